Source: an optimization exercise on an open RTL-to-GDS flow (aim: small area, a short achievable clock period and few clock cycles per item). Production flows keep margins and buffers that such runs may drop. Where RTL was checked, it was by simulation tests only, not by an equivalence proof against the original. Runs are listed by start time; runs that overlapped did not see each other's results, and the first one shown may already differ from the original design. Some runs may be left out. An edit can pass the tests and still lose a function that they never use. Function not checked in runs 1, 8, 9, 13 and 14: the RTL went through the layout flow alone.

## flow/run.sh

```bash
#!/bin/bash
# synth_recipe.tcl (not shown) runs the flow's synth.tcl, then flattens the netlist and writes it again
# the make line also repeats each setting of config.mk as NAME=value (left out here)
make -C /OpenROAD-flow-scripts/flow DESIGN_CONFIG=/design/flow/config.mk WORK_HOME=/design/flow/orfs CLKGATE_MAP_FILE= SYNTH_SCRIPT=/design/flow/synth_recipe.tcl finish
```

## flow/config.mk

```make
export PLATFORM = sky130hd
export DESIGN_NAME = aes128_round_seq
export DESIGN_NICKNAME = aes128_round_seq
export VERILOG_FILES = /design/flow/design.v
export SDC_FILE = /design/flow/constraint.sdc
export NUM_CORES = 4
export LEC_CHECK = 0
export CAP_MARGIN = 20
export CORE_MARGIN = 2
export CORE_UTILIZATION = 50
export SETUP_SLACK_MARGIN = 0.4
export SLEW_MARGIN = 20
export SYNTH_HIERARCHICAL = 1
```

## flow/constraint.sdc

```tcl
create_clock -name core_clock -period 20.0 [get_ports {clk}]
set_input_delay 4.0000 -clock core_clock [delete_from_list [all_inputs] [get_ports {clk}]]
set_output_delay 4.0000 -clock core_clock [all_outputs]
set_load 0.01 [all_outputs]
```

## flow/design.v

```verilog
package aes_pkg;
    localparam int BLK_W  = 128;
    localparam int AES_NR = 10;
endpackage
module aes_xor2 (input logic a, input logic b, output logic y);
    assign y = a ^ b;
endmodule
module aes_xnor2 (input logic a, input logic b, output logic y);
    assign y = ~(a ^ b);
endmodule
module aes_nand2 (input logic a, input logic b, output logic y);
    assign y = ~(a & b);
endmodule
module aes_nand3 (input logic a, input logic b, input logic c, output logic y);
    assign y = ~(a & b & c);
endmodule
module aes_xor8 (input logic [7:0] a, input logic [7:0] b, output logic [7:0] y);
    for (genvar i = 0; i < 8; i++) begin : g_x
        aes_xor2 u_x (.a(a[i]), .b(b[i]), .y(y[i]));
    end
endmodule
module aes_xor32 (input logic [31:0] a, input logic [31:0] b, output logic [31:0] y);
    for (genvar i = 0; i < 32; i++) begin : g_x
        aes_xor2 u_x (.a(a[i]), .b(b[i]), .y(y[i]));
    end
endmodule
module sub_bytes
(
    input  logic [7:0] din,
    output logic [7:0] dout
);
    logic T1, T2, T3, T4, T5, T6, T7, T8, T9, T10, T11, T12;
    logic T13, T14, T15, T16, T17, T18, T19, T20, T21, T22, T23, T24;
    logic T25, T26, T27, M1, M2, M3, M4, M5, M6, M7, M8, M9;
    logic M10, M11, M12, M13, M14, M15, M16, M17, M18, M19, M20, M21;
    logic M22, M23, M24, M25, M26, M27, M28, M29, M30, M32, M33, M35;
    logic M36, M37, M38, M39, M40, M41, M42, M43, M44, M45, M46, M47;
    logic M48, M49, M50, M51, M52, M53, M54, M55, M56, M57, M58, M59;
    logic M60, M61, M62, M63, L0, L1, L2, L3, L4, L5, L6, L7;
    logic L8, L9, L10, L11, L12, L13, L14, L15, L16, L17, L18, L19;
    logic L20, L21, L22, L23, L24, L25, L26, L27, L28, L29;
    aes_xor2 u_T1 (.a(din[7]), .b(din[4]), .y(T1));
    aes_xor2 u_T2 (.a(din[7]), .b(din[2]), .y(T2));
    aes_xor2 u_T3 (.a(din[7]), .b(din[1]), .y(T3));
    aes_xor2 u_T4 (.a(din[4]), .b(din[2]), .y(T4));
    aes_xor2 u_T5 (.a(din[3]), .b(din[1]), .y(T5));
    aes_xor2 u_T6 (.a(T1), .b(T5), .y(T6));
    aes_xor2 u_T7 (.a(din[6]), .b(din[5]), .y(T7));
    aes_xor2 u_T8 (.a(din[0]), .b(T6), .y(T8));
    aes_xor2 u_T9 (.a(din[0]), .b(T7), .y(T9));
    aes_xor2 u_T10 (.a(T6), .b(T7), .y(T10));
    aes_xor2 u_T11 (.a(din[6]), .b(din[2]), .y(T11));
    aes_xor2 u_T12 (.a(din[5]), .b(din[2]), .y(T12));
    aes_xor2 u_T13 (.a(T3), .b(T4), .y(T13));
    aes_xor2 u_T14 (.a(T6), .b(T11), .y(T14));
    aes_xor2 u_T15 (.a(T5), .b(T11), .y(T15));
    aes_xor2 u_T16 (.a(T5), .b(T12), .y(T16));
    aes_xor2 u_T17 (.a(T9), .b(T16), .y(T17));
    aes_xor2 u_T18 (.a(din[4]), .b(din[0]), .y(T18));
    aes_xor2 u_T19 (.a(T7), .b(T18), .y(T19));
    aes_xor2 u_T20 (.a(T1), .b(T19), .y(T20));
    aes_xor2 u_T21 (.a(din[1]), .b(din[0]), .y(T21));
    aes_xor2 u_T22 (.a(T7), .b(T21), .y(T22));
    aes_xor2 u_T23 (.a(T2), .b(T22), .y(T23));
    aes_xor2 u_T24 (.a(T2), .b(T10), .y(T24));
    aes_xor2 u_T25 (.a(T20), .b(T17), .y(T25));
    aes_xor2 u_T26 (.a(T3), .b(T16), .y(T26));
    aes_xor2 u_T27 (.a(T1), .b(T12), .y(T27));
    aes_nand2 u_M1 (.a(T13), .b(T6), .y(M1));
    aes_nand2 u_M2 (.a(T23), .b(T8), .y(M2));
    aes_xnor2 u_M3 (.a(T14), .b(M1), .y(M3));
    aes_nand2 u_M4 (.a(T19), .b(din[0]), .y(M4));
    aes_xor2 u_M5 (.a(M4), .b(M1), .y(M5));
    aes_nand2 u_M6 (.a(T3), .b(T16), .y(M6));
    aes_nand2 u_M7 (.a(T22), .b(T9), .y(M7));
    aes_xnor2 u_M8 (.a(T26), .b(M6), .y(M8));
    aes_nand2 u_M9 (.a(T20), .b(T17), .y(M9));
    aes_xor2 u_M10 (.a(M9), .b(M6), .y(M10));
    aes_nand2 u_M11 (.a(T1), .b(T15), .y(M11));
    aes_nand2 u_M12 (.a(T4), .b(T27), .y(M12));
    aes_xor2 u_M13 (.a(M12), .b(M11), .y(M13));
    aes_nand2 u_M14 (.a(T2), .b(T10), .y(M14));
    aes_xor2 u_M15 (.a(M14), .b(M11), .y(M15));
    aes_xnor2 u_M16 (.a(M3), .b(M2), .y(M16));
    aes_xor2 u_M17 (.a(M5), .b(T24), .y(M17));
    aes_xnor2 u_M18 (.a(M8), .b(M7), .y(M18));
    aes_xor2 u_M19 (.a(M10), .b(M15), .y(M19));
    aes_xor2 u_M20 (.a(M16), .b(M13), .y(M20));
    aes_xor2 u_M21 (.a(M17), .b(M15), .y(M21));
    aes_xor2 u_M22 (.a(M18), .b(M13), .y(M22));
    aes_xor2 u_M23 (.a(M19), .b(T25), .y(M23));
    aes_xor2 u_M24 (.a(M22), .b(M23), .y(M24));
    aes_nand2 u_M25 (.a(M22), .b(M20), .y(M25));
    aes_xnor2 u_M26 (.a(M21), .b(M25), .y(M26));
    aes_xor2 u_M27 (.a(M20), .b(M21), .y(M27));
    aes_xnor2 u_M28 (.a(M23), .b(M25), .y(M28));
    aes_nand2 u_M29 (.a(M28), .b(M27), .y(M29));
    aes_nand2 u_M30 (.a(M26), .b(M24), .y(M30));
    aes_nand3 u_M32 (.a(M27), .b(M20), .c(M23), .y(M32));
    aes_xnor2 u_M33 (.a(M27), .b(M25), .y(M33));
    aes_nand3 u_M35 (.a(M24), .b(M21), .c(M22), .y(M35));
    aes_xnor2 u_M36 (.a(M24), .b(M25), .y(M36));
    aes_xnor2 u_M37 (.a(M21), .b(M29), .y(M37));
    aes_xnor2 u_M38 (.a(M32), .b(M33), .y(M38));
    aes_xnor2 u_M39 (.a(M23), .b(M30), .y(M39));
    aes_xnor2 u_M40 (.a(M35), .b(M36), .y(M40));
    aes_xor2 u_M41 (.a(M38), .b(M40), .y(M41));
    aes_xor2 u_M42 (.a(M37), .b(M39), .y(M42));
    aes_xor2 u_M43 (.a(M37), .b(M38), .y(M43));
    aes_xor2 u_M44 (.a(M39), .b(M40), .y(M44));
    aes_xor2 u_M45 (.a(M42), .b(M41), .y(M45));
    aes_nand2 u_M46 (.a(M44), .b(T6), .y(M46));
    aes_nand2 u_M47 (.a(M40), .b(T8), .y(M47));
    aes_nand2 u_M48 (.a(M39), .b(din[0]), .y(M48));
    aes_nand2 u_M49 (.a(M43), .b(T16), .y(M49));
    aes_nand2 u_M50 (.a(M38), .b(T9), .y(M50));
    aes_nand2 u_M51 (.a(M37), .b(T17), .y(M51));
    aes_nand2 u_M52 (.a(M42), .b(T15), .y(M52));
    aes_nand2 u_M53 (.a(M45), .b(T27), .y(M53));
    aes_nand2 u_M54 (.a(M41), .b(T10), .y(M54));
    aes_nand2 u_M55 (.a(M44), .b(T13), .y(M55));
    aes_nand2 u_M56 (.a(M40), .b(T23), .y(M56));
    aes_nand2 u_M57 (.a(M39), .b(T19), .y(M57));
    aes_nand2 u_M58 (.a(M43), .b(T3), .y(M58));
    aes_nand2 u_M59 (.a(M38), .b(T22), .y(M59));
    aes_nand2 u_M60 (.a(M37), .b(T20), .y(M60));
    aes_nand2 u_M61 (.a(M42), .b(T1), .y(M61));
    aes_nand2 u_M62 (.a(M45), .b(T4), .y(M62));
    aes_nand2 u_M63 (.a(M41), .b(T2), .y(M63));
    aes_xor2 u_L0 (.a(M61), .b(M62), .y(L0));
    aes_xor2 u_L1 (.a(M50), .b(M56), .y(L1));
    aes_xor2 u_L2 (.a(M46), .b(M48), .y(L2));
    aes_xor2 u_L3 (.a(M47), .b(M55), .y(L3));
    aes_xor2 u_L4 (.a(M54), .b(M58), .y(L4));
    aes_xor2 u_L5 (.a(M49), .b(M61), .y(L5));
    aes_xnor2 u_L6 (.a(M62), .b(L5), .y(L6));
    aes_xnor2 u_L7 (.a(M46), .b(L3), .y(L7));
    aes_xor2 u_L8 (.a(M51), .b(M59), .y(L8));
    aes_xor2 u_L9 (.a(M52), .b(M53), .y(L9));
    aes_xnor2 u_L10 (.a(M53), .b(L4), .y(L10));
    aes_xnor2 u_L11 (.a(M60), .b(L2), .y(L11));
    aes_xor2 u_L12 (.a(M48), .b(M51), .y(L12));
    aes_xnor2 u_L13 (.a(M50), .b(L0), .y(L13));
    aes_xor2 u_L14 (.a(M52), .b(M61), .y(L14));
    aes_xnor2 u_L15 (.a(M55), .b(L1), .y(L15));
    aes_xnor2 u_L16 (.a(M56), .b(L0), .y(L16));
    aes_xnor2 u_L17 (.a(M57), .b(L1), .y(L17));
    aes_xnor2 u_L18 (.a(M58), .b(L8), .y(L18));
    aes_xnor2 u_L19 (.a(M63), .b(L4), .y(L19));
    aes_xor2 u_L20 (.a(L0), .b(L1), .y(L20));
    aes_xor2 u_L21 (.a(L1), .b(L7), .y(L21));
    aes_xor2 u_L22 (.a(L3), .b(L12), .y(L22));
    aes_xor2 u_L23 (.a(L18), .b(L2), .y(L23));
    aes_xor2 u_L24 (.a(L15), .b(L9), .y(L24));
    aes_xor2 u_L25 (.a(L6), .b(L10), .y(L25));
    aes_xor2 u_L26 (.a(L7), .b(L9), .y(L26));
    aes_xor2 u_L27 (.a(L8), .b(L10), .y(L27));
    aes_xor2 u_L28 (.a(L11), .b(L14), .y(L28));
    aes_xor2 u_L29 (.a(L11), .b(L17), .y(L29));
    aes_xor2 u_S0 (.a(L6), .b(L24), .y(dout[7]));
    aes_xnor2 u_S1 (.a(L16), .b(L26), .y(dout[6]));
    aes_xnor2 u_S2 (.a(L19), .b(L28), .y(dout[5]));
    aes_xor2 u_S3 (.a(L6), .b(L21), .y(dout[4]));
    aes_xor2 u_S4 (.a(L20), .b(L22), .y(dout[3]));
    aes_xor2 u_S5 (.a(L25), .b(L29), .y(dout[2]));
    aes_xnor2 u_S6 (.a(L13), .b(L27), .y(dout[1]));
    aes_xnor2 u_S7 (.a(L6), .b(L23), .y(dout[0]));
endmodule
import aes_pkg::*;
module shift_rows
(
    input  logic [BLK_W-1:0] din,
    output logic [BLK_W-1:0] dout
);
    always_comb begin
        dout = '0;
        for (int c = 0; c < 4; c++) begin
            for (int r = 0; r < 4; r++) begin
                dout[127 - 8*(r + 4*c) -: 8] = din[127 - 8*(r + 4*((c + r) % 4)) -: 8];
            end
        end
    end
endmodule
import aes_pkg::*;
module aes_key_step
(
    input  logic [BLK_W-1:0] key_in,
    input  logic [7:0]       rc,
    output logic [BLK_W-1:0] key_out
);
    logic [31:0] w0, w1, w2, w3;
    logic [31:0] w0r;
    logic [31:0] sub_w;
    logic [31:0] n0, n1, n2, n3;
    assign w0 = key_in[127:96];
    assign w1 = key_in[95:64];
    assign w2 = key_in[63:32];
    assign w3 = key_in[31:0];
    sub_bytes u_sb0 (.din(w3[23:16]), .dout(sub_w[31:24]));
    sub_bytes u_sb1 (.din(w3[15:8]),  .dout(sub_w[23:16]));
    sub_bytes u_sb2 (.din(w3[7:0]),   .dout(sub_w[15:8]));
    sub_bytes u_sb3 (.din(w3[31:24]), .dout(sub_w[7:0]));
    aes_xor8 u_rc (.a(w0[31:24]), .b(rc), .y(w0r[31:24]));
    assign w0r[23:0] = w0[23:0];
    aes_xor32 u_n0 (.a(w0r), .b(sub_w), .y(n0));
    aes_xor32 u_n1 (.a(w1),  .b(n0),    .y(n1));
    aes_xor32 u_n2 (.a(w2),  .b(n1),    .y(n2));
    aes_xor32 u_n3 (.a(w3),  .b(n2),    .y(n3));
    assign key_out = {n0, n1, n2, n3};
endmodule
import aes_pkg::*;
module aes_mc_byte
(
    input  logic [7:0] p,
    input  logic [7:0] b,
    input  logic [7:0] c,
    output logic [7:0] y
);
    logic [7:0] bc;
    logic [7:0] xt;
    aes_xor8 u_bc (.a(b), .b(c), .y(bc));
    assign xt[0] = p[7];
    assign xt[2] = p[1];
    assign xt[5] = p[4];
    assign xt[6] = p[5];
    assign xt[7] = p[6];
    aes_xor2 u_x1 (.a(p[0]), .b(p[7]), .y(xt[1]));
    aes_xor2 u_x3 (.a(p[2]), .b(p[7]), .y(xt[3]));
    aes_xor2 u_x4 (.a(p[3]), .b(p[7]), .y(xt[4]));
    aes_xor8 u_y (.a(xt), .b(bc), .y(y));
endmodule
module aes_mix_column
(
    input  logic [31:0] din,
    output logic [31:0] dout
);
    logic [7:0] a0, a1, a2, a3;
    logic [7:0] p01, p12, p23, p30;
    assign a0 = din[31:24];
    assign a1 = din[23:16];
    assign a2 = din[15:8];
    assign a3 = din[7:0];
    aes_xor8 u_p01 (.a(a0), .b(a1), .y(p01));
    aes_xor8 u_p12 (.a(a1), .b(a2), .y(p12));
    aes_xor8 u_p23 (.a(a2), .b(a3), .y(p23));
    aes_xor8 u_p30 (.a(a3), .b(a0), .y(p30));
    aes_mc_byte u_b0 (.p(p01), .b(a1), .c(p23), .y(dout[31:24]));
    aes_mc_byte u_b1 (.p(p12), .b(a2), .c(p30), .y(dout[23:16]));
    aes_mc_byte u_b2 (.p(p23), .b(a3), .c(p01), .y(dout[15:8]));
    aes_mc_byte u_b3 (.p(p30), .b(a0), .c(p12), .y(dout[7:0]));
endmodule
module aes128_round_seq
#(
    parameter int CNT_W = 32,
    parameter int NR    = 10
) (
    input  logic               clk,
    input  logic               rst,
    input  logic               in_valid,
    output logic               in_ready,
    input  logic [BLK_W-1:0]   in_text,
    input  logic [BLK_W-1:0]   in_key,
    output logic               out_valid,
    input  logic               out_ready,
    output logic [BLK_W-1:0]   out_data,
    output logic               busy
);
    function automatic logic [7:0] rcon(input logic [3:0] idx);
        case (idx)
            4'd1:    rcon = 8'h01;
            4'd2:    rcon = 8'h02;
            4'd3:    rcon = 8'h04;
            4'd4:    rcon = 8'h08;
            4'd5:    rcon = 8'h10;
            4'd6:    rcon = 8'h20;
            4'd7:    rcon = 8'h40;
            4'd8:    rcon = 8'h80;
            4'd9:    rcon = 8'h1b;
            4'd10:   rcon = 8'h36;
            default: rcon = 8'h00;
        endcase
    endfunction
    if (NR != AES_NR || CNT_W < 1) begin : g_bad_cfg
        $error("aes128_round_seq: NR must be 10 and CNT_W at least 1");
    end
    logic [BLK_W-1:0] st_q, st_d;
    logic [BLK_W-1:0] key_q, key_d;
    logic [BLK_W-1:0] out_q, out_d;
    logic       busy_q, busy_d;     
    logic [3:0] rnd_q, rnd_d;       
    logic       ov_q, ov_d;         
    logic       rdy_q, rdy_d;       
    logic       hold_q, hold_d;     
    logic [BLK_W-1:0] ark;
    logic [BLK_W-1:0] sr;
    logic [BLK_W-1:0] mc;
    logic [BLK_W-1:0] nk;
    logic [BLK_W-1:0] ct;
    for (genvar i = 0; i < 4; i++) begin : g_ark
        aes_xor32 u_ark (.a(st_q[32*i +: 32]), .b(key_q[32*i +: 32]), .y(ark[32*i +: 32]));
    end
    for (genvar c = 0; c < 4; c++) begin : g_col
        for (genvar r = 0; r < 4; r++) begin : g_row
            sub_bytes u_sb (
                .din  (ark[127 - 8*(r + 4*((c + r) % 4)) -: 8]),
                .dout (sr[127 - 8*(r + 4*c) -: 8])
            );
        end
    end
    for (genvar i = 0; i < 4; i++) begin : g_mc
        aes_mix_column u_mc (.din(sr[32*i +: 32]), .dout(mc[32*i +: 32]));
    end
    aes_key_step u_key_step (
        .key_in  (key_q),
        .rc      (rcon(rnd_q)),
        .key_out (nk)
    );
    logic [95:0] srw;
    for (genvar i = 0; i < 3; i++) begin : g_srw
        aes_xor32 u_srw (.a(sr[32*i +: 32]), .b(key_q[32*i +: 32]), .y(srw[32*i +: 32]));
    end
    aes_xor32 u_ct0 (.a(sr[127:96]), .b(nk[127:96]), .y(ct[127:96]));
    aes_xor32 u_ct1 (.a(srw[95:64]), .b(nk[127:96]), .y(ct[95:64]));
    aes_xor32 u_ct2 (.a(srw[63:32]), .b(nk[95:64]),  .y(ct[63:32]));
    aes_xor32 u_ct3 (.a(srw[31:0]),  .b(nk[63:32]),  .y(ct[31:0]));
    logic last;        
    logic fin;         
    logic take;        
    logic step;        
    logic out_fire;
    assign last     = busy_q && (rnd_q == 4'd10);
    assign fin      = last && !ov_q;
    assign take     = rdy_q && in_valid;
    assign step     = !rdy_q && !hold_q;
    assign out_fire = ov_q && out_ready;
    assign st_d  = ({BLK_W{rdy_q}}  & in_text)
                 | ({BLK_W{hold_q}} & st_q)
                 | ({BLK_W{step}}   & mc);
    assign key_d = ({BLK_W{rdy_q}}  & in_key)
                 | ({BLK_W{hold_q}} & key_q)
                 | ({BLK_W{step}}   & nk);
    logic out_keep;
    assign out_keep = !fin && !out_ready && !rst;
    assign out_d = ({BLK_W{fin && !rst}} & ct) | ({BLK_W{out_keep}} & out_q);
    always_comb begin
        busy_d = take || (busy_q && !fin);
        rnd_d  = take ? 4'd1 : (busy_q && !last) ? rnd_q + 4'd1 : rnd_q;
        ov_d   = fin || (ov_q && !out_ready);
        rdy_d  = !busy_d || ((rnd_d == 4'd10) && !ov_d);
        hold_d = busy_d && (rnd_d == 4'd10) && ov_d;
    end
    always_ff @(posedge clk) begin
        st_q  <= st_d;
        key_q <= key_d;
        out_q <= out_d;
    end
    always_ff @(posedge clk or posedge rst) begin
        if (rst) begin
            busy_q <= 1'b0;
            rnd_q  <= 4'd0;
            ov_q   <= 1'b0;
            rdy_q  <= 1'b1;
            hold_q <= 1'b0;
        end else begin
            busy_q <= busy_d;
            rnd_q  <= rnd_d;
            ov_q   <= ov_d;
            rdy_q  <= rdy_d;
            hold_q <= hold_d;
        end
    end
    assign in_ready  = rdy_q;
    assign out_valid = ov_q;
    assign busy      = busy_q;
    assign out_data  = out_q;
endmodule
```

==> impl_metrics.prom, run 1 <==
# TYPE chip_impl_metric gauge
chip_impl_metric{name="die_boundary_width",unit="um"} 289
chip_impl_metric{name="synth_seq_cells",unit=""} 392
chip_impl_metric{name="drtPass1Iterations",unit=""} 6
chip_impl_metric{name="worst-slew-pin-transition",unit="ps"} 1170
chip_impl_metric{name="dieArea",unit="sq um"} 83800
chip_impl_metric{name="syn_area",unit="sq um"} 40700
chip_impl_metric{name="vias_per_cell",unit=""} 5.27
chip_impl_metric{name="drtIter0Drc",unit=""} 2734
chip_impl_metric{name="synth_top_cell_area_share",unit=""} 0.490
chip_impl_metric{name="finalHoldViolations",unit=""} 0
chip_impl_info{name="regToRegStartpoint",value="key_q[28]$_DFF_P_"} 1
chip_impl_metric{name="post-cts-setup-buffers",unit=""} 0
chip_impl_metric{name="grt_first_pass_wirelength",unit="um"} 209000
chip_impl_metric{name="antenna_found_initial",unit=""} 0
chip_impl_metric{name="place.detailed.hpwl",unit="um"} 117000
chip_impl_metric{name="setup_viol_count_final",unit=""} 0
chip_impl_metric{name="clkLatencyLatePin",unit="ps"} 630
chip_impl_metric{name="cts_max_path_buffers",unit=""} 3
chip_impl_info{name="synth_top_cells_by_area",value="xor2_1 49%, dfxtp_1 19%, xnor2_1 11%, nand2_1 10%, a22oi_1 4.7%"} 1
chip_impl_metric{name="post_cts_resized",unit=""} 0
chip_impl_metric{name="nNetsFinal",unit=""} 5529
chip_impl_metric{name="synth.net_count",unit=""} 5160
chip_impl_info{name="grt_setup_unrepaired",value="no"} 1
chip_impl_metric{name="synth-seq-area-share",unit=""} 0.194
chip_impl_metric{name="worst-endpoint-arrival",unit="ps"} 8160
chip_impl_metric{name="htree_levels",unit=""} 2
chip_impl_metric{name="initial_util",unit=""} 0.506
chip_impl_metric{name="critPathMaxFanout",unit=""} 7
chip_impl_metric{name="wirelength",unit="um"} 144000
chip_impl_info{name="final_common_cell",value="xor2_1"} 1
chip_impl_metric{name="finalCritPeriodShare",unit=""} 0.383
chip_impl_info{name="highest_count_cells_in_the_layout_ignoring_fill_and_taps",value="2,278 x xor2_1, 1,119 x nand2_1, 522 x xnor2_1"} 1
chip_impl_metric{name="ioPinCount",unit=""} 391
chip_impl_metric{name="max_cap_violations",unit=""} 0
chip_impl_metric{name="ff2ff_setup_slack",unit="ps"} 12330
chip_impl_metric{name="tritoncts_num_sinks",unit=""} 392
chip_impl_metric{name="yosys.cell_types.count",unit=""} 34
chip_impl_metric{name="num_antenna_cells",unit=""} 0
chip_impl_metric{name="synth.avg_cell_area",unit="sq um"} 8.32
chip_impl_metric{name="dr_total_vias",unit=""} 33500
chip_impl_info{name="run_status",value="timing/DRC/antenna clean"} 1
chip_impl_metric{name="synth_cells",unit=""} 4894
chip_impl_metric{name="die-height",unit="um"} 289
chip_impl_info{name="min-delay-start",value="out_q[66]$_DFF_P_"} 1
chip_impl_metric{name="gp_congestion",unit=""} 1.00
chip_impl_metric{name="routed_wire_length_per_instance",unit="um"} 22.6
chip_impl_metric{name="overflow",unit=""} 0
chip_impl_metric{name="drt_drc_violations_left",unit=""} 0
chip_impl_metric{name="area_of_the_core",unit="sq um"} 80500
chip_impl_info{name="root_buffer",value="clkbuf_16"} 1
chip_impl_metric{name="post_cts_hold_buffer_count",unit=""} 0
chip_impl_metric{name="grt_pass1_vias",unit=""} 32700
chip_impl_metric{name="timing_max_transition_violations_final",unit=""} 0
chip_impl_metric{name="cts_buffers",unit=""} 49
chip_impl_metric{name="hold_depth",unit=""} 1
chip_impl_metric{name="sum_of_negative_setup_slack",unit="ps"} 0
chip_impl_info{name="worst_r2r_endpoint",value="out_q[3]$_DFF_P_"} 1
chip_impl_metric{name="fin_crit",unit="ps"} 7670
chip_impl_info{name="cts_tree",value="built"} 1
chip_impl_metric{name="drt.antenna.violating_nets",unit=""} 0
chip_impl_metric{name="synthesis_warning_total",unit=""} 7
chip_impl_metric{name="syn2layout_area_growth",unit="%"} 16.6
chip_impl_metric{name="slew-limit-headroom",unit=""} 0.217
chip_impl_metric{name="clkTransAtPathRegs",unit="ps"} 60
chip_impl_metric{name="timing.clock.skew",unit="ps"} 37.9
chip_impl_metric{name="clock.fmax",unit="GHz"} 0.130
chip_impl_info{name="path_class",value="reg -> reg"} 1
chip_impl_metric{name="grt.total_usage",unit=""} 0.333
chip_impl_metric{name="grt_max_degree",unit=""} 189
chip_impl_info{name="worst_setup_path_end_kind",value="register"} 1
chip_impl_metric{name="io_buffer_count",unit=""} 390
chip_impl_metric{name="post_route_cells_drive_above_1_share",unit=""} 0.0262
chip_impl_metric{name="row_count",unit=""} 104
chip_impl_info{name="min-delay-path-class",value="reg -> reg"} 1
chip_impl_info{name="whs_endpoint",value="out_q[66]$_DFF_P_"} 1
chip_impl_info{name="most_area_hungry_cell_type_in_the_yosys_netlist",value="xor2_1"} 1
chip_impl_info{name="startpoint_type",value="register"} 1
chip_impl_metric{name="timing.critical_path.required",unit="ps"} 20490
chip_impl_metric{name="length_in_cells_of_the_worst_reg_to_reg_path",unit=""} 21
==> synth_stat cells <==
| cell | count |
|---|---|
| a211oi_1 | 1 |
| a21oi_1 | 3 |
| a22o_1 | 129 |
| a22oi_1 | 256 |
| and2_1 | 2 |
| and3b_1 | 1 |
| and4_1 | 1 |
| buf_1 | 6 |
| buf_2 | 20 |
| buf_4 | 1 |
| buf_6 | 14 |
| clkbuf_1 | 75 |
| dfrtp_1 | 7 |
| dfstp_2 | 1 |
| dfxtp_1 | 384 |
| ha_1 | 6 |
| inv_1 | 6 |
| mux2i_1 | 1 |
| nand2_1 | 1119 |
| nand2b_1 | 1 |
| nand3_1 | 40 |
| nand3b_1 | 1 |
| nand4_1 | 2 |
| nor2_1 | 3 |
| nor2b_1 | 2 |
| nor2b_4 | 1 |
| nor3b_2 | 1 |
| o2111ai_1 | 1 |
| o211ai_1 | 1 |
| o21a_1 | 1 |
| o21ai_0 | 4 |
| o22ai_1 | 1 |
| xnor2_1 | 522 |
| xor2_1 | 2280 |
==> worst max-delay path: stages (launching register included) <==
cell and delay, ps:
dfxtp_1 610, xor2_1 520, xor2_1 620, xor2_1 360, nand2_1 110, xor2_1 250, xor2_1 190, xor2_1 400
xor2_1 290, nand3_1 130, xnor2_1 390, xor2_1 300, xor2_1 220, nand2_1 120, xor2_1 370, xor2_1 220
xor2_1 220, xor2_1 920, xor2_1 570, xor2_1 400, xor2_1 120, a22o_1 210
==> cell type report <==
type                       count  area (sq um)
timing repair buffer         434          4250
clock buffer                  68          1440
clock inverter                24           278
multi-input combinational   4380         32300
tap                         1060          1330
sequential                   392          7900
fill                        7572         33000
inverter                       6          22.5
==> cell families after synthesis <==
logic type	synth area share
compound gates	0.0767
fa+ha+maj	0.00184
xor+xnor	0.602
simple gates	0.111
flops	0.194
mux	0.000246
buf+inv	0.0145
==> metal layers <==
layer / vias to the layer above / track usage / share of wire
met5: - / 0 / 0
met3: 171 / 0.0365 / 0.056
met2: 1044 / 0.529 / 0.45
li1: 16300 / - / -
met4: 0 / 0.127 / 0.041
met1: 16000 / 0.462 / 0.46
==> modules after synthesis, one instance, submodules excluded, excerpt <==
module            times used  cell area (sq um)  flops+latches
aes_xor2                2280               8.76              0
aes_xnor2                520               8.76              0
aes128_round_seq           1              13800            392
aes_nand3                 40               5.00              0
aes_nand2                600               3.75              0
==> worst max path at each step <==
stage | startpoint | to | slack, ps | cells past startpoint
2_1_floorplan | key_q[4]$_DFF_P_ | out_q[10]$_DFF_P_ | 14270 | 21
3_3_place_gp | key_q[28]$_DFF_P_ | out_q[3]$_DFF_P_ | 12460 | 21
3_5_place_dp | key_q[28]$_DFF_P_ | out_q[3]$_DFF_P_ | 12540 | 21
4_1_cts | key_q[28]$_DFF_P_ | out_q[3]$_DFF_P_ | 12470 | 21
5_1_grt | key_q[28]$_DFF_P_ | out_q[2]$_DFF_P_ | 11950 | 21
6_report | key_q[28]$_DFF_P_ | out_q[3]$_DFF_P_ | 12330 | 21
==> registers in the layout, indices dropped and copies added (netlist names) <==
| signal | count |
|---|---|
| busy_q | 1 |
| hold_q | 1 |
| key_q | 128 |
| out_q | 128 |
| ov_q | 1 |
| rdy_q | 1 |
| rnd_q | 4 |
| st_q | 128 |
==> metrics by stage <==
step                hold WS, ps  cell area, sq um  setup slack, ps  cells  utilization
CTS                         480             47500            12470   6364        0.590
global placement            463             45800            12460   6272        0.568
global route                490             47500            11950   6364        0.590
finish                      477             47500            12330   6364        0.590
detailed placement          464             45800            12540   6272        0.568
floorplan                   457             40700            14270   4894            -
Power of run 1 is not shown: default switching activity piles up to over one toggle a cycle in this logic, so the estimate is an artifact.
==> run 2, diff against run 1 <==
--- a/flow/design.v
+++ b/flow/design.v
@@ -202,10 +202,14 @@
     sub_bytes u_sb3 (.din(w3[31:24]), .dout(sub_w[7:0]));
     aes_xor8 u_rc (.a(w0[31:24]), .b(rc), .y(w0r[31:24]));
     assign w0r[23:0] = w0[23:0];
+    logic [31:0] p1, p2, p3;
+    aes_xor32 u_p1 (.a(w0r), .b(w1), .y(p1));
+    aes_xor32 u_p2 (.a(p1),  .b(w2), .y(p2));
+    aes_xor32 u_p3 (.a(p2),  .b(w3), .y(p3));
     aes_xor32 u_n0 (.a(w0r), .b(sub_w), .y(n0));
-    aes_xor32 u_n1 (.a(w1),  .b(n0),    .y(n1));
-    aes_xor32 u_n2 (.a(w2),  .b(n1),    .y(n2));
-    aes_xor32 u_n3 (.a(w3),  .b(n2),    .y(n3));
+    aes_xor32 u_n1 (.a(p1),  .b(sub_w), .y(n1));
+    aes_xor32 u_n2 (.a(p2),  .b(sub_w), .y(n2));
+    aes_xor32 u_n3 (.a(p3),  .b(sub_w), .y(n3));
     assign key_out = {n0, n1, n2, n3};
 endmodule
 import aes_pkg::*;
@@ -315,24 +319,17 @@
         .rc      (rcon(rnd_q)),
         .key_out (nk)
     );
-    logic [95:0] srw;
-    for (genvar i = 0; i < 3; i++) begin : g_srw
-        aes_xor32 u_srw (.a(sr[32*i +: 32]), .b(key_q[32*i +: 32]), .y(srw[32*i +: 32]));
-    end
-    aes_xor32 u_ct0 (.a(sr[127:96]), .b(nk[127:96]), .y(ct[127:96]));
-    aes_xor32 u_ct1 (.a(srw[95:64]), .b(nk[127:96]), .y(ct[95:64]));
-    aes_xor32 u_ct2 (.a(srw[63:32]), .b(nk[95:64]),  .y(ct[63:32]));
-    aes_xor32 u_ct3 (.a(srw[31:0]),  .b(nk[63:32]),  .y(ct[31:0]));
+    for (genvar i = 0; i < 4; i++) begin : g_ct
+        aes_xor32 u_ct (.a(sr[32*i +: 32]), .b(nk[32*i +: 32]), .y(ct[32*i +: 32]));
+    end
     logic last;        
     logic fin;         
     logic take;        
     logic step;        
-    logic out_fire;
     assign last     = busy_q && (rnd_q == 4'd10);
     assign fin      = last && !ov_q;
     assign take     = rdy_q && in_valid;
     assign step     = !rdy_q && !hold_q;
-    assign out_fire = ov_q && out_ready;
     assign st_d  = ({BLK_W{rdy_q}}  & in_text)
                  | ({BLK_W{hold_q}} & st_q)
                  | ({BLK_W{step}}   & mc);
@@ -340,8 +337,8 @@
                  | ({BLK_W{hold_q}} & key_q)
                  | ({BLK_W{step}}   & nk);
     logic out_keep;
-    assign out_keep = !fin && !out_ready && !rst;
-    assign out_d = ({BLK_W{fin && !rst}} & ct) | ({BLK_W{out_keep}} & out_q);
+    assign out_keep = !fin && !out_ready;
+    assign out_d = ({BLK_W{fin}} & ct) | ({BLK_W{out_keep}} & out_q);
     always_comb begin
         busy_d = take || (busy_q && !fin);
         rnd_d  = take ? 4'd1 : (busy_q && !last) ? rnd_q + 4'd1 : rnd_q;
@@ -352,7 +349,6 @@
     always_ff @(posedge clk) begin
         st_q  <= st_d;
         key_q <= key_d;
-        out_q <= out_d;
     end
     always_ff @(posedge clk or posedge rst) begin
         if (rst) begin
@@ -361,12 +357,14 @@
             ov_q   <= 1'b0;
             rdy_q  <= 1'b1;
             hold_q <= 1'b0;
+            out_q  <= '0;
         end else begin
             busy_q <= busy_d;
             rnd_q  <= rnd_d;
             ov_q   <= ov_d;
             rdy_q  <= rdy_d;
             hold_q <= hold_d;
+            out_q  <= out_d;
         end
     end
     assign in_ready  = rdy_q;
==> flow/flow/run.sh (new file) <==
#!/bin/bash
# Standard layout, with setup repair aimed below the achieved period and
# faster port buffers. Each tool's log stays in orfs/logs; make's output in
# flow_make.log here.
set -euo pipefail
bash standard.sh SETUP_SLACK_MARGIN=14 \
    "BUFFER_PORTS_ARGS=-buffer_cell sky130_fd_sc_hd__buf_2" \
    finish > flow_make.log 2>&1
==> flow/standard.sh (new file) <==
#!/bin/bash
# synth_recipe.tcl (not shown) runs the flow's synth.tcl, then flattens the netlist and writes it again
# the make line also repeats each setting of config.mk as NAME=value (left out here)
make -C /OpenROAD-flow-scripts/flow DESIGN_CONFIG=/design/flow/config.mk WORK_HOME=/design/flow/orfs CLKGATE_MAP_FILE= SYNTH_SCRIPT=/design/flow/synth_recipe.tcl "${@:-finish}"
--- a/flow/config.mk
+++ b/flow/config.mk
@@ -8,6 +8,5 @@
 export CAP_MARGIN = 20
 export CORE_MARGIN = 2
 export CORE_UTILIZATION = 50
-export SETUP_SLACK_MARGIN = 0.4
 export SLEW_MARGIN = 20
 export SYNTH_HIERARCHICAL = 1
removed: flow/run.sh
==> impl_metrics.prom, run 2 <==
# TYPE chip_impl_metric gauge
chip_impl_info{name="run_status",value="timing/DRC/antenna clean"} 1
chip_impl_metric{name="synth-simple-area-share",unit=""} 0.130
chip_impl_info{name="crit_family",value="XOR/XNOR gates"} 1
chip_impl_metric{name="io_buffer_count",unit=""} 390
chip_impl_metric{name="drt_drc_violations_left",unit=""} 0
chip_impl_info{name="critPathMostFrequentCell",value="xor2_1"} 1
chip_impl_metric{name="synth.net_count",unit=""} 5427
chip_impl_metric{name="ioPinCount",unit=""} 391
chip_impl_info{name="min-delay-path-class",value="reg -> reg"} 1
chip_impl_metric{name="die-height",unit="um"} 293
chip_impl_metric{name="routed_wire_length_per_instance",unit="um"} 23.7
chip_impl_metric{name="synth_cells",unit=""} 5161
chip_impl_metric{name="timing_max_transition_violations_final",unit=""} 0
chip_impl_metric{name="antenna_found_initial",unit=""} 1
chip_impl_metric{name="max_cap_violations",unit=""} 0
chip_impl_info{name="synth_top_cells_by_count",value="2,280 x xor2_1, 1,374 x nand2_1, 522 x xnor2_1"} 1
chip_impl_info{name="critPathLaunch",value="key_q[10]$_DFF_P_"} 1
chip_impl_metric{name="row_count",unit=""} 106
chip_impl_metric{name="wirelength",unit="um"} 167000
chip_impl_metric{name="place.detailed.instances",unit=""} 6537
chip_impl_info{name="main_combinational_cell_family_by_area_after_synthesis",value="XOR/XNOR gates"} 1
chip_impl_metric{name="num_antenna_cells",unit=""} 0
chip_impl_metric{name="cp_num_buf_inv",unit=""} 2
chip_impl_metric{name="wl_met1",unit="um"} 65700
chip_impl_metric{name="initial_util",unit=""} 0.503
chip_impl_metric{name="yosys.cell_types.count",unit=""} 36
chip_impl_metric{name="htree_levels",unit=""} 2
chip_impl_info{name="regToRegStartpoint",value="key_q[10]$_DFF_P_"} 1
chip_impl_metric{name="worst-slew-pin-transition",unit="ps"} 1090
chip_impl_info{name="root_buffer",value="clkbuf_16"} 1
chip_impl_metric{name="finalCritPeriodShare",unit=""} 0.299
chip_impl_info{name="min-delay-start",value="st_q[94]$_DFF_P_"} 1
chip_impl_metric{name="area_of_the_core",unit="sq um"} 83300
chip_impl_metric{name="timing.clock.skew",unit="ps"} 20.8
chip_impl_metric{name="clkTransAtPathRegs",unit="ps"} 60
chip_impl_metric{name="post_route_cells_drive_above_1_share",unit=""} 0.322
chip_impl_info{name="largestRegisters",value="key_q (128), out_q (128), st_q (128)"} 1
chip_impl_metric{name="syn_area",unit="sq um"} 41900
chip_impl_metric{name="grt_pass1_vias",unit=""} 36200
chip_impl_metric{name="synth_seq_cells",unit=""} 392
chip_impl_info{name="cts_tree",value="built"} 1
chip_impl_metric{name="post_cts_hold_buffer_count",unit=""} 0
chip_impl_info{name="most_area_hungry_cell_type_in_the_yosys_netlist",value="xor2_1"} 1
chip_impl_metric{name="async_flop_share",unit=""} 0.347
chip_impl_metric{name="timing.critical_path.required",unit="ps"} 20560
chip_impl_metric{name="setup_viol_count_final",unit=""} 0
chip_impl_metric{name="drtPass1Iterations",unit=""} 6
chip_impl_metric{name="max_stage_delay",unit="ps"} 480
chip_impl_metric{name="clock.fmax",unit="GHz"} 0.167
chip_impl_metric{name="cts_max_path_buffers",unit=""} 3
chip_impl_metric{name="tritoncts_num_sinks",unit=""} 392
chip_impl_metric{name="grt_max_degree",unit=""} 193
chip_impl_info{name="crit_path_cell_trace",value="xor2_4 > xor2_1 > xor2_1 > nand2_1 > xor2_1 > xor2_1 > buf_4 > nand2_1 > xnor2_1 > nand2_1 > xnor2_4 > xor2_2 > nand2_2 > xor2_2 > xnor2_4 > xor2_1 > xor2_2 > buf_4 > xor2_1 > xor2_1 > xor2_1 > nand2_1 > nand2_1"} 1
chip_impl_metric{name="critPathMaxFanout",unit=""} 7
chip_impl_metric{name="synth-seq-area-share",unit=""} 0.204
chip_impl_metric{name="cts_buffers",unit=""} 49
chip_impl_metric{name="grt_first_pass_wirelength",unit="um"} 229000
chip_impl_info{name="final_common_cell",value="xor2_1"} 1
chip_impl_metric{name="dieArea",unit="sq um"} 86100
chip_impl_info{name="path_class",value="reg -> reg"} 1
chip_impl_info{name="worst_setup_path_end_kind",value="register"} 1
chip_impl_metric{name="fin_crit",unit="ps"} 5990
chip_impl_metric{name="dr_total_vias",unit=""} 38200
chip_impl_info{name="startpoint_type",value="register"} 1
chip_impl_metric{name="worst-endpoint-arrival",unit="ps"} 6550
chip_impl_info{name="highest_count_cells_in_the_layout_ignoring_fill_and_taps",value="1,593 x xor2_1, 1,363 x nand2_1, 482 x xor2_2"} 1
chip_impl_metric{name="post_synth_mux_area_share",unit=""} 0.000239
chip_impl_metric{name="synth_edf_count",unit=""} 0
chip_impl_metric{name="vias_per_cell",unit=""} 5.42
chip_impl_metric{name="slew-limit-headroom",unit=""} 0.268
chip_impl_metric{name="sum_of_negative_setup_slack",unit="ps"} 0
chip_impl_metric{name="met3WireLength",unit="um"} 12900
chip_impl_metric{name="grt.total_usage",unit=""} 0.357
chip_impl_metric{name="syn2layout_area_growth",unit="%"} 42.3
chip_impl_info{name="worst_path_max_delay_cell",value="dfxtp_2"} 1
chip_impl_metric{name="die_boundary_width",unit="um"} 293
chip_impl_info{name="grt_setup_unrepaired",value="yes"} 1
chip_impl_metric{name="synth.avg_cell_area",unit="sq um"} 8.12
chip_impl_metric{name="finalHoldViolations",unit=""} 0
chip_impl_metric{name="overflow",unit=""} 0
chip_impl_metric{name="final_cells",unit=""} 7054
chip_impl_metric{name="clkLatencyLatePin",unit="ps"} 630
chip_impl_metric{name="synthXorXnorAreaFrac",unit=""} 0.586
chip_impl_metric{name="place.detailed.hpwl",unit="um"} 123000
chip_impl_metric{name="drt.antenna.violating_nets",unit=""} 0
chip_impl_metric{name="gp_congestion",unit=""} 1.02
chip_impl_metric{name="nNetsFinal",unit=""} 6200
chip_impl_metric{name="synthesis_warning_total",unit=""} 7
chip_impl_info{name="synth_top_cells_by_area",value="xor2_1 48%, nand2_1 12%, dfxtp_1 12%, xnor2_1 11%, dfrtp_1 8.1%"} 1
chip_impl_info{name="synth_top_flop_cell",value="dfxtp_1"} 1
chip_impl_metric{name="drtIter0Drc",unit=""} 3672
chip_impl_info{name="synthMostInstantiatedCell",value="xor2_1"} 1
chip_impl_info{name="route.top_layer_used",value="met5"} 1
chip_impl_metric{name="met2_wire_len",unit="um"} 76200
chip_impl_metric{name="synth_top_cell_area_share",unit=""} 0.477
chip_impl_metric{name="post_synth_fa_ha_maj_area_fraction",unit=""} 0.00179
chip_impl_metric{name="synthesized_area_fraction_occupied_by_ao_oa_aoi_and_oai_cells",unit=""} 0.0631
## run 2: routing by layer
metal	vias up	global-route usage
met2	1782	0.550
met1	18900	0.482
met4	2	0.218
li1	17200	-
met5	-	0
met3	386	0.0359
## run 2: layout make-up
type | count | area, sq um
clock buffers | 64 | 1380
clock inverters | 27 | 305
fillers | 6141 | 23700
inverters | 7 | 32.5
multi-input cells | 4633 | 42100
flip-flops and latches | 392 | 8690
well taps | 1080 | 1350
repair buffers | 851 | 5770
## run 2: Yosys stat by module, one instance, submodules excluded, excerpt
| module | times used | cells inside |
|---|---|---|
| aes_xor2 | 2280 | 1 |
| aes_nand2 | 600 | 1 |
| aes_nand3 | 40 | 1 |
| aes_xnor2 | 520 | 1 |
| aes128_round_seq | 1 | 1721 |
## run 2: path summary, 6_finish.rpt
kind / slack [ps] / endpoint / cells after the start
min: 500 / st_q[94]$_DFF_P_ / 2
max: 14010 / st_q[75]$_DFF_P_ / 23
min in group asynchronous: 3510 / out_q[55]$_DFF_PP0_ / 2
max in group asynchronous: 15170 / hold_q$_DFF_PP0_ / 3
max reg2reg: 14010 / st_q[75]$_DFF_P_ / 23
min reg2reg: 500 / st_q[94]$_DFF_P_ / 2
## run 2: timing repair
action                                  CTS  global route
setup buffers                           174           252
endpoints found under the setup margin  314           292
pin swaps                                83           220
endpoints found under the hold margin     0             0
gates resized for setup                 543           685
## run 2: cells by family after synthesis
logic type	after synthesis
xor+xnor	2802
simple gates	1427
compound gates	397
flops	392
buf+inv	136
fa+ha+maj	6
mux	1
## run 2: metrics by stage
stage | setup WS (ps) | instance area (sq um) | hold slack, ps | utilization
finish | 14010 | 59600 | 500 | 0.716
global route | 13740 | 59600 | 531 | 0.716
CTS | 13940 | 52300 | 497 | 0.627
detailed placement | 12830 | 45000 | 477 | 0.540
global placement | 12820 | 45000 | 468 | 0.540
floorplan | 14310 | 41900 | 457 | -
## run 2: worst register-to-register path: stages, from the launching register on
cell and delay (ps):
dfxtp_2 480, xor2_4 360, xor2_1 360, xor2_1 280, nand2_1 230, xor2_1 420, xor2_1 220, buf_4 160
nand2_1 160, xnor2_1 220, nand2_1 170, xnor2_4 250, xor2_2 230, nand2_2 160, xor2_2 330, xnor2_4 200
xor2_1 260, xor2_2 350, buf_4 220, xor2_1 260, xor2_1 230, xor2_1 200, nand2_1 70, nand2_1 90
Testbench counts for the RTL of run 2, summed over its fixed seeds: cycles 20,496, items 2,048.
Power of run 2 is left out for the same reason.
==> run 3, diff against run 2 <==
==> flow/run.sh (new file) <==
#!/bin/bash
# synth_recipe.tcl (not shown) runs the flow's synth.tcl, then flattens the netlist and writes it again
# the make line also repeats each setting of config.mk as NAME=value (left out here)
make -C /OpenROAD-flow-scripts/flow DESIGN_CONFIG=/design/flow/config.mk WORK_HOME=/design/flow/orfs CLKGATE_MAP_FILE= SYNTH_SCRIPT=/design/flow/synth_recipe.tcl finish
--- a/flow/config.mk
+++ b/flow/config.mk
@@ -8,5 +8,6 @@
 export CAP_MARGIN = 20
 export CORE_MARGIN = 2
 export CORE_UTILIZATION = 50
+export SETUP_SLACK_MARGIN = 0.4
 export SLEW_MARGIN = 20
 export SYNTH_HIERARCHICAL = 1
removed: flow/flow/run.sh
removed: flow/standard.sh
==> impl_metrics.prom, run 3 <==
# TYPE chip_impl_metric gauge
chip_impl_metric{name="finalHoldViolations",unit=""} 0
chip_impl_metric{name="cts_max_path_buffers",unit=""} 3
chip_impl_metric{name="setup_viol_count_final",unit=""} 0
chip_impl_metric{name="critPathMaxFanout",unit=""} 6
chip_impl_metric{name="nNetsFinal",unit=""} 5775
chip_impl_metric{name="post_cts_hold_buffer_count",unit=""} 0
chip_impl_metric{name="dieArea",unit="sq um"} 86100
chip_impl_info{name="grt_setup_unrepaired",value="no"} 1
chip_impl_metric{name="synth-seq-area-share",unit=""} 0.204
chip_impl_metric{name="drtPass1Iterations",unit=""} 6
chip_impl_metric{name="tritoncts_num_sinks",unit=""} 392
chip_impl_metric{name="ff2ff_setup_slack",unit="ps"} 12720
chip_impl_metric{name="length_in_cells_of_the_worst_reg_to_reg_path",unit=""} 21
chip_impl_metric{name="finalHoldWorstSlack",unit="ps"} 488
chip_impl_metric{name="global_route_met2_usage",unit=""} 0.549
chip_impl_metric{name="synth_top_cell_area_share",unit=""} 0.477
chip_impl_info{name="synth_top_flop_cell",value="dfxtp_1"} 1
chip_impl_metric{name="drt_drc_violations_left",unit=""} 0
chip_impl_metric{name="worst-endpoint-arrival",unit="ps"} 7830
chip_impl_metric{name="worst-slew-pin-transition",unit="ps"} 1290
chip_impl_info{name="synth_top_cells_by_area",value="xor2_1 48%, nand2_1 12%, dfxtp_1 12%, xnor2_1 11%, dfrtp_1 8.1%"} 1
chip_impl_info{name="worst_r2r_endpoint",value="st_q[127]$_DFF_P_"} 1
chip_impl_metric{name="htree_levels",unit=""} 2
chip_impl_info{name="root_buffer",value="clkbuf_16"} 1
chip_impl_metric{name="cts_buffers",unit=""} 49
chip_impl_metric{name="area_of_the_core",unit="sq um"} 83300
chip_impl_metric{name="max_cap_violations",unit=""} 0
chip_impl_info{name="cts_tree",value="built"} 1
chip_impl_info{name="final_common_cell",value="xor2_1"} 1
chip_impl_metric{name="row_count",unit=""} 106
chip_impl_info{name="whs_endpoint",value="st_q[93]$_DFF_P_"} 1
chip_impl_metric{name="synth.net_count",unit=""} 5427
chip_impl_metric{name="ioPinCount",unit=""} 391
chip_impl_metric{name="vias_per_cell",unit=""} 5.30
chip_impl_info{name="synth_top_cells_by_count",value="2,280 x xor2_1, 1,374 x nand2_1, 522 x xnor2_1"} 1
chip_impl_metric{name="overflow",unit=""} 0
chip_impl_metric{name="synth.avg_cell_area",unit="sq um"} 8.12
chip_impl_metric{name="timing.clock.skew",unit="ps"} 30.8
chip_impl_metric{name="stdcell_area",unit="sq um"} 48700
chip_impl_metric{name="antenna_found_initial",unit=""} 0
chip_impl_metric{name="syn2layout_area_growth",unit="%"} 16.3
chip_impl_info{name="min-delay-path-class",value="reg -> reg"} 1
chip_impl_metric{name="synth_seq_cells",unit=""} 392
chip_impl_metric{name="clkLatencyLatePin",unit="ps"} 630
chip_impl_info{name="highest_count_cells_in_the_layout_ignoring_fill_and_taps",value="2,275 x xor2_1, 1,374 x nand2_1, 511 x xnor2_1"} 1
chip_impl_info{name="min-delay-start",value="st_q[93]$_DFF_P_"} 1
chip_impl_info{name="most_area_hungry_cell_type_in_the_yosys_netlist",value="xor2_1"} 1
chip_impl_metric{name="drtIter0Drc",unit=""} 2927
chip_impl_metric{name="clkTransAtPathRegs",unit="ps"} 60
chip_impl_metric{name="fin_crit",unit="ps"} 7280
chip_impl_metric{name="dpl-instance-area",unit="sq um"} 47000
chip_impl_metric{name="grt_max_degree",unit=""} 164
chip_impl_metric{name="timing.critical_path.required",unit="ps"} 20550
chip_impl_info{name="startpoint_type",value="register"} 1
chip_impl_metric{name="grt_pass1_vias",unit=""} 34500
chip_impl_info{name="synthMostInstantiatedCell",value="xor2_1"} 1
chip_impl_metric{name="routed_wire_length_per_instance",unit="um"} 23.3
chip_impl_metric{name="slew-limit-headroom",unit=""} 0.137
chip_impl_info{name="path_class",value="reg -> reg"} 1
chip_impl_info{name="crit_path_cell_trace",value="xor2_1 > xor2_1 > xor2_1 > xor2_1 > nand2_1 > xor2_1 > xor2_1 > xor2_1 > xor2_1 > nand2_1 > xnor2_1 > xor2_1 > nand2_1 > xor2_1 > xnor2_1 > xor2_1 > xor2_1 > xor2_1 > xor2_1 > nand2_1 > nand2_1"} 1
chip_impl_metric{name="final_cells",unit=""} 6630
chip_impl_metric{name="gr-usage-met3",unit=""} 0.0511
chip_impl_metric{name="die-height",unit="um"} 293
chip_impl_info{name="crit_family",value="XOR/XNOR gates"} 1
chip_impl_info{name="global_routing_s_busiest_layer",value="met2"} 1
chip_impl_metric{name="io_buffer_count",unit=""} 390
chip_impl_metric{name="cp_num_buf_inv",unit=""} 0
chip_impl_metric{name="post_route_cells_drive_above_1_share",unit=""} 0.0252
chip_impl_metric{name="grt_first_pass_wirelength",unit="um"} 225000
chip_impl_metric{name="async_flop_share",unit=""} 0.347
chip_impl_metric{name="sum_of_negative_setup_slack",unit="ps"} 0
chip_impl_info{name="run_status",value="timing/DRC/antenna clean"} 1
chip_impl_metric{name="num_antenna_cells",unit=""} 0
chip_impl_info{name="largestRegisters",value="key_q (128), out_q (128), st_q (128)"} 1
chip_impl_metric{name="yosys.cell_types.count",unit=""} 36
chip_impl_metric{name="synthesis_warning_total",unit=""} 7
chip_impl_metric{name="gp_congestion",unit=""} 0.998
chip_impl_info{name="critPathMostFrequentCell",value="xor2_1"} 1
chip_impl_metric{name="finalCritPeriodShare",unit=""} 0.364
chip_impl_metric{name="drt.antenna.violating_nets",unit=""} 0
chip_impl_metric{name="synth_edf_count",unit=""} 0
chip_impl_metric{name="dr_total_vias",unit=""} 35100
chip_impl_metric{name="post_cts_resized",unit=""} 0
chip_impl_metric{name="synth_cells",unit=""} 5161
chip_impl_metric{name="hold_depth",unit=""} 2
chip_impl_metric{name="syn_area",unit="sq um"} 41900
chip_impl_metric{name="initial_util",unit=""} 0.503
chip_impl_info{name="worst_path_max_delay_cell",value="xor2_1"} 1
chip_impl_metric{name="die_boundary_width",unit="um"} 293
chip_impl_metric{name="timing_max_transition_violations_final",unit=""} 0
chip_impl_metric{name="place.detailed.instances",unit=""} 6538
chip_impl_metric{name="post-cts-setup-buffers",unit=""} 0
chip_impl_metric{name="place.detailed.hpwl",unit="um"} 127000
chip_impl_metric{name="wirelength",unit="um"} 155000
chip_impl_metric{name="globalRouteMet1Util",unit=""} 0.476
chip_impl_info{name="regToRegStartpoint",value="key_q[4]$_DFF_P_"} 1
chip_impl_metric{name="clock.fmax",unit="GHz"} 0.137
chip_impl_info{name="worst_setup_path_end_kind",value="register"} 1
chip_impl_metric{name="max_stage_delay",unit="ps"} 610
chip_impl_metric{name="grt.total_usage",unit=""} 0.350
run 3: cell counts after synthesis:
No cell type changed its count.
run 3: area by class of cell:
| type | count | area (sq um) |
|---|---|---|
| Tap cell | 1080 | 1350 |
| Sequential cell | 392 | 8540 |
| Inverter | 7 | 33.8 |
| Clock inverter | 21 | 292 |
| Multi-Input combinational cell | 4633 | 32900 |
| Clock buffer | 71 | 1420 |
| Fill cell | 7953 | 34600 |
| Timing Repair Buffer | 426 | 4210 |
run 3: cell families after synthesis:
group                    after synthesis  share of synthesized area
multiplexers                           1                   0.000239
adder cells (fa/ha/maj)                6                    0.00179
XOR/XNOR                            2802                      0.586
AND/OR/NAND/NOR                     1427                      0.130
flip-flops                           392                      0.204
AO/OA/AOI/OAI                        397                     0.0631
buffers and inverters                136                     0.0149
run 3: modules after synthesis, one instance, submodules excluded, a selection:
module / copies in the design / cells
aes_nand2: 600 / 1
aes128_round_seq: 1 / 1721
aes_xnor2: 520 / 1
aes_nand3: 40 / 1
aes_xor2: 2280 / 1
run 3: tightest hold or removal path, stage by stage (launching register included):
cell and delay (ps):
dfxtp_1 340, a22oi_1 70, nand2_1 50
run 3: how the worst max path moves through the flow:
| stage | startpoint | endpoint | slack [ps] | depth (start not counted) |
|---|---|---|---|---|
| after floorplan | rst | busy_q$_DFF_PP0_ | 12360 | 1 |
| after global placement | key_q[119]$_DFF_P_ | st_q[2]$_DFF_P_ | 12870 | 22 |
| after detailed placement | key_q[119]$_DFF_P_ | st_q[2]$_DFF_P_ | 12890 | 22 |
| after CTS | key_q[119]$_DFF_P_ | st_q[2]$_DFF_P_ | 12840 | 22 |
| after global routing | key_q[119]$_DFF_P_ | st_q[2]$_DFF_P_ | 12280 | 22 |
| final | key_q[4]$_DFF_P_ | st_q[127]$_DFF_P_ | 12720 | 21 |
run 3: metrics by stage:
step                 util  setup WS, ps
finish              0.585         12720
global route        0.585         12280
CTS                 0.585         12840
detailed placement  0.564         12890
global placement    0.564         12870
floorplan               -         12360
run 3: per-layer routing:
metal	wire (um)	part of all wire
met2	68500	0.44
met5	0	0
met3	10100	0.065
met1	68400	0.44
met4	7700	0.050
Power of run 3 is left out for the same reason.
==> run 4, diff against run 3 <==
--- a/flow/design.v
+++ b/flow/design.v
@@ -336,9 +336,11 @@
     assign key_d = ({BLK_W{rdy_q}}  & in_key)
                  | ({BLK_W{hold_q}} & key_q)
                  | ({BLK_W{step}}   & nk);
+    logic out_load;
     logic out_keep;
-    assign out_keep = !fin && !out_ready;
-    assign out_d = ({BLK_W{fin}} & ct) | ({BLK_W{out_keep}} & out_q);
+    assign out_load = fin && !rst;
+    assign out_keep = !fin && !out_ready && !rst;
+    assign out_d = ({BLK_W{out_load}} & ct) | ({BLK_W{out_keep}} & out_q);
     always_comb begin
         busy_d = take || (busy_q && !fin);
         rnd_d  = take ? 4'd1 : (busy_q && !last) ? rnd_q + 4'd1 : rnd_q;
@@ -349,6 +351,7 @@
     always_ff @(posedge clk) begin
         st_q  <= st_d;
         key_q <= key_d;
+        out_q <= out_d;
     end
     always_ff @(posedge clk or posedge rst) begin
         if (rst) begin
@@ -357,14 +360,12 @@
             ov_q   <= 1'b0;
             rdy_q  <= 1'b1;
             hold_q <= 1'b0;
-            out_q  <= '0;
         end else begin
             busy_q <= busy_d;
             rnd_q  <= rnd_d;
             ov_q   <= ov_d;
             rdy_q  <= rdy_d;
             hold_q <= hold_d;
-            out_q  <= out_d;
         end
     end
     assign in_ready  = rdy_q;
==> flow/flow/run.sh (new file) <==
#!/bin/bash
set -euo pipefail
PORTBUF="BUFFER_PORTS_ARGS=-buffer_cell sky130_fd_sc_hd__buf_1"
bash standard.sh SETUP_SLACK_MARGIN=14.5 "$PORTBUF" cts > flow_make_cts.log 2>&1
bash standard.sh "$PORTBUF" finish > flow_make_finish.log 2>&1
==> flow/standard.sh (new file) <==
#!/bin/bash
# synth_recipe.tcl (not shown) runs the flow's synth.tcl, then flattens the netlist and writes it again
# the make line also repeats each setting of config.mk as NAME=value (left out here)
make -C /OpenROAD-flow-scripts/flow DESIGN_CONFIG=/design/flow/config.mk WORK_HOME=/design/flow/orfs CLKGATE_MAP_FILE= SYNTH_SCRIPT=/design/flow/synth_recipe.tcl "${@:-finish}"
--- a/flow/config.mk
+++ b/flow/config.mk
@@ -7,7 +7,7 @@
 export LEC_CHECK = 0
 export CAP_MARGIN = 20
 export CORE_MARGIN = 2
-export CORE_UTILIZATION = 50
+export CORE_UTILIZATION = 60
 export SETUP_SLACK_MARGIN = 0.4
 export SLEW_MARGIN = 20
 export SYNTH_HIERARCHICAL = 1
removed: flow/run.sh
==> impl_metrics.prom, run 4 <==
# TYPE chip_impl_metric gauge
chip_impl_info{name="run_status",value="timing/DRC/antenna clean"} 1
chip_impl_metric{name="nNetsFinal",unit=""} 5962
chip_impl_metric{name="synth_cells",unit=""} 4894
chip_impl_metric{name="synth.net_count",unit=""} 5160
chip_impl_info{name="crit_path_cell_trace",value="xor2_2 > xor2_2 > buf_4 > xor2_1 > xor2_1 > nand2_1 > xnor2_1 > xor2_1 > nand2_1 > xnor2_1 > nand2_1 > xnor2_2 > xor2_2 > xor2_1 > nand2_1 > xor2_2 > xor2_1 > xor2_2 > buf_4 > xor2_4 > xor2_1 > xor2_1 > nand2_1 > nand2_1"} 1
chip_impl_info{name="synth_top_cells_by_area",value="xor2_1 49%, dfxtp_1 19%, xnor2_1 11%, nand2_1 10%, a22oi_1 4.7%"} 1
chip_impl_metric{name="sum_of_negative_setup_slack",unit="ps"} 0
chip_impl_metric{name="grt.total_usage",unit=""} 0.472
chip_impl_metric{name="htree_levels",unit=""} 2
chip_impl_info{name="worst_path_max_delay_cell",value="dfxtp_1"} 1
chip_impl_metric{name="finalCritPeriodShare",unit=""} 0.303
chip_impl_metric{name="die-height",unit="um"} 265
chip_impl_info{name="critPathMostFrequentCell",value="xor2_1"} 1
chip_impl_metric{name="die_boundary_width",unit="um"} 265
chip_impl_info{name="synth_top_cells_by_count",value="2,280 x xor2_1, 1,119 x nand2_1, 522 x xnor2_1"} 1
chip_impl_metric{name="synth_edf_count",unit=""} 0
chip_impl_metric{name="timing.critical_path.required",unit="ps"} 20530
chip_impl_info{name="worst_setup_path_end_kind",value="register"} 1
chip_impl_info{name="root_buffer",value="clkbuf_16"} 1
chip_impl_metric{name="clkTransAtPathRegs",unit="ps"} 60
chip_impl_metric{name="dr_total_vias",unit=""} 38600
chip_impl_metric{name="clock.fmax",unit="GHz"} 0.165
chip_impl_metric{name="syn2layout_area_growth",unit="%"} 39.8
chip_impl_metric{name="tritoncts_num_sinks",unit=""} 392
chip_impl_info{name="most_area_hungry_cell_type_in_the_yosys_netlist",value="xor2_1"} 1
chip_impl_metric{name="finalHoldViolations",unit=""} 0
chip_impl_metric{name="vias_per_cell",unit=""} 5.83
chip_impl_info{name="final_common_cell",value="xor2_1"} 1
chip_impl_info{name="cts_tree",value="built"} 1
chip_impl_metric{name="post_cts_hold_buffer_count",unit=""} 0
chip_impl_metric{name="io_buffer_count",unit=""} 390
chip_impl_metric{name="timing_max_transition_violations_final",unit=""} 0
chip_impl_metric{name="routed_wire_length_per_instance",unit="um"} 25.4
chip_impl_info{name="synthMostInstantiatedCell",value="xor2_1"} 1
chip_impl_metric{name="synth_top_cell_area_share",unit=""} 0.490
chip_impl_metric{name="cts_max_path_buffers",unit=""} 3
chip_impl_metric{name="synth.avg_cell_area",unit="sq um"} 8.32
chip_impl_info{name="min-delay-path-class",value="reg -> reg"} 1
chip_impl_metric{name="cts_buffers",unit=""} 48
chip_impl_metric{name="antenna_found_initial",unit=""} 10
chip_impl_metric{name="final_cells",unit=""} 6615
chip_impl_metric{name="drtPass1Iterations",unit=""} 6
chip_impl_metric{name="synth-seq-area-share",unit=""} 0.194
chip_impl_metric{name="yosys.cell_types.count",unit=""} 34
chip_impl_metric{name="drt_drc_violations_left",unit=""} 0
chip_impl_info{name="path_class",value="reg -> reg"} 1
chip_impl_metric{name="max_stage_delay",unit="ps"} 450
chip_impl_metric{name="setup_viol_count_final",unit=""} 0
chip_impl_metric{name="gp_congestion",unit=""} 1.05
chip_impl_metric{name="place.detailed.instances",unit=""} 6066
chip_impl_metric{name="async_flop_share",unit=""} 0.0204
chip_impl_metric{name="place.detailed.hpwl",unit="um"} 115000
chip_impl_metric{name="wirelength",unit="um"} 168000
chip_impl_metric{name="initial_util",unit=""} 0.607
chip_impl_metric{name="cp_num_buf_inv",unit=""} 2
chip_impl_metric{name="area_of_the_core",unit="sq um"} 67200
chip_impl_metric{name="drt.antenna.violating_nets",unit=""} 0
chip_impl_info{name="startpoint_type",value="register"} 1
chip_impl_metric{name="worst-slew-pin-transition",unit="ps"} 1180
chip_impl_metric{name="critPathMaxFanout",unit=""} 5
chip_impl_metric{name="row_count",unit=""} 95
chip_impl_metric{name="synthesis_warning_total",unit=""} 7
chip_impl_metric{name="post_route_cells_drive_above_1_share",unit=""} 0.258
chip_impl_metric{name="num-fill-cells",unit=""} 3783
chip_impl_info{name="crit_family",value="XOR/XNOR gates"} 1
chip_impl_metric{name="dieArea",unit="sq um"} 70000
chip_impl_info{name="min-delay-start",value="out_q[80]$_DFF_P_"} 1
chip_impl_info{name="critPathLaunch",value="key_q[61]$_DFF_P_"} 1
chip_impl_metric{name="syn_area",unit="sq um"} 40700
chip_impl_metric{name="timing.clock.skew",unit="ps"} 43.6
chip_impl_info{name="regToRegStartpoint",value="key_q[61]$_DFF_P_"} 1
chip_impl_info{name="highest_count_cells_in_the_layout_ignoring_fill_and_taps",value="1,670 x xor2_1, 1,109 x nand2_1, 443 x buf_4"} 1
chip_impl_metric{name="slew-limit-headroom",unit=""} 0.209
chip_impl_info{name="synth_top_flop_cell",value="dfxtp_1"} 1
chip_impl_metric{name="finalHoldWorstSlack",unit="ps"} 474
chip_impl_metric{name="worst-endpoint-arrival",unit="ps"} 6600
chip_impl_metric{name="max_cap_violations",unit=""} 0
chip_impl_metric{name="overflow",unit=""} 0
chip_impl_info{name="grt_setup_unrepaired",value="no"} 1
chip_impl_info{name="largestRegisters",value="key_q (128), out_q (128), st_q (128)"} 1
chip_impl_metric{name="grt_pass1_vias",unit=""} 40000
chip_impl_metric{name="drtIter0Drc",unit=""} 4483
chip_impl_metric{name="final_core_utilization",unit=""} 0.848
chip_impl_metric{name="grt_max_degree",unit=""} 183
chip_impl_metric{name="fin_crit",unit="ps"} 6070
chip_impl_metric{name="clkLatencyLatePin",unit="ps"} 630
chip_impl_metric{name="grt_first_pass_wirelength",unit="um"} 248000
chip_impl_metric{name="ioPinCount",unit=""} 391
chip_impl_metric{name="synth_seq_cells",unit=""} 392
[run 4: changes by cell type after synthesis, sizes merged, moves of 13 or more]
cell / previous run / this run
buf: 54 / 41
dfrtp: 135 / 7
nand2: 1374 / 1119
a22o: 1 / 129
o21ai: 132 / 4
dfxtp: 256 / 384
[run 4: cell families (layout without fill, tap and decap cells)]
kind of cell | count (synthesis) | count (layout) | share of synthesized area
compound gates | 397 | 397 | 0.0767
xor+xnor | 2802 | 2802 | 0.602
fa+ha+maj | 6 | 6 | 0.00184
buf+inv | 122 | 962 | 0.0145
flops | 392 | 392 | 0.194
mux | 1 | 1 | 0.000246
other cells | 0 | 8 | 0
simple gates | 1174 | 1174 | 0.111
[run 4: final cells by class]
class | instances | area [sq um] | share of cell area
clock buffer | 58 | 1330 | 0.0234
timing repair buffer | 868 | 5480 | 0.0963
sequential | 392 | 8100 | 0.142
tap | 873 | 1090 | 0.0192
multi-input combinational | 4380 | 40600 | 0.713
inverter | 6 | 22.5 | 0.000396
antenna | 8 | 20.0 | 0.000352
clock inverter | 30 | 280 | 0.00492
[run 4: path summary, 6_finish.rpt]
path | slack, ps | to | cells past startpoint
min in group asynchronous | 3390 | rnd_q[2]$_DFF_PP0_ | 2
worst min-delay path | 470 | out_q[80]$_DFF_P_ | 1
max in group asynchronous | 16320 | rdy_q$_DFF_PP1_ | 2
worst min register to register | 470 | out_q[80]$_DFF_P_ | 1
worst max register to register | 13930 | st_q[60]$_DFF_P_ | 24
worst max-delay path | 13930 | st_q[60]$_DFF_P_ | 24
[run 4: timing repair]
item / 4_1_cts / 5_1_grt
endpoints found under the setup margin: 380 / 0
setup buffers: 453 / 0
resized for setup: 1071 / 0
[run 4: Yosys stat by module, one instance, submodules excluded, a selection]
module	cell area, sq um	times used
aes_nand3	5.00	40
aes_xnor2	8.76	520
aes_nand2	3.75	600
aes128_round_seq	13800	1
aes_xor2	8.76	2280
[run 4: through the flow]
step	setup slack [ps]	cell area (sq um)
2_1_floorplan	14510	41200
3_3_place_gp	13020	43500
3_5_place_dp	13100	43500
4_1_cts	14430	56900
5_1_grt	13700	56900
6_report	13930	56900
[run 4: routing by layer]
metal	wire length (um)	part of all wire	track usage	vias up
li1	-	-	-	16700
met1	60600	0.36	0.573	18900
met2	74600	0.44	0.736	2426
met3	17600	0.10	0.103	643
met4	15400	0.091	0.361	4
met5	22	0.00013	0	-
Testbench counts for the RTL of run 4, summed over its fixed seeds: cycles 20,496, items 2,048.
Power of run 4 is left out for the same reason.
==> run 5, diff against run 4 <==
==> flow/flow/run.sh (replaced) <==
#!/bin/bash
set -euo pipefail
PORTBUF="BUFFER_PORTS_ARGS=-buffer_cell sky130_fd_sc_hd__buf_1"
bash standard.sh SETUP_SLACK_MARGIN=13.5 "$PORTBUF" cts > flow_make_cts.log 2>&1
bash standard.sh "$PORTBUF" finish > flow_make_finish.log 2>&1
--- a/flow/config.mk
+++ b/flow/config.mk
@@ -7,7 +7,8 @@
 export LEC_CHECK = 0
 export CAP_MARGIN = 20
 export CORE_MARGIN = 2
-export CORE_UTILIZATION = 60
+export CORE_UTILIZATION = 65
+export CTS_BUF_LIST = sky130_fd_sc_hd__clkbuf_4 sky130_fd_sc_hd__clkbuf_8
 export SETUP_SLACK_MARGIN = 0.4
 export SLEW_MARGIN = 20
 export SYNTH_HIERARCHICAL = 1
==> impl_metrics.prom, run 5 <==
# TYPE chip_impl_metric gauge
chip_impl_metric{name="post-place-ws",unit="ps"} 12900
chip_impl_metric{name="post_route_cells_drive_above_1_share",unit=""} 0.0671
chip_impl_metric{name="drtPass1Iterations",unit=""} 6
chip_impl_metric{name="grt_pass1_vias",unit=""} 33700
chip_impl_metric{name="finalHoldViolations",unit=""} 0
chip_impl_metric{name="clkTransAtPathRegs",unit="ps"} 60
chip_impl_metric{name="timing.clock.skew",unit="ps"} 27.8
chip_impl_metric{name="post_cts_hold_buffer_count",unit=""} 0
chip_impl_metric{name="gp_congestion",unit=""} 1.07
chip_impl_metric{name="synth-simple-area-share",unit=""} 0.111
chip_impl_metric{name="cts_buffers",unit=""} 74
chip_impl_metric{name="drt.antenna.violating_nets",unit=""} 0
chip_impl_metric{name="htree_levels",unit=""} 3
chip_impl_metric{name="die-height",unit="um"} 254
chip_impl_info{name="largestRegisters",value="key_q (128), out_q (128), st_q (128)"} 1
chip_impl_metric{name="max_cap_violations",unit=""} 0
chip_impl_metric{name="synth_cells",unit=""} 4894
chip_impl_metric{name="sum_of_negative_setup_slack",unit="ps"} 0
chip_impl_metric{name="synth-seq-area-share",unit=""} 0.194
chip_impl_info{name="main_combinational_cell_family_by_area_after_synthesis",value="XOR/XNOR gates"} 1
chip_impl_metric{name="grt.total_usage",unit=""} 0.424
chip_impl_metric{name="synthXorXnorAreaFrac",unit=""} 0.602
chip_impl_metric{name="post_synth_mux_area_share",unit=""} 0.000246
chip_impl_metric{name="grt_first_pass_wirelength",unit="um"} 204000
chip_impl_metric{name="drt_drc_violations_left",unit=""} 0
chip_impl_metric{name="timing_max_transition_violations_final",unit=""} 0
chip_impl_metric{name="critPathMaxFanout",unit=""} 4
chip_impl_info{name="run_status",value="timing/DRC/antenna clean"} 1
chip_impl_info{name="synth_top_flop_cell",value="dfxtp_1"} 1
chip_impl_metric{name="setup_slack",unit="ps"} 13260
chip_impl_metric{name="setup_viol_count_final",unit=""} 0
chip_impl_metric{name="clock.fmax",unit="GHz"} 0.148
chip_impl_metric{name="synth.avg_cell_area",unit="sq um"} 8.32
chip_impl_metric{name="drtIter0Drc",unit=""} 3436
chip_impl_metric{name="synth.net_count",unit=""} 5160
chip_impl_metric{name="worst-slew-pin-transition",unit="ps"} 1290
chip_impl_metric{name="post_synth_fa_ha_maj_area_fraction",unit=""} 0.00184
chip_impl_metric{name="synth_edf_count",unit=""} 0
chip_impl_info{name="worst_setup_path_end_kind",value="register"} 1
chip_impl_metric{name="async_flop_share",unit=""} 0.0204
chip_impl_metric{name="row_count",unit=""} 91
chip_impl_metric{name="vias_per_cell",unit=""} 5.67
chip_impl_metric{name="area_of_the_core",unit="sq um"} 61800
chip_impl_metric{name="fin_crit",unit="ps"} 6740
chip_impl_metric{name="overflow",unit=""} 0
chip_impl_info{name="most_area_hungry_cell_type_in_the_yosys_netlist",value="xor2_1"} 1
chip_impl_metric{name="nNetsFinal",unit=""} 5540
chip_impl_info{name="path_class",value="reg -> reg"} 1
chip_impl_metric{name="worst-endpoint-arrival",unit="ps"} 7330
chip_impl_metric{name="dieArea",unit="sq um"} 64700
chip_impl_info{name="final_common_cell",value="xor2_1"} 1
chip_impl_metric{name="io_buffer_count",unit=""} 390
chip_impl_metric{name="wirelength",unit="um"} 141000
chip_impl_metric{name="finalCritPeriodShare",unit=""} 0.337
chip_impl_metric{name="die_boundary_width",unit="um"} 254
chip_impl_metric{name="grt_max_degree",unit=""} 175
chip_impl_metric{name="dr_total_vias",unit=""} 35000
chip_impl_metric{name="final_core_utilization",unit=""} 0.747
chip_impl_info{name="min-delay-path-class",value="reg -> reg"} 1
chip_impl_metric{name="slew-limit-headroom",unit=""} 0.134
chip_impl_metric{name="routed_wire_length_per_instance",unit="um"} 22.9
chip_impl_metric{name="tritoncts_num_sinks",unit=""} 392
chip_impl_metric{name="stdcell_area",unit="sq um"} 46200
chip_impl_info{name="synth_top_cells_by_count",value="2,280 x xor2_1, 1,119 x nand2_1, 522 x xnor2_1"} 1
chip_impl_info{name="synthMostInstantiatedCell",value="xor2_1"} 1
chip_impl_metric{name="cts_max_path_buffers",unit=""} 3
chip_impl_info{name="root_buffer",value="clkbuf_8"} 1
chip_impl_metric{name="synth_top_cell_area_share",unit=""} 0.490
chip_impl_metric{name="ioPinCount",unit=""} 391
chip_impl_info{name="startpoint_type",value="register"} 1
chip_impl_metric{name="initial_util",unit=""} 0.659
chip_impl_info{name="grt_setup_unrepaired",value="no"} 1
chip_impl_info{name="synth_top_cells_by_area",value="xor2_1 49%, dfxtp_1 19%, xnor2_1 11%, nand2_1 10%, a22oi_1 4.7%"} 1
chip_impl_metric{name="num-fill-cells",unit=""} 4991
chip_impl_metric{name="timing.critical_path.required",unit="ps"} 20600
chip_impl_metric{name="dpl-instance-area",unit="sq um"} 43000
chip_impl_metric{name="synthesis_warning_total",unit=""} 7
chip_impl_info{name="cts_tree",value="built"} 1
chip_impl_info{name="highest_count_cells_in_the_layout_ignoring_fill_and_taps",value="2,139 x xor2_1, 1,119 x nand2_1, 470 x xnor2_1"} 1
chip_impl_metric{name="yosys.cell_types.count",unit=""} 34
chip_impl_metric{name="synthesized_area_fraction_occupied_by_ao_oa_aoi_and_oai_cells",unit=""} 0.0767
chip_impl_metric{name="syn_area",unit="sq um"} 40700
chip_impl_metric{name="syn2layout_area_growth",unit="%"} 13.4
chip_impl_metric{name="place.detailed.hpwl",unit="um"} 113000
chip_impl_metric{name="antenna_found_initial",unit=""} 10
chip_impl_metric{name="clkLatencyLatePin",unit="ps"} 680
chip_impl_metric{name="synth_seq_cells",unit=""} 392
[run 5: cell counts after synthesis]
Identical to the previous run, type by type.
[run 5: path summary, 6_finish.rpt]
check | startpoint | end | slack [ps] | depth (start not counted)
max | key_q[37]$_DFF_P_ | st_q[22]$_DFF_P_ | 13260 | 22
min | out_q[87]$_DFF_P_ | out_q[87]$_DFF_P_ | 480 | 1
max reg2reg | key_q[37]$_DFF_P_ | st_q[22]$_DFF_P_ | 13260 | 22
min reg2reg | out_q[87]$_DFF_P_ | out_q[87]$_DFF_P_ | 480 | 1
max in group asynchronous | rst | rdy_q$_DFF_PP1_ | 16360 | 2
min in group asynchronous | rst | rnd_q[2]$_DFF_PP0_ | 3350 | 2
[run 5: Yosys stat by module (local to each module, per instance), excerpt]
module            cells inside  flops+latches  cell area, sq um  times used
aes128_round_seq          1454            392             13800           1
aes_nand2                    1              0              3.75         600
aes_nand3                    1              0              5.00          40
aes_xnor2                    1              0              8.76         520
aes_xor2                     1              0              8.76        2280
[run 5: metrics by stage]
stage	hold WS (ps)	cells
2_1_floorplan	457	4894
3_3_place_gp	459	6027
5_1_grt	486	6171
4_1_cts	478	6161
3_5_place_dp	462	6029
6_report	475	6171
[run 5: area by class of cell]
class / instances / area (sq um) / share of cell area
well taps: 837 / 1050 / 0.0227
flip-flops and latches: 392 / 7900 / 0.171
clock inverters: 24 / 380 / 0.00823
clock buffers: 102 / 1300 / 0.0281
diodes: 10 / 25.0 / 0.000542
repair buffers: 420 / 1730 / 0.0373
multi-input cells: 4380 / 33800 / 0.732
inverters: 6 / 22.5 / 0.000487
[run 5: what timing repair did]
action	in CTS	in global routing
gates resized for setup	188	0
setup endpoints to repair	186	0
setup buffers	6	0
[run 5: cell families after synthesis]
| family | count (synthesis) |
|---|---|
| buffers and inverters | 122 |
| multiplexers | 1 |
| XOR/XNOR | 2802 |
| AO/OA/AOI/OAI | 397 |
| adder cells (fa/ha/maj) | 6 |
| AND/OR/NAND/NOR | 1174 |
| flip-flops | 392 |
[run 5: layer usage]
layer	part of all wire	up-vias	track usage
li1	-	16200	-
met1	0.41	16800	0.548
met2	0.43	1663	0.639
met3	0.093	337	0.0864
met4	0.073	0	0.286
met5	0	-	0
[run 5: worst max-delay path: stages, from the launching register on]
cell and delay (ps):
dfxtp_1 480, xor2_2 520, xor2_1 370, xor2_1 460, xor2_1 320, nand2_1 120, xor2_1 180, xor2_1 200
xor2_1 400, xor2_1 290, nand3_1 130, xnor2_1 370, xor2_1 330, xor2_1 210, nand2_1 150, xor2_1 420
xnor2_1 140, xnor2_1 520, xor2_1 280, xor2_1 200, xor2_1 270, nand2_1 160, nand2_1 110
Power of run 5 is left out for the same reason.
==> run 6, diff against run 5 <==
==> flow/flow/run.sh (replaced) <==
#!/bin/bash
set -euo pipefail
PORTBUF="BUFFER_PORTS_ARGS=-buffer_cell sky130_fd_sc_hd__buf_1"
bash standard.sh SETUP_SLACK_MARGIN=13.8 "$PORTBUF" cts > flow_make_cts.log 2>&1
bash standard.sh "$PORTBUF" finish > flow_make_finish.log 2>&1
==> impl_metrics.prom, run 6 <==
# TYPE chip_impl_metric gauge
chip_impl_info{name="run_status",value="timing/DRC/antenna clean"} 1
chip_impl_metric{name="drt.antenna.violating_nets",unit=""} 0
chip_impl_metric{name="max_stage_delay",unit="ps"} 560
chip_impl_metric{name="area_of_the_core",unit="sq um"} 61800
chip_impl_metric{name="grt_first_pass_wirelength",unit="um"} 210000
chip_impl_metric{name="timing.clock.skew",unit="ps"} 35.2
chip_impl_metric{name="syn2layout_area_growth",unit="%"} 18.1
chip_impl_metric{name="synth_seq_cells",unit=""} 392
chip_impl_metric{name="grt.total_usage",unit=""} 0.437
chip_impl_metric{name="post_cts_hold_buffer_count",unit=""} 0
chip_impl_metric{name="max_cap_violations",unit=""} 0
chip_impl_metric{name="critPathMaxFanout",unit=""} 5
chip_impl_metric{name="nNetsFinal",unit=""} 5605
chip_impl_info{name="grt_setup_unrepaired",value="no"} 1
chip_impl_metric{name="synth_edf_count",unit=""} 0
chip_impl_metric{name="register_area",unit="sq um"} 7910
chip_impl_metric{name="tritoncts_num_sinks",unit=""} 392
chip_impl_metric{name="synth-seq-area-share",unit=""} 0.194
chip_impl_metric{name="drtPass1Iterations",unit=""} 7
chip_impl_metric{name="setup_viol_count_final",unit=""} 0
chip_impl_metric{name="finalHoldViolations",unit=""} 0
chip_impl_info{name="synthMostInstantiatedCell",value="xor2_1"} 1
chip_impl_metric{name="antenna_found_initial",unit=""} 9
chip_impl_metric{name="num-fill-cells",unit=""} 4588
chip_impl_metric{name="worst-endpoint-arrival",unit="ps"} 7160
chip_impl_info{name="path_class",value="reg -> reg"} 1
chip_impl_metric{name="async_flop_share",unit=""} 0.0204
chip_impl_info{name="largestRegisters",value="key_q (128), out_q (128), st_q (128)"} 1
chip_impl_metric{name="wirelength",unit="um"} 145000
chip_impl_metric{name="routed_wire_length_per_instance",unit="um"} 23.2
chip_impl_metric{name="die-height",unit="um"} 254
chip_impl_metric{name="synth_top_cell_area_share",unit=""} 0.490
chip_impl_metric{name="cts_buffers",unit=""} 74
chip_impl_metric{name="sum_of_negative_setup_slack",unit="ps"} 0
chip_impl_metric{name="fin_crit",unit="ps"} 6560
chip_impl_metric{name="place.detailed.hpwl",unit="um"} 113000
chip_impl_metric{name="finalCritPeriodShare",unit=""} 0.328
chip_impl_metric{name="syn_area",unit="sq um"} 40700
chip_impl_metric{name="grt_max_degree",unit=""} 175
chip_impl_metric{name="drtIter0Drc",unit=""} 3773
chip_impl_metric{name="synthesis_warning_total",unit=""} 7
chip_impl_metric{name="gp_congestion",unit=""} 1.07
chip_impl_info{name="worst_path_max_delay_cell",value="dfxtp_1"} 1
chip_impl_metric{name="synth_cells",unit=""} 4894
chip_impl_metric{name="row_count",unit=""} 91
chip_impl_info{name="root_buffer",value="clkbuf_8"} 1
chip_impl_metric{name="cts_max_path_buffers",unit=""} 3
chip_impl_metric{name="slew-limit-headroom",unit=""} 0.0932
chip_impl_metric{name="clkLatencyLatePin",unit="ps"} 690
chip_impl_metric{name="overflow",unit=""} 0
chip_impl_metric{name="die_boundary_width",unit="um"} 254
chip_impl_info{name="critPathMostFrequentCell",value="xor2_1"} 1
chip_impl_info{name="crit_path_cell_trace",value="xor2_4 > xor2_2 > xor2_1 > xor2_1 > nand2_1 > xor2_1 > xor2_1 > xor2_2 > xor2_1 > nand3_1 > xnor2_1 > xor2_1 > xor2_1 > nand2_1 > xor2_1 > xor2_1 > xor2_2 > xor2_2 > xor2_1 > xor2_1 > nand2_1 > nand2_1"} 1
chip_impl_metric{name="timing_max_transition_violations_final",unit=""} 0
chip_impl_metric{name="area_of_the_multi_input_gates",unit="sq um"} 35200
chip_impl_info{name="min-delay-path-class",value="reg -> reg"} 1
chip_impl_metric{name="initial_util",unit=""} 0.659
chip_impl_info{name="final_common_cell",value="xor2_1"} 1
chip_impl_metric{name="synth.avg_cell_area",unit="sq um"} 8.32
chip_impl_info{name="worst_setup_path_end_kind",value="register"} 1
chip_impl_info{name="most_area_hungry_cell_type_in_the_yosys_netlist",value="xor2_1"} 1
chip_impl_info{name="cts_tree",value="built"} 1
chip_impl_info{name="highest_count_cells_in_the_layout_ignoring_fill_and_taps",value="2,017 x xor2_1, 1,119 x nand2_1, 431 x xnor2_1"} 1
chip_impl_metric{name="post_route_cells_drive_above_1_share",unit=""} 0.110
chip_impl_info{name="synth_top_flop_cell",value="dfxtp_1"} 1
chip_impl_metric{name="synth.net_count",unit=""} 5160
chip_impl_metric{name="io_buffer_count",unit=""} 390
chip_impl_metric{name="grt_pass1_vias",unit=""} 34800
chip_impl_metric{name="drt_drc_violations_left",unit=""} 0
chip_impl_metric{name="vias_per_cell",unit=""} 5.68
chip_impl_metric{name="yosys.cell_types.count",unit=""} 34
chip_impl_metric{name="clock.fmax",unit="GHz"} 0.153
chip_impl_metric{name="dr_total_vias",unit=""} 35400
chip_impl_metric{name="clkTransAtPathRegs",unit="ps"} 60
chip_impl_metric{name="timing.critical_path.required",unit="ps"} 20600
chip_impl_metric{name="htree_levels",unit=""} 3
chip_impl_info{name="startpoint_type",value="register"} 1
chip_impl_info{name="synth_top_cells_by_count",value="2,280 x xor2_1, 1,119 x nand2_1, 522 x xnor2_1"} 1
chip_impl_info{name="synth_top_cells_by_area",value="xor2_1 49%, dfxtp_1 19%, xnor2_1 11%, nand2_1 10%, a22oi_1 4.7%"} 1
chip_impl_metric{name="dieArea",unit="sq um"} 64700
chip_impl_metric{name="ioPinCount",unit=""} 391
chip_impl_metric{name="worst-slew-pin-transition",unit="ps"} 1350
[run 6: cell counts after synthesis]
No cell type changed its count.
[run 6: final timing paths]
kind / to / slack (ps) / from / depth (start not counted)
max in group asynchronous: rdy_q$_DFF_PP1_ / 16360 / rst / 2
min: out_q[91]$_DFF_P_ / 470 / out_q[91]$_DFF_P_ / 1
min in group asynchronous: rnd_q[2]$_DFF_PP0_ / 3350 / rst / 2
max reg2reg: st_q[3]$_DFF_P_ / 13440 / key_q[37]$_DFF_P_ / 22
max: st_q[3]$_DFF_P_ / 13440 / key_q[37]$_DFF_P_ / 22
min reg2reg: out_q[91]$_DFF_P_ / 470 / out_q[91]$_DFF_P_ / 1
[run 6: stage by stage]
step | utilization | cell area [sq um] | hold slack (ps) | std cells | setup WS (ps)
2_1_floorplan | - | 40700 | 457 | 4894 | 14310
3_3_place_gp | 0.695 | 43000 | 459 | 6027 | 12920
3_5_place_dp | 0.696 | 43000 | 462 | 6029 | 12900
4_1_cts | 0.778 | 48100 | 478 | 6226 | 13750
5_1_grt | 0.778 | 48100 | 486 | 6235 | 13030
6_report | 0.778 | 48100 | 475 | 6236 | 13440
[run 6: logic make-up (layout without fill, tap and decap cells)]
group / Yosys count / after routing / share of synthesized area
XOR/XNOR: 2802 / 2802 / 0.602
AND/OR/NAND/NOR: 1174 / 1174 / 0.111
AO/OA/AOI/OAI: 397 / 397 / 0.0767
flip-flops: 392 / 392 / 0.194
buffers and inverters: 122 / 617 / 0.0145
adder cells (fa/ha/maj): 6 / 6 / 0.00184
multiplexers: 1 / 1 / 0.000246
other: 0 / 10 / 0
[run 6: area by class of cell]
type	count	area share
diodes	10	0.000520
clock buffers	102	0.0270
clock inverters	24	0.00790
inverters	6	0.000468
multi-input cells	4380	0.732
flip-flops and latches	392	0.164
well taps	837	0.0218
repair buffers	485	0.0460
[run 6: per-layer routing]
metal / part of all wire / track usage / vias to the layer above
li1: - / - / 16200
met1: 0.40 / 0.565 / 17000
met2: 0.43 / 0.661 / 1811
met3: 0.095 / 0.0800 / 390
met4: 0.076 / 0.306 / 0
met5: 0 / 0 / -
[run 6: critical path, delay by kind of cell, from the launching register on]
kind / cells / cell delay, ps
xor gates and xnor gates: 17 / 5360
DFF: 1 / 560
and+or+nand+nor: 5 / 550
[run 6: modules after synthesis (local to each module, per instance), a selection]
module,flip-flops and latches,area (sq um),copies in the design,cells inside
aes_nand2,0,3.75,600,1
aes128_round_seq,392,13800,1,1454
aes_nand3,0,5.00,40,1
aes_xnor2,0,8.76,520,1
aes_xor2,0,8.76,2280,1
[run 6: what timing repair did]
| item | CTS | global route |
|---|---|---|
| setup endpoints to repair | 286 | 0 |
| gates resized for setup | 379 | 0 |
| setup buffers | 71 | 0 |
Power of run 6 is left out for the same reason.
==> run 7, diff against run 6 <==
==> flow/flow/run.sh (replaced) <==
#!/bin/bash
set -euo pipefail
PORTBUF="BUFFER_PORTS_ARGS=-buffer_cell sky130_fd_sc_hd__buf_1"
bash standard.sh SETUP_SLACK_MARGIN=13.5 "$PORTBUF" cts > flow_make_cts.log 2>&1
bash standard.sh "$PORTBUF" finish > flow_make_finish.log 2>&1
--- a/flow/config.mk
+++ b/flow/config.mk
@@ -7,8 +7,7 @@
 export LEC_CHECK = 0
 export CAP_MARGIN = 20
 export CORE_MARGIN = 2
-export CORE_UTILIZATION = 65
-export CTS_BUF_LIST = sky130_fd_sc_hd__clkbuf_4 sky130_fd_sc_hd__clkbuf_8
+export CORE_UTILIZATION = 60
 export SETUP_SLACK_MARGIN = 0.4
 export SLEW_MARGIN = 20
 export SYNTH_HIERARCHICAL = 1
==> impl_metrics.prom, run 7 <==
# TYPE chip_impl_metric gauge
chip_impl_metric{name="die_boundary_width",unit="um"} 265
chip_impl_metric{name="cp_num_buf_inv",unit=""} 0
chip_impl_info{name="largestRegisters",value="key_q (128), out_q (128), st_q (128)"} 1
chip_impl_metric{name="synth_cells",unit=""} 4894
chip_impl_metric{name="place.detailed.hpwl",unit="um"} 114000
chip_impl_metric{name="cts_buffers",unit=""} 48
chip_impl_metric{name="syn_area",unit="sq um"} 40700
chip_impl_info{name="final_common_cell",value="xor2_1"} 1
chip_impl_metric{name="yosys.cell_types.count",unit=""} 34
chip_impl_metric{name="slew-limit-headroom",unit=""} 0.173
chip_impl_metric{name="drtPass1Iterations",unit=""} 6
chip_impl_info{name="crit_family",value="XOR/XNOR gates"} 1
chip_impl_metric{name="sum_of_negative_setup_slack",unit="ps"} 0
chip_impl_metric{name="overflow",unit=""} 0
chip_impl_metric{name="synth.net_count",unit=""} 5160
chip_impl_info{name="critPathMostFrequentCell",value="xor2_1"} 1
chip_impl_metric{name="fin_crit",unit="ps"} 6750
chip_impl_metric{name="htree_levels",unit=""} 2
chip_impl_metric{name="die-height",unit="um"} 265
chip_impl_info{name="crit_path_cell_trace",value="xor2_1 > xor2_1 > xor2_2 > xor2_1 > nand2_1 > xor2_1 > xor2_1 > xor2_1 > xor2_1 > nand3_1 > xnor2_1 > xor2_1 > xor2_1 > nand2_1 > xor2_1 > xor2_1 > xor2_2 > xor2_1 > xor2_1 > xor2_1 > nand2_1 > nand2_1"} 1
chip_impl_metric{name="timing.critical_path.required",unit="ps"} 20540
chip_impl_metric{name="synth_top_cell_area_share",unit=""} 0.490
chip_impl_metric{name="syn2layout_area_growth",unit="%"} 13.2
chip_impl_metric{name="synth_edf_count",unit=""} 0
chip_impl_info{name="path_class",value="reg -> reg"} 1
chip_impl_metric{name="wirelength",unit="um"} 143000
chip_impl_metric{name="finalHoldViolations",unit=""} 0
chip_impl_info{name="synth_top_cells_by_area",value="xor2_1 49%, dfxtp_1 19%, xnor2_1 11%, nand2_1 10%, a22oi_1 4.7%"} 1
chip_impl_metric{name="dieArea",unit="sq um"} 70000
chip_impl_metric{name="timing_max_transition_violations_final",unit=""} 0
chip_impl_metric{name="setup_slack",unit="ps"} 13250
chip_impl_metric{name="ff2ff_setup_slack",unit="ps"} 13250
chip_impl_info{name="synth_top_flop_cell",value="dfxtp_1"} 1
chip_impl_metric{name="grt.total_usage",unit=""} 0.396
chip_impl_metric{name="cts_max_path_buffers",unit=""} 3
chip_impl_metric{name="post-place-ws",unit="ps"} 12950
chip_impl_metric{name="nNetsFinal",unit=""} 5515
chip_impl_metric{name="antenna_found_initial",unit=""} 4
chip_impl_metric{name="row_count",unit=""} 95
chip_impl_metric{name="register_area",unit="sq um"} 7900
chip_impl_metric{name="max_cap_violations",unit=""} 0
chip_impl_metric{name="critPathMaxFanout",unit=""} 5
chip_impl_metric{name="worst-endpoint-arrival",unit="ps"} 7290
chip_impl_info{name="whs_endpoint",value="out_q[92]$_DFF_P_"} 1
chip_impl_info{name="root_buffer",value="clkbuf_16"} 1
chip_impl_metric{name="routed_wire_length_per_instance",unit="um"} 23.2
chip_impl_metric{name="area_of_the_multi_input_gates",unit="sq um"} 33600
chip_impl_metric{name="post_route_cells_drive_above_1_share",unit=""} 0.0564
chip_impl_metric{name="length_in_cells_of_the_worst_reg_to_reg_path",unit=""} 22
chip_impl_info{name="worst_setup_path_end_kind",value="register"} 1
chip_impl_info{name="highest_count_cells_in_the_layout_ignoring_fill_and_taps",value="2,153 x xor2_1, 1,119 x nand2_1, 470 x xnor2_1"} 1
chip_impl_metric{name="timing.clock.skew",unit="ps"} 22.6
chip_impl_metric{name="grt_pass1_vias",unit=""} 33500
chip_impl_metric{name="finalCritPeriodShare",unit=""} 0.337
chip_impl_info{name="min-delay-path-class",value="reg -> reg"} 1
chip_impl_metric{name="tritoncts_num_sinks",unit=""} 392
chip_impl_info{name="most_area_hungry_cell_type_in_the_yosys_netlist",value="xor2_1"} 1
chip_impl_metric{name="hold_depth",unit=""} 1
chip_impl_info{name="startpoint_type",value="register"} 1
chip_impl_metric{name="synth.avg_cell_area",unit="sq um"} 8.32
chip_impl_info{name="min-delay-start",value="out_q[92]$_DFF_P_"} 1
chip_impl_metric{name="drtIter0Drc",unit=""} 2973
chip_impl_metric{name="async_flop_share",unit=""} 0.0204
chip_impl_metric{name="clkTransAtPathRegs",unit="ps"} 60
chip_impl_metric{name="io_buffer_count",unit=""} 390
chip_impl_metric{name="dr_total_vias",unit=""} 34400
chip_impl_info{name="cts_tree",value="built"} 1
chip_impl_metric{name="setup_viol_count_final",unit=""} 0
chip_impl_info{name="regToRegStartpoint",value="st_q[73]$_DFF_P_"} 1
chip_impl_info{name="worst_path_max_delay_cell",value="xor2_1"} 1
chip_impl_metric{name="drt.antenna.violating_nets",unit=""} 0
chip_impl_metric{name="vias_per_cell",unit=""} 5.58
chip_impl_metric{name="clock.fmax",unit="GHz"} 0.148
chip_impl_info{name="run_status",value="timing/DRC/antenna clean"} 1
chip_impl_metric{name="worst-slew-pin-transition",unit="ps"} 1240
chip_impl_metric{name="clkLatencyLatePin",unit="ps"} 620
chip_impl_info{name="worst_r2r_endpoint",value="st_q[20]$_DFF_P_"} 1
chip_impl_metric{name="ioPinCount",unit=""} 391
chip_impl_info{name="synth_top_cells_by_count",value="2,280 x xor2_1, 1,119 x nand2_1, 522 x xnor2_1"} 1
chip_impl_info{name="synthMostInstantiatedCell",value="xor2_1"} 1
chip_impl_info{name="grt_setup_unrepaired",value="no"} 1
chip_impl_metric{name="initial_util",unit=""} 0.607
chip_impl_metric{name="drt_drc_violations_left",unit=""} 0
chip_impl_metric{name="grt_first_pass_wirelength",unit="um"} 209000
chip_impl_metric{name="synthesis_warning_total",unit=""} 7
chip_impl_metric{name="synth_seq_cells",unit=""} 392
chip_impl_metric{name="gp_congestion",unit=""} 1.03
chip_impl_metric{name="synth-seq-area-share",unit=""} 0.194
chip_impl_metric{name="grt_max_degree",unit=""} 208
chip_impl_metric{name="area_of_the_core",unit="sq um"} 67200
chip_impl_metric{name="max_stage_delay",unit="ps"} 460
chip_impl_metric{name="num-fill-cells",unit=""} 5835
==> run 7: cell type report <==
cell class	count	share of cell area
flip-flops and latches	392	0.171
diodes	4	0.000217
multi-input cells	4380	0.729
clock buffers	64	0.0302
clock inverters	22	0.00724
well taps	873	0.0237
repair buffers	421	0.0374
inverters	6	0.000488
==> run 7: routing by layer <==
layer	global-route usage	vias up	part of all wire
li1	-	16100	-
met3	0.0638	274	0.077
met4	0.222	0	0.062
met1	0.524	16600	0.42
met5	0	-	0
met2	0.616	1405	0.44
==> run 7: per-stage QoR <==
| stage | utilization | instance area (sq um) | hold slack (ps) | std cells |
|---|---|---|---|---|
| floorplan | - | 40700 | 457 | 4894 |
| global placement | 0.641 | 43100 | 460 | 6065 |
| detailed placement | 0.641 | 43100 | 462 | 6065 |
| CTS | 0.686 | 46100 | 479 | 6157 |
| global route | 0.687 | 46100 | 490 | 6162 |
| finish | 0.687 | 46100 | 476 | 6162 |
==> run 7: repair_timing <==
item                                    in CTS  in global routing
gates resized for setup                    167                  0
setup buffers                                6                  0
endpoints found under the setup margin     148                  0
hold buffers                                 0                  0
==> run 7: worst max-delay path by stage <==
stage,from,to,slack (ps),cells past startpoint
finish,st_q[73]$_DFF_P_,st_q[20]$_DFF_P_,13250,22
global route,key_q[72]$_DFF_P_,st_q[20]$_DFF_P_,12740,22
CTS,key_q[7]$_DFF_P_,st_q[100]$_DFF_P_,13410,22
detailed placement,key_q[15]$_DFF_P_,st_q[95]$_DFF_P_,12950,21
global placement,st_q[76]$_DFF_P_,st_q[20]$_DFF_P_,12880,22
floorplan,key_q[20]$_DFF_P_,st_q[47]$_DFF_P_,14310,21
==> run 7: logic make-up after synthesis <==
family,count (synthesis),share of synthesized area
xor+xnor,2802,0.602
mux,1,0.000246
compound gates,397,0.0767
fa+ha+maj,6,0.00184
buf+inv,122,0.0145
simple gates,1174,0.111
flops,392,0.194
==> run 7: Yosys stat by module, one instance, submodules excluded, excerpt <==
module | cell area, sq um | flops+latches | copies in the design
aes128_round_seq | 13800 | 392 | 1
aes_xnor2 | 8.76 | 0 | 520
aes_xor2 | 8.76 | 0 | 2280
aes_nand2 | 3.75 | 0 | 600
aes_nand3 | 5.00 | 0 | 40
Power of run 7 is left out for the same reason.
==> run 8, diff against run 7 <==
--- a/flow/design.v
+++ b/flow/design.v
@@ -287,14 +287,18 @@
     if (NR != AES_NR || CNT_W < 1) begin : g_bad_cfg
         $error("aes128_round_seq: NR must be 10 and CNT_W at least 1");
     end
-    logic [BLK_W-1:0] st_q, st_d;
-    logic [BLK_W-1:0] key_q, key_d;
+    logic [BLK_W-1:0] st_q, st_d;       
+    logic [BLK_W-1:0] key_q, key_d;     
+    logic [BLK_W-1:0] psr_q, psr_d;     
+    logic [BLK_W-1:0] pnk_q, pnk_d;     
     logic [BLK_W-1:0] out_q, out_d;
-    logic       busy_q, busy_d;     
-    logic [3:0] rnd_q, rnd_d;       
-    logic       ov_q, ov_d;         
-    logic       rdy_q, rdy_d;       
-    logic       hold_q, hold_d;     
+    logic       va_q, va_d;             
+    logic [3:0] rnda_q, rnda_d;         
+    logic       vb_q, vb_d;             
+    logic [3:0] rndb_q, rndb_d;         
+    logic       ov_q, ov_d;             
+    logic       rdy_q, rdy_d;           
+    logic       busy_q, busy_d;
     logic [BLK_W-1:0] ark;
     logic [BLK_W-1:0] sr;
     logic [BLK_W-1:0] mc;
@@ -311,61 +315,80 @@
             );
         end
     end
-    for (genvar i = 0; i < 4; i++) begin : g_mc
-        aes_mix_column u_mc (.din(sr[32*i +: 32]), .dout(mc[32*i +: 32]));
-    end
     aes_key_step u_key_step (
         .key_in  (key_q),
-        .rc      (rcon(rnd_q)),
+        .rc      (rcon(rnda_q)),
         .key_out (nk)
     );
+    for (genvar i = 0; i < 4; i++) begin : g_mc
+        aes_mix_column u_mc (.din(psr_q[32*i +: 32]), .dout(mc[32*i +: 32]));
+    end
     for (genvar i = 0; i < 4; i++) begin : g_ct
-        aes_xor32 u_ct (.a(sr[32*i +: 32]), .b(nk[32*i +: 32]), .y(ct[32*i +: 32]));
+        aes_xor32 u_ct (.a(psr_q[32*i +: 32]), .b(pnk_q[32*i +: 32]), .y(ct[32*i +: 32]));
     end
-    logic last;        
+    logic lastb;       
+    logic hold;        
     logic fin;         
+    logic selb;        
     logic take;        
-    logic step;        
-    assign last     = busy_q && (rnd_q == 4'd10);
-    assign fin      = last && !ov_q;
-    assign take     = rdy_q && in_valid;
-    assign step     = !rdy_q && !hold_q;
-    assign st_d  = ({BLK_W{rdy_q}}  & in_text)
-                 | ({BLK_W{hold_q}} & st_q)
-                 | ({BLK_W{step}}   & mc);
-    assign key_d = ({BLK_W{rdy_q}}  & in_key)
-                 | ({BLK_W{hold_q}} & key_q)
-                 | ({BLK_W{step}}   & nk);
+    assign lastb = vb_q && (rndb_q == 4'd10);
+    assign hold  = lastb && ov_q && !out_ready;
+    assign fin   = lastb && !hold;
+    assign selb  = vb_q && !lastb;
+    assign take  = rdy_q && in_valid;
+    assign st_d  = ({BLK_W{rdy_q}} & in_text)
+                 | ({BLK_W{hold}}  & st_q)
+                 | ({BLK_W{selb}}  & mc);
+    assign key_d = ({BLK_W{rdy_q}} & in_key)
+                 | ({BLK_W{hold}}  & key_q)
+                 | ({BLK_W{selb}}  & pnk_q);
+    assign psr_d = hold ? psr_q : sr;
+    assign pnk_d = hold ? pnk_q : nk;
     logic out_load;
     logic out_keep;
     assign out_load = fin && !rst;
     assign out_keep = !fin && !out_ready && !rst;
     assign out_d = ({BLK_W{out_load}} & ct) | ({BLK_W{out_keep}} & out_q);
     always_comb begin
-        busy_d = take || (busy_q && !fin);
-        rnd_d  = take ? 4'd1 : (busy_q && !last) ? rnd_q + 4'd1 : rnd_q;
+        if (hold) begin
+            va_d   = va_q;
+            rnda_d = rnda_q;
+            vb_d   = vb_q;
+            rndb_d = rndb_q;
+        end else begin
+            va_d   = selb || take;
+            rnda_d = selb ? rndb_q + 4'd1 : 4'd1;
+            vb_d   = va_q;
+            rndb_d = rnda_q;
+        end
         ov_d   = fin || (ov_q && !out_ready);
-        rdy_d  = !busy_d || ((rnd_d == 4'd10) && !ov_d);
-        hold_d = busy_d && (rnd_d == 4'd10) && ov_d;
+        rdy_d  = !vb_d || ((rndb_d == 4'd10) && !ov_d);
+        busy_d = va_d || vb_d;
     end
     always_ff @(posedge clk) begin
         st_q  <= st_d;
         key_q <= key_d;
+        psr_q <= psr_d;
+        pnk_q <= pnk_d;
         out_q <= out_d;
     end
     always_ff @(posedge clk or posedge rst) begin
         if (rst) begin
-            busy_q <= 1'b0;
-            rnd_q  <= 4'd0;
+            va_q   <= 1'b0;
+            rnda_q <= 4'd0;
+            vb_q   <= 1'b0;
+            rndb_q <= 4'd0;
             ov_q   <= 1'b0;
             rdy_q  <= 1'b1;
-            hold_q <= 1'b0;
+            busy_q <= 1'b0;
         end else begin
-            busy_q <= busy_d;
-            rnd_q  <= rnd_d;
+            va_q   <= va_d;
+            rnda_q <= rnda_d;
+            vb_q   <= vb_d;
+            rndb_q <= rndb_d;
             ov_q   <= ov_d;
             rdy_q  <= rdy_d;
-            hold_q <= hold_d;
+            busy_q <= busy_d;
         end
     end
     assign in_ready  = rdy_q;
==> flow/flow/run.sh (replaced) <==
#!/bin/bash
set -euo pipefail
PORTBUF="BUFFER_PORTS_ARGS=-buffer_cell sky130_fd_sc_hd__buf_1"
bash standard.sh SETUP_SLACK_MARGIN=0.4 "$PORTBUF" cts > flow_make_cts.log 2>&1
bash standard.sh "$PORTBUF" finish > flow_make_finish.log 2>&1
==> impl_metrics.prom, run 8 <==
# TYPE chip_impl_metric gauge
chip_impl_info{name="run_status",value="timing/DRC/antenna clean"} 1
chip_impl_metric{name="routed_wire_length_per_instance",unit="um"} 23.8
chip_impl_metric{name="drt.antenna.violating_nets",unit=""} 0
chip_impl_metric{name="synth_cells",unit=""} 5190
chip_impl_metric{name="timing.critical_path.required",unit="ps"} 20570
chip_impl_metric{name="ioPinCount",unit=""} 391
chip_impl_info{name="worst_setup_path_end_kind",value="register"} 1
chip_impl_metric{name="max_stage_delay",unit="ps"} 920
chip_impl_info{name="synthMostInstantiatedCell",value="xor2_1"} 1
chip_impl_info{name="synth_top_cells_by_count",value="2,281 x xor2_1, 734 x nand2_1, 521 x xnor2_1"} 1
chip_impl_metric{name="grt_first_pass_wirelength",unit="um"} 232000
chip_impl_metric{name="post_route_cells_drive_above_1_share",unit=""} 0.0310
chip_impl_info{name="path_class",value="in -> reg"} 1
chip_impl_metric{name="post-cts-setup-buffers",unit=""} 0
chip_impl_metric{name="synth_top_cell_area_share",unit=""} 0.399
chip_impl_metric{name="finalHoldViolations",unit=""} 0
chip_impl_metric{name="drtPass1Iterations",unit=""} 5
chip_impl_info{name="final_common_cell",value="xor2_1"} 1
chip_impl_metric{name="antenna_found_initial",unit=""} 2
chip_impl_metric{name="drtIter0Drc",unit=""} 3505
chip_impl_metric{name="fin_crit",unit="ps"} 7570
chip_impl_metric{name="grt_pass1_vias",unit=""} 36500
chip_impl_info{name="min-delay-path-class",value="reg -> reg"} 1
chip_impl_metric{name="overflow",unit=""} 0
chip_impl_metric{name="worst-slew-pin-transition",unit="ps"} 1300
chip_impl_metric{name="timing_max_transition_violations_final",unit=""} 0
chip_impl_info{name="cts_tree",value="built"} 1
chip_impl_metric{name="die_boundary_width",unit="um"} 293
chip_impl_metric{name="drt_drc_violations_left",unit=""} 0
chip_impl_metric{name="worst-endpoint-arrival",unit="ps"} 8130
chip_impl_metric{name="finalCritPeriodShare",unit=""} 0.378
chip_impl_metric{name="synth_edf_count",unit=""} 256
chip_impl_metric{name="dieArea",unit="sq um"} 85700
chip_impl_metric{name="synth.avg_cell_area",unit="sq um"} 9.64
chip_impl_metric{name="tritoncts_num_sinks",unit=""} 653
chip_impl_info{name="most_area_hungry_cell_type_in_the_yosys_netlist",value="xor2_1"} 1
chip_impl_metric{name="vias_per_cell",unit=""} 5.63
chip_impl_metric{name="gp_congestion",unit=""} 1.01
chip_impl_metric{name="dr_total_vias",unit=""} 37600
chip_impl_metric{name="htree_levels",unit=""} 3
chip_impl_metric{name="async_flop_share",unit=""} 0.0199
chip_impl_metric{name="post_cts_hold_buffer_count",unit=""} 0
chip_impl_metric{name="cts_buffers",unit=""} 77
chip_impl_metric{name="row_count",unit=""} 105
chip_impl_metric{name="synthesis_warning_total",unit=""} 7
chip_impl_metric{name="setup_viol_count_final",unit=""} 0
chip_impl_metric{name="wirelength",unit="um"} 159000
chip_impl_metric{name="grt.total_usage",unit=""} 0.362
chip_impl_metric{name="post_cts_resized",unit=""} 0
chip_impl_info{name="synth_top_cells_by_area",value="xor2_1 40%, dfxtp_1 15%, edfxtp_1 15%, xnor2_1 9.1%, nand2_1 5.5%"} 1
chip_impl_metric{name="grt_max_degree",unit=""} 117
chip_impl_metric{name="synth_seq_cells",unit=""} 653
chip_impl_metric{name="critPathMaxFanout",unit=""} 90
chip_impl_info{name="worst_path_max_delay_cell",value="buf_4"} 1
chip_impl_metric{name="syn2layout_area_growth",unit="%"} 10.2
chip_impl_metric{name="stdcell_area",unit="sq um"} 55100
chip_impl_info{name="root_buffer",value="clkbuf_16"} 1
chip_impl_metric{name="final_core_utilization",unit=""} 0.670
chip_impl_metric{name="num_antenna_cells",unit=""} 0
chip_impl_metric{name="cts_max_path_buffers",unit=""} 3
chip_impl_metric{name="dpl-instance-area",unit="sq um"} 52500
chip_impl_metric{name="clock.fmax",unit="GHz"} 0.132
chip_impl_metric{name="timing.clock.skew",unit="ps"} 27.9
chip_impl_metric{name="clkLatencyLatePin",unit="ps"} 640
chip_impl_info{name="crit_path_cell_trace",value="buf_1 > nand2b_1 > nor2_4 > buf_4 > buf_4 > buf_4 > a221o_1"} 1
chip_impl_metric{name="synth-seq-area-share",unit=""} 0.314
chip_impl_metric{name="die-height",unit="um"} 293
chip_impl_info{name="highest_count_cells_in_the_layout_ignoring_fill_and_taps",value="2,274 x xor2_1, 734 x nand2_1, 511 x xnor2_1"} 1
chip_impl_metric{name="io_buffer_count",unit=""} 390
chip_impl_metric{name="syn_area",unit="sq um"} 50000
chip_impl_info{name="grt_setup_unrepaired",value="no"} 1
chip_impl_info{name="critPathMostFrequentCell",value="buf_4"} 1
chip_impl_metric{name="sum_of_negative_setup_slack",unit="ps"} 0
chip_impl_metric{name="place.detailed.hpwl",unit="um"} 124000
chip_impl_metric{name="yosys.cell_types.count",unit=""} 40
chip_impl_metric{name="area_of_the_core",unit="sq um"} 82200
chip_impl_metric{name="clkTransAtPathRegs",unit="ps"} 60
chip_impl_info{name="synth_top_flop_cell",value="dfxtp_1"} 1
chip_impl_metric{name="slew-limit-headroom",unit=""} 0.132
chip_impl_metric{name="max_cap_violations",unit=""} 0
chip_impl_info{name="startpoint_type",value="input pin"} 1
chip_impl_metric{name="synth.net_count",unit=""} 5456
chip_impl_metric{name="initial_util",unit=""} 0.608
chip_impl_metric{name="nNetsFinal",unit=""} 5811
-- run 8: cell types whose count changed after synthesis, moves of 127 or more --
cell      change
nand2_1     -385
a221o_1     +256
and2_1      +256
edfxtp_1    +256
a22oi_1     -255
o32ai_1     +128
a22o_1      -127
-- run 8: cell families (layout without fill, tap and decap cells) --
group                    after synthesis  count (layout)  synth area share
multiplexers                           2               2          0.000425
buffers and inverters                276             696            0.0237
XOR/XNOR                            2802            2802             0.491
AND/OR/NAND/NOR                     1054            1054            0.0944
adder cells (fa/ha/maj)                6               6           0.00150
flip-flops                           653             653             0.314
AO/OA/AOI/OAI                        397             397            0.0754
-- run 8: routing by layer --
layer  global-route usage  share of wire
met1                0.510           0.44
met3               0.0459          0.073
met5                    0       0.000069
met2                0.560           0.44
met4                0.149          0.044
-- run 8: cell type report --
| cell class | instances | area, sq um |
|---|---|---|
| inverter | 133 | 507 |
| sequential | 653 | 15700 |
| clock buffer | 113 | 2290 |
| multi-input combinational | 4261 | 33300 |
| clock inverter | 31 | 285 |
| timing repair buffer | 419 | 1690 |
| tap | 1070 | 1340 |
| fill | 6949 | 27100 |
-- run 8: worst paths after layout --
path / from / to / slack, ps / cells past startpoint
hold reg to reg: out_q[87]$_DFF_P_ / out_q[87]$_DFF_P_ / 470 / 2
hold / removal: out_q[87]$_DFF_P_ / out_q[87]$_DFF_P_ / 470 / 2
min in group asynchronous: rst / rndb_q[2]$_DFF_PP0_ / 4220 / 3
setup / recovery: out_ready / key_q[61]$_DFF_P_ / 12430 / 7
max in group asynchronous: rst / rdy_q$_DFF_PP1_ / 15420 / 3
setup reg to reg: key_q[20]$_DFF_P_ / pnk_q[124]$_DFFE_PP_ / 13390 / 16
-- run 8: metrics by stage --
stage          hold slack [ps]  setup WS [ps]  instances
6_report                   471          12430       6680
5_1_grt                    494          12280       6680
4_1_cts                    473          12600       6680
3_5_place_dp               463          11930       6536
3_3_place_gp               460          11960       6536
2_1_floorplan              432          12290       5190
-- run 8: modules after synthesis, one instance, submodules excluded, excerpt --
module	flops+latches	times used	cell area (sq um)	cells
aes128_round_seq	653	1	23000	1750
aes_nand2	0	600	3.75	1
aes_nand3	0	40	5.00	1
aes_xnor2	0	520	8.76	1
aes_xor2	0	2280	8.76	1
-- run 8: worst max-delay path, delay by kind of cell --
kind | cells | cell delay (ps)
buf+inv | 4 | 2660
simple gates | 2 | 1020
compound gates | 1 | 280
Power of run 8 is left out for the same reason.
==> run 9, diff against run 8 <==
==> flow/flow/run.sh (replaced) <==
#!/bin/bash
set -euo pipefail
PORTBUF="BUFFER_PORTS_ARGS=-buffer_cell sky130_fd_sc_hd__buf_1"
bash standard.sh SETUP_SLACK_MARGIN=14.4 "$PORTBUF" cts > flow_make_cts.log 2>&1
bash standard.sh "$PORTBUF" finish > flow_make_finish.log 2>&1
==> impl_metrics.prom, run 9 <==
# TYPE chip_impl_metric gauge
chip_impl_info{name="run_status",value="timing/DRC/antenna clean"} 1
chip_impl_metric{name="clkTransAtPathRegs",unit="ps"} 60
chip_impl_info{name="synth_top_cells_by_count",value="2,281 x xor2_1, 734 x nand2_1, 521 x xnor2_1"} 1
chip_impl_metric{name="grt_pass1_vias",unit=""} 36300
chip_impl_metric{name="max_cap_violations",unit=""} 0
chip_impl_metric{name="area_of_the_core",unit="sq um"} 82200
chip_impl_info{name="main_combinational_cell_family_by_area_after_synthesis",value="XOR/XNOR gates"} 1
chip_impl_info{name="worst_path_max_delay_cell",value="xnor2_2"} 1
chip_impl_metric{name="initial_util",unit=""} 0.608
chip_impl_metric{name="post_cts_hold_buffer_count",unit=""} 0
chip_impl_info{name="min-delay-path-class",value="reg -> reg"} 1
chip_impl_metric{name="stdcell_area",unit="sq um"} 56000
chip_impl_metric{name="grt_first_pass_wirelength",unit="um"} 232000
chip_impl_info{name="crit_path_cell_trace",value="xor2_1 > xor2_1 > xor2_1 > nand2_1 > xor2_1 > xor2_1 > xor2_1 > xor2_1 > nand3_1 > xnor2_1 > xor2_1 > xor2_1 > nand2_1 > xor2_1 > xnor2_1 > xnor2_2 > xor2_1"} 1
chip_impl_metric{name="post-place-ws",unit="ps"} 12780
chip_impl_metric{name="post_route_cells_drive_above_1_share",unit=""} 0.0489
chip_impl_metric{name="yosys.cell_types.count",unit=""} 40
chip_impl_metric{name="fin_crit",unit="ps"} 5790
chip_impl_metric{name="synth.avg_cell_area",unit="sq um"} 9.64
chip_impl_metric{name="async_flop_share",unit=""} 0.0199
chip_impl_metric{name="finalCritPeriodShare",unit=""} 0.290
chip_impl_metric{name="worst-slew-pin-transition",unit="ps"} 1130
chip_impl_info{name="regToRegStartpoint",value="key_q[25]$_DFF_P_"} 1
chip_impl_info{name="path_class",value="reg -> reg"} 1
chip_impl_metric{name="synthXorXnorAreaFrac",unit=""} 0.491
chip_impl_metric{name="synth.net_count",unit=""} 5456
chip_impl_metric{name="cts_max_path_buffers",unit=""} 3
chip_impl_metric{name="post_synth_mux_area_share",unit=""} 0.000425
chip_impl_metric{name="dpl-instance-area",unit="sq um"} 52500
chip_impl_metric{name="wirelength",unit="um"} 160000
chip_impl_metric{name="die-height",unit="um"} 293
chip_impl_metric{name="ff2ff_setup_slack",unit="ps"} 14210
chip_impl_info{name="synth_top_flop_cell",value="dfxtp_1"} 1
chip_impl_metric{name="drtPass1Iterations",unit=""} 6
chip_impl_metric{name="timing_max_transition_violations_final",unit=""} 0
chip_impl_info{name="most_area_hungry_cell_type_in_the_yosys_netlist",value="xor2_1"} 1
chip_impl_info{name="critPathMostFrequentCell",value="xor2_1"} 1
chip_impl_metric{name="hold_depth",unit=""} 2
chip_impl_metric{name="drt.antenna.violating_nets",unit=""} 0
chip_impl_metric{name="clkLatencyLatePin",unit="ps"} 640
chip_impl_info{name="min-delay-start",value="out_q[79]$_DFF_P_"} 1
chip_impl_metric{name="worst-endpoint-arrival",unit="ps"} 6130
chip_impl_metric{name="place.detailed.hpwl",unit="um"} 124000
chip_impl_metric{name="syn_area",unit="sq um"} 50000
chip_impl_metric{name="finalHoldViolations",unit=""} 0
chip_impl_metric{name="row_count",unit=""} 105
chip_impl_info{name="final_common_cell",value="xor2_1"} 1
chip_impl_info{name="critPathLaunch",value="key_q[25]$_DFF_P_"} 1
chip_impl_metric{name="timing.clock.skew",unit="ps"} 31.1
chip_impl_info{name="synth_top_cells_by_area",value="xor2_1 40%, dfxtp_1 15%, edfxtp_1 15%, xnor2_1 9.1%, nand2_1 5.5%"} 1
chip_impl_info{name="cts_tree",value="built"} 1
chip_impl_metric{name="clock.fmax",unit="GHz"} 0.173
chip_impl_info{name="worst_setup_path_end_kind",value="register"} 1
chip_impl_metric{name="ioPinCount",unit=""} 391
chip_impl_metric{name="num_antenna_cells",unit=""} 0
chip_impl_metric{name="die_boundary_width",unit="um"} 293
chip_impl_info{name="root_buffer",value="clkbuf_16"} 1
chip_impl_metric{name="sum_of_negative_setup_slack",unit="ps"} 0
chip_impl_metric{name="synth-simple-area-share",unit=""} 0.0944
chip_impl_metric{name="antenna_found_initial",unit=""} 1
chip_impl_metric{name="htree_levels",unit=""} 3
chip_impl_metric{name="place.detailed.instances",unit=""} 6539
chip_impl_metric{name="grt_max_degree",unit=""} 193
chip_impl_info{name="worst_r2r_endpoint",value="pnk_q[65]$_DFFE_PP_"} 1
chip_impl_metric{name="post_synth_fa_ha_maj_area_fraction",unit=""} 0.00150
chip_impl_metric{name="syn2layout_area_growth",unit="%"} 12.0
chip_impl_metric{name="synth_seq_cells",unit=""} 653
chip_impl_metric{name="drtIter0Drc",unit=""} 3725
chip_impl_info{name="startpoint_type",value="register"} 1
chip_impl_metric{name="synth_cells",unit=""} 5190
chip_impl_metric{name="tritoncts_num_sinks",unit=""} 653
chip_impl_metric{name="max_stage_delay",unit="ps"} 630
chip_impl_metric{name="drt_drc_violations_left",unit=""} 0
chip_impl_metric{name="routed_wire_length_per_instance",unit="um"} 23.9
chip_impl_info{name="critical_path.endpoint",value="pnk_q[65]$_DFFE_PP_"} 1
chip_impl_metric{name="dieArea",unit="sq um"} 85700
chip_impl_metric{name="synth_edf_count",unit=""} 256
chip_impl_metric{name="synth-seq-area-share",unit=""} 0.314
chip_impl_metric{name="cts_buffers",unit=""} 74
chip_impl_metric{name="final_cells",unit=""} 6691
chip_impl_metric{name="vias_per_cell",unit=""} 5.65
chip_impl_metric{name="slew-limit-headroom",unit=""} 0.248
chip_impl_info{name="highest_count_cells_in_the_layout_ignoring_fill_and_taps",value="2,209 x xor2_1, 734 x nand2_1, 496 x xnor2_1"} 1
chip_impl_info{name="synthMostInstantiatedCell",value="xor2_1"} 1
chip_impl_metric{name="gp_congestion",unit=""} 1.00
chip_impl_metric{name="nNetsFinal",unit=""} 5826
chip_impl_info{name="grt_setup_unrepaired",value="no"} 1
chip_impl_metric{name="dr_total_vias",unit=""} 37800
chip_impl_metric{name="synthesized_area_fraction_occupied_by_ao_oa_aoi_and_oai_cells",unit=""} 0.0754
chip_impl_metric{name="length_in_cells_of_the_worst_reg_to_reg_path",unit=""} 17
chip_impl_metric{name="grt.total_usage",unit=""} 0.364
chip_impl_metric{name="timing.critical_path.required",unit="ps"} 20340
chip_impl_metric{name="io_buffer_count",unit=""} 390
chip_impl_metric{name="critPathMaxFanout",unit=""} 6
chip_impl_metric{name="overflow",unit=""} 0
chip_impl_metric{name="setup_viol_count_final",unit=""} 0
chip_impl_metric{name="synth_top_cell_area_share",unit=""} 0.399
chip_impl_metric{name="setup_slack",unit="ps"} 14210
chip_impl_metric{name="synthesis_warning_total",unit=""} 7
==> run 9: logic make-up after synthesis <==
kind of cell             count (synthesis)
AND/OR/NAND/NOR                       1054
adder cells (fa/ha/maj)                  6
XOR/XNOR                              2802
multiplexers                             2
buffers and inverters                  276
flip-flops                             653
AO/OA/AOI/OAI                          397
==> run 9: cell type report <==
cell class,instances,area (sq um)
repair buffers,435,1880
fillers,6880,26200
well taps,1070,1340
clock inverters,35,365
flip-flops and latches,653,15700
clock buffers,102,2160
inverters,133,515
multi-input cells,4262,34000
repair inverters,1,8.76
==> run 9: worst min path at each step <==
| stage | slack, ps | end |
|---|---|---|
| finish | 470 | out_q[79]$_DFF_P_ |
| global route | 490 | out_q[111]$_DFF_P_ |
| CTS | 470 | out_q[49]$_DFF_P_ |
| detailed placement | 460 | out_q[82]$_DFF_P_ |
| global placement | 460 | out_q[63]$_DFF_P_ |
| floorplan | 430 | rdy_q$_DFF_PP1_ |
==> run 9: metal layers <==
| layer | share of wire | global-route usage | vias up |
|---|---|---|---|
| li1 | - | - | 17700 |
| met1 | 0.43 | 0.511 | 18400 |
| met2 | 0.44 | 0.564 | 1462 |
| met3 | 0.078 | 0.0510 | 239 |
| met4 | 0.045 | 0.150 | 0 |
| met5 | 0 | 0 | - |
==> run 9: critical path, delay by kind of cell, from the launching register on <==
kind | cells | cell delay [ps]
and+or+nand+nor | 3 | 380
xor gates and xnor gates | 14 | 4570
DFF | 1 | 560
==> run 9: stage by stage <==
stage,utilization,hold WS [ps]
final,0.681,475
after global routing,0.681,492
after CTS,0.681,474
after detailed placement,0.639,463
after global placement,0.639,460
after floorplan,-,432
==> run 9: repair_timing <==
item                                    4_1_cts  5_1_grt
setup buffers                                13        0
resized for setup                           104        0
endpoints found under the setup margin      345        0
==> run 9: per-module statistics from Yosys, one instance, submodules excluded, excerpt <==
module / copies in the design / area, sq um / cells inside
aes_xnor2: 520 / 8.76 / 1
aes_nand3: 40 / 5.00 / 1
aes_nand2: 600 / 3.75 / 1
aes128_round_seq: 1 / 23000 / 1750
aes_xor2: 2280 / 8.76 / 1
Power of run 9 is left out for the same reason.
==> run 10, diff against run 9 <==
==> flow/design.v: back to that of run 4 <==
==> flow/flow/run.sh (replaced) <==
#!/bin/bash
set -euo pipefail
PORTBUF="BUFFER_PORTS_ARGS=-buffer_cell sky130_fd_sc_hd__buf_1"
bash standard.sh SETUP_SLACK_MARGIN=13.5 "$PORTBUF" cts > flow_make_cts.log 2>&1
bash standard.sh "$PORTBUF" finish > flow_make_finish.log 2>&1
--- a/flow/config.mk
+++ b/flow/config.mk
@@ -8,6 +8,9 @@
 export CAP_MARGIN = 20
 export CORE_MARGIN = 2
 export CORE_UTILIZATION = 60
+export CTS_BUF_LIST = sky130_fd_sc_hd__clkbuf_8 sky130_fd_sc_hd__clkbuf_16
+export CTS_CLUSTER_DIAMETER = 60
+export CTS_CLUSTER_SIZE = 20
 export SETUP_SLACK_MARGIN = 0.4
 export SLEW_MARGIN = 20
 export SYNTH_HIERARCHICAL = 1
==> impl_metrics.prom, run 10 <==
# TYPE chip_impl_metric gauge
chip_impl_info{name="synth_top_flop_cell",value="dfxtp_1"} 1
chip_impl_metric{name="io_buffer_count",unit=""} 390
chip_impl_metric{name="critPathMaxFanout",unit=""} 4
chip_impl_metric{name="clkLatencyLatePin",unit="ps"} 610
chip_impl_metric{name="synth_seq_cells",unit=""} 392
chip_impl_metric{name="synth_cells",unit=""} 4894
chip_impl_info{name="main_combinational_cell_family_by_area_after_synthesis",value="XOR/XNOR gates"} 1
chip_impl_info{name="most_area_hungry_cell_type_in_the_yosys_netlist",value="xor2_1"} 1
chip_impl_metric{name="ff2ff_setup_slack",unit="ps"} 13230
chip_impl_metric{name="sum_of_negative_setup_slack",unit="ps"} 0
chip_impl_info{name="cts_tree",value="built"} 1
chip_impl_info{name="regToRegStartpoint",value="key_q[37]$_DFF_P_"} 1
chip_impl_info{name="crit_family",value="XOR/XNOR gates"} 1
chip_impl_metric{name="clkTransAtPathRegs",unit="ps"} 80
chip_impl_metric{name="drt.antenna.violating_nets",unit=""} 0
chip_impl_info{name="whs_endpoint",value="out_q[88]$_DFF_P_"} 1
chip_impl_metric{name="timing.clock.skew",unit="ps"} 25.7
chip_impl_metric{name="hold_depth",unit=""} 1
chip_impl_metric{name="post-place-ws",unit="ps"} 12950
chip_impl_metric{name="timing_max_transition_violations_final",unit=""} 0
chip_impl_metric{name="ioPinCount",unit=""} 391
chip_impl_metric{name="finalCritPeriodShare",unit=""} 0.338
chip_impl_metric{name="post_cts_hold_buffer_count",unit=""} 0
chip_impl_metric{name="setup_slack",unit="ps"} 13230
chip_impl_info{name="synth_top_cells_by_count",value="2,280 x xor2_1, 1,119 x nand2_1, 522 x xnor2_1"} 1
chip_impl_info{name="crit_path_cell_trace",value="xor2_1 > xor2_1 > xor2_1 > xor2_1 > nand2_1 > xor2_1 > xor2_1 > xor2_1 > xor2_1 > nand3_1 > xnor2_1 > xor2_1 > xor2_1 > nand2_1 > xnor2_1 > xor2_1 > xor2_1 > xor2_1 > xor2_1 > nand2_1 > nand2_1"} 1
chip_impl_info{name="largestRegisters",value="key_q (128), out_q (128), st_q (128)"} 1
chip_impl_metric{name="die_boundary_width",unit="um"} 265
chip_impl_metric{name="post_synth_fa_ha_maj_area_fraction",unit=""} 0.00184
chip_impl_info{name="worst_r2r_endpoint",value="st_q[20]$_DFF_P_"} 1
chip_impl_info{name="worst_setup_path_end_kind",value="register"} 1
chip_impl_metric{name="routed_wire_length_per_instance",unit="um"} 23.1
chip_impl_info{name="grt_setup_unrepaired",value="no"} 1
chip_impl_metric{name="finalHoldViolations",unit=""} 0
chip_impl_metric{name="wirelength",unit="um"} 142000
chip_impl_info{name="synth_top_cells_by_area",value="xor2_1 49%, dfxtp_1 19%, xnor2_1 11%, nand2_1 10%, a22oi_1 4.7%"} 1
chip_impl_metric{name="die-height",unit="um"} 265
chip_impl_metric{name="syn2layout_area_growth",unit="%"} 12.8
chip_impl_metric{name="area_of_the_core",unit="sq um"} 67200
chip_impl_metric{name="place.detailed.hpwl",unit="um"} 114000
chip_impl_metric{name="drtIter0Drc",unit=""} 2719
chip_impl_metric{name="slew-limit-headroom",unit=""} 0.139
chip_impl_metric{name="drtPass1Iterations",unit=""} 7
chip_impl_metric{name="grt.total_usage",unit=""} 0.394
chip_impl_info{name="startpoint_type",value="register"} 1
chip_impl_metric{name="fin_crit",unit="ps"} 6770
chip_impl_metric{name="synthesis_warning_total",unit=""} 7
chip_impl_metric{name="yosys.cell_types.count",unit=""} 34
chip_impl_info{name="highest_count_cells_in_the_layout_ignoring_fill_and_taps",value="2,157 x xor2_1, 1,119 x nand2_1, 470 x xnor2_1"} 1
chip_impl_metric{name="drt_drc_violations_left",unit=""} 0
chip_impl_metric{name="timing.critical_path.required",unit="ps"} 20550
chip_impl_metric{name="vias_per_cell",unit=""} 5.56
chip_impl_metric{name="finalHoldWorstSlack",unit="ps"} 477
chip_impl_metric{name="cp_num_buf_inv",unit=""} 0
chip_impl_info{name="min-delay-path-class",value="reg -> reg"} 1
chip_impl_metric{name="antenna_found_initial",unit=""} 4
chip_impl_metric{name="clock.fmax",unit="GHz"} 0.148
chip_impl_metric{name="tritoncts_num_sinks",unit=""} 392
chip_impl_metric{name="dpl-instance-area",unit="sq um"} 43100
chip_impl_metric{name="max_cap_violations",unit=""} 0
chip_impl_info{name="path_class",value="reg -> reg"} 1
chip_impl_info{name="worst_path_max_delay_cell",value="xor2_1"} 1
chip_impl_metric{name="grt_max_degree",unit=""} 208
chip_impl_metric{name="synthXorXnorAreaFrac",unit=""} 0.602
chip_impl_metric{name="synth.net_count",unit=""} 5160
chip_impl_info{name="critPathMostFrequentCell",value="xor2_1"} 1
chip_impl_info{name="final_common_cell",value="xor2_1"} 1
chip_impl_metric{name="initial_util",unit=""} 0.607
chip_impl_metric{name="cts_max_path_buffers",unit=""} 3
chip_impl_metric{name="setup_viol_count_final",unit=""} 0
chip_impl_metric{name="grt_pass1_vias",unit=""} 33400
chip_impl_metric{name="htree_levels",unit=""} 2
chip_impl_metric{name="gp_congestion",unit=""} 1.03
chip_impl_metric{name="max_stage_delay",unit="ps"} 610
chip_impl_metric{name="synth_top_cell_area_share",unit=""} 0.490
chip_impl_metric{name="post_route_cells_drive_above_1_share",unit=""} 0.0557
chip_impl_metric{name="length_in_cells_of_the_worst_reg_to_reg_path",unit=""} 21
chip_impl_metric{name="async_flop_share",unit=""} 0.0204
chip_impl_metric{name="cts_buffers",unit=""} 44
chip_impl_metric{name="synthesized_area_fraction_occupied_by_ao_oa_aoi_and_oai_cells",unit=""} 0.0767
chip_impl_metric{name="nNetsFinal",unit=""} 5514
chip_impl_metric{name="overflow",unit=""} 0
chip_impl_info{name="synthMostInstantiatedCell",value="xor2_1"} 1
chip_impl_metric{name="synth.avg_cell_area",unit="sq um"} 8.32
chip_impl_metric{name="post_synth_mux_area_share",unit=""} 0.000246
chip_impl_metric{name="synth-simple-area-share",unit=""} 0.111
chip_impl_info{name="run_status",value="timing/DRC/antenna clean"} 1
chip_impl_metric{name="dr_total_vias",unit=""} 34300
chip_impl_metric{name="stdcell_area",unit="sq um"} 46000
chip_impl_metric{name="worst-endpoint-arrival",unit="ps"} 7320
chip_impl_metric{name="worst-slew-pin-transition",unit="ps"} 1290
chip_impl_metric{name="syn_area",unit="sq um"} 40700
chip_impl_metric{name="grt_first_pass_wirelength",unit="um"} 208000
chip_impl_metric{name="dieArea",unit="sq um"} 70000
chip_impl_metric{name="row_count",unit=""} 95
chip_impl_metric{name="synth_edf_count",unit=""} 0
chip_impl_info{name="min-delay-start",value="out_q[88]$_DFF_P_"} 1
chip_impl_info{name="root_buffer",value="clkbuf_16"} 1
chip_impl_metric{name="synth-seq-area-share",unit=""} 0.194
run 10: cell types whose count changed in the layout (fill, tap and decap cells not counted), sizes merged, moves of 57 or more:
cell / delta
and2: -256
clkbuf: -57
a221o: -256
o32ai: -128
nand2: +385
a22o: +127
edfxtp: -256
inv: -114
a22oi: +255
run 10: metrics by stage:
step / util / std cells
floorplan: - / 4894
global placement: 0.641 / 6065
detailed placement: 0.641 / 6065
CTS: 0.684 / 6153
global route: 0.684 / 6157
finish: 0.684 / 6158
run 10: how the worst max path moves through the flow:
stage	cells after the start	slack, ps	end	from
finish	21	13230	st_q[20]$_DFF_P_	key_q[37]$_DFF_P_
global route	22	12780	st_q[84]$_DFF_P_	key_q[9]$_DFF_P_
CTS	22	13420	st_q[100]$_DFF_P_	key_q[4]$_DFF_P_
detailed placement	21	12950	st_q[95]$_DFF_P_	key_q[15]$_DFF_P_
global placement	22	12880	st_q[20]$_DFF_P_	st_q[76]$_DFF_P_
floorplan	21	14310	st_q[47]$_DFF_P_	key_q[20]$_DFF_P_
run 10: metal layers:
metal	GRT usage	up-vias	routed length, um
li1	-	16200	-
met1	0.521	16400	59700
met2	0.610	1370	62100
met3	0.0633	297	11000
met4	0.223	0	9110
met5	0	-	0
run 10: area by class of cell:
cell class,instances,area [sq um]
flip-flops and latches,392,7900
fillers,5877,21200
diodes,4,10.0
clock inverters,33,449
clock buffers,46,1140
well taps,873,1090
repair buffers,424,1750
multi-input cells,4380,33600
inverters,6,22.5
run 10: cells by family (layout without fill, tap and decap cells):
group | Yosys count | count (layout)
xor gates and xnor gates | 2802 | 2802
and+or+nand+nor | 1174 | 1174
AOI/OAI and AO/OA | 397 | 397
DFF | 392 | 392
buffers and inverters | 122 | 509
adders and majority gates | 6 | 6
muxes | 1 | 1
other | 0 | 4
run 10: what timing repair did:
item,CTS,global route
hold endpoints to repair,0,0
setup endpoints to repair,149,0
gates resized for setup,162,0
setup buffers,9,0
run 10: Yosys stat by module, one instance, submodules excluded, a selection:
module	cells	copies in the design	area [sq um]	flops+latches
aes128_round_seq	1454	1	13800	392
aes_nand2	1	600	3.75	0
aes_nand3	1	40	5.00	0
aes_xnor2	1	520	8.76	0
aes_xor2	1	2280	8.76	0
Testbench counts for the RTL of run 10, summed over its fixed seeds: cycles 20,496, items 2,048.
Power of run 10 is left out for the same reason.
==> run 11, diff against run 10 <==
==> flow/flow/run.sh (replaced) <==
#!/bin/bash
set -euo pipefail
PORTBUF="BUFFER_PORTS_ARGS=-buffer_cell sky130_fd_sc_hd__buf_1"
bash standard.sh SETUP_SLACK_MARGIN=13.5 "$PORTBUF" cts > flow_make_cts.log 2>&1
bash standard.sh SETUP_SLACK_MARGIN=13.25 "$PORTBUF" finish > flow_make_finish.log 2>&1
--- a/flow/config.mk
+++ b/flow/config.mk
@@ -8,9 +8,6 @@
 export CAP_MARGIN = 20
 export CORE_MARGIN = 2
 export CORE_UTILIZATION = 60
-export CTS_BUF_LIST = sky130_fd_sc_hd__clkbuf_8 sky130_fd_sc_hd__clkbuf_16
-export CTS_CLUSTER_DIAMETER = 60
-export CTS_CLUSTER_SIZE = 20
 export SETUP_SLACK_MARGIN = 0.4
 export SLEW_MARGIN = 20
 export SYNTH_HIERARCHICAL = 1
==> impl_metrics.prom, run 11 <==
# TYPE chip_impl_metric gauge
chip_impl_metric{name="synth.net_count",unit=""} 5160
chip_impl_metric{name="gp_congestion",unit=""} 1.03
chip_impl_info{name="crit_family",value="XOR/XNOR gates"} 1
chip_impl_metric{name="place.detailed.hpwl",unit="um"} 114000
chip_impl_metric{name="worstSetupPathDepth",unit=""} 19
chip_impl_metric{name="slew-limit-headroom",unit=""} 0.227
chip_impl_metric{name="syn_area",unit="sq um"} 40700
chip_impl_metric{name="die-height",unit="um"} 265
chip_impl_info{name="min-delay-path-class",value="reg -> reg"} 1
chip_impl_info{name="worst_setup_path_end_kind",value="register"} 1
chip_impl_metric{name="grt_max_degree",unit=""} 208
chip_impl_metric{name="finalCritPeriodShare",unit=""} 0.330
chip_impl_info{name="most_area_hungry_cell_type_in_the_yosys_netlist",value="xor2_1"} 1
chip_impl_metric{name="setup_viol_count_final",unit=""} 0
chip_impl_metric{name="dieArea",unit="sq um"} 70000
chip_impl_metric{name="syn2layout_area_growth",unit="%"} 17.7
chip_impl_metric{name="timing.critical_path.required",unit="ps"} 20500
chip_impl_metric{name="finalHoldViolations",unit=""} 0
chip_impl_metric{name="synth-seq-area-share",unit=""} 0.194
chip_impl_metric{name="finalHoldWorstSlack",unit="ps"} 476
chip_impl_metric{name="fin_crit",unit="ps"} 6610
chip_impl_info{name="worst_r2r_endpoint",value="out_q[63]$_DFF_P_"} 1
chip_impl_metric{name="critPathMaxFanout",unit=""} 6
chip_impl_metric{name="timing_max_transition_violations_final",unit=""} 0
chip_impl_metric{name="async_flop_share",unit=""} 0.0204
chip_impl_metric{name="sum_of_negative_setup_slack",unit="ps"} 0
chip_impl_metric{name="overflow",unit=""} 0
chip_impl_info{name="highest_count_cells_in_the_layout_ignoring_fill_and_taps",value="2,031 x xor2_1, 1,119 x nand2_1, 431 x xnor2_1"} 1
chip_impl_metric{name="register_area",unit="sq um"} 7900
chip_impl_metric{name="area_of_the_core",unit="sq um"} 67200
chip_impl_metric{name="vias_per_cell",unit=""} 5.60
chip_impl_info{name="synth_top_flop_cell",value="dfxtp_1"} 1
chip_impl_metric{name="post_route_cells_drive_above_1_share",unit=""} 0.0963
chip_impl_metric{name="synth.avg_cell_area",unit="sq um"} 8.32
chip_impl_info{name="critPathMostFrequentCell",value="xor2_1"} 1
chip_impl_metric{name="synth_edf_count",unit=""} 0
chip_impl_metric{name="cts_buffers",unit=""} 48
chip_impl_info{name="final_common_cell",value="xor2_1"} 1
chip_impl_metric{name="grt_pass1_vias",unit=""} 33500
chip_impl_info{name="worst_path_max_delay_cell",value="xor2_2"} 1
chip_impl_metric{name="die_boundary_width",unit="um"} 265
chip_impl_metric{name="io_buffer_count",unit=""} 390
chip_impl_metric{name="synth_top_cell_area_share",unit=""} 0.490
chip_impl_metric{name="routed_wire_length_per_instance",unit="um"} 23.4
chip_impl_info{name="root_buffer",value="clkbuf_16"} 1
chip_impl_metric{name="drtIter0Drc",unit=""} 3116
chip_impl_metric{name="worst-endpoint-arrival",unit="ps"} 7100
chip_impl_metric{name="tritoncts_num_sinks",unit=""} 392
chip_impl_metric{name="row_count",unit=""} 95
chip_impl_metric{name="drt.antenna.violating_nets",unit=""} 0
chip_impl_metric{name="max_stage_delay",unit="ps"} 780
chip_impl_metric{name="cts_max_path_buffers",unit=""} 3
chip_impl_metric{name="timing.clock.skew",unit="ps"} 27.4
chip_impl_info{name="critPathLaunch",value="key_q[20]$_DFF_P_"} 1
chip_impl_metric{name="grt_first_pass_wirelength",unit="um"} 209000
chip_impl_info{name="synthMostInstantiatedCell",value="xor2_1"} 1
chip_impl_metric{name="place.detailed.instances",unit=""} 6065
chip_impl_info{name="synth_top_cells_by_count",value="2,280 x xor2_1, 1,119 x nand2_1, 522 x xnor2_1"} 1
chip_impl_metric{name="dr_total_vias",unit=""} 34800
chip_impl_metric{name="ff2ff_setup_slack",unit="ps"} 13390
chip_impl_metric{name="wirelength",unit="um"} 145000
chip_impl_metric{name="ioPinCount",unit=""} 391
chip_impl_info{name="largestRegisters",value="key_q (128), out_q (128), st_q (128)"} 1
chip_impl_info{name="cts_tree",value="built"} 1
chip_impl_info{name="regToRegStartpoint",value="key_q[20]$_DFF_P_"} 1
chip_impl_metric{name="max_cap_violations",unit=""} 0
chip_impl_info{name="run_status",value="timing/DRC/antenna clean"} 1
chip_impl_metric{name="yosys.cell_types.count",unit=""} 34
chip_impl_metric{name="cp_num_buf_inv",unit=""} 1
chip_impl_metric{name="clkLatencyLatePin",unit="ps"} 620
chip_impl_info{name="grt_setup_unrepaired",value="yes"} 1
chip_impl_info{name="startpoint_type",value="register"} 1
chip_impl_metric{name="clkTransAtPathRegs",unit="ps"} 60
chip_impl_info{name="critical_path.endpoint",value="out_q[63]$_DFF_P_"} 1
chip_impl_metric{name="synth_cells",unit=""} 4894
chip_impl_metric{name="htree_levels",unit=""} 2
chip_impl_metric{name="drtPass1Iterations",unit=""} 6
chip_impl_metric{name="synthesis_warning_total",unit=""} 7
chip_impl_metric{name="antenna_found_initial",unit=""} 4
chip_impl_metric{name="clock.fmax",unit="GHz"} 0.151
chip_impl_metric{name="num-fill-cells",unit=""} 5548
chip_impl_metric{name="area_of_the_multi_input_gates",unit="sq um"} 35100
chip_impl_metric{name="nNetsFinal",unit=""} 5566
chip_impl_metric{name="final_cells",unit=""} 6213
chip_impl_metric{name="grt.total_usage",unit=""} 0.396
chip_impl_info{name="crit_path_cell_trace",value="xor2_1 > xor2_1 > xor2_1 > nand2_1 > xor2_1 > xor2_1 > xor2_1 > xor2_1 > nand2_1 > xnor2_1 > xor2_1 > nand2_1 > xor2_1 > xnor2_2 > xor2_2 > buf_4 > xor2_1 > xor2_1 > a22o_1"} 1
chip_impl_metric{name="synth_seq_cells",unit=""} 392
chip_impl_metric{name="length_in_cells_of_the_worst_reg_to_reg_path",unit=""} 19
chip_impl_metric{name="initial_util",unit=""} 0.607
chip_impl_metric{name="worst-slew-pin-transition",unit="ps"} 1160
chip_impl_info{name="path_class",value="reg -> reg"} 1
chip_impl_metric{name="drt_drc_violations_left",unit=""} 0
chip_impl_info{name="synth_top_cells_by_area",value="xor2_1 49%, dfxtp_1 19%, xnor2_1 11%, nand2_1 10%, a22oi_1 4.7%"} 1
==> run 11: cell counts after synthesis <==
No cell type changed its count.
==> run 11: per-layer routing <==
| metal | up-vias | GRT usage | share of wire | routed length (um) |
|---|---|---|---|---|
| met5 | - | 0 | 0 | 0 |
| met4 | 0 | 0.222 | 0.065 | 9390 |
| met3 | 305 | 0.0638 | 0.083 | 12000 |
| met2 | 1507 | 0.616 | 0.44 | 64400 |
| met1 | 16800 | 0.524 | 0.41 | 59400 |
| li1 | 16100 | - | - | - |
==> run 11: logic make-up after synthesis <==
| group | count (synthesis) | share of synthesized area |
|---|---|---|
| XOR/XNOR | 2802 | 0.602 |
| AND/OR/NAND/NOR | 1174 | 0.111 |
| AO/OA/AOI/OAI | 397 | 0.0767 |
| flip-flops | 392 | 0.194 |
| buffers and inverters | 122 | 0.0145 |
| adder cells (fa/ha/maj) | 6 | 0.00184 |
| multiplexers | 1 | 0.000246 |
==> run 11: per-module statistics from Yosys (local to each module, per instance), excerpt <==
module | area, sq um | cells inside | copies in the design | flops+latches
aes_xor2 | 8.76 | 1 | 2280 | 0
aes_nand3 | 5.00 | 1 | 40 | 0
aes_nand2 | 3.75 | 1 | 600 | 0
aes128_round_seq | 13800 | 1454 | 1 | 392
aes_xnor2 | 8.76 | 1 | 520 | 0
==> run 11: layout make-up <==
type,instances,area share
clock buffer,64,0.0291
inverter,6,0.000470
timing repair buffer,472,0.0445
tap,873,0.0228
sequential,392,0.165
clock inverter,22,0.00696
antenna,4,0.000209
multi-input combinational,4380,0.731
==> run 11: how the worst min path moves through the flow <==
stage,start,end,slack (ps),depth (start not counted)
floorplan,st_q[0]$_DFF_P_,st_q[0]$_DFF_P_,460,2
global placement,out_q[82]$_DFF_P_,out_q[82]$_DFF_P_,460,1
detailed placement,out_q[104]$_DFF_P_,out_q[104]$_DFF_P_,460,1
CTS,out_q[38]$_DFF_P_,out_q[38]$_DFF_P_,480,1
global route,out_q[78]$_DFF_P_,out_q[78]$_DFF_P_,490,1
finish,out_q[92]$_DFF_P_,out_q[92]$_DFF_P_,480,1
==> run 11: metrics by stage <==
stage / setup WS [ps] / util / area [sq um]
floorplan: 14310 / - / 40700
global placement: 12880 / 0.641 / 43100
detailed placement: 12950 / 0.641 / 43100
CTS: 13410 / 0.686 / 46100
global route: 13130 / 0.714 / 48000
finish: 13390 / 0.714 / 48000
==> run 11: worst reg2reg max path, cell delays in order, from the launching register on <==
cell     delay (ps)
dfxtp_1         530
xor2_1          450
xor2_1          470
xor2_1          330
nand2_1         130
xor2_1          270
xor2_1          200
xor2_1          390
xor2_1          310
nand2_1         110
xnor2_1         380
xor2_1          340
nand2_1         200
xor2_1          240
xnor2_2         470
xor2_2          780
buf_4           350
xor2_1          240
xor2_1          130
a22o_1          220
==> run 11: timing repair <==
item / in CTS / in global routing
setup buffers: 6 / 51
hold buffers: 0 / 0
resized for setup: 167 / 185
hold endpoints to repair: 0 / 0
pin swaps: 4 / 17
endpoints found under the setup margin: 148 / 160
Power of run 11 is left out for the same reason.
==> run 12, diff against run 11 <==
==> flow/flow/run.sh (replaced) <==
#!/bin/bash
set -euo pipefail
PORTBUF="BUFFER_PORTS_ARGS=-buffer_cell sky130_fd_sc_hd__buf_1"
bash standard.sh SETUP_SLACK_MARGIN=13.5 "$PORTBUF" cts > flow_make_cts.log 2>&1
bash standard.sh "$PORTBUF" finish > flow_make_finish.log 2>&1
--- a/flow/config.mk
+++ b/flow/config.mk
@@ -7,7 +7,8 @@
 export LEC_CHECK = 0
 export CAP_MARGIN = 20
 export CORE_MARGIN = 2
-export CORE_UTILIZATION = 60
+export CORE_UTILIZATION = 72
+export PLACE_DENSITY = 0.8
 export SETUP_SLACK_MARGIN = 0.4
 export SLEW_MARGIN = 20
 export SYNTH_HIERARCHICAL = 1
==> impl_metrics.prom, run 12 <==
# TYPE chip_impl_metric gauge
chip_impl_info{name="startpoint_type",value="register"} 1
chip_impl_metric{name="syn_area",unit="sq um"} 40700
chip_impl_info{name="worst_setup_path_end_kind",value="register"} 1
chip_impl_info{name="min-delay-path-class",value="reg -> reg"} 1
chip_impl_metric{name="synth.net_count",unit=""} 5160
chip_impl_metric{name="drt.antenna.violating_nets",unit=""} 0
chip_impl_info{name="synth_top_flop_cell",value="dfxtp_1"} 1
chip_impl_info{name="main_combinational_cell_family_by_area_after_synthesis",value="XOR/XNOR gates"} 1
chip_impl_metric{name="timing_max_transition_violations_final",unit=""} 0
chip_impl_metric{name="vias_per_cell",unit=""} 5.93
chip_impl_metric{name="timing.clock.skew",unit="ps"} 29.2
chip_impl_metric{name="routed_wire_length_per_instance",unit="um"} 23.4
chip_impl_metric{name="synthXorXnorAreaFrac",unit=""} 0.602
chip_impl_metric{name="clkTransAtPathRegs",unit="ps"} 70
chip_impl_info{name="highest_count_cells_in_the_layout_ignoring_fill_and_taps",value="2,168 x xor2_1, 1,119 x nand2_1, 474 x xnor2_1"} 1
chip_impl_info{name="final_common_cell",value="xor2_1"} 1
chip_impl_metric{name="synth_cells",unit=""} 4894
chip_impl_metric{name="htree_levels",unit=""} 2
chip_impl_metric{name="yosys.cell_types.count",unit=""} 34
chip_impl_info{name="synth_top_cells_by_count",value="2,280 x xor2_1, 1,119 x nand2_1, 522 x xnor2_1"} 1
chip_impl_info{name="grt_setup_unrepaired",value="no"} 1
chip_impl_metric{name="overflow",unit=""} 0
chip_impl_metric{name="die-height",unit="um"} 242
chip_impl_metric{name="grt.total_usage",unit=""} 0.468
chip_impl_metric{name="synth-seq-area-share",unit=""} 0.194
chip_impl_metric{name="tritoncts_num_sinks",unit=""} 392
chip_impl_metric{name="synth-simple-area-share",unit=""} 0.111
chip_impl_metric{name="io_buffer_count",unit=""} 390
chip_impl_info{name="run_status",value="timing/DRC/antenna clean"} 1
chip_impl_metric{name="post_synth_fa_ha_maj_area_fraction",unit=""} 0.00184
chip_impl_metric{name="drtIter0Drc",unit=""} 3926
chip_impl_metric{name="initial_util",unit=""} 0.725
chip_impl_metric{name="setup_viol_count_final",unit=""} 0
chip_impl_info{name="synthMostInstantiatedCell",value="xor2_1"} 1
chip_impl_metric{name="dieArea",unit="sq um"} 58500
chip_impl_metric{name="async_flop_share",unit=""} 0.0204
chip_impl_metric{name="dr_total_vias",unit=""} 35900
chip_impl_metric{name="syn2layout_area_growth",unit="%"} 12.4
chip_impl_info{name="root_buffer",value="clkbuf_16"} 1
chip_impl_metric{name="row_count",unit=""} 87
chip_impl_metric{name="synth_top_cell_area_share",unit=""} 0.490
chip_impl_metric{name="ff2ff_setup_slack",unit="ps"} 13030
chip_impl_metric{name="synth.avg_cell_area",unit="sq um"} 8.32
chip_impl_metric{name="clkLatencyLatePin",unit="ps"} 620
chip_impl_metric{name="area_of_the_core",unit="sq um"} 56200
chip_impl_metric{name="sum_of_negative_setup_slack",unit="ps"} 0
chip_impl_metric{name="ioPinCount",unit=""} 391
chip_impl_metric{name="finalCritPeriodShare",unit=""} 0.348
chip_impl_metric{name="drt_drc_violations_left",unit=""} 0
chip_impl_metric{name="clock.fmax",unit="GHz"} 0.144
chip_impl_metric{name="nNetsFinal",unit=""} 5513
chip_impl_metric{name="timing.critical_path.required",unit="ps"} 20510
chip_impl_metric{name="grt_max_degree",unit=""} 97
chip_impl_metric{name="cts_max_path_buffers",unit=""} 3
chip_impl_info{name="cts_tree",value="built"} 1
chip_impl_metric{name="finalHoldViolations",unit=""} 0
chip_impl_metric{name="worst-endpoint-arrival",unit="ps"} 7480
chip_impl_info{name="path_class",value="reg -> reg"} 1
chip_impl_metric{name="synthesized_area_fraction_occupied_by_ao_oa_aoi_and_oai_cells",unit=""} 0.0767
chip_impl_metric{name="synthesis_warning_total",unit=""} 7
chip_impl_metric{name="slew-limit-headroom",unit=""} 0.104
chip_impl_metric{name="drtPass1Iterations",unit=""} 6
chip_impl_info{name="synth_top_cells_by_area",value="xor2_1 49%, dfxtp_1 19%, xnor2_1 11%, nand2_1 10%, a22oi_1 4.7%"} 1
chip_impl_metric{name="fin_crit",unit="ps"} 6970
chip_impl_metric{name="max_cap_violations",unit=""} 0
chip_impl_metric{name="grt_pass1_vias",unit=""} 35400
chip_impl_metric{name="place.detailed.hpwl",unit="um"} 111000
chip_impl_info{name="route.top_layer_used",value="met5"} 1
chip_impl_metric{name="post_route_cells_drive_above_1_share",unit=""} 0.0519
chip_impl_metric{name="post_cts_hold_buffer_count",unit=""} 0
chip_impl_metric{name="finalHoldWorstSlack",unit="ps"} 477
chip_impl_metric{name="post_synth_mux_area_share",unit=""} 0.000246
chip_impl_metric{name="grt_first_pass_wirelength",unit="um"} 210000
chip_impl_metric{name="met3WireLength",unit="um"} 15900
chip_impl_info{name="largestRegisters",value="key_q (128), out_q (128), st_q (128)"} 1
chip_impl_metric{name="worst-slew-pin-transition",unit="ps"} 1340
chip_impl_metric{name="die_boundary_width",unit="um"} 242
chip_impl_info{name="most_area_hungry_cell_type_in_the_yosys_netlist",value="xor2_1"} 1
chip_impl_metric{name="wirelength",unit="um"} 142000
chip_impl_metric{name="synth_seq_cells",unit=""} 392
chip_impl_metric{name="antenna_found_initial",unit=""} 3
chip_impl_metric{name="gp_congestion",unit=""} 1.08
chip_impl_metric{name="cts_buffers",unit=""} 47
chip_impl_metric{name="critPathMaxFanout",unit=""} 6
chip_impl_metric{name="wl_met1",unit="um"} 53600
chip_impl_metric{name="synth_edf_count",unit=""} 0
chip_impl_metric{name="met2_wire_len",unit="um"} 60300
## run 12: changes by cell type in the layout (fill, tap and decap cells not counted), moves of 7 or more
cell | previous run | this run
xor2_1 | 2031 | 2168
xor2_2 | 236 | 106
buf_4 | 77 | 28
xnor2_1 | 431 | 474
xnor2_2 | 82 | 44
xor2_4 | 13 | 6
## run 12: through the flow
step | utilization | instance area [sq um] | std cells | worst slack, ps
floorplan | - | 40700 | 4894 | 14310
global placement | 0.764 | 42900 | 5951 | 12940
detailed placement | 0.764 | 42900 | 5951 | 12910
CTS | 0.815 | 45800 | 6040 | 13360
global route | 0.815 | 45800 | 6043 | 12730
finish | 0.815 | 45800 | 6045 | 13030
## run 12: path summary, 6_finish.rpt
check / startpoint / end / cells past startpoint
max: key_q[15]$_DFF_P_ / out_q[87]$_DFF_P_ / 19
min: out_q[87]$_DFF_P_ / out_q[87]$_DFF_P_ / 1
max reg2reg: key_q[15]$_DFF_P_ / out_q[87]$_DFF_P_ / 19
min reg2reg: out_q[87]$_DFF_P_ / out_q[87]$_DFF_P_ / 1
max in group asynchronous: rst / rdy_q$_DFF_PP1_ / 2
min in group asynchronous: rst / hold_q$_DFF_PP0_ / 2
## run 12: per-layer routing
layer  track usage  vias to the layer above
met5       0.00899                        -
met4         0.331                        2
met3         0.116                      478
met2         0.703                     2110
met1         0.586                    17100
li1              -                    16100
## run 12: area by class of cell
type	instances	area, sq um
Multi-Input combinational cell	4380	33600
Clock inverter	24	290
Fill cell	3857	10400
Timing Repair Buffer	420	1710
Inverter	6	22.5
Clock buffer	62	1310
Antenna cell	5	12.5
Tap cell	756	946
Sequential cell	392	7900
## run 12: kinds of logic (layout without fill, tap and decap cells)
group	after synthesis	in the layout
AO/OA/AOI/OAI	397	397
XOR/XNOR	2802	2802
adder cells (fa/ha/maj)	6	6
buffers and inverters	122	512
flip-flops	392	392
multiplexers	1	1
other	0	5
AND/OR/NAND/NOR	1174	1174
## run 12: Yosys stat by module (local to each module, per instance), a selection
| module | times used | flip-flops and latches |
|---|---|---|
| aes_nand2 | 600 | 0 |
| aes_xor2 | 2280 | 0 |
| aes_nand3 | 40 | 0 |
| aes_xnor2 | 520 | 0 |
| aes128_round_seq | 1 | 392 |
## run 12: repair_timing
item / CTS / global route
setup endpoints to repair: 178 / 0
setup buffers: 3 / 0
resized for setup: 157 / 0
## run 12: worst max-delay path, stage by stage, from the launching register on
cell     delay [ps]
dfxtp_1         550
xor2_1          480
xor2_1          560
xor2_1          350
nand2_1         110
xor2_1          280
xor2_1          210
xor2_1          390
xor2_1          310
nand3_1         150
xnor2_1         380
xor2_1          330
xor2_1          210
nand2_1         120
xor2_1          320
xor2_1          210
xor2_1         1000
xor2_1          360
xor2_1          290
a22o_1          230
Power of run 12 is left out for the same reason.
==> run 13, diff against run 12 <==
--- a/flow/design.v
+++ b/flow/design.v
@@ -186,12 +186,12 @@
 (
     input  logic [BLK_W-1:0] key_in,
     input  logic [7:0]       rc,
-    output logic [BLK_W-1:0] key_out
+    output logic [31:0]      sub_w,
+    output logic [BLK_W-1:0] pre
 );
     logic [31:0] w0, w1, w2, w3;
     logic [31:0] w0r;
-    logic [31:0] sub_w;
-    logic [31:0] n0, n1, n2, n3;
+    logic [31:0] p1, p2, p3;
     assign w0 = key_in[127:96];
     assign w1 = key_in[95:64];
     assign w2 = key_in[63:32];
@@ -202,15 +202,10 @@
     sub_bytes u_sb3 (.din(w3[31:24]), .dout(sub_w[7:0]));
     aes_xor8 u_rc (.a(w0[31:24]), .b(rc), .y(w0r[31:24]));
     assign w0r[23:0] = w0[23:0];
-    logic [31:0] p1, p2, p3;
     aes_xor32 u_p1 (.a(w0r), .b(w1), .y(p1));
     aes_xor32 u_p2 (.a(p1),  .b(w2), .y(p2));
     aes_xor32 u_p3 (.a(p2),  .b(w3), .y(p3));
-    aes_xor32 u_n0 (.a(w0r), .b(sub_w), .y(n0));
-    aes_xor32 u_n1 (.a(p1),  .b(sub_w), .y(n1));
-    aes_xor32 u_n2 (.a(p2),  .b(sub_w), .y(n2));
-    aes_xor32 u_n3 (.a(p3),  .b(sub_w), .y(n3));
-    assign key_out = {n0, n1, n2, n3};
+    assign pre = {w0r, p1, p2, p3};
 endmodule
 import aes_pkg::*;
 module aes_mc_byte
@@ -287,85 +282,117 @@
     if (NR != AES_NR || CNT_W < 1) begin : g_bad_cfg
         $error("aes128_round_seq: NR must be 10 and CNT_W at least 1");
     end
-    logic [BLK_W-1:0] st_q, st_d;
-    logic [BLK_W-1:0] key_q, key_d;
+    logic [BLK_W-1:0] st_q, st_d;       
+    logic [BLK_W-1:0] key_q, key_d;     
+    logic [BLK_W-1:0] psr_q, psr_d;     
+    logic [31:0]      psub_q, psub_d;   
+    logic [BLK_W-1:0] ppre_q, ppre_d;   
     logic [BLK_W-1:0] out_q, out_d;
-    logic       busy_q, busy_d;     
-    logic [3:0] rnd_q, rnd_d;       
-    logic       ov_q, ov_d;         
-    logic       rdy_q, rdy_d;       
-    logic       hold_q, hold_d;     
-    logic [BLK_W-1:0] ark;
+    logic       va_q, va_d;             
+    logic [3:0] rnda_q, rnda_d;         
+    logic       vb_q, vb_d;             
+    logic [3:0] rndb_q, rndb_d;         
+    logic       ov_q, ov_d;             
+    logic       rdy_q, rdy_d;           
+    logic       busy_q, busy_d;
     logic [BLK_W-1:0] sr;
-    logic [BLK_W-1:0] mc;
+    logic [31:0]      sub_w;
+    logic [BLK_W-1:0] pre;
     logic [BLK_W-1:0] nk;
+    logic [BLK_W-1:0] mc;
     logic [BLK_W-1:0] ct;
-    for (genvar i = 0; i < 4; i++) begin : g_ark
-        aes_xor32 u_ark (.a(st_q[32*i +: 32]), .b(key_q[32*i +: 32]), .y(ark[32*i +: 32]));
-    end
     for (genvar c = 0; c < 4; c++) begin : g_col
         for (genvar r = 0; r < 4; r++) begin : g_row
             sub_bytes u_sb (
-                .din  (ark[127 - 8*(r + 4*((c + r) % 4)) -: 8]),
+                .din  (st_q[127 - 8*(r + 4*((c + r) % 4)) -: 8]),
                 .dout (sr[127 - 8*(r + 4*c) -: 8])
             );
         end
     end
-    for (genvar i = 0; i < 4; i++) begin : g_mc
-        aes_mix_column u_mc (.din(sr[32*i +: 32]), .dout(mc[32*i +: 32]));
-    end
     aes_key_step u_key_step (
-        .key_in  (key_q),
-        .rc      (rcon(rnd_q)),
-        .key_out (nk)
+        .key_in (key_q),
+        .rc     (rcon(rnda_q)),
+        .sub_w  (sub_w),
+        .pre    (pre)
     );
+    for (genvar i = 0; i < 4; i++) begin : g_nk
+        aes_xor32 u_nk (.a(ppre_q[32*i +: 32]), .b(psub_q), .y(nk[32*i +: 32]));
+    end
+    for (genvar i = 0; i < 4; i++) begin : g_mc
+        aes_mix_column u_mc (.din(psr_q[32*i +: 32]), .dout(mc[32*i +: 32]));
+    end
     for (genvar i = 0; i < 4; i++) begin : g_ct
-        aes_xor32 u_ct (.a(sr[32*i +: 32]), .b(nk[32*i +: 32]), .y(ct[32*i +: 32]));
+        aes_xor32 u_ct (.a(psr_q[32*i +: 32]), .b(nk[32*i +: 32]), .y(ct[32*i +: 32]));
     end
-    logic last;        
+    logic lastb;       
+    logic hold;        
     logic fin;         
+    logic selb;        
     logic take;        
-    logic step;        
-    assign last     = busy_q && (rnd_q == 4'd10);
-    assign fin      = last && !ov_q;
-    assign take     = rdy_q && in_valid;
-    assign step     = !rdy_q && !hold_q;
-    assign st_d  = ({BLK_W{rdy_q}}  & in_text)
-                 | ({BLK_W{hold_q}} & st_q)
-                 | ({BLK_W{step}}   & mc);
-    assign key_d = ({BLK_W{rdy_q}}  & in_key)
-                 | ({BLK_W{hold_q}} & key_q)
-                 | ({BLK_W{step}}   & nk);
+    assign lastb = vb_q && (rndb_q == 4'd10);
+    assign hold  = lastb && ov_q && !out_ready;
+    assign fin   = lastb && !hold;
+    assign selb  = vb_q && !lastb;
+    assign take  = rdy_q && in_valid;
+    logic [BLK_W-1:0] nx;
+    logic [BLK_W-1:0] nkey;
+    logic [BLK_W-1:0] nst;
+    assign nx   = rdy_q ? in_text : mc;
+    assign nkey = rdy_q ? in_key  : nk;
+    for (genvar i = 0; i < 4; i++) begin : g_ark
+        aes_xor32 u_ark (.a(nx[32*i +: 32]), .b(nkey[32*i +: 32]), .y(nst[32*i +: 32]));
+    end
+    assign st_d   = hold ? st_q   : nst;
+    assign key_d  = hold ? key_q  : nkey;
+    assign psr_d  = hold ? psr_q  : sr;
+    assign psub_d = hold ? psub_q : sub_w;
+    assign ppre_d = hold ? ppre_q : pre;
     logic out_load;
     logic out_keep;
     assign out_load = fin && !rst;
     assign out_keep = !fin && !out_ready && !rst;
     assign out_d = ({BLK_W{out_load}} & ct) | ({BLK_W{out_keep}} & out_q);
     always_comb begin
-        busy_d = take || (busy_q && !fin);
-        rnd_d  = take ? 4'd1 : (busy_q && !last) ? rnd_q + 4'd1 : rnd_q;
+        if (hold) begin
+            va_d   = va_q;
+            rnda_d = rnda_q;
+            vb_d   = vb_q;
+            rndb_d = rndb_q;
+        end else begin
+            va_d   = selb || take;
+            rnda_d = selb ? rndb_q + 4'd1 : 4'd1;
+            vb_d   = va_q;
+            rndb_d = rnda_q;
+        end
         ov_d   = fin || (ov_q && !out_ready);
-        rdy_d  = !busy_d || ((rnd_d == 4'd10) && !ov_d);
-        hold_d = busy_d && (rnd_d == 4'd10) && ov_d;
+        rdy_d  = !vb_d || ((rndb_d == 4'd10) && !ov_d);
+        busy_d = va_d || vb_d;
     end
     always_ff @(posedge clk) begin
         st_q  <= st_d;
         key_q <= key_d;
+        psr_q  <= psr_d;
+        psub_q <= psub_d;
+        ppre_q <= ppre_d;
         out_q <= out_d;
     end
     always_ff @(posedge clk or posedge rst) begin
         if (rst) begin
-            busy_q <= 1'b0;
-            rnd_q  <= 4'd0;
+            va_q   <= 1'b0;
+            rnda_q <= 4'd0;
+            vb_q   <= 1'b0;
+            rndb_q <= 4'd0;
             ov_q   <= 1'b0;
             rdy_q  <= 1'b1;
-            hold_q <= 1'b0;
+            busy_q <= 1'b0;
         end else begin
-            busy_q <= busy_d;
-            rnd_q  <= rnd_d;
+            va_q   <= va_d;
+            rnda_q <= rnda_d;
+            vb_q   <= vb_d;
+            rndb_q <= rndb_d;
             ov_q   <= ov_d;
             rdy_q  <= rdy_d;
-            hold_q <= hold_d;
+            busy_q <= busy_d;
         end
     end
     assign in_ready  = rdy_q;
==> flow/flow/run.sh (replaced) <==
#!/bin/bash
set -euo pipefail
PORTBUF="BUFFER_PORTS_ARGS=-buffer_cell sky130_fd_sc_hd__buf_1"
bash standard.sh SETUP_SLACK_MARGIN=14.6 "$PORTBUF" cts > flow_make_cts.log 2>&1
bash standard.sh "$PORTBUF" finish > flow_make_finish.log 2>&1
--- a/flow/config.mk
+++ b/flow/config.mk
@@ -7,8 +7,7 @@
 export LEC_CHECK = 0
 export CAP_MARGIN = 20
 export CORE_MARGIN = 2
-export CORE_UTILIZATION = 72
-export PLACE_DENSITY = 0.8
+export CORE_UTILIZATION = 60
 export SETUP_SLACK_MARGIN = 0.4
 export SLEW_MARGIN = 20
 export SYNTH_HIERARCHICAL = 1
==> impl_metrics.prom, run 13 <==
# TYPE chip_impl_metric gauge
chip_impl_metric{name="routed_wire_length_per_instance",unit="um"} 24.3
chip_impl_info{name="synthMostInstantiatedCell",value="xor2_1"} 1
chip_impl_metric{name="clkTransAtPathRegs",unit="ps"} 60
chip_impl_metric{name="post_synth_mux_area_share",unit=""} 0.0556
chip_impl_info{name="root_buffer",value="clkbuf_16"} 1
chip_impl_metric{name="post_synth_fa_ha_maj_area_fraction",unit=""} 0.00144
chip_impl_metric{name="timing.clock.skew",unit="ps"} 34.2
chip_impl_metric{name="antenna_found_initial",unit=""} 0
chip_impl_metric{name="syn2layout_area_growth",unit="%"} 10.0
chip_impl_info{name="path_class",value="in -> reg"} 1
chip_impl_info{name="grt_setup_unrepaired",value="no"} 1
chip_impl_metric{name="syn_area",unit="sq um"} 52200
chip_impl_metric{name="yosys.cell_types.count",unit=""} 39
chip_impl_metric{name="grt_pass1_vias",unit=""} 34200
chip_impl_metric{name="dr_total_vias",unit=""} 35200
chip_impl_metric{name="clock.fmax",unit="GHz"} 0.182
chip_impl_metric{name="die_boundary_width",unit="um"} 299
chip_impl_metric{name="slew-limit-headroom",unit=""} 0.248
chip_impl_metric{name="sum_of_negative_setup_slack",unit="ps"} 0
chip_impl_info{name="synth_top_flop_cell",value="edfxtp_1"} 1
chip_impl_metric{name="place.detailed.hpwl",unit="um"} 122000
chip_impl_metric{name="critPathMaxFanout",unit=""} 73
chip_impl_metric{name="cts_buffers",unit=""} 77
chip_impl_info{name="critPathMostFrequentCell",value="buf_12"} 1
chip_impl_metric{name="drt_drc_violations_left",unit=""} 0
chip_impl_info{name="run_status",value="timing/DRC/antenna clean"} 1
chip_impl_metric{name="post_route_cells_drive_above_1_share",unit=""} 0.0772
chip_impl_metric{name="synth_cells",unit=""} 4802
chip_impl_metric{name="finalHoldViolations",unit=""} 0
chip_impl_metric{name="place.detailed.instances",unit=""} 6250
chip_impl_metric{name="ioPinCount",unit=""} 391
chip_impl_metric{name="grt.total_usage",unit=""} 0.340
chip_impl_metric{name="clkLatencyLatePin",unit="ps"} 640
chip_impl_metric{name="htree_levels",unit=""} 3
chip_impl_metric{name="wirelength",unit="um"} 156000
chip_impl_info{name="main_combinational_cell_family_by_area_after_synthesis",value="XOR/XNOR gates"} 1
chip_impl_metric{name="grt_max_degree",unit=""} 130
chip_impl_info{name="worst_path_max_delay_cell",value="buf_8"} 1
chip_impl_metric{name="nNetsFinal",unit=""} 5447
chip_impl_metric{name="max_cap_violations",unit=""} 0
chip_impl_metric{name="io_buffer_count",unit=""} 390
chip_impl_metric{name="final_cells",unit=""} 6402
chip_impl_metric{name="vias_per_cell",unit=""} 5.49
chip_impl_metric{name="overflow",unit=""} 0
chip_impl_metric{name="worst-slew-pin-transition",unit="ps"} 1130
chip_impl_metric{name="dieArea",unit="sq um"} 89400
chip_impl_metric{name="timing.critical_path.required",unit="ps"} 20270
chip_impl_metric{name="area_of_the_core",unit="sq um"} 86500
chip_impl_metric{name="worst-endpoint-arrival",unit="ps"} 5780
chip_impl_metric{name="synth_top_cell_area_share",unit=""} 0.383
chip_impl_metric{name="synth_seq_cells",unit=""} 685
chip_impl_info{name="synth_top_cells_by_area",value="xor2_1 38%, edfxtp_1 31%, xnor2_1 8.7%, mux2_2 5.5%, dfxtp_1 4.9%"} 1
chip_impl_metric{name="fin_crit",unit="ps"} 5510
chip_impl_metric{name="drtIter0Drc",unit=""} 3078
chip_impl_metric{name="tritoncts_num_sinks",unit=""} 685
chip_impl_metric{name="synthesis_warning_total",unit=""} 7
chip_impl_metric{name="synthesized_area_fraction_occupied_by_ao_oa_aoi_and_oai_cells",unit=""} 0.0263
chip_impl_info{name="highest_count_cells_in_the_layout_ignoring_fill_and_taps",value="2,277 x xor2_1, 605 x nand2_1, 544 x edfxtp_1"} 1
chip_impl_info{name="synth_top_cells_by_count",value="2,280 x xor2_1, 605 x nand2_1, 544 x edfxtp_1"} 1
chip_impl_info{name="min-delay-start",value="key_q[113]$_DFFE_PN_"} 1
chip_impl_metric{name="initial_util",unit=""} 0.604
chip_impl_info{name="startpoint_type",value="input pin"} 1
chip_impl_metric{name="synth.net_count",unit=""} 5068
chip_impl_metric{name="timing_max_transition_violations_final",unit=""} 0
chip_impl_metric{name="synth-simple-area-share",unit=""} 0.0656
chip_impl_metric{name="synthXorXnorAreaFrac",unit=""} 0.470
chip_impl_metric{name="synth.avg_cell_area",unit="sq um"} 10.9
chip_impl_metric{name="num-fill-cells",unit=""} 7012
chip_impl_info{name="crit_path_cell_trace",value="buf_1 > nand2b_4 > nor2_4 > buf_12 > clkinv_16 > buf_8 > buf_12"} 1
chip_impl_metric{name="row_count",unit=""} 108
chip_impl_info{name="final_common_cell",value="xor2_1"} 1
chip_impl_metric{name="max_stage_delay",unit="ps"} 490
chip_impl_info{name="most_area_hungry_cell_type_in_the_yosys_netlist",value="xor2_1"} 1
chip_impl_info{name="regToRegStartpoint",value="key_q[4]$_DFFE_PN_"} 1
chip_impl_metric{name="setup_viol_count_final",unit=""} 0
chip_impl_info{name="min-delay-path-class",value="reg -> reg"} 1
chip_impl_info{name="cts_tree",value="built"} 1
chip_impl_metric{name="synth_edf_count",unit=""} 544
chip_impl_metric{name="async_flop_share",unit=""} 0.0190
chip_impl_info{name="worst_setup_path_end_kind",value="register"} 1
chip_impl_metric{name="drtPass1Iterations",unit=""} 5
chip_impl_metric{name="cts_max_path_buffers",unit=""} 3
chip_impl_metric{name="die-height",unit="um"} 299
chip_impl_metric{name="synth-seq-area-share",unit=""} 0.368
chip_impl_metric{name="post_cts_hold_buffer_count",unit=""} 0
chip_impl_info{name="critPathLaunch",value="out_ready"} 1
chip_impl_metric{name="finalHoldWorstSlack",unit="ps"} 462
chip_impl_metric{name="grt_first_pass_wirelength",unit="um"} 223000
chip_impl_metric{name="gp_congestion",unit=""} 0.976
chip_impl_metric{name="finalCritPeriodShare",unit=""} 0.275
chip_impl_metric{name="drt.antenna.violating_nets",unit=""} 0
-- run 13: changes by cell type after synthesis, moves of 5 or more --
cell / change
edfxtp_1: +544
nand2_1: -514
mux2_2: +257
a22oi_1: -256
dfxtp_1: -256
and2_1: +129
a22o_1: -128
a32o_1: +128
clkbuf_1: -43
buf_4: +24
buf_2: +19
buf_1: -5
dfrtp_1: +5
-- run 13: layout make-up --
cell class / instances / area (sq um) / area share
multi-input combinational: 4002 / 32400 / 0.564
sequential: 685 / 19200 / 0.335
clock buffer: 109 / 2270 / 0.0395
timing repair buffer: 407 / 1670 / 0.0291
tap: 1155 / 1450 / 0.0252
clock inverter: 35 / 369 / 0.00643
inverter: 6 / 53.8 / 0.000937
timing repair inverter: 2 / 32.5 / 0.000566
antenna: 1 / 2.50 / 0.0000436
-- run 13: timing repair --
action / in CTS / in global routing
setup endpoints to repair: 306 / 0
setup buffers: 5 / 0
resized for setup: 10 / 0
-- run 13: final timing paths --
path	slack, ps	endpoint	cells after the start
max	14490	key_q[96]$_DFFE_PN_	7
max in group asynchronous	15950	rndb_q[3]$_DFF_PP0_	2
min reg2reg	460	ppre_q[113]$_DFFE_PN_	0
min in group asynchronous	3560	busy_q$_DFF_PP0_	2
min	460	ppre_q[113]$_DFFE_PN_	0
max reg2reg	14570	psub_q[10]$_DFFE_PN_	16
-- run 13: worst max-delay path, delay by kind of cell --
kind	cells	cell delay, ps
buffers and inverters	5	1260
and+or+nand+nor	2	250
-- run 13: logic make-up (layout without fill, tap and decap cells) --
kind of cell,after synthesis,in the layout
XOR/XNOR,2801,2801
AND/OR/NAND/NOR,796,796
flip-flops,685,685
multiplexers,258,258
AO/OA/AOI/OAI,141,141
buffers and inverters,115,559
adder cells (fa/ha/maj),6,6
other,0,1
-- run 13: per-stage QoR --
| step | worst slack, ps | util | cell area, sq um |
|---|---|---|---|
| 6_report | 14490 | 0.664 | 57400 |
| 5_1_grt | 14070 | 0.664 | 57400 |
| 4_1_cts | 14600 | 0.664 | 57400 |
| 3_5_place_dp | 12790 | 0.632 | 54600 |
| 3_3_place_gp | 12810 | 0.632 | 54600 |
| 2_1_floorplan | 14090 | - | 52200 |
-- run 13: layer usage --
metal / part of all wire / wire, um / global-route usage / vias up
met5: 0 / 0 / 0 / -
met4: 0.038 / 5850 / 0.125 / 0
met3: 0.066 / 10200 / 0.0370 / 208
met2: 0.46 / 71500 / 0.544 / 1254
met1: 0.44 / 68100 / 0.477 / 17200
li1: - / - / - / 16500
-- run 13: Yosys stat by module, one instance, submodules excluded, excerpt --
| module | cells inside | cell area, sq um | times used | flip-flops and latches |
|---|---|---|---|---|
| aes128_round_seq | 1338 | 25000 | 1 | 685 |
| aes_key_step | 24 | 180 | 1 | 0 |
| aes_xnor2 | 1 | 8.76 | 520 | 0 |
| aes_nand3 | 1 | 5.00 | 40 | 0 |
| aes_nand2 | 1 | 3.75 | 600 | 0 |
| aes_xor2 | 1 | 8.76 | 2280 | 0 |
Power of run 13 is left out for the same reason.
==> run 14, diff against run 13 <==
==> flow/flow/run.sh (replaced) <==
#!/bin/bash
set -euo pipefail
PORTBUF="BUFFER_PORTS_ARGS=-buffer_cell sky130_fd_sc_hd__buf_1"
bash standard.sh SETUP_SLACK_MARGIN=15.0 "$PORTBUF" cts > flow_make_cts.log 2>&1
bash standard.sh "$PORTBUF" finish > flow_make_finish.log 2>&1
==> impl_metrics.prom, run 14 <==
# TYPE chip_impl_metric gauge
chip_impl_info{name="run_status",value="timing/DRC/antenna clean"} 1
chip_impl_info{name="highest_count_cells_in_the_layout_ignoring_fill_and_taps",value="2,212 x xor2_1, 605 x nand2_1, 544 x edfxtp_1"} 1
chip_impl_info{name="critical_path.endpoint",value="in_ready"} 1
chip_impl_metric{name="length_in_cells_of_the_worst_reg_to_reg_path",unit=""} 16
chip_impl_metric{name="register_area",unit="sq um"} 19400
chip_impl_metric{name="worst-endpoint-arrival",unit="ps"} 1330
chip_impl_metric{name="clkLatencyLatePin",unit="ps"} 640
chip_impl_info{name="most_area_hungry_cell_type_in_the_yosys_netlist",value="xor2_1"} 1
chip_impl_info{name="min-delay-path-class",value="reg -> reg"} 1
chip_impl_metric{name="finalHoldViolations",unit=""} 0
chip_impl_metric{name="post_route_cells_drive_above_1_share",unit=""} 0.144
chip_impl_metric{name="area_of_the_multi_input_gates",unit="sq um"} 33100
chip_impl_metric{name="dieArea",unit="sq um"} 89400
chip_impl_metric{name="vias_per_cell",unit=""} 5.50
chip_impl_metric{name="ioPinCount",unit=""} 391
chip_impl_info{name="crit_family",value="flip-flops"} 1
chip_impl_metric{name="clock.fmax",unit="GHz"} 0.187
chip_impl_metric{name="max_stage_delay",unit="ps"} 620
chip_impl_metric{name="synth.net_count",unit=""} 5068
chip_impl_metric{name="finalHoldWorstSlack",unit="ps"} 462
chip_impl_info{name="final_common_cell",value="xor2_1"} 1
chip_impl_metric{name="wirelength",unit="um"} 158000
chip_impl_metric{name="sum_of_negative_setup_slack",unit="ps"} 0
chip_impl_metric{name="die_boundary_width",unit="um"} 299
chip_impl_info{name="path_class",value="reg -> out"} 1
chip_impl_metric{name="ff2ff_setup_slack",unit="ps"} 14910
chip_impl_metric{name="synth_top_cell_area_share",unit=""} 0.383
chip_impl_info{name="root_buffer",value="clkbuf_16"} 1
chip_impl_metric{name="nNetsFinal",unit=""} 5454
chip_impl_metric{name="cts_max_path_buffers",unit=""} 3
chip_impl_metric{name="grt_first_pass_wirelength",unit="um"} 227000
chip_impl_info{name="grt_setup_unrepaired",value="no"} 1
chip_impl_metric{name="overflow",unit=""} 0
chip_impl_metric{name="cts_buffers",unit=""} 77
chip_impl_metric{name="synth-seq-area-share",unit=""} 0.368
chip_impl_metric{name="max_cap_violations",unit=""} 0
chip_impl_metric{name="syn2layout_area_growth",unit="%"} 13.9
chip_impl_metric{name="synth_cells",unit=""} 4802
chip_impl_info{name="regToRegStartpoint",value="st_q[105]$_DFFE_PN_"} 1
chip_impl_metric{name="htree_levels",unit=""} 3
chip_impl_metric{name="slew-limit-headroom",unit=""} 0.293
chip_impl_metric{name="synth.avg_cell_area",unit="sq um"} 10.9
chip_impl_metric{name="antenna_found_initial",unit=""} 1
chip_impl_metric{name="worst-slew-pin-transition",unit="ps"} 1060
chip_impl_info{name="critPathLaunch",value="rdy_q$_DFF_PP1_"} 1
chip_impl_metric{name="yosys.cell_types.count",unit=""} 39
chip_impl_metric{name="cp_num_buf_inv",unit=""} 1
chip_impl_metric{name="drtIter0Drc",unit=""} 3079
chip_impl_metric{name="drtPass1Iterations",unit=""} 5
chip_impl_metric{name="synth_seq_cells",unit=""} 685
chip_impl_metric{name="die-height",unit="um"} 299
chip_impl_info{name="synth_top_cells_by_count",value="2,280 x xor2_1, 605 x nand2_1, 544 x edfxtp_1"} 1
chip_impl_info{name="worst_r2r_endpoint",value="psr_q[46]$_DFFE_PN_"} 1
chip_impl_info{name="crit_path_cell_trace",value="buf_6"} 1
chip_impl_metric{name="area_of_the_core",unit="sq um"} 86500
chip_impl_metric{name="hold_depth",unit=""} 0
chip_impl_metric{name="tritoncts_num_sinks",unit=""} 685
chip_impl_metric{name="syn_area",unit="sq um"} 52200
chip_impl_metric{name="post_cts_hold_buffer_count",unit=""} 0
chip_impl_metric{name="timing.clock.skew",unit="ps"} 29.8
chip_impl_metric{name="routed_wire_length_per_instance",unit="um"} 24.6
chip_impl_metric{name="grt.total_usage",unit=""} 0.346
chip_impl_metric{name="final_core_utilization",unit=""} 0.688
chip_impl_metric{name="dr_total_vias",unit=""} 35200
chip_impl_metric{name="gp_congestion",unit=""} 0.976
chip_impl_info{name="synth_top_flop_cell",value="edfxtp_1"} 1
chip_impl_metric{name="grt_max_degree",unit=""} 130
chip_impl_metric{name="fin_crit",unit="ps"} 5330
chip_impl_metric{name="num-fill-cells",unit=""} 6696
chip_impl_metric{name="drt.antenna.violating_nets",unit=""} 0
chip_impl_info{name="cts_tree",value="built"} 1
chip_impl_metric{name="timing_max_transition_violations_final",unit=""} 0
chip_impl_metric{name="synthesis_warning_total",unit=""} 7
chip_impl_metric{name="grt_pass1_vias",unit=""} 34700
chip_impl_metric{name="row_count",unit=""} 108
chip_impl_metric{name="async_flop_share",unit=""} 0.0190
chip_impl_metric{name="timing.critical_path.required",unit="ps"} 16000
chip_impl_metric{name="critPathMaxFanout",unit=""} 2
chip_impl_metric{name="num_antenna_cells",unit=""} 0
chip_impl_metric{name="worstSetupPathDepth",unit=""} 1
chip_impl_metric{name="finalCritPeriodShare",unit=""} 0.267
chip_impl_info{name="startpoint_type",value="register"} 1
chip_impl_metric{name="io_buffer_count",unit=""} 390
chip_impl_metric{name="initial_util",unit=""} 0.604
chip_impl_metric{name="drt_drc_violations_left",unit=""} 0
chip_impl_metric{name="synth_edf_count",unit=""} 544
chip_impl_metric{name="place.detailed.hpwl",unit="um"} 122000
chip_impl_info{name="worst_setup_path_end_kind",value="primary output"} 1
chip_impl_info{name="synthMostInstantiatedCell",value="xor2_1"} 1
chip_impl_metric{name="setup_viol_count_final",unit=""} 0
chip_impl_metric{name="clkTransAtPathRegs",unit="ps"} 60
chip_impl_info{name="synth_top_cells_by_area",value="xor2_1 38%, edfxtp_1 31%, xnor2_1 8.7%, mux2_2 5.5%, dfxtp_1 4.9%"} 1
chip_impl_info{name="worst_path_max_delay_cell",value="dfstp_4"} 1
## run 14: cell counts after synthesis
Identical to the previous run, type by type.
## run 14: modules after synthesis (local to each module, per instance), a selection
module	flip-flops and latches	cells inside	cell area, sq um	times used
aes_key_step	0	24	180	1
aes_xor2	0	1	8.76	2280
aes_xnor2	0	1	8.76	520
aes128_round_seq	685	1338	25000	1
aes_nand2	0	1	3.75	600
aes_nand3	0	1	5.00	40
## run 14: kinds of logic (layout without fill, tap and decap cells)
| kind of cell | after synthesis | after routing | synth area share |
|---|---|---|---|
| AOI/OAI and AO/OA | 141 | 141 | 0.0263 |
| DFF | 685 | 685 | 0.368 |
| muxes | 258 | 258 | 0.0556 |
| xor gates and xnor gates | 2801 | 2801 | 0.470 |
| buffers and inverters | 115 | 566 | 0.0127 |
| adders and majority gates | 6 | 6 | 0.00144 |
| and+or+nand+nor | 796 | 796 | 0.0656 |
## run 14: how the worst min path moves through the flow
stage,from,end
2_1_floorplan,va_q$_DFF_PP0_,rdy_q$_DFF_PP1_
3_3_place_gp,key_q[113]$_DFFE_PN_,ppre_q[113]$_DFFE_PN_
3_5_place_dp,key_q[113]$_DFFE_PN_,ppre_q[113]$_DFFE_PN_
4_1_cts,key_q[113]$_DFFE_PN_,ppre_q[113]$_DFFE_PN_
5_1_grt,key_q[113]$_DFFE_PN_,ppre_q[113]$_DFFE_PN_
6_report,key_q[113]$_DFFE_PN_,ppre_q[113]$_DFFE_PN_
## run 14: timing repair
| item | in CTS | in global routing |
|---|---|---|
| setup buffers | 9 | 0 |
| resized for setup | 502 | 0 |
| endpoints found under the setup margin | 945 | 0 |
## run 14: per-stage QoR
stage | cell area (sq um) | std cells | setup WS, ps
after floorplan | 52200 | 4802 | 14090
after global placement | 54600 | 6250 | 12810
after detailed placement | 54600 | 6250 | 12790
after CTS | 59500 | 6408 | 14640
after global routing | 59500 | 6408 | 14440
final | 59500 | 6408 | 14670
## run 14: per-layer routing
metal / wire length (um) / track usage
met5: 0 / 0
met4: 5870 / 0.125
met3: 10400 / 0.0343
met2: 73000 / 0.558
met1: 68300 / 0.485
## run 14: final cells by class
type / count / share of cell area
clock buffers: 109 / 0.0381
clock inverters: 35 / 0.00621
inverters: 6 / 0.00105
multi-input cells: 4002 / 0.557
flip-flops and latches: 685 / 0.326
well taps: 1155 / 0.0243
repair buffers: 414 / 0.0465
repair inverters: 2 / 0.000779
Power of run 14 is left out for the same reason.
==> run 15, diff against run 14 <==
--- a/flow/design.v
+++ b/flow/design.v
@@ -294,6 +294,7 @@
     logic [3:0] rndb_q, rndb_d;         
     logic       ov_q, ov_d;             
     logic       rdy_q, rdy_d;           
+    logic       rdy_n_q;                
     logic       busy_q, busy_d;
     logic [BLK_W-1:0] sr;
     logic [31:0]      sub_w;
@@ -378,24 +379,26 @@
     end
     always_ff @(posedge clk or posedge rst) begin
         if (rst) begin
-            va_q   <= 1'b0;
-            rnda_q <= 4'd0;
-            vb_q   <= 1'b0;
-            rndb_q <= 4'd0;
-            ov_q   <= 1'b0;
-            rdy_q  <= 1'b1;
-            busy_q <= 1'b0;
+            va_q    <= 1'b0;
+            rnda_q  <= 4'd0;
+            vb_q    <= 1'b0;
+            rndb_q  <= 4'd0;
+            ov_q    <= 1'b0;
+            rdy_q   <= 1'b1;
+            rdy_n_q <= 1'b0;
+            busy_q  <= 1'b0;
         end else begin
-            va_q   <= va_d;
-            rnda_q <= rnda_d;
-            vb_q   <= vb_d;
-            rndb_q <= rndb_d;
-            ov_q   <= ov_d;
-            rdy_q  <= rdy_d;
-            busy_q <= busy_d;
+            va_q    <= va_d;
+            rnda_q  <= rnda_d;
+            vb_q    <= vb_d;
+            rndb_q  <= rndb_d;
+            ov_q    <= ov_d;
+            rdy_q   <= rdy_d;
+            rdy_n_q <= !rdy_d;
+            busy_q  <= busy_d;
         end
     end
-    assign in_ready  = rdy_q;
+    assign in_ready  = !rdy_n_q;
     assign out_valid = ov_q;
     assign busy      = busy_q;
     assign out_data  = out_q;
==> flow/flow/run.sh (replaced) <==
#!/bin/bash
set -euo pipefail
PORTBUF="BUFFER_PORTS_ARGS=-buffer_cell sky130_fd_sc_hd__buf_1"
bash standard.sh SETUP_SLACK_MARGIN=15.3 "$PORTBUF" cts > flow_make_cts.log 2>&1
bash standard.sh "$PORTBUF" finish > flow_make_finish.log 2>&1
==> impl_metrics.prom, run 15 <==
# TYPE chip_impl_metric gauge
chip_impl_info{name="run_status",value="timing/DRC/antenna clean"} 1
chip_impl_info{name="path_class",value="reg -> out"} 1
chip_impl_metric{name="cp_num_buf_inv",unit=""} 1
chip_impl_metric{name="yosys.cell_types.count",unit=""} 38
chip_impl_metric{name="synth_cells",unit=""} 4805
chip_impl_metric{name="drtIter0Drc",unit=""} 3652
chip_impl_info{name="min-delay-path-class",value="reg -> reg"} 1
chip_impl_metric{name="row_count",unit=""} 108
chip_impl_metric{name="vias_per_cell",unit=""} 5.56
chip_impl_metric{name="sum_of_negative_setup_slack",unit="ps"} 0
chip_impl_metric{name="antenna_found_initial",unit=""} 2
chip_impl_metric{name="finalCritPeriodShare",unit=""} 0.257
chip_impl_info{name="final_common_cell",value="xor2_1"} 1
chip_impl_metric{name="synth_edf_count",unit=""} 544
chip_impl_metric{name="die_boundary_width",unit="um"} 299
chip_impl_metric{name="grt_pass1_vias",unit=""} 36500
chip_impl_info{name="synth_top_cells_by_area",value="xor2_1 38%, edfxtp_1 31%, xnor2_1 8.7%, mux2_2 5.5%, dfxtp_1 4.9%"} 1
chip_impl_metric{name="place.detailed.instances",unit=""} 6253
chip_impl_metric{name="finalHoldViolations",unit=""} 0
chip_impl_metric{name="nNetsFinal",unit=""} 5591
chip_impl_metric{name="io_buffer_count",unit=""} 390
chip_impl_info{name="worst_path_max_delay_cell",value="dfrtp_1"} 1
chip_impl_metric{name="drtPass1Iterations",unit=""} 6
chip_impl_metric{name="place.detailed.hpwl",unit="um"} 122000
chip_impl_metric{name="timing.critical_path.required",unit="ps"} 16000
chip_impl_metric{name="synth.avg_cell_area",unit="sq um"} 10.9
chip_impl_info{name="crit_path_cell_trace",value="buf_6"} 1
chip_impl_metric{name="clock.fmax",unit="GHz"} 0.195
chip_impl_metric{name="die-height",unit="um"} 299
chip_impl_info{name="highest_count_cells_in_the_layout_ignoring_fill_and_taps",value="2,110 x xor2_1, 605 x nand2_1, 544 x edfxtp_1"} 1
chip_impl_metric{name="clkTransAtPathRegs",unit="ps"} 60
chip_impl_info{name="min-delay-start",value="key_q[110]$_DFFE_PN_"} 1
chip_impl_metric{name="timing.clock.skew",unit="ps"} 29.6
chip_impl_metric{name="post_route_cells_drive_above_1_share",unit=""} 0.191
chip_impl_metric{name="cts_max_path_buffers",unit=""} 3
chip_impl_metric{name="grt.total_usage",unit=""} 0.369
chip_impl_metric{name="grt_max_degree",unit=""} 80
chip_impl_metric{name="num-fill-cells",unit=""} 6102
chip_impl_info{name="synthMostInstantiatedCell",value="xor2_1"} 1
chip_impl_metric{name="max_cap_violations",unit=""} 0
chip_impl_metric{name="dr_total_vias",unit=""} 36400
chip_impl_info{name="synth_top_cells_by_count",value="2,280 x xor2_1, 605 x nand2_1, 544 x edfxtp_1"} 1
chip_impl_metric{name="synth.net_count",unit=""} 5071
chip_impl_metric{name="fin_crit",unit="ps"} 5140
chip_impl_info{name="crit_family",value="flip-flops"} 1
chip_impl_metric{name="htree_levels",unit=""} 3
chip_impl_metric{name="wirelength",unit="um"} 167000
chip_impl_metric{name="ioPinCount",unit=""} 391
chip_impl_metric{name="routed_wire_length_per_instance",unit="um"} 25.5
chip_impl_metric{name="setup_viol_count_final",unit=""} 0
chip_impl_metric{name="initial_util",unit=""} 0.603
chip_impl_info{name="startpoint_type",value="register"} 1
chip_impl_metric{name="async_flop_share",unit=""} 0.0204
chip_impl_metric{name="cts_buffers",unit=""} 78
chip_impl_metric{name="overflow",unit=""} 0
chip_impl_metric{name="worst-slew-pin-transition",unit="ps"} 1170
chip_impl_info{name="cts_tree",value="built"} 1
chip_impl_info{name="worst_setup_path_end_kind",value="primary output"} 1
chip_impl_metric{name="gp_congestion",unit=""} 0.967
chip_impl_metric{name="final_cells",unit=""} 6546
chip_impl_info{name="most_area_hungry_cell_type_in_the_yosys_netlist",value="xor2_1"} 1
chip_impl_metric{name="synthesis_warning_total",unit=""} 7
chip_impl_metric{name="syn2layout_area_growth",unit="%"} 21.8
chip_impl_metric{name="drt.antenna.violating_nets",unit=""} 0
chip_impl_metric{name="synth_top_cell_area_share",unit=""} 0.383
chip_impl_metric{name="clkLatencyLatePin",unit="ps"} 640
chip_impl_metric{name="syn_area",unit="sq um"} 52200
chip_impl_info{name="regToRegStartpoint",value="key_q[9]$_DFFE_PN_"} 1
chip_impl_metric{name="grt_first_pass_wirelength",unit="um"} 241000
chip_impl_metric{name="ff2ff_setup_slack",unit="ps"} 15150
chip_impl_info{name="critPathLaunch",value="ov_q$_DFF_PP0_"} 1
chip_impl_metric{name="dieArea",unit="sq um"} 89300
chip_impl_metric{name="timing_max_transition_violations_final",unit=""} 0
chip_impl_metric{name="critPathMaxFanout",unit=""} 2
chip_impl_metric{name="tritoncts_num_sinks",unit=""} 686
chip_impl_metric{name="synth_seq_cells",unit=""} 686
chip_impl_metric{name="worst-endpoint-arrival",unit="ps"} 1140
chip_impl_info{name="synth_top_flop_cell",value="edfxtp_1"} 1
chip_impl_metric{name="area_of_the_core",unit="sq um"} 86500
chip_impl_metric{name="slew-limit-headroom",unit=""} 0.217
chip_impl_info{name="grt_setup_unrepaired",value="no"} 1
chip_impl_metric{name="synth-seq-area-share",unit=""} 0.369
chip_impl_metric{name="num_antenna_cells",unit=""} 0
chip_impl_metric{name="max_stage_delay",unit="ps"} 390
chip_impl_info{name="root_buffer",value="clkbuf_16"} 1
chip_impl_metric{name="drt_drc_violations_left",unit=""} 0
run 15: worst paths after layout:
check | end | depth (start not counted)
max | out_valid | 1
min | ppre_q[110]$_DFFE_PN_ | 0
max reg2reg | psub_q[18]$_DFFE_PN_ | 16
min reg2reg | ppre_q[110]$_DFFE_PN_ | 0
max in group asynchronous | rdy_q$_DFF_PP1_ | 2
min in group asynchronous | rnda_q[2]$_DFFE_PP0N_ | 2
run 15: area by class of cell:
cell class | instances | area [sq um] | area share
Clock inverter | 37 | 417 | 0.00656
Timing Repair Buffer | 532 | 4880 | 0.0769
Timing Repair inverter | 15 | 360 | 0.00567
Inverter | 7 | 68.8 | 0.00108
Multi-Input combinational cell | 4005 | 34700 | 0.546
Tap cell | 1155 | 1450 | 0.0227
Clock buffer | 109 | 2250 | 0.0355
Sequential cell | 686 | 19400 | 0.306
run 15: worst register-to-register path, stage by stage (launching register included):
cell and delay (ps):
edfxtp_1 560, xor2_4 310, xor2_4 270, xor2_1 370, nand2_1 120, xor2_1 270
xor2_1 250, xor2_2 320, xor2_1 290, nand3_1 160, xnor2_2 310, xor2_1 300
xor2_1 240, nand2_1 180, xnor2_2 340, xor2_1 210, xor2_1 80
run 15: logic make-up (layout without fill, tap and decap cells):
group | Yosys count | count (layout) | synth area share
adder cells (fa/ha/maj) | 6 | 6 | 0.00144
AO/OA/AOI/OAI | 142 | 142 | 0.0265
XOR/XNOR | 2801 | 2801 | 0.470
AND/OR/NAND/NOR | 796 | 798 | 0.0657
multiplexers | 258 | 258 | 0.0557
flip-flops | 686 | 686 | 0.369
buffers and inverters | 116 | 700 | 0.0114
run 15: metal layers:
layer / wire (um) / global-route usage / up-vias / part of all wire
met2: 76100 / 0.581 / 1581 / 0.46
met3: 12400 / 0.0468 / 241 / 0.074
li1: - / - / 16700 / -
met4: 7620 / 0.154 / 0 / 0.046
met1: 70600 / 0.516 / 17900 / 0.42
met5: 0 / 0 / - / 0
run 15: per-stage QoR:
stage          utilization  cell area (sq um)  worst slack, ps  hold WS (ps)
6_report             0.735              63500            14860           468
5_1_grt              0.735              63500            14790           473
4_1_cts              0.735              63500            14830           468
3_5_place_dp         0.632              54700            12240           455
3_3_place_gp         0.632              54700            12290           451
2_1_floorplan            -              52300            14080           456
run 15: what timing repair did:
item                                    in CTS  in global routing
setup buffers                               84                  0
endpoints found under the setup margin     960                  0
endpoints found under the hold margin        0                  0
resized for setup                          787                  0
hold buffers                                 0                  0
run 15: Yosys stat by module (local to each module, per instance), a selection:
module            cells inside  times used  area, sq um  flip-flops and latches
aes_key_step                24           1          180                       0
aes_xor2                     1        2280         8.76                       0
aes_nand2                    1         600         3.75                       0
aes_xnor2                    1         520         8.76                       0
aes128_round_seq          1341           1        25000                     686
aes_nand3                    1          40         5.00                       0
Testbench counts for the RTL of run 15, summed over its fixed seeds: cycles 20,520, items 2,048.
Power of run 15 is left out for the same reason.
==> run 16, diff against run 15 <==
==> flow/design.v: back to that of run 4 <==
==> flow/flow/run.sh (replaced) <==
#!/bin/bash
set -euo pipefail
PORTBUF="BUFFER_PORTS_ARGS=-buffer_cell sky130_fd_sc_hd__buf_1"
bash standard.sh SETUP_SLACK_MARGIN=13.5 "$PORTBUF" cts > flow_make_cts.log 2>&1
bash standard.sh "$PORTBUF" finish > flow_make_finish.log 2>&1
--- a/flow/config.mk
+++ b/flow/config.mk
@@ -8,6 +8,9 @@
 export CAP_MARGIN = 20
 export CORE_MARGIN = 2
 export CORE_UTILIZATION = 60
+export CTS_BUF_LIST = sky130_fd_sc_hd__clkbuf_16
+export CTS_CLUSTER_DIAMETER = 100
+export CTS_CLUSTER_SIZE = 30
 export SETUP_SLACK_MARGIN = 0.4
 export SLEW_MARGIN = 20
 export SYNTH_HIERARCHICAL = 1
==> impl_metrics.prom, run 16 <==
# TYPE chip_impl_metric gauge
chip_impl_info{name="run_status",value="timing/DRC/antenna clean"} 1
chip_impl_metric{name="synth_edf_count",unit=""} 0
chip_impl_info{name="grt_setup_unrepaired",value="no"} 1
chip_impl_metric{name="finalCritPeriodShare",unit=""} 0.338
chip_impl_metric{name="clkTransAtPathRegs",unit="ps"} 110
chip_impl_metric{name="final_cells",unit=""} 6123
chip_impl_info{name="path_class",value="reg -> reg"} 1
chip_impl_metric{name="drt_drc_violations_left",unit=""} 0
chip_impl_metric{name="synthesis_warning_total",unit=""} 7
chip_impl_metric{name="timing_max_transition_violations_final",unit=""} 0
chip_impl_info{name="root_buffer",value="clkbuf_16"} 1
chip_impl_metric{name="async_flop_share",unit=""} 0.0204
chip_impl_metric{name="final_core_utilization",unit=""} 0.676
chip_impl_metric{name="drtPass1Iterations",unit=""} 6
chip_impl_metric{name="area_of_the_multi_input_gates",unit="sq um"} 33700
chip_impl_info{name="largestRegisters",value="key_q (128), out_q (128), st_q (128)"} 1
chip_impl_metric{name="grt_first_pass_wirelength",unit="um"} 207000
chip_impl_metric{name="ioPinCount",unit=""} 391
chip_impl_metric{name="area_of_the_core",unit="sq um"} 67200
chip_impl_metric{name="routed_wire_length_per_instance",unit="um"} 23.1
chip_impl_metric{name="nNetsFinal",unit=""} 5494
chip_impl_metric{name="synth.avg_cell_area",unit="sq um"} 8.32
chip_impl_metric{name="place.detailed.hpwl",unit="um"} 114000
chip_impl_metric{name="synth-seq-area-share",unit=""} 0.194
chip_impl_metric{name="worst-endpoint-arrival",unit="ps"} 7320
chip_impl_metric{name="met3WireLength",unit="um"} 10500
chip_impl_info{name="synth_top_cells_by_area",value="xor2_1 49%, dfxtp_1 19%, xnor2_1 11%, nand2_1 10%, a22oi_1 4.7%"} 1
chip_impl_metric{name="finalHoldViolations",unit=""} 0
chip_impl_metric{name="grt_max_degree",unit=""} 208
chip_impl_metric{name="sum_of_negative_setup_slack",unit="ps"} 0
chip_impl_info{name="most_area_hungry_cell_type_in_the_yosys_netlist",value="xor2_1"} 1
chip_impl_metric{name="clkLatencyLatePin",unit="ps"} 630
chip_impl_metric{name="worst-slew-pin-transition",unit="ps"} 1280
chip_impl_metric{name="critPathMaxFanout",unit=""} 5
chip_impl_metric{name="dieArea",unit="sq um"} 70000
chip_impl_info{name="startpoint_type",value="register"} 1
chip_impl_metric{name="fin_crit",unit="ps"} 6770
chip_impl_metric{name="post_route_cells_drive_above_1_share",unit=""} 0.0511
chip_impl_metric{name="cts_buffers",unit=""} 26
chip_impl_metric{name="antenna_found_initial",unit=""} 3
chip_impl_metric{name="drtIter0Drc",unit=""} 3046
chip_impl_metric{name="synth.net_count",unit=""} 5160
chip_impl_metric{name="die_boundary_width",unit="um"} 265
chip_impl_metric{name="grt_pass1_vias",unit=""} 33200
chip_impl_metric{name="register_area",unit="sq um"} 7900
chip_impl_metric{name="num-fill-cells",unit=""} 5946
chip_impl_metric{name="synth_cells",unit=""} 4894
chip_impl_metric{name="dr_total_vias",unit=""} 34100
chip_impl_metric{name="synth_top_cell_area_share",unit=""} 0.490
chip_impl_metric{name="timing.clock.skew",unit="ps"} 39.0
chip_impl_metric{name="slew-limit-headroom",unit=""} 0.142
chip_impl_metric{name="wirelength",unit="um"} 142000
chip_impl_metric{name="setup_viol_count_final",unit=""} 0
chip_impl_metric{name="place.detailed.instances",unit=""} 6065
chip_impl_metric{name="drt.antenna.violating_nets",unit=""} 0
chip_impl_info{name="cts_tree",value="built"} 1
chip_impl_metric{name="initial_util",unit=""} 0.607
chip_impl_metric{name="gp_congestion",unit=""} 1.03
chip_impl_metric{name="met2_wire_len",unit="um"} 62000
chip_impl_metric{name="grt.total_usage",unit=""} 0.392
chip_impl_metric{name="yosys.cell_types.count",unit=""} 34
chip_impl_metric{name="io_buffer_count",unit=""} 390
chip_impl_info{name="final_common_cell",value="xor2_1"} 1
chip_impl_info{name="synthMostInstantiatedCell",value="xor2_1"} 1
chip_impl_info{name="synth_top_flop_cell",value="dfxtp_1"} 1
chip_impl_metric{name="die-height",unit="um"} 265
chip_impl_metric{name="vias_per_cell",unit=""} 5.57
chip_impl_metric{name="syn_area",unit="sq um"} 40700
chip_impl_info{name="worst_setup_path_end_kind",value="register"} 1
chip_impl_metric{name="htree_levels",unit=""} 1
chip_impl_info{name="highest_count_cells_in_the_layout_ignoring_fill_and_taps",value="2,150 x xor2_1, 1,119 x nand2_1, 470 x xnor2_1"} 1
chip_impl_metric{name="cts_max_path_buffers",unit=""} 3
chip_impl_info{name="route.top_layer_used",value="met5"} 1
chip_impl_info{name="synth_top_cells_by_count",value="2,280 x xor2_1, 1,119 x nand2_1, 522 x xnor2_1"} 1
chip_impl_metric{name="synth_seq_cells",unit=""} 392
chip_impl_metric{name="max_cap_violations",unit=""} 0
chip_impl_metric{name="wl_met1",unit="um"} 59900
chip_impl_metric{name="post_cts_hold_buffer_count",unit=""} 0
chip_impl_metric{name="tritoncts_num_sinks",unit=""} 392
chip_impl_metric{name="syn2layout_area_growth",unit="%"} 11.4
chip_impl_metric{name="overflow",unit=""} 0
chip_impl_metric{name="row_count",unit=""} 95
chip_impl_metric{name="clock.fmax",unit="GHz"} 0.148
chip_impl_info{name="min-delay-path-class",value="reg -> reg"} 1
chip_impl_metric{name="timing.critical_path.required",unit="ps"} 20550
==> run 16: changes by cell type after synthesis, sizes merged, moves of 129 or more <==
| cell | change |
|---|---|
| a22oi | +256 |
| and2 | -129 |
| dfxtp | +256 |
| edfxtp | -544 |
| mux2 | -257 |
| nand2 | +514 |
==> run 16: logic make-up after synthesis <==
kind of cell | Yosys count | synth area share
xor gates and xnor gates | 2802 | 0.602
and+or+nand+nor | 1174 | 0.111
buffers and inverters | 122 | 0.0145
DFF | 392 | 0.194
adders and majority gates | 6 | 0.00184
AOI/OAI and AO/OA | 397 | 0.0767
muxes | 1 | 0.000246
==> run 16: area by class of cell <==
class	instances	area share
Multi-Input combinational cell	4380	0.742
Tap cell	873	0.0241
Sequential cell	392	0.174
Inverter	6	0.000496
Clock buffer	27	0.0149
Antenna cell	2	0.000110
Timing Repair Buffer	422	0.0381
Clock inverter	21	0.00637
==> run 16: metal layers <==
layer / GRT usage / up-vias
li1: - / 16100
met1: 0.524 / 16500
met2: 0.608 / 1287
met3: 0.0570 / 273
met4: 0.215 / 2
met5: 0 / -
==> run 16: per-module statistics from Yosys, one instance, submodules excluded, excerpt <==
module            cell area, sq um  cells inside
aes128_round_seq             13800          1454
aes_nand2                     3.75             1
aes_nand3                     5.00             1
aes_xnor2                     8.76             1
aes_xor2                      8.76             1
==> run 16: worst paths after layout <==
| kind | from | endpoint | slack (ps) | cells past startpoint |
|---|---|---|---|---|
| hold reg to reg | out_q[38]$_DFF_P_ | out_q[38]$_DFF_P_ | 490 | 1 |
| setup / recovery | st_q[36]$_DFF_P_ | st_q[20]$_DFF_P_ | 13230 | 21 |
| max in group asynchronous | rst | rdy_q$_DFF_PP1_ | 16300 | 2 |
| setup reg to reg | st_q[36]$_DFF_P_ | st_q[20]$_DFF_P_ | 13230 | 21 |
| hold / removal | out_q[38]$_DFF_P_ | out_q[38]$_DFF_P_ | 490 | 1 |
| min in group asynchronous | rst | busy_q$_DFF_PP0_ | 3410 | 2 |
==> run 16: critical path, cell delays in order (launching register included) <==
cell     delay [ps]
dfxtp_1         500
xor2_1          480
xor2_2          350
xor2_1          460
xor2_1          310
nand2_1         100
xor2_1          250
xor2_1          210
xor2_1          410
xor2_1          320
nand3_1         140
xnor2_1         360
xor2_1          310
xor2_1          220
nand2_1         140
xnor2_1         490
xor2_1          630
xor2_1          290
xor2_1          200
xor2_1          310
nand2_1         100
nand2_1          90
==> run 16: timing repair <==
| action | 4_1_cts | 5_1_grt |
|---|---|---|
| resized for setup | 170 | 0 |
| hold endpoints to repair | 0 | 0 |
| setup buffers | 8 | 0 |
| setup endpoints to repair | 147 | 0 |
==> run 16: stage by stage <==
step	hold WS (ps)	setup WS, ps	cell area (sq um)
2_1_floorplan	457	14310	40700
3_3_place_gp	460	12880	43100
3_5_place_dp	462	12950	43100
4_1_cts	488	13430	45400
5_1_grt	500	12770	45400
6_report	487	13230	45400
Testbench counts for the RTL of run 16, summed over its fixed seeds: cycles 20,496, items 2,048.
Power of run 16 is left out for the same reason.
==> run 17, diff against run 16 <==
==> flow/design.v: back to that of run 15 <==
==> flow/flow/run.sh (replaced) <==
#!/bin/bash
set -euo pipefail
PORTBUF="BUFFER_PORTS_ARGS=-buffer_cell sky130_fd_sc_hd__buf_1"
bash standard.sh SETUP_SLACK_MARGIN=15.0 "$PORTBUF" cts > flow_make_cts.log 2>&1
bash standard.sh "$PORTBUF" finish > flow_make_finish.log 2>&1
--- a/flow/config.mk
+++ b/flow/config.mk
@@ -8,9 +8,6 @@
 export CAP_MARGIN = 20
 export CORE_MARGIN = 2
 export CORE_UTILIZATION = 60
-export CTS_BUF_LIST = sky130_fd_sc_hd__clkbuf_16
-export CTS_CLUSTER_DIAMETER = 100
-export CTS_CLUSTER_SIZE = 30
 export SETUP_SLACK_MARGIN = 0.4
 export SLEW_MARGIN = 20
 export SYNTH_HIERARCHICAL = 1
==> impl_metrics.prom, run 17 <==
# TYPE chip_impl_metric gauge
chip_impl_info{name="run_status",value="timing/DRC/antenna clean"} 1
chip_impl_info{name="synthMostInstantiatedCell",value="xor2_1"} 1
chip_impl_metric{name="dpl-instance-area",unit="sq um"} 54700
chip_impl_metric{name="drtIter0Drc",unit=""} 3350
chip_impl_metric{name="slew-limit-headroom",unit=""} 0.193
chip_impl_metric{name="max_stage_delay",unit="ps"} 490
chip_impl_info{name="min-delay-path-class",value="reg -> reg"} 1
chip_impl_metric{name="timing_max_transition_violations_final",unit=""} 0
chip_impl_metric{name="wirelength",unit="um"} 158000
chip_impl_info{name="worst_setup_path_end_kind",value="register"} 1
chip_impl_metric{name="max_cap_violations",unit=""} 0
chip_impl_metric{name="post-place-ws",unit="ps"} 12180
chip_impl_metric{name="setup_slack",unit="ps"} 14840
chip_impl_metric{name="tritoncts_num_sinks",unit=""} 686
chip_impl_metric{name="finalCritPeriodShare",unit=""} 0.258
chip_impl_info{name="worst_path_max_delay_cell",value="xor2_1"} 1
chip_impl_info{name="whs_endpoint",value="ppre_q[107]$_DFFE_PN_"} 1
chip_impl_info{name="synth_top_cells_by_area",value="xor2_1 38%, edfxtp_1 31%, xnor2_1 8.7%, mux2_2 5.5%, dfxtp_1 4.9%"} 1
chip_impl_metric{name="grt_first_pass_wirelength",unit="um"} 227000
chip_impl_metric{name="fin_crit",unit="ps"} 5160
chip_impl_metric{name="cts_buffers",unit=""} 79
chip_impl_metric{name="timing.critical_path.required",unit="ps"} 20390
chip_impl_metric{name="dieArea",unit="sq um"} 89300
chip_impl_info{name="root_buffer",value="clkbuf_16"} 1
chip_impl_info{name="grt_setup_unrepaired",value="no"} 1
chip_impl_metric{name="antenna_found_initial",unit=""} 3
chip_impl_info{name="startpoint_type",value="register"} 1
chip_impl_metric{name="place.detailed.hpwl",unit="um"} 122000
chip_impl_metric{name="overflow",unit=""} 0
chip_impl_metric{name="die_boundary_width",unit="um"} 299
chip_impl_metric{name="post_route_cells_drive_above_1_share",unit=""} 0.145
chip_impl_metric{name="length_in_cells_of_the_worst_reg_to_reg_path",unit=""} 16
chip_impl_metric{name="drt.antenna.violating_nets",unit=""} 0
chip_impl_info{name="critPathLaunch",value="st_q[109]$_DFFE_PN_"} 1
chip_impl_metric{name="post_cts_hold_buffer_count",unit=""} 0
chip_impl_metric{name="grt.total_usage",unit=""} 0.346
chip_impl_info{name="synth_top_flop_cell",value="edfxtp_1"} 1
chip_impl_metric{name="worst-endpoint-arrival",unit="ps"} 5550
chip_impl_metric{name="cts_max_path_buffers",unit=""} 3
chip_impl_metric{name="worst-slew-pin-transition",unit="ps"} 1210
chip_impl_metric{name="gp_congestion",unit=""} 0.994
chip_impl_info{name="path_class",value="reg -> reg"} 1
chip_impl_metric{name="row_count",unit=""} 108
chip_impl_metric{name="hold_depth",unit=""} 0
chip_impl_metric{name="syn_area",unit="sq um"} 52200
chip_impl_info{name="regToRegStartpoint",value="st_q[109]$_DFFE_PN_"} 1
chip_impl_metric{name="num-fill-cells",unit=""} 6741
chip_impl_metric{name="drtPass1Iterations",unit=""} 5
chip_impl_metric{name="clkLatencyLatePin",unit="ps"} 650
chip_impl_metric{name="area_of_the_multi_input_gates",unit="sq um"} 33100
chip_impl_metric{name="synth_edf_count",unit=""} 544
chip_impl_info{name="most_area_hungry_cell_type_in_the_yosys_netlist",value="xor2_1"} 1
chip_impl_info{name="min-delay-start",value="key_q[107]$_DFFE_PN_"} 1
chip_impl_info{name="final_common_cell",value="xor2_1"} 1
chip_impl_metric{name="syn2layout_area_growth",unit="%"} 14.4
chip_impl_metric{name="synth.avg_cell_area",unit="sq um"} 10.9
chip_impl_metric{name="initial_util",unit=""} 0.603
chip_impl_metric{name="io_buffer_count",unit=""} 390
chip_impl_metric{name="routed_wire_length_per_instance",unit="um"} 24.6
chip_impl_metric{name="ff2ff_setup_slack",unit="ps"} 14840
chip_impl_metric{name="clkTransAtPathRegs",unit="ps"} 60
chip_impl_metric{name="timing.clock.skew",unit="ps"} 19.0
chip_impl_info{name="synth_top_cells_by_count",value="2,280 x xor2_1, 605 x nand2_1, 544 x edfxtp_1"} 1
chip_impl_metric{name="grt_max_degree",unit=""} 147
chip_impl_metric{name="synth_cells",unit=""} 4805
chip_impl_metric{name="synth_top_cell_area_share",unit=""} 0.383
chip_impl_info{name="critPathMostFrequentCell",value="xor2_1"} 1
chip_impl_metric{name="htree_levels",unit=""} 3
chip_impl_metric{name="dr_total_vias",unit=""} 35500
chip_impl_metric{name="yosys.cell_types.count",unit=""} 38
chip_impl_metric{name="drt_drc_violations_left",unit=""} 0
chip_impl_metric{name="register_area",unit="sq um"} 19400
chip_impl_metric{name="clock.fmax",unit="GHz"} 0.194
chip_impl_metric{name="synth_seq_cells",unit=""} 686
chip_impl_metric{name="num_antenna_cells",unit=""} 0
chip_impl_metric{name="nNetsFinal",unit=""} 5461
chip_impl_metric{name="ioPinCount",unit=""} 391
chip_impl_metric{name="die-height",unit="um"} 299
chip_impl_metric{name="stdcell_area",unit="sq um"} 59700
chip_impl_info{name="worst_r2r_endpoint",value="psr_q[46]$_DFFE_PN_"} 1
chip_impl_metric{name="synth-seq-area-share",unit=""} 0.369
chip_impl_metric{name="area_of_the_core",unit="sq um"} 86500
chip_impl_info{name="cts_tree",value="built"} 1
chip_impl_metric{name="async_flop_share",unit=""} 0.0204
chip_impl_info{name="highest_count_cells_in_the_layout_ignoring_fill_and_taps",value="2,215 x xor2_1, 605 x nand2_1, 544 x edfxtp_1"} 1
chip_impl_metric{name="vias_per_cell",unit=""} 5.53
chip_impl_metric{name="grt_pass1_vias",unit=""} 34900
chip_impl_metric{name="synthesis_warning_total",unit=""} 7
chip_impl_metric{name="sum_of_negative_setup_slack",unit="ps"} 0
chip_impl_info{name="crit_path_cell_trace",value="xor2_1 > xor2_1 > xor2_1 > nand2_1 > xor2_1 > xor2_1 > xor2_2 > xor2_1 > nand3_1 > xnor2_1 > xor2_1 > xor2_1 > nand2_1 > xor2_2 > xnor2_1 > xnor2_1"} 1
chip_impl_info{name="crit_family",value="XOR/XNOR gates"} 1
chip_impl_metric{name="synth.net_count",unit=""} 5071
chip_impl_metric{name="finalHoldViolations",unit=""} 0
chip_impl_metric{name="setup_viol_count_final",unit=""} 0
chip_impl_metric{name="critPathMaxFanout",unit=""} 4
chip_impl_metric{name="cp_num_buf_inv",unit=""} 0
==> run 17: cell count changes after synthesis, moves of 128 or more <==
cell / delta
a22oi_1: -256
a32o_1: +128
mux2_2: +257
dfxtp_1: -256
and2_1: +129
nand2_1: -514
a22o_1: -128
edfxtp_1: +544
==> run 17: per-module statistics from Yosys (local to each module, per instance), excerpt <==
module,area [sq um],times used
aes_key_step,180,1
aes_nand3,5.00,40
aes128_round_seq,25000,1
aes_nand2,3.75,600
aes_xor2,8.76,2280
aes_xnor2,8.76,520
==> run 17: routing by layer <==
layer,global-route usage,vias up,wire (um)
li1,-,16500,-
met1,0.487,17300,69100
met2,0.544,1377,71400
met3,0.0395,234,10400
met4,0.142,2,6920
met5,0,-,13
==> run 17: stage by stage <==
step | std cells | util | hold slack, ps
floorplan | 4805 | - | 456
detailed placement | 6253 | 0.632 | 457
CTS | 6415 | 0.690 | 469
finish | 6415 | 0.690 | 468
global route | 6415 | 0.690 | 471
global placement | 6253 | 0.632 | 450
==> run 17: how the worst max path moves through the flow <==
stage	to	slack (ps)	depth (start not counted)
final	psr_q[46]$_DFFE_PN_	14840	16
after detailed placement	st_q[63]$_DFFE_PN_	12180	7
after global routing	psr_q[113]$_DFFE_PN_	14490	16
after CTS	in_ready	14810	2
after floorplan	rndb_q[1]$_DFF_PP0_	14080	4
after global placement	st_q[57]$_DFFE_PN_	12220	7
==> run 17: cells by family (layout without fill, tap and decap cells) <==
kind of cell             count (synthesis)  in the layout  share of synthesized area
AO/OA/AOI/OAI                          142            142                     0.0265
adder cells (fa/ha/maj)                  6              6                    0.00144
multiplexers                           258            258                     0.0557
AND/OR/NAND/NOR                        796            796                     0.0657
flip-flops                             686            686                      0.369
buffers and inverters                  116            571                     0.0114
XOR/XNOR                              2801           2801                      0.470
==> run 17: final cells by class <==
class | count | share of cell area
Clock buffer | 107 | 0.0378
Clock inverter | 39 | 0.00801
Inverter | 7 | 0.000965
Multi-Input combinational cell | 4003 | 0.555
Sequential cell | 686 | 0.326
Tap cell | 1155 | 0.0242
Timing Repair Buffer | 415 | 0.0477
Timing Repair inverter | 3 | 0.000818
==> run 17: worst reg2reg max path: stages, from the launching register on <==
cell and delay (ps):
edfxtp_1 450, xor2_1 490, xor2_1 370, xor2_1 360
nand2_1 110, xor2_1 160, xor2_1 240, xor2_2 310
xor2_1 320, nand3_1 150, xnor2_1 410, xor2_1 300
xor2_1 210, nand2_1 170, xor2_2 310, xnor2_1 130
xnor2_1 410
==> run 17: timing repair <==
item                       CTS  global route
setup buffers                7             0
setup endpoints to repair  741             0
hold endpoints to repair     0             0
resized for setup          501             0
Testbench counts for the RTL of run 17, summed over its fixed seeds: cycles 20,520, items 2,048.
Power of run 17 is left out for the same reason.
==> run 18, diff against run 17 <==
--- a/flow/config.mk
+++ b/flow/config.mk
@@ -8,6 +8,9 @@
 export CAP_MARGIN = 20
 export CORE_MARGIN = 2
 export CORE_UTILIZATION = 60
+export CTS_BUF_LIST = sky130_fd_sc_hd__clkbuf_16
+export CTS_CLUSTER_DIAMETER = 100
+export CTS_CLUSTER_SIZE = 30
 export SETUP_SLACK_MARGIN = 0.4
 export SLEW_MARGIN = 20
 export SYNTH_HIERARCHICAL = 1
==> impl_metrics.prom, run 18 <==
# TYPE chip_impl_metric gauge
chip_impl_info{name="run_status",value="timing/DRC/antenna clean"} 1
chip_impl_metric{name="critPathMaxFanout",unit=""} 4
chip_impl_metric{name="die_boundary_width",unit="um"} 299
chip_impl_metric{name="max_cap_violations",unit=""} 0
chip_impl_info{name="cts_tree",value="built"} 1
chip_impl_info{name="synth_top_cells_by_count",value="2,280 x xor2_1, 605 x nand2_1, 544 x edfxtp_1"} 1
chip_impl_metric{name="grt_first_pass_wirelength",unit="um"} 225000
chip_impl_metric{name="finalHoldViolations",unit=""} 0
chip_impl_metric{name="dr_total_vias",unit=""} 35200
chip_impl_metric{name="drtIter0Drc",unit=""} 3404
chip_impl_metric{name="grt_max_degree",unit=""} 147
chip_impl_metric{name="num-fill-cells",unit=""} 6915
chip_impl_metric{name="synthesis_warning_total",unit=""} 7
chip_impl_metric{name="grt_pass1_vias",unit=""} 34300
chip_impl_metric{name="drtPass1Iterations",unit=""} 5
chip_impl_metric{name="fin_crit",unit="ps"} 5150
chip_impl_metric{name="syn2layout_area_growth",unit="%"} 11.6
chip_impl_metric{name="dpl-instance-area",unit="sq um"} 54700
chip_impl_metric{name="gp_congestion",unit=""} 0.994
chip_impl_metric{name="htree_levels",unit=""} 2
chip_impl_metric{name="vias_per_cell",unit=""} 5.55
chip_impl_metric{name="area_of_the_multi_input_gates",unit="sq um"} 33200
chip_impl_metric{name="drt.antenna.violating_nets",unit=""} 0
chip_impl_info{name="regToRegStartpoint",value="st_q[109]$_DFFE_PN_"} 1
chip_impl_info{name="final_common_cell",value="xor2_1"} 1
chip_impl_info{name="min-delay-start",value="key_q[110]$_DFFE_PN_"} 1
chip_impl_metric{name="worst-slew-pin-transition",unit="ps"} 1190
chip_impl_metric{name="nNetsFinal",unit=""} 5416
chip_impl_metric{name="slew-limit-headroom",unit=""} 0.206
chip_impl_metric{name="register_area",unit="sq um"} 19400
chip_impl_info{name="synth_top_cells_by_area",value="xor2_1 38%, edfxtp_1 31%, xnor2_1 8.7%, mux2_2 5.5%, dfxtp_1 4.9%"} 1
chip_impl_metric{name="synth_edf_count",unit=""} 544
chip_impl_metric{name="yosys.cell_types.count",unit=""} 38
chip_impl_metric{name="tritoncts_num_sinks",unit=""} 686
chip_impl_metric{name="sum_of_negative_setup_slack",unit="ps"} 0
chip_impl_info{name="path_class",value="reg -> reg"} 1
chip_impl_metric{name="post_route_cells_drive_above_1_share",unit=""} 0.136
chip_impl_metric{name="synth_seq_cells",unit=""} 686
chip_impl_metric{name="synth_top_cell_area_share",unit=""} 0.383
chip_impl_metric{name="timing_max_transition_violations_final",unit=""} 0
chip_impl_metric{name="clkTransAtPathRegs",unit="ps"} 120
chip_impl_metric{name="async_flop_share",unit=""} 0.0204
chip_impl_info{name="synthMostInstantiatedCell",value="xor2_1"} 1
chip_impl_metric{name="setup_viol_count_final",unit=""} 0
chip_impl_metric{name="cts_buffers",unit=""} 34
chip_impl_metric{name="length_in_cells_of_the_worst_reg_to_reg_path",unit=""} 16
chip_impl_metric{name="die-height",unit="um"} 299
chip_impl_info{name="grt_setup_unrepaired",value="no"} 1
chip_impl_metric{name="routed_wire_length_per_instance",unit="um"} 24.7
chip_impl_metric{name="overflow",unit=""} 0
chip_impl_metric{name="synth_cells",unit=""} 4805
chip_impl_metric{name="antenna_found_initial",unit=""} 4
chip_impl_metric{name="synth.net_count",unit=""} 5071
chip_impl_metric{name="worst-endpoint-arrival",unit="ps"} 5520
chip_impl_info{name="worst_r2r_endpoint",value="psr_q[46]$_DFFE_PN_"} 1
chip_impl_metric{name="synth-seq-area-share",unit=""} 0.369
chip_impl_metric{name="synth.avg_cell_area",unit="sq um"} 10.9
chip_impl_metric{name="row_count",unit=""} 108
chip_impl_metric{name="place.detailed.hpwl",unit="um"} 122000
chip_impl_metric{name="timing.critical_path.required",unit="ps"} 20360
chip_impl_info{name="worst_setup_path_end_kind",value="register"} 1
chip_impl_metric{name="dieArea",unit="sq um"} 89300
chip_impl_metric{name="area_of_the_core",unit="sq um"} 86500
chip_impl_info{name="startpoint_type",value="register"} 1
chip_impl_metric{name="drt_drc_violations_left",unit=""} 0
chip_impl_info{name="synth_top_flop_cell",value="edfxtp_1"} 1
chip_impl_info{name="root_buffer",value="clkbuf_16"} 1
chip_impl_info{name="whs_endpoint",value="ppre_q[110]$_DFFE_PN_"} 1
chip_impl_metric{name="cts_max_path_buffers",unit=""} 3
chip_impl_metric{name="initial_util",unit=""} 0.603
chip_impl_metric{name="post_cts_hold_buffer_count",unit=""} 0
chip_impl_info{name="most_area_hungry_cell_type_in_the_yosys_netlist",value="xor2_1"} 1
chip_impl_metric{name="grt.total_usage",unit=""} 0.341
chip_impl_info{name="min-delay-path-class",value="reg -> reg"} 1
chip_impl_info{name="highest_count_cells_in_the_layout_ignoring_fill_and_taps",value="2,211 x xor2_1, 605 x nand2_1, 544 x edfxtp_1"} 1
chip_impl_metric{name="hold_depth",unit=""} 0
chip_impl_metric{name="stdcell_area",unit="sq um"} 58200
chip_impl_metric{name="wirelength",unit="um"} 156000
chip_impl_metric{name="io_buffer_count",unit=""} 390
chip_impl_metric{name="finalCritPeriodShare",unit=""} 0.258
chip_impl_metric{name="clock.fmax",unit="GHz"} 0.194
chip_impl_metric{name="ioPinCount",unit=""} 391
chip_impl_metric{name="clkLatencyLatePin",unit="ps"} 610
chip_impl_metric{name="timing.clock.skew",unit="ps"} 34.9
chip_impl_metric{name="syn_area",unit="sq um"} 52200
chip_impl_metric{name="ff2ff_setup_slack",unit="ps"} 14850
run 18: cell counts after synthesis:
Identical to the previous run, type by type.
run 18: cell families after synthesis:
kind of cell	share of synthesized area
compound gates	0.0265
xor+xnor	0.470
fa+ha+maj	0.00144
buf+inv	0.0114
flops	0.369
mux	0.0557
simple gates	0.0657
run 18: final cells by class:
class | count | share of cell area
timing repair buffer | 415 | 0.0491
sequential | 686 | 0.334
inverter | 7 | 0.00114
antenna | 2 | 0.0000859
clock buffer | 39 | 0.0168
clock inverter | 23 | 0.00425
timing repair inverter | 3 | 0.000838
tap | 1155 | 0.0248
multi-input combinational | 4003 | 0.569
run 18: stage by stage:
| step | utilization | hold WS, ps | setup slack [ps] | cells |
|---|---|---|---|---|
| after floorplan | - | 456 | 14080 | 4805 |
| final | 0.673 | 482 | 14850 | 6333 |
| after global placement | 0.632 | 450 | 12220 | 6253 |
| after detailed placement | 0.632 | 457 | 12180 | 6253 |
| after global routing | 0.673 | 494 | 14520 | 6331 |
| after CTS | 0.673 | 481 | 14830 | 6331 |
run 18: timing repair:
item,CTS,global route
resized for setup,516,0
endpoints found under the setup margin,743,0
setup buffers,7,0
hold endpoints to repair,0,0
run 18: per-module statistics from Yosys (local to each module, per instance), a selection:
module            cells inside  cell area (sq um)  times used  flops+latches
aes_xor2                     1               8.76        2280              0
aes_key_step                24                180           1              0
aes_xnor2                    1               8.76         520              0
aes_nand3                    1               5.00          40              0
aes_nand2                    1               3.75         600              0
aes128_round_seq          1341              25000           1            686
run 18: worst max-delay path: stages (launching register included):
cell      delay (ps)
edfxtp_1         470
xor2_1           490
xor2_1           370
xor2_1           360
nand2_1          120
xor2_1           180
xor2_1           240
xor2_2           330
xor2_1           320
nand2_1          150
xnor2_2          310
xor2_1           330
xor2_1           210
nand2_1          150
xor2_1           360
xnor2_1          140
xnor2_1          390
run 18: metal layers:
metal | part of all wire | GRT usage | vias up
met3 | 0.062 | 0.0289 | 208
met2 | 0.46 | 0.542 | 1288
li1 | - | - | 16300
met4 | 0.042 | 0.125 | 2
met5 | 0.000083 | 0 | -
met1 | 0.44 | 0.487 | 17300
run 18: worst max-delay path by stage:
stage | from | cells after the start | slack, ps | end
6_report | st_q[109]$_DFFE_PN_ | 16 | 14850 | psr_q[46]$_DFFE_PN_
5_1_grt | st_q[121]$_DFFE_PN_ | 16 | 14520 | psr_q[122]$_DFFE_PN_
2_1_floorplan | out_ready | 4 | 14080 | rndb_q[1]$_DFF_PP0_
3_3_place_gp | out_ready | 7 | 12220 | st_q[57]$_DFFE_PN_
4_1_cts | rdy_n_q$_DFF_PP0_ | 2 | 14830 | in_ready
3_5_place_dp | out_ready | 7 | 12180 | st_q[63]$_DFFE_PN_
Power of run 18 is left out for the same reason.
==> run 19, diff against run 18 <==
--- a/flow/config.mk
+++ b/flow/config.mk
@@ -10,7 +10,7 @@
 export CORE_UTILIZATION = 60
 export CTS_BUF_LIST = sky130_fd_sc_hd__clkbuf_16
 export CTS_CLUSTER_DIAMETER = 100
-export CTS_CLUSTER_SIZE = 30
+export CTS_CLUSTER_SIZE = 24
 export SETUP_SLACK_MARGIN = 0.4
 export SLEW_MARGIN = 20
 export SYNTH_HIERARCHICAL = 1
==> impl_metrics.prom, run 19 <==
# TYPE chip_impl_metric gauge
chip_impl_metric{name="die-height",unit="um"} 299
chip_impl_metric{name="num-fill-cells",unit=""} 6904
chip_impl_metric{name="sum_of_negative_setup_slack",unit="ps"} 0
chip_impl_metric{name="globalRouteMet1Util",unit=""} 0.487
chip_impl_metric{name="final_cells",unit=""} 6334
chip_impl_metric{name="place.detailed.hpwl",unit="um"} 122000
chip_impl_metric{name="drt.antenna.violating_nets",unit=""} 0
chip_impl_info{name="synthMostInstantiatedCell",value="xor2_1"} 1
chip_impl_info{name="worst_setup_path_end_kind",value="register"} 1
chip_impl_metric{name="overflow",unit=""} 0
chip_impl_metric{name="post_route_cells_drive_above_1_share",unit=""} 0.134
chip_impl_metric{name="grt_max_degree",unit=""} 147
chip_impl_info{name="most_area_hungry_cell_type_in_the_yosys_netlist",value="xor2_1"} 1
chip_impl_metric{name="io_buffer_count",unit=""} 390
chip_impl_metric{name="tritoncts_num_sinks",unit=""} 686
chip_impl_metric{name="worst-slew-pin-transition",unit="ps"} 1210
chip_impl_info{name="grt_setup_unrepaired",value="no"} 1
chip_impl_metric{name="synth_seq_cells",unit=""} 686
chip_impl_metric{name="fin_crit",unit="ps"} 5140
chip_impl_metric{name="dr_total_vias",unit=""} 35100
chip_impl_metric{name="synth.avg_cell_area",unit="sq um"} 10.9
chip_impl_metric{name="synth-seq-area-share",unit=""} 0.369
chip_impl_metric{name="initial_util",unit=""} 0.603
chip_impl_info{name="min-delay-path-class",value="reg -> reg"} 1
chip_impl_info{name="synth_top_flop_cell",value="edfxtp_1"} 1
chip_impl_metric{name="num_antenna_cells",unit=""} 0
chip_impl_metric{name="slew-limit-headroom",unit=""} 0.192
chip_impl_metric{name="max_cap_violations",unit=""} 0
chip_impl_metric{name="finalHoldViolations",unit=""} 0
chip_impl_metric{name="syn_area",unit="sq um"} 52200
chip_impl_metric{name="timing_max_transition_violations_final",unit=""} 0
chip_impl_metric{name="area_of_the_core",unit="sq um"} 86500
chip_impl_metric{name="syn2layout_area_growth",unit="%"} 11.4
chip_impl_metric{name="routed_wire_length_per_instance",unit="um"} 24.7
chip_impl_metric{name="htree_levels",unit=""} 2
chip_impl_metric{name="cts_buffers",unit=""} 37
chip_impl_info{name="synth_top_cells_by_count",value="2,280 x xor2_1, 605 x nand2_1, 544 x edfxtp_1"} 1
chip_impl_info{name="global_routing_s_busiest_layer",value="met2"} 1
chip_impl_info{name="synth_top_cells_by_area",value="xor2_1 38%, edfxtp_1 31%, xnor2_1 8.7%, mux2_2 5.5%, dfxtp_1 4.9%"} 1
chip_impl_info{name="run_status",value="timing/DRC/antenna clean"} 1
chip_impl_metric{name="setup_viol_count_final",unit=""} 0
chip_impl_metric{name="row_count",unit=""} 108
chip_impl_info{name="final_common_cell",value="xor2_1"} 1
chip_impl_metric{name="grt.total_usage",unit=""} 0.341
chip_impl_info{name="cts_tree",value="built"} 1
chip_impl_info{name="path_class",value="reg -> reg"} 1
chip_impl_metric{name="nNetsFinal",unit=""} 5420
chip_impl_info{name="regToRegStartpoint",value="st_q[111]$_DFFE_PN_"} 1
chip_impl_metric{name="gr-usage-met3",unit=""} 0.0322
chip_impl_metric{name="worst-endpoint-arrival",unit="ps"} 5490
chip_impl_metric{name="dieArea",unit="sq um"} 89300
chip_impl_metric{name="async_flop_share",unit=""} 0.0204
chip_impl_info{name="min-delay-start",value="key_q[107]$_DFFE_PN_"} 1
chip_impl_metric{name="stdcell_area",unit="sq um"} 58100
chip_impl_metric{name="register_area",unit="sq um"} 19400
chip_impl_metric{name="area_of_the_multi_input_gates",unit="sq um"} 33100
chip_impl_info{name="startpoint_type",value="register"} 1
chip_impl_metric{name="cts_max_path_buffers",unit=""} 3
chip_impl_metric{name="synth_edf_count",unit=""} 544
chip_impl_metric{name="clock.fmax",unit="GHz"} 0.194
chip_impl_info{name="highest_count_cells_in_the_layout_ignoring_fill_and_taps",value="2,213 x xor2_1, 605 x nand2_1, 544 x edfxtp_1"} 1
chip_impl_metric{name="place.detailed.instances",unit=""} 6253
chip_impl_info{name="critPathLaunch",value="st_q[111]$_DFFE_PN_"} 1
chip_impl_metric{name="final_core_utilization",unit=""} 0.672
chip_impl_metric{name="antenna_found_initial",unit=""} 3
chip_impl_info{name="root_buffer",value="clkbuf_16"} 1
chip_impl_metric{name="drt_drc_violations_left",unit=""} 0
chip_impl_metric{name="synth_cells",unit=""} 4805
chip_impl_metric{name="synthesis_warning_total",unit=""} 7
chip_impl_metric{name="clkTransAtPathRegs",unit="ps"} 100
chip_impl_metric{name="die_boundary_width",unit="um"} 299
chip_impl_metric{name="synth_top_cell_area_share",unit=""} 0.383
chip_impl_metric{name="vias_per_cell",unit=""} 5.54
chip_impl_metric{name="timing.critical_path.required",unit="ps"} 20340
chip_impl_metric{name="wirelength",unit="um"} 156000
chip_impl_metric{name="clkLatencyLatePin",unit="ps"} 600
chip_impl_metric{name="post_cts_hold_buffer_count",unit=""} 0
chip_impl_metric{name="global_route_met2_usage",unit=""} 0.543
chip_impl_metric{name="drtIter0Drc",unit=""} 3423
chip_impl_metric{name="timing.clock.skew",unit="ps"} 24.0
chip_impl_metric{name="grt_first_pass_wirelength",unit="um"} 224000
chip_impl_metric{name="finalCritPeriodShare",unit=""} 0.257
chip_impl_metric{name="grt_pass1_vias",unit=""} 34300
chip_impl_metric{name="drtPass1Iterations",unit=""} 5
chip_impl_metric{name="dpl-instance-area",unit="sq um"} 54700
chip_impl_metric{name="critPathMaxFanout",unit=""} 5
chip_impl_metric{name="ioPinCount",unit=""} 391
chip_impl_metric{name="yosys.cell_types.count",unit=""} 38
chip_impl_metric{name="gp_congestion",unit=""} 0.994
chip_impl_metric{name="synth.net_count",unit=""} 5071
run 19: final cells by class:
cell class                 instances  area share
clock inverter                    24     0.00267
clock buffer                      40      0.0172
multi-input combinational       4003       0.570
timing repair buffer             416      0.0492
inverter                           7     0.00114
timing repair inverter             3    0.000839
sequential                       686       0.334
tap                             1155      0.0249
run 19: stage by stage:
stage                     setup WS (ps)  hold WS [ps]
after floorplan                   14080           456
after global placement            12220           450
after detailed placement          12180           457
after CTS                         14840           477
after global routing              14450           480
final                             14860           477
run 19: cells by family after synthesis:
kind of cell,after synthesis,synth area share
flip-flops,686,0.369
multiplexers,258,0.0557
AO/OA/AOI/OAI,142,0.0265
buffers and inverters,116,0.0114
adder cells (fa/ha/maj),6,0.00144
AND/OR/NAND/NOR,796,0.0657
XOR/XNOR,2801,0.470
run 19: timing repair:
item | CTS | global route
resized for setup | 508 | 0
setup endpoints to repair | 742 | 0
setup buffers | 8 | 0
run 19: metal layers:
| metal | wire [um] | vias up |
|---|---|---|
| met1 | 68600 | 17200 |
| li1 | - | 16300 |
| met5 | 13 | - |
| met2 | 71200 | 1317 |
| met4 | 6170 | 2 |
| met3 | 10200 | 193 |
run 19: critical path: stages (launching register included):
cell and delay [ps]:
edfxtp_1 510, xor2_2 360, xor2_2 370, xor2_1 320, nand2_1 100, xor2_1 280
xor2_1 260, xor2_2 330, xor2_1 320, nand2_1 150, xnor2_2 310, xor2_1 330
xor2_1 210, nand2_1 150, xor2_1 360, xnor2_1 140, xnor2_1 390
run 19: path summary, 6_finish.rpt:
path / to / slack [ps] / cells after the start
min in group asynchronous: rnda_q[2]$_DFFE_PP0N_ / 3610 / 2
max: psr_q[46]$_DFFE_PN_ / 14860 / 16
min reg2reg: ppre_q[107]$_DFFE_PN_ / 480 / 0
max in group asynchronous: rndb_q[0]$_DFF_PP0_ / 15970 / 2
min: ppre_q[107]$_DFFE_PN_ / 480 / 0
max reg2reg: psr_q[46]$_DFFE_PN_ / 14860 / 16
run 19: Yosys stat by module (local to each module, per instance), a selection:
module | cell area, sq um | cells inside | copies in the design | flip-flops and latches
aes_nand2 | 3.75 | 1 | 600 | 0
aes_nand3 | 5.00 | 1 | 40 | 0
aes_xnor2 | 8.76 | 1 | 520 | 0
aes_xor2 | 8.76 | 1 | 2280 | 0
aes128_round_seq | 25000 | 1341 | 1 | 686
aes_key_step | 180 | 24 | 1 | 0
Power of run 19 is left out for the same reason.
==> run 20, diff against run 19 <==
==> flow/flow/run.sh (replaced) <==
#!/bin/bash
set -euo pipefail
PORTBUF="BUFFER_PORTS_ARGS=-buffer_cell sky130_fd_sc_hd__buf_1"
bash standard.sh SETUP_SLACK_MARGIN=14.8 "$PORTBUF" cts > flow_make_cts.log 2>&1
bash standard.sh "$PORTBUF" finish > flow_make_finish.log 2>&1
==> impl_metrics.prom, run 20 <==
# TYPE chip_impl_metric gauge
chip_impl_info{name="synth_top_cells_by_count",value="2,280 x xor2_1, 605 x nand2_1, 544 x edfxtp_1"} 1
chip_impl_metric{name="dieArea",unit="sq um"} 89300
chip_impl_metric{name="tritoncts_num_sinks",unit=""} 686
chip_impl_metric{name="synth_edf_count",unit=""} 544
chip_impl_metric{name="dr_total_vias",unit=""} 34900
chip_impl_metric{name="clkTransAtPathRegs",unit="ps"} 100
chip_impl_metric{name="drt_drc_violations_left",unit=""} 0
chip_impl_metric{name="post-place-ws",unit="ps"} 12640
chip_impl_metric{name="slew-limit-headroom",unit=""} 0.310
chip_impl_metric{name="area_of_the_core",unit="sq um"} 86500
chip_impl_metric{name="cts_max_path_buffers",unit=""} 3
chip_impl_metric{name="timing_max_transition_violations_final",unit=""} 0
chip_impl_metric{name="finalHoldWorstSlack",unit="ps"} 481
chip_impl_info{name="worst_path_max_delay_cell",value="edfxtp_1"} 1
chip_impl_metric{name="initial_util",unit=""} 0.603
chip_impl_metric{name="post_synth_fa_ha_maj_area_fraction",unit=""} 0.00144
chip_impl_metric{name="die-height",unit="um"} 299
chip_impl_info{name="crit_path_cell_trace",value="xor2_2 > xor2_2 > xor2_1 > nand2_1 > xor2_1 > xor2_1 > xor2_1 > xor2_1 > nand3_1 > xnor2_1 > xor2_1 > xor2_1 > nand2_1 > xor2_1 > xor2_1 > xor2_1"} 1
chip_impl_metric{name="async_flop_share",unit=""} 0.0204
chip_impl_metric{name="grt_pass1_vias",unit=""} 34100
chip_impl_metric{name="place.detailed.hpwl",unit="um"} 122000
chip_impl_info{name="min-delay-path-class",value="reg -> reg"} 1
chip_impl_info{name="highest_count_cells_in_the_layout_ignoring_fill_and_taps",value="2,249 x xor2_1, 605 x nand2_1, 544 x edfxtp_1"} 1
chip_impl_metric{name="grt_max_degree",unit=""} 155
chip_impl_metric{name="cp_num_buf_inv",unit=""} 0
chip_impl_metric{name="syn2layout_area_growth",unit="%"} 8.10
chip_impl_metric{name="place.detailed.instances",unit=""} 6253
chip_impl_info{name="worst_setup_path_end_kind",value="register"} 1
chip_impl_metric{name="num_antenna_cells",unit=""} 0
chip_impl_info{name="synth_top_flop_cell",value="edfxtp_1"} 1
chip_impl_metric{name="synth.avg_cell_area",unit="sq um"} 10.9
chip_impl_metric{name="cts_buffers",unit=""} 37
chip_impl_metric{name="gp_congestion",unit=""} 1.00
chip_impl_metric{name="worst-endpoint-arrival",unit="ps"} 5690
chip_impl_metric{name="antenna_found_initial",unit=""} 5
chip_impl_info{name="route.top_layer_used",value="met4"} 1
chip_impl_info{name="synth_top_cells_by_area",value="xor2_1 38%, edfxtp_1 31%, xnor2_1 8.7%, mux2_2 5.5%, dfxtp_1 4.9%"} 1
chip_impl_metric{name="overflow",unit=""} 0
chip_impl_info{name="run_status",value="timing/DRC/antenna clean"} 1
chip_impl_info{name="final_common_cell",value="xor2_1"} 1
chip_impl_metric{name="synthesized_area_fraction_occupied_by_ao_oa_aoi_and_oai_cells",unit=""} 0.0265
chip_impl_metric{name="synth-simple-area-share",unit=""} 0.0657
chip_impl_metric{name="synthesis_warning_total",unit=""} 7
chip_impl_metric{name="htree_levels",unit=""} 2
chip_impl_metric{name="setup_viol_count_final",unit=""} 0
chip_impl_metric{name="synth_seq_cells",unit=""} 686
chip_impl_info{name="main_combinational_cell_family_by_area_after_synthesis",value="XOR/XNOR gates"} 1
chip_impl_metric{name="row_count",unit=""} 108
chip_impl_metric{name="setup_slack",unit="ps"} 14660
chip_impl_metric{name="synth-seq-area-share",unit=""} 0.369
chip_impl_metric{name="syn_area",unit="sq um"} 52200
chip_impl_metric{name="wl_met1",unit="um"} 67800
chip_impl_metric{name="post_route_cells_drive_above_1_share",unit=""} 0.0742
chip_impl_info{name="synthMostInstantiatedCell",value="xor2_1"} 1
chip_impl_info{name="cts_tree",value="built"} 1
chip_impl_info{name="path_class",value="reg -> reg"} 1
chip_impl_metric{name="worst-slew-pin-transition",unit="ps"} 1040
chip_impl_info{name="crit_family",value="XOR/XNOR gates"} 1
chip_impl_metric{name="synthXorXnorAreaFrac",unit=""} 0.470
chip_impl_metric{name="synth_cells",unit=""} 4805
chip_impl_metric{name="synth.net_count",unit=""} 5071
chip_impl_info{name="startpoint_type",value="register"} 1
chip_impl_metric{name="critPathMaxFanout",unit=""} 5
chip_impl_info{name="root_buffer",value="clkbuf_16"} 1
chip_impl_metric{name="max_cap_violations",unit=""} 0
chip_impl_metric{name="drt.antenna.violating_nets",unit=""} 0
chip_impl_metric{name="timing.clock.skew",unit="ps"} 28.0
chip_impl_metric{name="met2_wire_len",unit="um"} 69600
chip_impl_metric{name="finalCritPeriodShare",unit=""} 0.267
chip_impl_metric{name="fin_crit",unit="ps"} 5340
chip_impl_metric{name="nNetsFinal",unit=""} 5411
chip_impl_metric{name="vias_per_cell",unit=""} 5.52
chip_impl_metric{name="die_boundary_width",unit="um"} 299
chip_impl_metric{name="drtIter0Drc",unit=""} 3434
chip_impl_metric{name="drtPass1Iterations",unit=""} 6
chip_impl_metric{name="ioPinCount",unit=""} 391
chip_impl_info{name="grt_setup_unrepaired",value="no"} 1
chip_impl_metric{name="final_cells",unit=""} 6329
chip_impl_metric{name="clkLatencyLatePin",unit="ps"} 610
chip_impl_info{name="critPathMostFrequentCell",value="xor2_1"} 1
chip_impl_metric{name="yosys.cell_types.count",unit=""} 38
chip_impl_info{name="most_area_hungry_cell_type_in_the_yosys_netlist",value="xor2_1"} 1
chip_impl_metric{name="clock.fmax",unit="GHz"} 0.187
chip_impl_metric{name="post_cts_hold_buffer_count",unit=""} 0
chip_impl_metric{name="wirelength",unit="um"} 154000
chip_impl_metric{name="sum_of_negative_setup_slack",unit="ps"} 0
chip_impl_metric{name="grt.total_usage",unit=""} 0.337
chip_impl_metric{name="io_buffer_count",unit=""} 390
chip_impl_metric{name="finalHoldViolations",unit=""} 0
chip_impl_metric{name="post_synth_mux_area_share",unit=""} 0.0557
chip_impl_metric{name="met3WireLength",unit="um"} 10700
chip_impl_metric{name="grt_first_pass_wirelength",unit="um"} 222000
chip_impl_metric{name="max_stage_delay",unit="ps"} 530
chip_impl_metric{name="routed_wire_length_per_instance",unit="um"} 24.4
chip_impl_metric{name="synth_top_cell_area_share",unit=""} 0.383
chip_impl_metric{name="timing.critical_path.required",unit="ps"} 20350
[run 20: worst paths after layout]
kind | start | to | slack [ps] | cells past startpoint
setup reg to reg | st_q[73]$_DFFE_PN_ | psr_q[11]$_DFFE_PN_ | 14660 | 16
max in group asynchronous | rst | rndb_q[3]$_DFF_PP0_ | 15910 | 2
min in group asynchronous | rst | rdy_n_q$_DFF_PP0_ | 3610 | 2
hold / removal | key_q[114]$_DFFE_PN_ | ppre_q[114]$_DFFE_PN_ | 480 | 0
setup / recovery | st_q[73]$_DFFE_PN_ | psr_q[11]$_DFFE_PN_ | 14660 | 16
hold reg to reg | key_q[114]$_DFFE_PN_ | ppre_q[114]$_DFFE_PN_ | 480 | 0
[run 20: metal layers]
layer,vias to the layer above,track usage
met2,1249,0.533
met4,0,0.121
met3,181,0.0474
li1,16400,-
met1,17200,0.474
met5,-,0
[run 20: final cells by class]
type / instances / area [sq um]
sequential: 686 / 19300
clock inverter: 29 / 223
multi-input combinational: 4003 / 32700
tap: 1155 / 1450
inverter: 7 / 57.6
timing repair buffer: 408 / 1740
timing repair inverter: 2 / 32.5
fill: 7045 / 30100
clock buffer: 39 / 976
[run 20: cell families (layout without fill, tap and decap cells)]
kind of cell | after synthesis | in the layout
xor+xnor | 2801 | 2801
mux | 258 | 258
fa+ha+maj | 6 | 6
compound gates | 142 | 142
buf+inv | 116 | 485
flops | 686 | 686
simple gates | 796 | 796
[run 20: per-stage QoR]
| step | utilization | area (sq um) |
|---|---|---|
| 2_1_floorplan | - | 52200 |
| 3_3_place_gp | 0.632 | 54700 |
| 3_5_place_dp | 0.632 | 54700 |
| 4_1_cts | 0.652 | 56400 |
| 5_1_grt | 0.652 | 56400 |
| 6_report | 0.652 | 56400 |
[run 20: modules after synthesis (local to each module, per instance), excerpt]
module	flip-flops and latches	area, sq um	cells	copies in the design
aes_xor2	0	8.76	1	2280
aes128_round_seq	686	25000	1341	1
aes_nand2	0	3.75	1	600
aes_nand3	0	5.00	1	40
aes_key_step	0	180	24	1
aes_xnor2	0	8.76	1	520
[run 20: repair_timing]
item | CTS | global route
setup buffers | 4 | 0
resized for setup | 63 | 0
setup endpoints to repair | 706 | 0
Power of run 20 is left out for the same reason.
==> run 21, diff against run 20 <==
==> flow/flow/run.sh (replaced) <==
#!/bin/bash
set -euo pipefail
PORTBUF="BUFFER_PORTS_ARGS=-buffer_cell sky130_fd_sc_hd__buf_1"
bash standard.sh SETUP_SLACK_MARGIN=15.0 "$PORTBUF" cts > flow_make_cts.log 2>&1
bash standard.sh "$PORTBUF" finish > flow_make_finish.log 2>&1
--- a/flow/config.mk
+++ b/flow/config.mk
@@ -7,7 +7,7 @@
 export LEC_CHECK = 0
 export CAP_MARGIN = 20
 export CORE_MARGIN = 2
-export CORE_UTILIZATION = 60
+export CORE_UTILIZATION = 55
 export CTS_BUF_LIST = sky130_fd_sc_hd__clkbuf_16
 export CTS_CLUSTER_DIAMETER = 100
 export CTS_CLUSTER_SIZE = 24
==> impl_metrics.prom, run 21 <==
# TYPE chip_impl_metric gauge
chip_impl_metric{name="clkLatencyLatePin",unit="ps"} 600
chip_impl_metric{name="synth_seq_cells",unit=""} 686
chip_impl_metric{name="global_route_met2_usage",unit=""} 0.509
chip_impl_info{name="run_status",value="timing/DRC/antenna clean"} 1
chip_impl_metric{name="htree_levels",unit=""} 2
chip_impl_info{name="crit_family",value="flip-flops"} 1
chip_impl_info{name="whs_endpoint",value="ppre_q[116]$_DFFE_PN_"} 1
chip_impl_info{name="final_common_cell",value="xor2_1"} 1
chip_impl_metric{name="async_flop_share",unit=""} 0.0204
chip_impl_metric{name="dieArea",unit="sq um"} 97300
chip_impl_metric{name="length_in_cells_of_the_worst_reg_to_reg_path",unit=""} 16
chip_impl_info{name="synth_top_cells_by_count",value="2,280 x xor2_1, 605 x nand2_1, 544 x edfxtp_1"} 1
chip_impl_metric{name="synth_top_cell_area_share",unit=""} 0.383
chip_impl_info{name="min-delay-start",value="key_q[116]$_DFFE_PN_"} 1
chip_impl_metric{name="overflow",unit=""} 0
chip_impl_metric{name="initial_util",unit=""} 0.557
chip_impl_metric{name="dpl-instance-area",unit="sq um"} 54800
chip_impl_metric{name="cp_num_buf_inv",unit=""} 1
chip_impl_metric{name="synth_cells",unit=""} 4805
chip_impl_metric{name="io_buffer_count",unit=""} 390
chip_impl_metric{name="globalRouteMet1Util",unit=""} 0.463
chip_impl_metric{name="dr_total_vias",unit=""} 35100
chip_impl_metric{name="register_area",unit="sq um"} 19400
chip_impl_metric{name="syn2layout_area_growth",unit="%"} 11.6
chip_impl_metric{name="stdcell_area",unit="sq um"} 58200
chip_impl_metric{name="max_stage_delay",unit="ps"} 430
chip_impl_metric{name="hold_depth",unit=""} 0
chip_impl_metric{name="fin_crit",unit="ps"} 5170
chip_impl_info{name="worst_path_max_delay_cell",value="dfrtp_1"} 1
chip_impl_metric{name="nNetsFinal",unit=""} 5416
chip_impl_metric{name="synth.net_count",unit=""} 5071
chip_impl_metric{name="synth.avg_cell_area",unit="sq um"} 10.9
chip_impl_info{name="startpoint_type",value="register"} 1
chip_impl_info{name="regToRegStartpoint",value="key_q[28]$_DFFE_PN_"} 1
chip_impl_metric{name="post_route_cells_drive_above_1_share",unit=""} 0.134
chip_impl_info{name="highest_count_cells_in_the_layout_ignoring_fill_and_taps",value="2,207 x xor2_1, 605 x nand2_1, 544 x edfxtp_1"} 1
chip_impl_metric{name="drt.antenna.violating_nets",unit=""} 0
chip_impl_info{name="worst_r2r_endpoint",value="psub_q[1]$_DFFE_PN_"} 1
chip_impl_metric{name="worst-slew-pin-transition",unit="ps"} 1160
chip_impl_metric{name="drtIter0Drc",unit=""} 3244
chip_impl_metric{name="drtPass1Iterations",unit=""} 5
chip_impl_metric{name="timing_max_transition_violations_final",unit=""} 0
chip_impl_metric{name="vias_per_cell",unit=""} 5.45
chip_impl_metric{name="worst-endpoint-arrival",unit="ps"} 1170
chip_impl_metric{name="gp_congestion",unit=""} 0.945
chip_impl_metric{name="clock.fmax",unit="GHz"} 0.193
chip_impl_metric{name="row_count",unit=""} 112
chip_impl_info{name="path_class",value="reg -> out"} 1
chip_impl_metric{name="die-height",unit="um"} 312
chip_impl_info{name="most_area_hungry_cell_type_in_the_yosys_netlist",value="xor2_1"} 1
chip_impl_info{name="global_routing_s_busiest_layer",value="met2"} 1
chip_impl_info{name="synth_top_flop_cell",value="edfxtp_1"} 1
chip_impl_metric{name="gr-usage-met3",unit=""} 0.0326
chip_impl_metric{name="routed_wire_length_per_instance",unit="um"} 24.9
chip_impl_metric{name="synthesis_warning_total",unit=""} 7
chip_impl_metric{name="grt_first_pass_wirelength",unit="um"} 228000
chip_impl_info{name="crit_path_cell_trace",value="buf_2"} 1
chip_impl_metric{name="finalHoldViolations",unit=""} 0
chip_impl_metric{name="slew-limit-headroom",unit=""} 0.226
chip_impl_metric{name="die_boundary_width",unit="um"} 312
chip_impl_metric{name="setup_viol_count_final",unit=""} 0
chip_impl_info{name="synth_top_cells_by_area",value="xor2_1 38%, edfxtp_1 31%, xnor2_1 8.7%, mux2_2 5.5%, dfxtp_1 4.9%"} 1
chip_impl_info{name="grt_setup_unrepaired",value="no"} 1
chip_impl_metric{name="final_core_utilization",unit=""} 0.622
chip_impl_metric{name="wirelength",unit="um"} 160000
chip_impl_metric{name="grt_max_degree",unit=""} 148
chip_impl_metric{name="yosys.cell_types.count",unit=""} 38
chip_impl_metric{name="finalCritPeriodShare",unit=""} 0.259
chip_impl_metric{name="clkTransAtPathRegs",unit="ps"} 110
chip_impl_metric{name="ioPinCount",unit=""} 391
chip_impl_metric{name="timing.critical_path.required",unit="ps"} 16000
chip_impl_metric{name="cts_max_path_buffers",unit=""} 3
chip_impl_metric{name="post_cts_hold_buffer_count",unit=""} 0
chip_impl_metric{name="place.detailed.hpwl",unit="um"} 125000
chip_impl_metric{name="grt.total_usage",unit=""} 0.319
chip_impl_metric{name="antenna_found_initial",unit=""} 7
chip_impl_metric{name="critPathMaxFanout",unit=""} 3
chip_impl_metric{name="grt_pass1_vias",unit=""} 34100
chip_impl_metric{name="area_of_the_core",unit="sq um"} 93600
chip_impl_metric{name="synth_edf_count",unit=""} 544
chip_impl_info{name="worst_setup_path_end_kind",value="primary output"} 1
chip_impl_metric{name="timing.clock.skew",unit="ps"} 28.6
chip_impl_info{name="root_buffer",value="clkbuf_16"} 1
chip_impl_info{name="synthMostInstantiatedCell",value="xor2_1"} 1
chip_impl_metric{name="ff2ff_setup_slack",unit="ps"} 14890
chip_impl_metric{name="cts_buffers",unit=""} 37
chip_impl_metric{name="syn_area",unit="sq um"} 52200
chip_impl_metric{name="num-fill-cells",unit=""} 8015
chip_impl_metric{name="sum_of_negative_setup_slack",unit="ps"} 0
chip_impl_metric{name="tritoncts_num_sinks",unit=""} 686
chip_impl_metric{name="area_of_the_multi_input_gates",unit="sq um"} 33100
chip_impl_metric{name="drt_drc_violations_left",unit=""} 0
chip_impl_metric{name="max_cap_violations",unit=""} 0
chip_impl_metric{name="synth-seq-area-share",unit=""} 0.369
chip_impl_info{name="min-delay-path-class",value="reg -> reg"} 1
chip_impl_info{name="cts_tree",value="built"} 1
## run 21: changes by cell type in the layout (fill, tap and decap cells not counted), moves of 4 or more
cell      before   now
buf_2          1    12
xnor2_2       10    33
xor2_2        31    73
buf_1        389   260
dfxtp_2        6   112
xor2_1      2249  2207
buf_6          2   120
dfxtp_4        0     6
dfxtp_1      122    10
xnor2_1      511   488
clkinv_8       5     1
buf_16         2     6
## run 21: final cells by class
cell class,instances,area share
timing repair buffer,411,0.0473
sequential,686,0.334
clock buffer,41,0.0176
tap,1254,0.0270
clock inverter,24,0.00230
multi-input combinational,4003,0.569
timing repair inverter,4,0.00183
inverter,7,0.000946
antenna,1,0.0000430
## run 21: metal layers
metal	wire length [um]	share of wire	up-vias
met5	8	0.000050	-
met2	73400	0.46	1214
met1	72100	0.45	17400
li1	-	-	16300
met3	9860	0.062	157
met4	4670	0.029	2
## run 21: cell families (layout without fill, tap and decap cells)
family,count (synthesis),after routing,synth area share
fa+ha+maj,6,6,0.00144
mux,258,258,0.0557
flops,686,686,0.369
xor+xnor,2801,2801,0.470
compound gates,142,142,0.0265
other cells,0,1,0
simple gates,796,796,0.0657
buf+inv,116,487,0.0114
## run 21: worst max path at each step
stage / startpoint / endpoint / slack [ps] / cells past startpoint
after floorplan: out_ready / rndb_q[1]$_DFF_PP0_ / 14080 / 4
after global placement: out_ready / psr_q[96]$_DFFE_PN_ / 12700 / 6
after detailed placement: out_ready / psr_q[97]$_DFFE_PN_ / 12660 / 6
after CTS: ov_q$_DFF_PP0_ / out_valid / 14800 / 1
after global routing: st_q[100]$_DFFE_PN_ / psr_q[66]$_DFFE_PN_ / 14460 / 16
final: ov_q$_DFF_PP0_ / out_valid / 14830 / 1
## run 21: metrics by stage
stage,cells,hold WS [ps],setup slack [ps]
floorplan,4805,456,14080
global placement,6353,451,12700
detailed placement,6353,457,12660
CTS,6430,466,14800
global route,6431,496,14460
finish,6431,476,14830
## run 21: what timing repair did
action                     in CTS  in global routing
setup endpoints to repair     951                  0
resized for setup             511                  0
setup buffers                   4                  0
## run 21: modules after synthesis, one instance, submodules excluded, excerpt
module,cell area (sq um),cells inside,flops+latches,times used
aes128_round_seq,25000,1341,686,1
aes_xor2,8.76,1,0,2280
aes_key_step,180,24,0,1
aes_nand3,5.00,1,0,40
aes_xnor2,8.76,1,0,520
aes_nand2,3.75,1,0,600
Power of run 21 is left out for the same reason.
==> run 22, diff against run 21 <==
==> flow/flow/run.sh (replaced) <==
#!/bin/bash
set -euo pipefail
PORTBUF="BUFFER_PORTS_ARGS=-buffer_cell sky130_fd_sc_hd__buf_1"
bash standard.sh SETUP_SLACK_MARGIN=15.1 "$PORTBUF" cts > flow_make_cts.log 2>&1
bash standard.sh "$PORTBUF" finish > flow_make_finish.log 2>&1
--- a/flow/config.mk
+++ b/flow/config.mk
@@ -7,7 +7,7 @@
 export LEC_CHECK = 0
 export CAP_MARGIN = 20
 export CORE_MARGIN = 2
-export CORE_UTILIZATION = 55
+export CORE_UTILIZATION = 50
 export CTS_BUF_LIST = sky130_fd_sc_hd__clkbuf_16
 export CTS_CLUSTER_DIAMETER = 100
 export CTS_CLUSTER_SIZE = 24
==> impl_metrics.prom, run 22 <==
# TYPE chip_impl_metric gauge
chip_impl_info{name="run_status",value="failed layout checks"} 1
chip_impl_info{name="violations",value="antenna violations"} 1
chip_impl_info{name="grt_setup_unrepaired",value="no"} 1
chip_impl_metric{name="finalCritPeriodShare",unit=""} 0.259
chip_impl_info{name="most_area_hungry_cell_type_in_the_yosys_netlist",value="xor2_1"} 1
chip_impl_metric{name="synth_seq_cells",unit=""} 686
chip_impl_metric{name="dr_total_vias",unit=""} 34700
chip_impl_metric{name="synth_edf_count",unit=""} 544
chip_impl_metric{name="stdcell_area",unit="sq um"} 59100
chip_impl_metric{name="synth.net_count",unit=""} 5071
chip_impl_info{name="synth_top_cells_by_area",value="xor2_1 38%, edfxtp_1 31%, xnor2_1 8.7%, mux2_2 5.5%, dfxtp_1 4.9%"} 1
chip_impl_metric{name="timing.clock.skew",unit="ps"} 38.2
chip_impl_info{name="root_buffer",value="clkbuf_16"} 1
chip_impl_metric{name="final_core_utilization",unit=""} 0.571
chip_impl_metric{name="worst-endpoint-arrival",unit="ps"} 1170
chip_impl_metric{name="dpl-instance-area",unit="sq um"} 55000
chip_impl_metric{name="yosys.cell_types.count",unit=""} 38
chip_impl_metric{name="routed_wire_length_per_instance",unit="um"} 25.1
chip_impl_metric{name="row_count",unit=""} 118
chip_impl_metric{name="cts_buffers",unit=""} 40
chip_impl_metric{name="ioPinCount",unit=""} 391
chip_impl_metric{name="gp_congestion",unit=""} 0.963
chip_impl_metric{name="area_of_the_core",unit="sq um"} 103000
chip_impl_info{name="highest_count_cells_in_the_layout_ignoring_fill_and_taps",value="2,184 x xor2_1, 605 x nand2_1, 544 x edfxtp_1"} 1
chip_impl_metric{name="synth_cells",unit=""} 4805
chip_impl_metric{name="wirelength",unit="um"} 165000
chip_impl_metric{name="nNetsFinal",unit=""} 5427
chip_impl_metric{name="syn2layout_area_growth",unit="%"} 13.4
chip_impl_metric{name="tritoncts_num_sinks",unit=""} 686
chip_impl_info{name="min-delay-path-class",value="reg -> reg"} 1
chip_impl_metric{name="place.detailed.hpwl",unit="um"} 130000
chip_impl_metric{name="syn_area",unit="sq um"} 52200
chip_impl_metric{name="synth.avg_cell_area",unit="sq um"} 10.9
chip_impl_metric{name="synthesized_area_fraction_occupied_by_ao_oa_aoi_and_oai_cells",unit=""} 0.0265
chip_impl_info{name="synthMostInstantiatedCell",value="xor2_1"} 1
chip_impl_info{name="cts_tree",value="built"} 1
chip_impl_metric{name="timing_max_transition_violations_final",unit=""} 0
chip_impl_metric{name="drt.antenna.violating_nets",unit=""} 1
chip_impl_metric{name="synthesis_warning_total",unit=""} 7
chip_impl_metric{name="grt_pass1_vias",unit=""} 34400
chip_impl_info{name="path_class",value="reg -> out"} 1
chip_impl_metric{name="post_synth_mux_area_share",unit=""} 0.0557
chip_impl_info{name="startpoint_type",value="register"} 1
chip_impl_metric{name="grt.total_usage",unit=""} 0.302
chip_impl_metric{name="slew-limit-headroom",unit=""} 0.290
chip_impl_metric{name="finalHoldViolations",unit=""} 0
chip_impl_metric{name="antenna_found_initial",unit=""} 5
chip_impl_metric{name="met2_wire_len",unit="um"} 74400
chip_impl_metric{name="drtPass1Iterations",unit=""} 5
chip_impl_metric{name="worst-slew-pin-transition",unit="ps"} 1060
chip_impl_metric{name="setup_viol_count_final",unit=""} 0
chip_impl_metric{name="async_flop_share",unit=""} 0.0204
chip_impl_info{name="synth_top_cells_by_count",value="2,280 x xor2_1, 605 x nand2_1, 544 x edfxtp_1"} 1
chip_impl_metric{name="clkTransAtPathRegs",unit="ps"} 100
chip_impl_metric{name="htree_levels",unit=""} 2
chip_impl_metric{name="clock.fmax",unit="GHz"} 0.193
chip_impl_metric{name="die_boundary_width",unit="um"} 327
chip_impl_metric{name="dieArea",unit="sq um"} 107000
chip_impl_metric{name="grt_max_degree",unit=""} 144
chip_impl_metric{name="sum_of_negative_setup_slack",unit="ps"} 0
chip_impl_metric{name="timing.critical_path.required",unit="ps"} 16000
chip_impl_metric{name="fin_crit",unit="ps"} 5170
chip_impl_metric{name="post_synth_fa_ha_maj_area_fraction",unit=""} 0.00144
chip_impl_info{name="final_common_cell",value="xor2_1"} 1
chip_impl_metric{name="wl_met1",unit="um"} 76400
chip_impl_metric{name="grt_first_pass_wirelength",unit="um"} 235000
chip_impl_info{name="synth_top_flop_cell",value="edfxtp_1"} 1
chip_impl_metric{name="max_cap_violations",unit=""} 0
chip_impl_metric{name="critPathMaxFanout",unit=""} 1
chip_impl_info{name="main_combinational_cell_family_by_area_after_synthesis",value="XOR/XNOR gates"} 1
chip_impl_metric{name="io_buffer_count",unit=""} 390
chip_impl_metric{name="drt_drc_violations_left",unit=""} 0
chip_impl_metric{name="drtIter0Drc",unit=""} 3003
chip_impl_metric{name="synth-seq-area-share",unit=""} 0.369
chip_impl_metric{name="met3WireLength",unit="um"} 9650
chip_impl_metric{name="cts_max_path_buffers",unit=""} 3
chip_impl_metric{name="overflow",unit=""} 0
chip_impl_metric{name="vias_per_cell",unit=""} 5.27
chip_impl_metric{name="die-height",unit="um"} 327
chip_impl_metric{name="synth_top_cell_area_share",unit=""} 0.383
chip_impl_info{name="worst_setup_path_end_kind",value="primary output"} 1
chip_impl_metric{name="clkLatencyLatePin",unit="ps"} 640
chip_impl_info{name="route.top_layer_used",value="met5"} 1
chip_impl_metric{name="synth-simple-area-share",unit=""} 0.0657
chip_impl_metric{name="initial_util",unit=""} 0.504
chip_impl_metric{name="synthXorXnorAreaFrac",unit=""} 0.470
chip_impl_metric{name="post_route_cells_drive_above_1_share",unit=""} 0.145
## run 22: cell counts after synthesis
No cell type changed its count.
## run 22: worst paths after layout
path,startpoint,to,slack (ps),cells past startpoint
max,rdy_n_q$_DFF_PP0_,in_ready,14830,2
min,key_q[116]$_DFFE_PN_,ppre_q[116]$_DFFE_PN_,450,0
max reg2reg,key_q[13]$_DFFE_PN_,psub_q[22]$_DFFE_PN_,15000,16
min reg2reg,key_q[116]$_DFFE_PN_,ppre_q[116]$_DFFE_PN_,450,0
max in group asynchronous,rst,ov_q$_DFF_PP0_,15700,3
min in group asynchronous,rst,busy_q$_DFF_PP0_,3510,2
## run 22: final cells by class
| class | instances | area [sq um] |
|---|---|---|
| multi-input cells | 4003 | 33600 |
| clock inverters | 30 | 238 |
| flip-flops and latches | 686 | 19400 |
| fillers | 9165 | 44400 |
| inverters | 7 | 57.6 |
| repair inverters | 4 | 92.6 |
| well taps | 1380 | 1730 |
| repair buffers | 419 | 2930 |
| clock buffers | 42 | 1050 |
| diodes | 6 | 15.0 |
## run 22: per-stage QoR
stage	instances	setup WS, ps	hold slack (ps)
final	6577	14830	452
after global routing	6571	14500	470
after CTS	6571	14790	450
after detailed placement	6479	12770	455
after global placement	6479	12820	448
after floorplan	4805	14080	456
## run 22: worst max-delay path: stages, from the launching register on
cell     delay [ps]
dfrtp_1         390
inv_1            50
buf_2           120
## run 22: repair_timing
item	in CTS	in global routing
resized for setup	572	0
setup buffers	8	0
hold buffers	0	0
setup endpoints to repair	917	0
## run 22: cells by family after synthesis
logic type	count (synthesis)
xor+xnor	2801
simple gates	796
flops	686
mux	258
compound gates	142
buf+inv	116
fa+ha+maj	6
## run 22: per-layer routing
metal  vias to the layer above  global-route usage
met5                         -                   0
met4                         2              0.0817
met3                       145              0.0317
met2                      1102               0.478
met1                     17100               0.441
li1                      16400                   -
## run 22: Yosys stat by module (local to each module, per instance), a selection
module	cell area (sq um)	flops+latches
aes_nand2	3.75	0
aes_key_step	180	0
aes_xnor2	8.76	0
aes128_round_seq	25000	686
aes_xor2	8.76	0
aes_nand3	5.00	0
Power of run 22 is left out for the same reason.

==> port drivers added, routing unchanged <==
In the flow no input, the clock included, has a driving cell. The finished layouts below were timed again as built, in two steps.
Step 1 (the two cells are an assumption about what drives the block):
set clk [get_ports {clk}]
set_driving_cell -lib_cell sky130_fd_sc_hd__clkbuf_16 $clk
set_driving_cell -lib_cell sky130_fd_sc_hd__buf_2 [delete_from_list [all_inputs] $clk]
Step 2 moves the port delays by t, midway between the first and last clock arrival at a register: inputs arrive t later, outputs are due t later. That takes back most of the time a late clock gives input paths.
a / b / c = no drivers / after step 1 / after step 2; a / b = the first two.
| run | shift t [ns] | setup slack, ns | hold slack, ns | cell pins on the clock port's net |
|---|---|---|---|---|
| run 1 | 0.680 | 12.333 / 12.333 / 12.333 | 0.477 / 0.477 / 0.477 | 1 |
| run 2 | 0.682 | 14.013 / 14.004 / 14.013 | 0.500 / 0.500 / 0.500 | 1 |
| run 3 | 0.683 | 12.715 / 12.715 / 12.715 | 0.488 / 0.488 / 0.488 | 1 |
| run 4 | 0.674 | 13.933 / 13.933 / 13.933 | 0.474 / 0.474 / 0.474 | 1 |
| run 5 | 0.728 | 13.262 / 13.262 / 13.262 | 0.475 / 0.475 / 0.475 | 1 |
| run 6 | 0.734 | 13.444 / 13.444 / 13.444 | 0.475 / 0.475 / 0.475 | 1 |
| run 7 | 0.673 | 13.253 / 13.253 / 13.253 | 0.476 / 0.476 / 0.476 | 1 |
| run 8 | 0.685 | 12.433 / 12.472 / 11.786 | 0.471 / 0.471 / 0.471 | 1 |
| run 9 | 0.685 | 14.206 / 14.206 / 13.674 | 0.475 / 0.475 / 0.475 | 1 |
| run 10 | 0.664 | 13.231 / 13.231 / 13.231 | 0.477 / 0.477 / 0.477 | 1 |
| run 11 | 0.672 | 13.392 / 13.392 / 13.392 | 0.476 / 0.476 / 0.476 | 1 |
| run 12 | 0.671 | 13.035 / 13.035 / 13.035 | 0.477 / 0.477 / 0.477 | 1 |
| run 13 | 0.692 | 14.495 / 14.538 / 13.847 | 0.462 / 0.462 / 0.462 | 1 |
| run 14 | 0.694 | 14.665 / 14.593 / 14.294 | 0.462 / 0.462 / 0.462 | 1 |
| run 15 | 0.697 | 14.862 / 14.789 / 14.265 | 0.468 / 0.468 / 0.468 | 1 |
| run 16 | 0.677 | 13.235 / 13.235 / 13.235 | 0.487 / 0.487 / 0.487 | 1 |
| run 17 | 0.706 | 14.837 / 14.768 / 14.233 | 0.468 / 0.468 / 0.468 | 1 |
| run 18 | 0.663 | 14.847 / 14.789 / 14.265 | 0.482 / 0.482 / 0.482 | 1 |
| run 19 | 0.659 | 14.858 / 14.803 / 14.263 | 0.477 / 0.477 / 0.477 | 1 |
| run 20 | 0.665 | 14.662 / 14.662 / 14.117 | 0.481 / 0.481 / 0.481 | 1 |
| run 21 | 0.664 | 14.829 / 14.751 / 14.302 | 0.476 / 0.476 / 0.476 | 1 |
| run 22 | 0.680 | 14.826 / 14.763 / 14.406 | 0.452 / 0.452 / 0.452 | 1 |
The setup slack of run 13, which loses most, moves by +0.043 ns with the drivers and by -0.648 ns with both steps.
